What follows belongs to an exercise in optimizing a design on an open flow for small area, a short achievable clock period and few clock cycles per item; a production flow would make more cautious choices.
Where RTL was checked, it was by simulation tests only, not by an equivalence proof against the original.
Order is by start time. A run may have started before the one above it ended, and the first run may already hold edits.
Some runs may be left out. An edit can pass the tests and still lose a function that they never use.
Function not checked in runs 6 and 7: the RTL went through the layout flow alone.
No activity file was given, so power comes from the tool's default toggle rates.

[flow/run.sh]
#!/bin/bash
# synth_recipe.tcl (not shown) runs the flow's synth.tcl, then flattens the netlist and writes it again
# the make line also repeats each setting of config.mk as NAME=value (left out here)
make -C /OpenROAD-flow-scripts/flow DESIGN_CONFIG=/design/flow/config.mk WORK_HOME=/design/flow/orfs CLKGATE_MAP_FILE= SYNTH_SCRIPT=/design/flow/synth_recipe.tcl finish
[flow/config.mk]
export PLATFORM = sky130hd
export DESIGN_NAME = bitmap_free_slot_finder
export DESIGN_NICKNAME = bitmap_free_slot_finder
export VERILOG_FILES = /design/flow/design.v
export SDC_FILE = /design/flow/constraint.sdc
export NUM_CORES = 4
export LEC_CHECK = 0
export CAP_MARGIN = 20
export CORE_MARGIN = 2
export CORE_UTILIZATION = 40
export SLEW_MARGIN = 20
[flow/constraint.sdc]
create_clock -name core_clock -period 11.0 [get_ports {clk}]
set_input_delay 2.2000 -clock core_clock [delete_from_list [all_inputs] [get_ports {clk}]]
set_output_delay 2.2000 -clock core_clock [all_outputs]
set_load 0.01 [all_outputs]
[flow/design.v]
`timescale 1ns / 1ps
package bfsf_pkg;
    localparam int WORD_BITS_DEF = 32;
    localparam int NUM_WORDS_DEF = 32;
    localparam int MODE_W     = 3;
    localparam int SLOT_W     = 10;
    localparam int RUN_W      = 11;
    localparam int STATUS_W   = 2;
    localparam int CFG_W      = 6;
    localparam int LEN_W      = RUN_W + 1;
    localparam int CFG_ADDR_W = 3;
    localparam int CFG_IDX_W  = CFG_ADDR_W - 2;
    localparam int APB_DATA_W = 32;
    localparam logic [CFG_W-1:0] WIU_RESET = CFG_W'(32);
    localparam logic [CFG_IDX_W-1:0] REG_WORDS_IN_USE = '0;
    localparam logic [MODE_W-1:0] MODE_SET   = 3'd0;
    localparam logic [MODE_W-1:0] MODE_CLEAR = 3'd1;
    localparam logic [MODE_W-1:0] MODE_TEST  = 3'd2;
    localparam logic [MODE_W-1:0] MODE_FIRST = 3'd3;
    localparam logic [MODE_W-1:0] MODE_RUN   = 3'd4;
    localparam logic [STATUS_W-1:0] STATUS_OK    = 2'd0;
    localparam logic [STATUS_W-1:0] STATUS_NONE  = 2'd1;
    localparam logic [STATUS_W-1:0] STATUS_RANGE = 2'd2;
    typedef struct packed {
        logic capture;
        logic clear_step;
        logic loc_step;
        logic acc_exec;
        logic scan_step;
        logic out_load;
    } bfsf_cmd_t;
    typedef struct packed {
        logic clear_last;
        logic search_skip;
        logic loc_hit;
        logic loc_oor;
        logic scan_hit;
        logic scan_last;
    } bfsf_stat_t;
endpackage
`timescale 1ns / 1ps
module bfsf_ram #(
    parameter int WIDTH = 32,
    parameter int DEPTH = 32,
    localparam int ADDR_W = (DEPTH > 1) ? $clog2(DEPTH) : 1
) (
    input  logic              clk,
    input  logic              we,
    input  logic [ADDR_W-1:0] waddr,
    input  logic [WIDTH-1:0]  wdata,
    input  logic [ADDR_W-1:0] raddr,
    output logic [WIDTH-1:0]  rdata
);
    logic [WIDTH-1:0] mem [DEPTH];
    always_ff @(posedge clk)
    begin
        if (we)
        begin
            mem[waddr] <= wdata;
        end
        rdata <= mem[raddr];
    end
endmodule
`timescale 1ns / 1ps
import bfsf_pkg::*;
module bfsf_datapath #(
    parameter int WORD_BITS = WORD_BITS_DEF,
    parameter int NUM_WORDS = NUM_WORDS_DEF
) (
    input  logic                clk,
    input  logic                rst_n,
    input  logic [CFG_W-1:0]    words_in_use,
    input  logic [MODE_W-1:0]   in_mode,
    input  logic [SLOT_W-1:0]   in_slot,
    input  logic [RUN_W-1:0]    in_run,
    input  bfsf_pkg::bfsf_cmd_t           cmd,
    output bfsf_pkg::bfsf_stat_t          stat,
    output logic [STATUS_W-1:0] out_status,
    output logic                out_bit,
    output logic [SLOT_W-1:0]   out_found
);
    localparam int ADDR_W = (NUM_WORDS > 1) ? $clog2(NUM_WORDS) : 1;
    localparam int CNT_W  = $clog2(NUM_WORDS + 1);
    localparam int BIT_W  = $clog2(WORD_BITS);
    localparam int BASE_W = $clog2(NUM_WORDS * WORD_BITS + 1);
    localparam int CMP_W  = (CNT_W > CFG_W) ? CNT_W : CFG_W;
    localparam int LOC_W  = ((BASE_W + 1) > SLOT_W) ? (BASE_W + 1) : SLOT_W;
    localparam int SUM_W  = ((BASE_W > LEN_W) ? BASE_W : LEN_W) + 1;
    logic [CNT_W-1:0]     w_reg, w_next;
    logic [BASE_W-1:0]    base_reg;
    logic [RUN_W-1:0]     carry_reg;
    logic [MODE_W-1:0]    mode_reg;
    logic [SLOT_W-1:0]    slot_reg;
    logic [RUN_W-1:0]     need_reg;
    logic [BIT_W-1:0]     bit_reg;
    logic [STATUS_W-1:0]  res_status_reg;
    logic                 res_bit_reg;
    logic [SLOT_W-1:0]    res_found_reg;
    logic [STATUS_W-1:0]  out_status_reg;
    logic                 out_bit_reg;
    logic [SLOT_W-1:0]    out_found_reg;
    logic [CMP_W-1:0]     wiu_ext;
    logic [CMP_W-1:0]     covered_wide;
    logic [CNT_W-1:0]     covered;
    logic [RUN_W-1:0]     in_need;
    logic                 in_access;
    logic                 in_search;
    logic [CNT_W-1:0]     w_plus;
    logic [BASE_W-1:0]    base_plus;
    logic [LOC_W-1:0]     base_hi;
    logic [LOC_W-1:0]     slot_off;
    logic                 loc_in_word;
    logic                 loc_oor;
    logic                 mem_we;
    logic [ADDR_W-1:0]    mem_raddr;
    logic [CNT_W-1:0]     raddr_sel;
    logic [WORD_BITS-1:0] mem_wdata;
    logic [WORD_BITS-1:0] mem_rdata;
    logic [WORD_BITS-1:0] bit_mask;
    logic                 occ_any [WORD_BITS];
    logic [BIT_W-1:0]     occ_pos [WORD_BITS];
    logic [LEN_W-1:0]     run_len [WORD_BITS];
    logic [WORD_BITS-1:0] hit_vec;
    logic                 hit_any;
    logic [BIT_W-1:0]     hit_pos;
    logic [SUM_W-1:0]     start_sum;
    assign wiu_ext      = CMP_W'(words_in_use);
    assign covered_wide = (wiu_ext > CMP_W'(NUM_WORDS)) ? CMP_W'(NUM_WORDS) : wiu_ext;
    assign covered      = covered_wide[CNT_W-1:0];
    assign in_need   = (in_mode == MODE_FIRST) ? RUN_W'(1) : in_run;
    assign in_access = (in_mode == MODE_SET) || (in_mode == MODE_CLEAR)
                    || (in_mode == MODE_TEST);
    assign in_search = (in_mode == MODE_FIRST) || (in_mode == MODE_RUN);
    assign w_plus    = w_reg + CNT_W'(1);
    assign base_plus = base_reg + BASE_W'(WORD_BITS);
    assign base_hi     = LOC_W'(base_reg) + LOC_W'(WORD_BITS);
    assign slot_off    = LOC_W'(slot_reg) - LOC_W'(base_reg);
    assign loc_in_word = LOC_W'(slot_reg) < base_hi;
    assign loc_oor     = (w_reg == covered);
    assign raddr_sel = cmd.scan_step ? w_plus : w_reg;
    assign mem_raddr = raddr_sel[ADDR_W-1:0];
    assign bit_mask  = WORD_BITS'(1) << bit_reg;
    assign mem_we    = cmd.clear_step
                    || (cmd.acc_exec && ((mode_reg == MODE_SET) || (mode_reg == MODE_CLEAR)));
    always_comb
    begin
        if (cmd.clear_step)
        begin
            mem_wdata = '0;
        end
        else if (mode_reg == MODE_SET)
        begin
            mem_wdata = mem_rdata | bit_mask;
        end
        else
        begin
            mem_wdata = mem_rdata & ~bit_mask;
        end
    end
    bfsf_ram #(
        .WIDTH (WORD_BITS),
        .DEPTH (NUM_WORDS)
    ) u_map (
        .clk   (clk),
        .we    (mem_we),
        .waddr (w_reg[ADDR_W-1:0]),
        .wdata (mem_wdata),
        .raddr (mem_raddr),
        .rdata (mem_rdata)
    );
    always_comb
    begin
        for (int b = 0; b < WORD_BITS; b++)
        begin
            occ_any[b] = 1'b0;
            occ_pos[b] = '0;
            for (int j = 0; j <= b; j++)
            begin
                if (mem_rdata[j])
                begin
                    occ_any[b] = 1'b1;
                    occ_pos[b] = BIT_W'(j);
                end
            end
            if (mem_rdata[b])
            begin
                run_len[b] = '0;
            end
            else if (occ_any[b])
            begin
                run_len[b] = LEN_W'(b) - LEN_W'(occ_pos[b]);
            end
            else
            begin
                run_len[b] = LEN_W'(carry_reg) + LEN_W'(b + 1);
            end
            hit_vec[b] = !mem_rdata[b] && (run_len[b] >= LEN_W'(need_reg));
        end
        hit_any = 1'b0;
        hit_pos = '0;
        for (int b = WORD_BITS - 1; b >= 0; b--)
        begin
            if (hit_vec[b])
            begin
                hit_any = 1'b1;
                hit_pos = BIT_W'(b);
            end
        end
    end
    assign start_sum = SUM_W'(base_reg) + SUM_W'(hit_pos) + SUM_W'(1) - SUM_W'(need_reg);
    always_comb
    begin
        stat.clear_last  = (w_reg == CNT_W'(NUM_WORDS - 1));
        stat.search_skip = (in_need == '0) || (covered == '0);
        stat.loc_hit     = !loc_oor && loc_in_word;
        stat.loc_oor     = loc_oor;
        stat.scan_hit    = hit_any;
        stat.scan_last   = (w_plus == covered);
    end
    always_comb
    begin
        w_next = w_reg;
        if (cmd.capture)
        begin
            w_next = '0;
        end
        else if (cmd.clear_step)
        begin
            w_next = w_plus;
        end
        else if (cmd.loc_step && !loc_oor && !loc_in_word)
        begin
            w_next = w_plus;
        end
        else if (cmd.scan_step && !hit_any)
        begin
            w_next = w_plus;
        end
    end
    always_ff @(posedge clk or negedge rst_n)
    begin
        if (!rst_n)
        begin
            w_reg <= '0;
        end
        else
        begin
            w_reg <= w_next;
        end
    end
    always_ff @(posedge clk)
    begin
        if (cmd.capture)
        begin
            mode_reg      <= in_mode;
            slot_reg      <= in_slot;
            need_reg      <= in_need;
            base_reg      <= '0;
            carry_reg     <= '0;
            res_bit_reg   <= 1'b0;
            res_found_reg <= '0;
            if (in_access)
            begin
                res_status_reg <= STATUS_RANGE;
            end
            else if (in_search)
            begin
                res_status_reg <= STATUS_NONE;
            end
            else
            begin
                res_status_reg <= STATUS_OK;
            end
        end
        if (cmd.loc_step)
        begin
            if (!loc_oor && !loc_in_word)
            begin
                base_reg <= base_plus;
            end
            bit_reg <= slot_off[BIT_W-1:0];
        end
        if (cmd.acc_exec)
        begin
            res_status_reg <= STATUS_OK;
            if (mode_reg == MODE_TEST)
            begin
                res_bit_reg <= mem_rdata[bit_reg];
            end
        end
        if (cmd.scan_step)
        begin
            if (hit_any)
            begin
                res_status_reg <= STATUS_OK;
                res_found_reg  <= start_sum[SLOT_W-1:0];
            end
            else
            begin
                base_reg  <= base_plus;
                carry_reg <= run_len[WORD_BITS-1][RUN_W-1:0];
            end
        end
        if (cmd.out_load)
        begin
            out_status_reg <= res_status_reg;
            out_bit_reg    <= res_bit_reg;
            out_found_reg  <= res_found_reg;
        end
    end
    assign out_status = out_status_reg;
    assign out_bit    = out_bit_reg;
    assign out_found  = out_found_reg;
endmodule
`timescale 1ns / 1ps
import bfsf_pkg::*;
module bfsf_ctrl (
    input  logic              clk,
    input  logic              rst_n,
    input  logic              in_valid,
    input  logic [MODE_W-1:0] in_mode,
    output logic              in_ready,
    output logic              out_valid,
    input  logic              out_ready,
    input  bfsf_pkg::bfsf_stat_t        stat,
    output bfsf_pkg::bfsf_cmd_t         cmd
);
    typedef enum logic [6:0] {
        ST_CLEAR  = 7'b0000001,
        ST_IDLE   = 7'b0000010,
        ST_LOCATE = 7'b0000100,
        ST_ACCESS = 7'b0001000,
        ST_PRIME  = 7'b0010000,
        ST_SCAN   = 7'b0100000,
        ST_RESULT = 7'b1000000
    } state_t;
    state_t state_reg, state_next;
    logic   out_valid_reg, out_valid_next;
    always_comb
    begin
        state_next     = state_reg;
        cmd            = '0;
        in_ready       = 1'b0;
        out_valid_next = out_valid_reg;
        if (out_valid_reg && out_ready)
        begin
            out_valid_next = 1'b0;
        end
        case (state_reg)
            ST_CLEAR:
            begin
                cmd.clear_step = 1'b1;
                if (stat.clear_last)
                begin
                    state_next = ST_IDLE;
                end
            end
            ST_IDLE:
            begin
                in_ready = 1'b1;
                if (in_valid)
                begin
                    cmd.capture = 1'b1;
                    if ((in_mode == MODE_SET) || (in_mode == MODE_CLEAR) || (in_mode == MODE_TEST))
                    begin
                        state_next = ST_LOCATE;
                    end
                    else if (((in_mode == MODE_FIRST) || (in_mode == MODE_RUN)) && !stat.search_skip)
                    begin
                        state_next = ST_PRIME;
                    end
                    else
                    begin
                        state_next = ST_RESULT;
                    end
                end
            end
            ST_LOCATE:
            begin
                cmd.loc_step = 1'b1;
                if (stat.loc_oor)
                begin
                    state_next = ST_RESULT;
                end
                else if (stat.loc_hit)
                begin
                    state_next = ST_ACCESS;
                end
            end
            ST_ACCESS:
            begin
                cmd.acc_exec = 1'b1;
                state_next   = ST_RESULT;
            end
            ST_PRIME:
            begin
                state_next = ST_SCAN;
            end
            ST_SCAN:
            begin
                cmd.scan_step = 1'b1;
                if (stat.scan_hit || stat.scan_last)
                begin
                    state_next = ST_RESULT;
                end
            end
            ST_RESULT:
            begin
                if (!out_valid_reg || out_ready)
                begin
                    cmd.out_load   = 1'b1;
                    out_valid_next = 1'b1;
                    state_next     = ST_IDLE;
                end
            end
            default:
            begin
                state_next = ST_IDLE;
            end
        endcase
    end
    always_ff @(posedge clk or negedge rst_n)
    begin
        if (!rst_n)
        begin
            state_reg     <= ST_CLEAR;
            out_valid_reg <= 1'b0;
        end
        else
        begin
            state_reg     <= state_next;
            out_valid_reg <= out_valid_next;
        end
    end
    assign out_valid = out_valid_reg;
endmodule
`timescale 1ns / 1ps
import bfsf_pkg::*;
module bitmap_free_slot_finder #(
    parameter int WORD_BITS = WORD_BITS_DEF,
    parameter int NUM_WORDS = NUM_WORDS_DEF
) (
    input  logic                  clk,
    input  logic                  rst_n,
    input  logic                  psel,
    input  logic                  penable,
    input  logic                  pwrite,
    input  logic [CFG_ADDR_W-1:0] paddr,
    input  logic [APB_DATA_W-1:0] pwdata,
    output logic [APB_DATA_W-1:0] prdata,
    output logic                  pready,
    input  logic                  req_valid,
    output logic                  req_ready,
    input  logic [MODE_W-1:0]     req_mode,
    input  logic [SLOT_W-1:0]     req_slot_index,
    input  logic [RUN_W-1:0]      req_run_length,
    output logic                  rsp_valid,
    input  logic                  rsp_ready,
    output logic [STATUS_W-1:0]   rsp_status,
    output logic                  rsp_bit_value,
    output logic [SLOT_W-1:0]     rsp_found_slot
);
    logic [CFG_W-1:0] wiu_reg, wiu_next;
    logic             reg_sel;
    logic             cfg_wr;
    bfsf_pkg::bfsf_cmd_t        cmd;
    bfsf_pkg::bfsf_stat_t       stat;
    assign pready  = 1'b1;
    assign reg_sel = (paddr[CFG_ADDR_W-1:2] == REG_WORDS_IN_USE);
    assign cfg_wr  = psel && penable && pwrite && pready && reg_sel;
    assign prdata  = reg_sel ? APB_DATA_W'(wiu_reg) : '0;
    always_comb
    begin
        wiu_next = wiu_reg;
        if (cfg_wr)
        begin
            wiu_next = pwdata[CFG_W-1:0];
        end
    end
    always_ff @(posedge clk or negedge rst_n)
    begin
        if (!rst_n)
        begin
            wiu_reg <= WIU_RESET;
        end
        else
        begin
            wiu_reg <= wiu_next;
        end
    end
    bfsf_ctrl u_ctrl (
        .clk       (clk),
        .rst_n     (rst_n),
        .in_valid  (req_valid),
        .in_mode   (req_mode),
        .in_ready  (req_ready),
        .out_valid (rsp_valid),
        .out_ready (rsp_ready),
        .stat      (stat),
        .cmd       (cmd)
    );
    bfsf_datapath #(
        .WORD_BITS (WORD_BITS),
        .NUM_WORDS (NUM_WORDS)
    ) u_datapath (
        .clk          (clk),
        .rst_n        (rst_n),
        .words_in_use (wiu_reg),
        .in_mode      (req_mode),
        .in_slot      (req_slot_index),
        .in_run       (req_run_length),
        .cmd          (cmd),
        .stat         (stat),
        .out_status   (rsp_status),
        .out_bit      (rsp_bit_value),
        .out_found    (rsp_found_slot)
    );
endmodule
==> results of run 1 <==
## power groups by stage
| stage | sequential (W) | clock, W | combinational (W) |
|---|---|---|---|
| 2_1_floorplan | 0.00541 | 0 | 0.00250 |
| 3_3_place_gp | 0.00543 | 0 | 0.00337 |
| 3_5_place_dp | 0.00543 | 0 | 0.00343 |
| 4_1_cts | 0.00534 | 0.00382 | 0.00344 |
| 5_1_grt | 0.00535 | 0.00399 | 0.00381 |
| 6_report | 0.00534 | 0.00376 | 0.00347 |
## stage by stage
step | setup slack [ps] | power (W)
after global routing | 593 | 0.0131
after floorplan | 3210 | 0.00791
after detailed placement | 1190 | 0.00886
after CTS | 1180 | 0.0126
final | 929 | 0.0126
after global placement | 1230 | 0.00880
## layout by cell type, fill, tap and decap left out, types with 70 or more instances in the layout
| cell | count |
|---|---|
| inv_1 | 88 |
| ha_1 | 429 |
| nor2_1 | 327 |
| mux4_2 | 330 |
| clkbuf_16 | 114 |
| o21ai_0 | 172 |
| buf_4 | 157 |
| xnor2_1 | 143 |
| edfxtp_1 | 1071 |
| xor2_1 | 89 |
| nand3_1 | 70 |
| nand2_1 | 275 |
| a21oi_1 | 275 |
## worst reg2reg max path: cells and delay by family (launching register included)
kind	cells	cell delay (ps)
XOR/XNOR	1	170
buffers and inverters	1	50
adder cells (fa/ha/maj)	4	1480
AO/OA/AOI/OAI	18	5100
multiplexers	1	80
AND/OR/NAND/NOR	7	2500
flip-flops	1	590
## cell families (layout without fill, tap and decap cells)
kind of cell / Yosys count / after routing / synth area share [%]
buffers and inverters: 361 / 521 / 2.40
and+or+nand+nor: 1080 / 1080 / 8.45
muxes: 409 / 409 / 13.5
xor gates and xnor gates: 237 / 237 / 3.38
adders and majority gates: 435 / 435 / 8.94
other: 2 / 29 / 0.0122
DFF: 1153 / 1153 / 55.2
AOI/OAI and AO/OA: 801 / 801 / 8.12
## layout make-up
class | instances | share of cell area [%]
clock buffers | 140 | 4.28
multi-input cells | 2989 | 38.7
well taps | 2030 | 3.69
flip-flops and latches | 1153 | 49.2
inverters | 93 | 0.507
clock inverters | 69 | 0.928
repair buffers | 219 | 2.66
diodes | 2 | 0.00726
## routing by layer
| metal | track usage [%] | wire length (um) |
|---|---|---|
| met5 | 0 | 13 |
| met4 | 9.36 | 8240 |
| met3 | 3.31 | 14100 |
| met2 | 39.1 | 90100 |
| met1 | 31.2 | 74800 |
## how the worst max path moves through the flow
stage | startpoint | endpoint | slack [ps] | cells past startpoint
finish | u_datapath.u_map.rdata[5]$_DFF_P_ | u_datapath.res_found_reg[8]$_DFF_P_ | 930 | 32
detailed placement | u_datapath.u_map.rdata[5]$_DFF_P_ | u_datapath.res_found_reg[8]$_DFF_P_ | 1190 | 34
CTS | u_datapath.u_map.rdata[5]$_DFF_P_ | u_datapath.res_found_reg[8]$_DFF_P_ | 1180 | 34
global route | u_datapath.u_map.rdata[5]$_DFF_P_ | u_datapath.res_found_reg[8]$_DFF_P_ | 590 | 34
floorplan | u_datapath.u_map.rdata[5]$_DFF_P_ | u_datapath.res_found_reg[8]$_DFF_P_ | 3210 | 35
global placement | u_datapath.u_map.rdata[5]$_DFF_P_ | u_datapath.res_found_reg[8]$_DFF_P_ | 1230 | 32
==> flow_metrics.tcl, run 1 <==
set metrics [dict create \
    rsz0062_at_grt "false" \
    cts_resized 0 \
    h-tree-depth 3 \
    r2r_end "u_datapath.res_found_reg[8]$_DFF_P_" \
    power_density_mw_per_mm2 182 \
    criticalPathCategory "register to register" \
    cp-start-kind "register" \
    grt_usage_pct 23.6 \
    run_status "finished clean" \
    grt_pass1_vias 38900 \
    endpoint_kind "register" \
    holdBufCountCts 0 \
    switchingPower_w 0.00386 \
    grt_max_degree 122 \
    top_regs "u_datapath.u_map.mem: 1024 flops, u_datapath.u_map.rdata: 32 flops" \
    multi_input_area_mm2 0.0267 \
    io_buffers 58 \
    dp_hpwl_mm 116 \
    cp_data_required_time_ps 11580 \
    final_core_util_pct 45.3 \
    whs_ps 428 \
    dr_total_vias 39900 \
    hp-class "register to register" \
    worst_slew_pin_slew_ps 1070 \
    maxCapViolCount 0 \
    clk_latency_ps 710 \
    yosysMostFrequentCell "edfxtp_1" \
    post-route-min-period_ps 10070 \
    pin_count 114 \
    ys_seq_elements 1153 \
    min-delay-start "u_datapath.res_found_reg[7]$_DFF_P_" \
    cts.sinks 1153 \
    critPathSlowestCell "nor4_1" \
    hold_viol_final 0 \
    crit_buf_inv 1 \
    final_nets 5069 \
    synth_top_area_share_pct 52.4 \
    ys.flop_type "edfxtp_1" \
    r2r_slack_ps 930 \
    fmax_mhz 99.3 \
    clock_tree.buffer_depth 3 \
    synthCells 4478 \
    start_util_pct 40.3 \
    pwr-share-comb_pct 27.6 \
    synth_edf_count 1071 \
    synth_cell_type_count 89 \
    gr-total-overflow 0 \
    cp.arrival_ps 10650 \
    die_area_mm2 0.157 \
    n_fill_cell 13400 \
    syn_area_per_cell_um2 13.7 \
    clk_pin_slew_ps 60 \
    dp.cells 6484 \
    coreArea_mm2 0.152 \
    clkPwrFrac_pct 29.9 \
    dieHeight_um 396 \
    ant_nets 0 \
    drt-vias-per-instance 5.97 \
    power.internal_w 0.00871 \
    rr_startpoint "u_datapath.u_map.rdata[5]$_DFF_P_" \
    fin_skew_ps 32.5 \
    stdcell_area_mm2 0.0689 \
    place_area_mm2 0.0652 \
    swShare_pct 30.7 \
    regMostFlops "u_datapath.u_map.mem" \
    gp_congestion 0.984 \
    yosysWarningCount 7 \
    holdPathEnd "u_datapath.out_found_reg[7]$_DFFE_PP_" \
    synth_area_mm2 0.0614 \
    peakVddDrop_v 0.000153 \
    reg2reg_depth 32 \
    crit_family "compound AO/OA/AOI/OAI gates" \
    wl_per_cell_um 28.0 \
    fin_cells 6695 \
    synthTopCellsByCount "1,071 x edfxtp_1, 429 x ha_1, 366 x nor2_1, 330 x mux4_2, 297 x a21oi_1" \
    synth_area_leaders "edfxtp_1 52%, mux4_2 12%, ha_1 8.7%" \
    drtIter0Drc 4492 \
    slew_viol_final 0 \
    ff_latch_area_mm2 0.0339 \
    p_seq_share_pct 42.5 \
    drtPass1Iterations 6 \
    async_flop_share_pct 1.73 \
    tns_ps 0 \
    seq_area_frac_synth_pct 55.2 \
    cts_buffers 112 \
    crit_fanout 9 \
    post-cts-setup-buffers 0 \
    p_leak_nw 24.3 \
    die_width_um 396 \
    cts_tree "done" \
    drive_gt1_share_pct 17.7 \
    synth_area_leader_cell "edfxtp_1" \
    placementRows 143 \
    synthToLayoutAreaGrowth_pct 12.2 \
    finalSetupViolCount 0 \
    grt_pass1_wl_mm 272 \
    drc 0 \
    slowest_delay_ps 760 \
    cts_root_buffer "clkbuf_16" \
    final.period_utilization_pct 91.6 \
    relSlewSlack_pct 27.6 \
    antenna_found_initial 6 \
    routed_wl_mm 187 \
    hold-path-cell-count 0 \
    largest_reg_flops 1024 \
]
Testbench counts, summed over its fixed seeds: cycles 126,463, items 9,600.
==> run 2, diff against run 1 <==
==> flow/design.v (replaced) <==
`timescale 1ns / 1ps
package bfsf_pkg;
    localparam int WORD_BITS_DEF = 32;
    localparam int NUM_WORDS_DEF = 32;
    localparam int MODE_W     = 3;
    localparam int SLOT_W     = 10;
    localparam int RUN_W      = 11;
    localparam int STATUS_W   = 2;
    localparam int CFG_W      = 6;
    localparam int LEN_W      = RUN_W + 1;
    localparam int CFG_ADDR_W = 3;
    localparam int CFG_IDX_W  = CFG_ADDR_W - 2;
    localparam int APB_DATA_W = 32;
    localparam logic [CFG_W-1:0] WIU_RESET = CFG_W'(32);
    localparam logic [CFG_IDX_W-1:0] REG_WORDS_IN_USE = '0;
    localparam logic [MODE_W-1:0] MODE_SET   = 3'd0;
    localparam logic [MODE_W-1:0] MODE_CLEAR = 3'd1;
    localparam logic [MODE_W-1:0] MODE_TEST  = 3'd2;
    localparam logic [MODE_W-1:0] MODE_FIRST = 3'd3;
    localparam logic [MODE_W-1:0] MODE_RUN   = 3'd4;
    localparam logic [STATUS_W-1:0] STATUS_OK    = 2'd0;
    localparam logic [STATUS_W-1:0] STATUS_NONE  = 2'd1;
    localparam logic [STATUS_W-1:0] STATUS_RANGE = 2'd2;
    typedef struct packed {
        logic capture;
        logic clear_step;
        logic loc_step;
        logic acc_exec;
        logic scan_step;
        logic out_load;
    } bfsf_cmd_t;
    typedef struct packed {
        logic clear_last;
        logic search_skip;
        logic loc_hit;
        logic loc_oor;
        logic scan_hit;
        logic scan_last;
    } bfsf_stat_t;
endpackage
`timescale 1ns / 1ps
`timescale 1ns / 1ps
`timescale 1ns / 1ps
`timescale 1ns / 1ps
import bfsf_pkg::*;
module bitmap_free_slot_finder #(
    parameter int WORD_BITS = WORD_BITS_DEF,
    parameter int NUM_WORDS = NUM_WORDS_DEF
) (
    input  logic                  clk,
    input  logic                  rst_n,
    input  logic                  psel,
    input  logic                  penable,
    input  logic                  pwrite,
    input  logic [CFG_ADDR_W-1:0] paddr,
    input  logic [APB_DATA_W-1:0] pwdata,
    output logic [APB_DATA_W-1:0] prdata,
    output logic                  pready,
    input  logic                  req_valid,
    output logic                  req_ready,
    input  logic [MODE_W-1:0]     req_mode,
    input  logic [SLOT_W-1:0]     req_slot_index,
    input  logic [RUN_W-1:0]      req_run_length,
    output logic                  rsp_valid,
    input  logic                  rsp_ready,
    output logic [STATUS_W-1:0]   rsp_status,
    output logic                  rsp_bit_value,
    output logic [SLOT_W-1:0]     rsp_found_slot
);
    logic [CFG_W-1:0] wiu_reg;
    logic [5:0]       nw;            
    assign pready = 1'b1;
    assign prdata = paddr[2] ? '0 : APB_DATA_W'(wiu_reg);
    assign nw     = wiu_reg[5] ? 6'd32 : wiu_reg;
    always_ff @(posedge clk or negedge rst_n)
    begin
        if (!rst_n)
            wiu_reg <= WIU_RESET;
        else if (psel && penable && pwrite && !paddr[2])
            wiu_reg <= pwdata[CFG_W-1:0];
    end
    logic [31:0] map_q [32];
    logic [31:0] map_d [32];
    logic        clearing;
    logic        sk_valid;
    logic [2:0]  sk_mode;
    logic [9:0]  sk_slot;
    logic [10:0] sk_run;
    logic        ex_valid;
    logic [2:0]  ex_mode;
    logic [9:0]  ex_slot;
    logic        ex_srch;        
    logic        ex_acc;         
    logic        ex_wr;          
    logic        ex_inr;         
    logic        ex_test;
    logic        ex_set;
    logic        ex_none;        
    logic        ex_lsmall;      
    logic [10:0] ex_len;         
    logic [4:0]  cnt;            
    logic [31:0] cur;
    logic [10:0] need_rem;       
    logic [9:0]  run_start;      
    logic signed [7:0] qh;       
    logic        out_free;
    logic        fire;
    logic        adv;
    assign out_free  = !rsp_valid || rsp_ready;
    assign req_ready = !sk_valid;
    logic [4:0]  rd_addr;
    logic [31:0] rd;
    assign rd_addr = ex_srch ? (cnt + 5'd1) : ex_slot[9:5];
    assign rd      = map_q[rd_addr];
    logic [31:0] f;
    logic [32:0] pre_t;          
    logic        allfree;
    logic [4:0]  suf;            
    logic [31:0] g1, g2, g3, g4;
    logic [32:0] h0, h1, h2, h3, h4, h5;
    logic        hit_a, hit_b, hit, prune, s_done;
    logic [4:0]  pos_b;
    logic [9:0]  found_s;
    always_comb
    begin
        f = ~cur;
        pre_t[0] = 1'b1;
        for (int k = 1; k <= 32; k++)
            pre_t[k] = pre_t[k-1] & f[k-1];
        allfree = pre_t[32];
        suf = '0;
        for (int k = 0; k < 32; k++)
            if (!f[k]) suf = 5'(31 - k);
        for (int s = 0; s < 32; s++)
        begin
            g1[s] = (s + 1 < 32) ? (f[s] & f[s+1])  : 1'b0;
        end
        for (int s = 0; s < 32; s++)
        begin
            g2[s] = (s + 2 < 32) ? (g1[s] & g1[s+2]) : 1'b0;
        end
        for (int s = 0; s < 32; s++)
        begin
            g3[s] = (s + 4 < 32) ? (g2[s] & g2[s+4]) : 1'b0;
        end
        for (int s = 0; s < 32; s++)
        begin
            g4[s] = (s + 8 < 32) ? (g3[s] & g3[s+8]) : 1'b0;
        end
        h0 = '1;
        for (int s = 0; s <= 32; s++)
            h1[s] = !ex_len[0] ? h0[s] : ((s + 1 <= 32) ? (f[s] & h0[s+1])   : 1'b0);
        for (int s = 0; s <= 32; s++)
            h2[s] = !ex_len[1] ? h1[s] : ((s + 2 <= 32) ? (g1[s] & h1[s+2]) : 1'b0);
        for (int s = 0; s <= 32; s++)
            h3[s] = !ex_len[2] ? h2[s] : ((s + 4 <= 32) ? (g2[s] & h2[s+4]) : 1'b0);
        for (int s = 0; s <= 32; s++)
            h4[s] = !ex_len[3] ? h3[s] : ((s + 8 <= 32) ? (g3[s] & h3[s+8]) : 1'b0);
        for (int s = 0; s <= 32; s++)
            h5[s] = !ex_len[4] ? h4[s] : ((s + 16 <= 32) ? (g4[s] & h4[s+16]) : 1'b0);
        hit_b = 1'b0;
        pos_b = '0;
        for (int s = 31; s >= 0; s--)
        begin
            if (h5[s])
            begin
                hit_b = 1'b1;
                pos_b = 5'(s);
            end
        end
        hit_b = hit_b && ex_lsmall;
        hit_a = (need_rem[10:6] == '0) && (need_rem[5:0] <= 6'd32) && pre_t[need_rem[5:0]];
        hit   = !ex_none && (hit_a || hit_b);
        prune = !allfree && ((qh > 0) || ((qh == 0) && (ex_len[4:0] > suf)));
        s_done = ex_none || hit || prune;
        found_s = hit_a ? run_start : {cnt, pos_b};
    end
    logic [1:0] res_status;
    logic       res_bit;
    logic [9:0] res_found;
    always_comb
    begin
        res_status = STATUS_OK;
        res_bit    = 1'b0;
        res_found  = '0;
        if (ex_srch)
        begin
            if (hit)
                res_found = found_s;
            else
                res_status = STATUS_NONE;
        end
        else if (ex_acc)
        begin
            if (!ex_inr)
                res_status = STATUS_RANGE;
            else if (ex_test)
                res_bit = rd[ex_slot[4:0]];
        end
    end
    assign fire = ex_valid && (!ex_srch || s_done) && out_free;
    assign adv  = ex_valid && ex_srch && !s_done;
    always_ff @(posedge clk or negedge rst_n)
    begin
        if (!rst_n)
            rsp_valid <= 1'b0;
        else if (fire)
            rsp_valid <= 1'b1;
        else if (rsp_ready)
            rsp_valid <= 1'b0;
    end
    always_ff @(posedge clk)
    begin
        if (fire)
        begin
            rsp_status     <= res_status;
            rsp_bit_value  <= res_bit;
            rsp_found_slot <= res_found;
        end
    end
    logic        wr_fire;
    logic [31:0] wdata;
    assign wr_fire = ex_valid && ex_wr && out_free;
    always_comb
    begin
        for (int c = 0; c < 32; c++)
            wdata[c] = clearing ? 1'b0 : ((5'(c) == ex_slot[4:0]) ? ex_set : rd[c]);
        for (int r = 0; r < 32; r++)
            map_d[r] = (clearing || (wr_fire && (ex_slot[9:5] == 5'(r)))) ? wdata : map_q[r];
    end
    always_ff @(posedge clk)
    begin
        for (int r = 0; r < 32; r++)
            map_q[r] <= map_d[r];
    end
    always_ff @(posedge clk or negedge rst_n)
    begin
        if (!rst_n)
            clearing <= 1'b1;
        else
            clearing <= 1'b0;
    end
    logic        acc;
    logic        ex_free;
    logic        load_ex;
    logic [2:0]  src_mode;
    logic [9:0]  src_slot;
    logic [10:0] src_run;
    logic [10:0] src_len;
    logic        src_srch;
    logic signed [7:0] src_qh;
    assign acc     = req_valid && !sk_valid;
    assign ex_free = !ex_valid || fire;
    assign load_ex = ex_free && (sk_valid || acc);
    assign src_mode = sk_valid ? sk_mode : req_mode;
    assign src_slot = sk_valid ? sk_slot : req_slot_index;
    assign src_run  = sk_valid ? sk_run  : req_run_length;
    assign src_srch = (src_mode == MODE_FIRST) || (src_mode == MODE_RUN);
    assign src_len  = (src_mode == MODE_FIRST) ? 11'd1 : src_run;
    assign src_qh   = 8'(src_len[10:5]) + 8'd1 - 8'(nw);
    always_ff @(posedge clk or negedge rst_n)
    begin
        if (!rst_n)
        begin
            sk_valid <= 1'b0;
            ex_valid <= 1'b0;
        end
        else
        begin
            sk_valid <= sk_valid ? !ex_free : (acc && !ex_free);
            ex_valid <= load_ex || (ex_valid && !fire);
        end
    end
    always_ff @(posedge clk)
    begin
        if (acc && !ex_free)
        begin
            sk_mode <= req_mode;
            sk_slot <= req_slot_index;
            sk_run  <= req_run_length;
        end
        if (load_ex)
        begin
            ex_mode   <= src_mode;
            ex_slot   <= src_slot;
            ex_srch   <= src_srch;
            ex_acc    <= (src_mode == MODE_SET) || (src_mode == MODE_CLEAR) || (src_mode == MODE_TEST);
            ex_inr    <= (src_slot[9:5] < 5'(nw)) || nw[5];
            ex_wr     <= ((src_mode == MODE_SET) || (src_mode == MODE_CLEAR))
                         && ((src_slot[9:5] < 5'(nw)) || nw[5]);
            ex_test   <= (src_mode == MODE_TEST);
            ex_set    <= (src_mode == MODE_SET);
            ex_len    <= src_len;
            ex_lsmall <= (src_len[10:5] == '0);
            ex_none   <= (src_len == '0) || (src_qh > 8'sd1)
                         || ((src_qh == 8'sd1) && (src_len[4:0] != '0));
            cnt       <= '0;
            need_rem  <= src_len;
            run_start <= '0;
            qh        <= src_qh;
        end
        else if (adv)
        begin
            cnt <= cnt + 5'd1;
            qh  <= qh + 8'sd1;
            if (allfree)
            begin
                need_rem <= need_rem - 11'd32;
            end
            else
            begin
                need_rem  <= ex_len - 11'(suf);
                run_start <= {cnt + 5'd1, 5'd0} - 10'(suf);
            end
        end
        cur <= adv ? rd : ((ex_valid && !fire) ? cur : map_d[0]);
    end
endmodule
==> flow_metrics.tcl, run 2 <==
set metrics [dict create \
    hold-path-cell-count 2 \
    min-delay-start "run_start[8]$_SDFFE_PP0P_" \
    grt_usage_pct 27.5 \
    run_status "finished clean" \
    clk_pin_slew_ps 70 \
    busiest_layer "met2" \
    dieHeight_um 355 \
    largest_reg_flops 1024 \
    synthCells 3376 \
    placementRows 128 \
    drive_gt1_share_pct 14.0 \
    synth_area_leaders "edfxtp_1 67%, a22oi_1 3.0%, a22o_1 2.1%" \
    endpoint_kind "register" \
    gr-total-overflow 0 \
    hold_viol_final 0 \
    final_cell_mix "1,109 x edfxtp_1, 216 x nand2_1, 197 x a22oi_1, 169 x nor2_1, 138 x buf_4" \
    use_met2_pct 43.3 \
    synth_top_area_share_pct 67.4 \
    tns_ps 0 \
    rsz0062_at_grt "false" \
    pin_count 114 \
    die_area_mm2 0.126 \
    synthToLayoutAreaGrowth_pct 14.1 \
    routed_wl_mm 176 \
    ys.flop_type "edfxtp_1" \
    synth_cell_type_count 106 \
    power_density_mw_per_mm2 276 \
    slew_viol_final 0 \
    fin_cells 5193 \
    synth_edf_count 1109 \
    seq_area_frac_synth_pct 69.9 \
    h-tree-depth 3 \
    synth_area_leader_cell "edfxtp_1" \
    dr_total_vias 33700 \
    final_common_cell "edfxtp_1" \
    peakVddDrop_v 0.000166 \
    r2r_slack_ps 4220 \
    dp.cells 4971 \
    drc 0 \
    io_buffers 58 \
    p_total_w 0.0155 \
    start_util_pct 40.4 \
    yosysMostFrequentCell "edfxtp_1" \
    regMostFlops "map_q" \
    syn_area_per_cell_um2 14.6 \
    top_regs "map_q: 1024 flops, cur: 32 flops" \
    cp_data_required_time_ps 11310 \
    grt_pass1_wl_mm 246 \
    n_fill_cell 10700 \
    relSlewSlack_pct 20.4 \
    grt_pass1_vias 31400 \
    grt_max_degree 66 \
    hp-class "register to register" \
    criticalPathCategory "register to register" \
    final.period_utilization_pct 61.7 \
    coreArea_mm2 0.122 \
    fin_skew_ps 98.3 \
    r2r_end "need_rem[5]$_DFFE_PP_" \
    drtIter0Drc 4933 \
    cts_resized 0 \
    maxCapViolCount 0 \
    cts_tree "done" \
    crit_fanout 46 \
    wl_per_cell_um 34.0 \
    fmax_mhz 147 \
    finalSetupViolCount 0 \
    worst_slew_pin_slew_ps 1180 \
    antenna_found_initial 6 \
    clock_tree.buffer_depth 3 \
    post-cts-setup-buffers 0 \
    drtPass1Iterations 8 \
    cp.arrival_ps 7090 \
    ant_nets 0 \
    die_width_um 355 \
    gp_congestion 0.925 \
    ys_seq_elements 1166 \
    use_met3_pct 5.04 \
    yosysWarningCount 3 \
    cts_root_buffer "clkbuf_16" \
    grt_util_met1_pct 37.9 \
    drt-vias-per-instance 6.50 \
    cts_buffers 116 \
    final_nets 3562 \
    p_leak_nw 19.2 \
    reg2reg_depth 18 \
    holdBufCountCts 0 \
    post-route-min-period_ps 6780 \
    synthTopCellsByCount "1,109 x edfxtp_1, 216 x nand2_1, 197 x a22oi_1, 181 x nor2_1, 119 x a22o_1" \
    rr_startpoint "cur[6]$_DFFE_PP_" \
    clk_latency_ps 770 \
    holdPathEnd "run_start[8]$_SDFFE_PP0P_" \
    async_flop_share_pct 0.858 \
    dp_hpwl_mm 98.1 \
    synth_area_mm2 0.0494 \
    cts.sinks 1166 \
    cp-start-kind "register" \
]
-- run 2: cell types whose count changed after synthesis, sizes merged, moves of 114 or more --
| cell | change |
|---|---|
| ha | -402 |
| mux4 | -330 |
| a21oi | -196 |
| a22oi | +195 |
| nor2 | -185 |
| xnor2 | -129 |
| a22o | +119 |
| o21ai | -114 |
-- run 2: stage by stage --
stage	setup WS, ps	util, %	hold slack (ps)	area, um2
2_1_floorplan	5310	-	432	49500
3_3_place_gp	4260	42.9	448	52500
3_5_place_dp	4220	43.0	454	52500
4_1_cts	4170	46.0	470	56300
5_1_grt	3640	46.1	489	56300
6_report	4220	46.1	471	56300
-- run 2: worst max-delay path by stage --
stage,start,endpoint,slack [ps],cells past startpoint
floorplan,cur[4]$_DFFE_PP_,sk_mode[0]$_DFFE_PP_,5310,17
global placement,cur[6]$_DFFE_PP_,qh[1]$_DFFE_PP_,4260,18
detailed placement,cur[6]$_DFFE_PP_,qh[3]$_DFFE_PP_,4220,18
CTS,cur[6]$_DFFE_PP_,need_rem[10]$_DFFE_PP_,4170,18
global route,cur[6]$_DFFE_PP_,need_rem[8]$_DFFE_PP_,3640,18
finish,cur[6]$_DFFE_PP_,need_rem[5]$_DFFE_PP_,4220,18
-- run 2: final cells by class --
class	instances	area (um2)	area share [%]
flip-flops and latches	1166	34500	61.2
clock buffers	151	3100	5.51
multi-input cells	1943	14200	25.3
clock inverters	68	638	1.13
repair buffers	199	1650	2.94
diodes	1	2.50	0.00444
well taps	1625	2030	3.61
inverters	40	150	0.267
-- run 2: per-layer routing --
| metal | part of all wire, % | routed length [um] |
|---|---|---|
| met1 | 39 | 68600 |
| met4 | 4.4 | 7740 |
| met5 | 0.019 | 34 |
| met2 | 46 | 80500 |
| met3 | 11 | 19500 |
-- run 2: cell families after synthesis --
family                   count (synthesis)  share of synthesized area (%)
flip-flops                            1166                           69.9
AO/OA/AOI/OAI                          967                           15.4
AND/OR/NAND/NOR                        763                           7.83
buffers and inverters                  293                           2.88
multiplexers                           123                           2.68
XOR/XNOR                                32                          0.583
adder cells (fa/ha/maj)                 30                          0.806
other                                    2                         0.0152
-- run 2: where the power goes --
part,total [W],internal [W],leakage (nW),switching (W)
Sequential,0.00749,0.00694,11.8,0.000552
Combinational,0.00414,0.00118,5.59,0.00296
Clock,0.00391,0.00216,1.81,0.00175
Total,0.0155,0.0103,19.2,0.00526
-- run 2: critical path, stage by stage, from the launching register on --
cell and delay [ps]:
edfxtp_1 580, nor2_1 400, a211oi_1 150, o31ai_1 280
a31oi_1 140, o311ai_0 580, nand3_1 270, ha_1 360
nand3b_1 90, a21boi_0 260, o21a_1 180, o21ai_0 130
a311oi_1 510, or3_1 220, o21ai_0 80, a31o_2 260
a21oi_4 670, buf_4 590, nand2b_1 630
Testbench counts for the RTL of run 2, summed over its fixed seeds: cycles 16,413, items 9,600.
==> run 3, diff against run 2 <==
--- a/flow/design.v
+++ b/flow/design.v
@@ -80,4 +80,10 @@
             wiu_reg <= pwdata[CFG_W-1:0];
     end
+    localparam int K    = 2;             
+    localparam int CW   = 32 * K;        
+    localparam int LK   = $clog2(K);
+    localparam int LC   = 5 + LK;        
+    localparam int NCH  = 32 / K;        
+    localparam int CB   = 5 - LK;        
     logic [31:0] map_q [32];
     logic [31:0] map_d [32];
@@ -99,9 +105,9 @@
     logic        ex_lsmall;      
     logic [10:0] ex_len;         
-    logic [4:0]  cnt;            
-    logic [31:0] cur;
+    logic [CB-1:0] cnt;          
+    logic [CW-1:0] cur;          
     logic [10:0] need_rem;       
     logic [9:0]  run_start;      
-    logic signed [7:0] qh;       
+    logic signed [12:0] q;       
     logic        out_free;
     logic        fire;
@@ -109,68 +115,78 @@
     assign out_free  = !rsp_valid || rsp_ready;
     assign req_ready = !sk_valid;
-    logic [4:0]  rd_addr;
-    logic [31:0] rd;
-    assign rd_addr = ex_srch ? (cnt + 5'd1) : ex_slot[9:5];
-    assign rd      = map_q[rd_addr];
-    logic [31:0] f;
-    logic [32:0] pre_t;          
-    logic        allfree;
-    logic [4:0]  suf;            
-    logic [31:0] g1, g2, g3, g4;
-    logic [32:0] h0, h1, h2, h3, h4, h5;
+    logic [CB-1:0] rd_addr;
+    logic [CW-1:0] rd;
+    logic [31:0]   rd_row;
+    logic [CW-1:0] rd_mask;      
+    logic [CW-1:0] c0_mask;
+    logic [CW-1:0] c0_next;
+    assign rd_addr = ex_srch ? (cnt + CB'(1)) : ex_slot[9:LC];
+    always_comb
+    begin
+        for (int j = 0; j < K; j++)
+        begin
+            rd[32*j +: 32]      = map_q[K * rd_addr + j];
+            rd_mask[32*j +: 32] = ((6'(K * rd_addr + j)) < nw) ? 32'd0 : '1;
+            c0_mask[32*j +: 32] = ((6'(j)) < nw) ? 32'd0 : '1;
+            c0_next[32*j +: 32] = map_d[j];
+        end
+    end
+    if (K == 1)
+    begin : g_row1
+        assign rd_row = rd;
+    end
+    else
+    begin : g_rowk
+        assign rd_row = rd[32 * ex_slot[LC-1:5] +: 32];
+    end
+    logic [CW-1:0] f;
+    logic [CW:0]   pre_t;        
+    logic          allfree;
+    logic [LC-1:0] suf;          
+    logic [CW-1:0] g [LC];       
+    logic [CW:0]   h [LC+1];     
     logic        hit_a, hit_b, hit, prune, s_done;
-    logic [4:0]  pos_b;
+    logic [LC-1:0] pos_b;
     logic [9:0]  found_s;
+    logic [CW-1:0] pmask, tmask;
     always_comb
     begin
         f = ~cur;
         pre_t[0] = 1'b1;
-        for (int k = 1; k <= 32; k++)
+        for (int k = 1; k <= CW; k++)
             pre_t[k] = pre_t[k-1] & f[k-1];
-        allfree = pre_t[32];
+        allfree = pre_t[CW];
         suf = '0;
-        for (int k = 0; k < 32; k++)
-            if (!f[k]) suf = 5'(31 - k);
-        for (int s = 0; s < 32; s++)
-        begin
-            g1[s] = (s + 1 < 32) ? (f[s] & f[s+1])  : 1'b0;
-        end
-        for (int s = 0; s < 32; s++)
-        begin
-            g2[s] = (s + 2 < 32) ? (g1[s] & g1[s+2]) : 1'b0;
-        end
-        for (int s = 0; s < 32; s++)
-        begin
-            g3[s] = (s + 4 < 32) ? (g2[s] & g2[s+4]) : 1'b0;
-        end
-        for (int s = 0; s < 32; s++)
-        begin
-            g4[s] = (s + 8 < 32) ? (g3[s] & g3[s+8]) : 1'b0;
-        end
-        h0 = '1;
-        for (int s = 0; s <= 32; s++)
-            h1[s] = !ex_len[0] ? h0[s] : ((s + 1 <= 32) ? (f[s] & h0[s+1])   : 1'b0);
-        for (int s = 0; s <= 32; s++)
-            h2[s] = !ex_len[1] ? h1[s] : ((s + 2 <= 32) ? (g1[s] & h1[s+2]) : 1'b0);
-        for (int s = 0; s <= 32; s++)
-            h3[s] = !ex_len[2] ? h2[s] : ((s + 4 <= 32) ? (g2[s] & h2[s+4]) : 1'b0);
-        for (int s = 0; s <= 32; s++)
-            h4[s] = !ex_len[3] ? h3[s] : ((s + 8 <= 32) ? (g3[s] & h3[s+8]) : 1'b0);
-        for (int s = 0; s <= 32; s++)
-            h5[s] = !ex_len[4] ? h4[s] : ((s + 16 <= 32) ? (g4[s] & h4[s+16]) : 1'b0);
+        for (int k = 0; k < CW; k++)
+            if (!f[k]) suf = LC'(CW - 1 - k);
+        g[0] = f;
+        for (int n = 1; n < LC; n++)
+            for (int s = 0; s < CW; s++)
+                g[n][s] = (s + (1 << (n-1)) < CW) ? (g[n-1][s] & g[n-1][s + (1 << (n-1))]) : 1'b0;
+        h[0] = '1;
+        for (int n = 0; n < LC; n++)
+            for (int s = 0; s <= CW; s++)
+                h[n+1][s] = !ex_len[n] ? h[n][s]
+                          : ((s + (1 << n) <= CW) ? (g[n][s] & h[n][s + (1 << n)]) : 1'b0);
         hit_b = 1'b0;
         pos_b = '0;
-        for (int s = 31; s >= 0; s--)
+        for (int s = CW - 1; s >= 0; s--)
         begin
-            if (h5[s])
+            if (h[LC][s])
             begin
                 hit_b = 1'b1;
-                pos_b = 5'(s);
+                pos_b = LC'(s);
             end
         end
         hit_b = hit_b && ex_lsmall;
-        hit_a = (need_rem[10:6] == '0) && (need_rem[5:0] <= 6'd32) && pre_t[need_rem[5:0]];
+        for (int i = 0; i < CW; i++)
+        begin
+            pmask[i] = (11'(i) < need_rem);
+            tmask[i] = (LC'(CW - 1 - i) < q[LC-1:0]);
+        end
+        hit_a = (need_rem <= 11'(CW)) && ((cur & pmask) == '0);
         hit   = !ex_none && (hit_a || hit_b);
-        prune = !allfree && ((qh > 0) || ((qh == 0) && (ex_len[4:0] > suf)));
+        prune = !allfree && ((!q[12] && (q[11:LC] != '0))
+                             || ((q[12:LC] == '0) && ((cur & tmask) != '0)));
         s_done = ex_none || hit || prune;
         found_s = hit_a ? run_start : {cnt, pos_b};
@@ -196,5 +212,5 @@
                 res_status = STATUS_RANGE;
             else if (ex_test)
-                res_bit = rd[ex_slot[4:0]];
+                res_bit = rd_row[ex_slot[4:0]];
         end
     end
@@ -212,5 +228,5 @@
     always_ff @(posedge clk)
     begin
-        if (fire)
+        if (out_free)
         begin
             rsp_status     <= res_status;
@@ -225,5 +241,5 @@
     begin
         for (int c = 0; c < 32; c++)
-            wdata[c] = clearing ? 1'b0 : ((5'(c) == ex_slot[4:0]) ? ex_set : rd[c]);
+            wdata[c] = clearing ? 1'b0 : ((5'(c) == ex_slot[4:0]) ? ex_set : rd_row[c]);
         for (int r = 0; r < 32; r++)
             map_d[r] = (clearing || (wr_fire && (ex_slot[9:5] == 5'(r)))) ? wdata : map_q[r];
@@ -249,5 +265,5 @@
     logic [10:0] src_len;
     logic        src_srch;
-    logic signed [7:0] src_qh;
+    logic signed [12:0] src_q;
     assign acc     = req_valid && !sk_valid;
     assign ex_free = !ex_valid || fire;
@@ -258,5 +274,5 @@
     assign src_srch = (src_mode == MODE_FIRST) || (src_mode == MODE_RUN);
     assign src_len  = (src_mode == MODE_FIRST) ? 11'd1 : src_run;
-    assign src_qh   = 8'(src_len[10:5]) + 8'd1 - 8'(nw);
+    assign src_q    = 13'(src_len) - 13'({nw, 5'd0}) + 13'(CW);
     always_ff @(posedge clk or negedge rst_n)
     begin
@@ -292,27 +308,26 @@
             ex_set    <= (src_mode == MODE_SET);
             ex_len    <= src_len;
-            ex_lsmall <= (src_len[10:5] == '0);
-            ex_none   <= (src_len == '0) || (src_qh > 8'sd1)
-                         || ((src_qh == 8'sd1) && (src_len[4:0] != '0));
+            ex_lsmall <= (src_len < 11'(CW));
+            ex_none   <= (src_len == '0) || (12'(src_len) > 12'({nw, 5'd0}));
             cnt       <= '0;
             need_rem  <= src_len;
             run_start <= '0;
-            qh        <= src_qh;
+            q         <= src_q;
         end
         else if (adv)
         begin
-            cnt <= cnt + 5'd1;
-            qh  <= qh + 8'sd1;
+            cnt <= cnt + CB'(1);
+            q   <= q + 13'(CW);
             if (allfree)
             begin
-                need_rem <= need_rem - 11'd32;
+                need_rem <= need_rem - 11'(CW);
             end
             else
             begin
                 need_rem  <= ex_len - 11'(suf);
-                run_start <= {cnt + 5'd1, 5'd0} - 10'(suf);
+                run_start <= {cnt + CB'(1), LC'(0)} - 10'(suf);
             end
         end
-        cur <= adv ? rd : ((ex_valid && !fire) ? cur : map_d[0]);
+        cur <= adv ? (rd | rd_mask) : ((ex_valid && !fire) ? cur : (c0_next | c0_mask));
     end
 endmodule
==> flow_metrics.tcl, run 3 <==
set metrics [dict create \
    grt_pass1_vias 42000 \
    pin_count 114 \
    grt_max_degree 117 \
    synth_area_mm2 0.0569 \
    critPathSlowestCell "o221a_2" \
    slowest_delay_ps 880 \
    cts.sinks 1197 \
    yosysWarningCount 5 \
    clock_tree.buffer_depth 3 \
    tns_ps 0 \
    hp-class "register to register" \
    h-tree-depth 4 \
    hold_viol_final 0 \
    largest_reg_flops 1024 \
    synthToLayoutAreaGrowth_pct 13.9 \
    cts_tree "done" \
    io_buffers 58 \
    slew_viol_final 0 \
    cts_resized 0 \
    synth_edf_count 1109 \
    synth_area_leader_cell "edfxtp_1" \
    worst_slew_pin_slew_ps 1170 \
    syn_area_per_cell_um2 12.1 \
    final_common_cell "edfxtp_1" \
    drtIter0Drc 6898 \
    routed_wl_mm 235 \
    ys.flop_type "edfxtp_1" \
    synth_cell_type_count 116 \
    drt-vias-per-instance 6.74 \
    clk_pin_slew_ps 60 \
    power_density_mw_per_mm2 288 \
    finalSetupViolCount 0 \
    cp-start-kind "register" \
    die_width_um 381 \
    synthCells 4720 \
    clk_latency_ps 790 \
    drtPass1Iterations 9 \
    coreArea_mm2 0.141 \
    gr-total-overflow 0 \
    crit_chain "buf_4, buf_4, or2_1, a2bb2oi_1, a31o_2, a221oi_1, o21ai_0, o22ai_1, nand3_1, nor3_4, a31oi_4, nor2_4, o221a_2, a2bb2oi_1" \
    async_flop_share_pct 0.835 \
    antenna_found_initial 6 \
    dp_hpwl_mm 140 \
    yosysMostFrequentCell "edfxtp_1" \
    peakVddDrop_v 0.000166 \
    criticalPathCategory "register to register" \
    grt_pass1_wl_mm 326 \
    synth_area_leaders "edfxtp_1 59%, nand2_1 2.9%, a22oi_1 2.8%" \
    gp_congestion 0.970 \
    rsz0062_at_grt "false" \
    dieHeight_um 381 \
    endpoint_kind "register" \
    synth_top_area_share_pct 58.5 \
    placementRows 138 \
    start_util_pct 40.2 \
    post-route-min-period_ps 7190 \
    place_area_mm2 0.0604 \
    final_nets 4833 \
    fmax_mhz 139 \
    dr_total_vias 45400 \
    drive_gt1_share_pct 12.0 \
    n_fill_cell 12800 \
    run_status "finished clean" \
    maxCapViolCount 0 \
    cp_data_required_time_ps 11390 \
    ant_nets 0 \
    grt_usage_pct 31.4 \
    post-cts-setup-buffers 0 \
    cp.arrival_ps 7570 \
    final_cell_mix "1,109 x edfxtp_1, 431 x nand2_1, 314 x a21oi_1, 234 x nor2_1, 213 x a22oi_1" \
    holdBufCountCts 0 \
    stdcell_area_mm2 0.0648 \
    top_regs "map_q: 1024 flops, cur: 64 flops, q: 13 flops" \
    seq_area_frac_synth_pct 61.7 \
    synthTopCellsByCount "1,109 x edfxtp_1, 446 x nand2_1, 316 x a21oi_1, 239 x nor2_1, 217 x o21ai_0" \
    final.period_utilization_pct 65.3 \
    wl_per_cell_um 34.8 \
    fin_skew_ps 44.8 \
    relSlewSlack_pct 22.1 \
    cts_buffers 130 \
    ys_seq_elements 1197 \
    drc 0 \
    p_leak_nw 22.2 \
    whs_ps 473 \
    regMostFlops "map_q" \
    crit_fanout 81 \
    die_area_mm2 0.145 \
    cts_root_buffer "clkbuf_16" \
]
## run 3: changes by cell type after synthesis, sizes merged, moves of 45 or more
cell,previous run,this run
a221oi,105,60
a21oi,101,318
nand2,218,447
nor2,181,241
a22o,119,52
a211oi,40,130
o211ai,17,96
o21ai,62,245
nand3,52,190
clkbuf,105,196
## run 3: per-layer routing
| metal | global-route usage (%) | wire length (um) |
|---|---|---|
| met5 | 0.0661 | 37 |
| met3 | 7.32 | 25300 |
| met1 | 41.3 | 89700 |
| met2 | 48.4 | 105000 |
| met4 | 16.4 | 14500 |
## run 3: metrics by stage
step                      util (%)  worst slack [ps]  power, W  cells
after detailed placement      42.7              4020    0.0140   6488
after global routing          45.8              3560    0.0193   6736
after global placement        42.7              4080    0.0140   6487
after floorplan                  -              5070    0.0112   4746
final                         45.8              3810    0.0187   6741
after CTS                     45.7              3970    0.0184   6727
## run 3: cell families after synthesis
kind of cell               after synthesis  share of synthesized area (%)
DFF                                   1197                           61.7
and+or+nand+nor                       1301                           11.1
buffers and inverters                  446                           3.62
adders and majority gates               28                          0.642
AOI/OAI and AO/OA                     1585                           19.8
muxes                                  125                           2.48
xor gates and xnor gates                36                          0.580
other                                    2                         0.0132
## run 3: worst paths after layout
| path | start | endpoint | slack, ps | cells after the start |
|---|---|---|---|---|
| worst max-delay path | q[0]$_DFFE_PP_ | cur[18]$_DFFE_PP_ | 3810 | 14 |
| max in group asynchronous | rst_n | clearing$_DFF_PN1_ | 8840 | 1 |
| min in group asynchronous | rst_n | sk_valid$_DFF_PN0_ | 1780 | 1 |
| worst min register to register | run_start[8]$_SDFFE_PP0P_ | run_start[8]$_SDFFE_PP0P_ | 470 | 1 |
| worst min-delay path | run_start[8]$_SDFFE_PP0P_ | run_start[8]$_SDFFE_PP0P_ | 470 | 1 |
| worst max register to register | q[0]$_DFFE_PP_ | cur[18]$_DFFE_PP_ | 3810 | 14 |
## run 3: layout make-up
class | instances | area [um2] | share of cell area [%]
antenna | 5 | 12.5 | 0.0193
clock buffer | 168 | 3520 | 5.43
clock inverter | 71 | 718 | 1.11
inverter | 74 | 284 | 0.438
multi-input combinational | 3103 | 20800 | 32.1
sequential | 1197 | 35100 | 54.2
tap | 1890 | 2360 | 3.65
timing repair buffer | 233 | 1960 | 3.03
## run 3: critical path: cells and delay by family, from the launching register on
kind | cells | cell delay (ps)
flops | 1 | 320
compound gates | 8 | 3310
buf+inv | 2 | 1290
simple gates | 4 | 1710
## run 3: power by group
| group | internal (W) | switching [W] | total (W) | leakage (nW) |
|---|---|---|---|---|
| registers | 0.00687 | 0.000818 | 0.00769 | 12.1 |
| clock network | 0.00255 | 0.00185 | 0.00440 | 2.06 |
| logic | 0.00190 | 0.00470 | 0.00660 | 8.09 |
Testbench counts for the RTL of run 3, summed over its fixed seeds: cycles 12,884, items 9,600.
==> run 4, diff against run 3 <==
--- a/flow/config.mk
+++ b/flow/config.mk
@@ -9,3 +9,4 @@
 export CORE_MARGIN = 2
 export CORE_UTILIZATION = 40
+export SETUP_SLACK_MARGIN = 5
 export SLEW_MARGIN = 20
==> flow_metrics.tcl, run 4 <==
set metrics [dict create \
    rsz0062_at_grt "true" \
    synth_edf_count 1109 \
    final_cell_mix "1,109 x edfxtp_1, 430 x nand2_1, 313 x a21oi_1, 233 x nor2_1, 213 x a22oi_1" \
    dp_slack_ps 4020 \
    peakVddDrop_v 0.000165 \
    synth_area_mm2 0.0569 \
    ys_seq_elements 1197 \
    endpoint_kind "register" \
    cts.sinks 1197 \
    final.period_utilization_pct 54.5 \
    clk_pin_slew_ps 60 \
    drtPass1Iterations 6 \
    synth_cell_type_count 116 \
    ant_nets 0 \
    pwr-share-comb_pct 35.7 \
    drtIter0Drc 7550 \
    placementRows 138 \
    coreArea_mm2 0.141 \
    cp.arrival_ps 6480 \
    wl_per_cell_um 35.0 \
    relSlewSlack_pct 20.7 \
    drt-vias-per-instance 6.79 \
    min-delay-start "run_start[8]$_SDFFE_PP0P_" \
    synth_compound_area_share_pct 19.8 \
    ys.flop_type "edfxtp_1" \
    top_regs "map_q: 1024 flops, cur: 64 flops, q: 13 flops" \
    clock_tree.buffer_depth 3 \
    worst_path_most_repeated_cell "buf_4" \
    clk_latency_ps 790 \
    hp-class "register to register" \
    dp_hpwl_mm 140 \
    fin_skew_ps 42.0 \
    post-route-min-period_ps 5990 \
    p_total_w 0.0188 \
    final_core_util_pct 46.1 \
    synth_comb_area_leader "compound AO/OA/AOI/OAI gates" \
    synthXorXnorAreaFrac_pct 0.580 \
    synth_top_area_share_pct 58.5 \
    antenna_found_initial 6 \
    crit_fanout 54 \
    switchingPower_w 0.00745 \
    power_density_mw_per_mm2 288 \
    largest_reg_flops 1024 \
    pin_count 114 \
    n_fill_cell 12700 \
    crit_chain "buf_6, buf_4, a21oi_1, o21ai_1, a21oi_1, buf_4, o21ai_1, nor4_1, nor3_1, nand4_1, nor2_1, a31oi_4, buf_4, o22ai_4, buf_4, a2bb2oi_1" \
    grt_pass1_vias 42100 \
    rr_startpoint "q[1]$_DFFE_PP_" \
    slowest_delay_ps 620 \
    dr_total_vias 45800 \
    grt_max_degree 117 \
    cp_data_required_time_ps 11490 \
    crit_start "q[1]$_DFFE_PP_" \
    synthAdderAreaFrac_pct 0.642 \
    swShare_pct 39.6 \
    grt_usage_pct 31.7 \
    fmax_mhz 167 \
    tns_ps 0 \
    routed_wl_mm 237 \
    dieHeight_um 381 \
    worst_slew_pin_slew_ps 1190 \
    gp_congestion 0.970 \
    synth_area_leader_cell "edfxtp_1" \
    start_util_pct 40.2 \
    synthCells 4720 \
    stdcell_area_mm2 0.0652 \
    p_leak_nw 22.4 \
    async_flop_share_pct 0.835 \
    hold_viol_final 0 \
    crit_family "compound AO/OA/AOI/OAI gates" \
    io_buffers 58 \
    cts_root_buffer "clkbuf_16" \
    cts_tree "done" \
    yosys.area_share.simple_pct 11.1 \
    die_width_um 381 \
    final_common_cell "edfxtp_1" \
    gr-total-overflow 0 \
    place_area_mm2 0.0604 \
    power.internal_w 0.0114 \
    crit_buf_inv 5 \
    yosysWarningCount 5 \
    drc 0 \
    slew_viol_final 0 \
    yosysMostFrequentCell "edfxtp_1" \
    drive_gt1_share_pct 12.8 \
    cp-start-kind "register" \
    run_status "finished clean" \
    p_seq_share_pct 40.9 \
    synth_mux_area_share_pct 2.48 \
    syn_area_per_cell_um2 12.1 \
    fin_ws_ps 5010 \
    grt_pass1_wl_mm 328 \
    die_area_mm2 0.145 \
    synth_area_leaders "edfxtp_1 59%, nand2_1 2.9%, a22oi_1 2.8%" \
    clkPwrFrac_pct 23.4 \
    final_nets 4846 \
    h-tree-depth 4 \
    maxCapViolCount 0 \
    cts_buffers 130 \
    synthToLayoutAreaGrowth_pct 14.6 \
    criticalPathCategory "register to register" \
    critPathSlowestCell "a2bb2oi_1" \
    regMostFlops "map_q" \
    seq_area_frac_synth_pct 61.7 \
    synthTopCellsByCount "1,109 x edfxtp_1, 446 x nand2_1, 316 x a21oi_1, 239 x nor2_1, 217 x o21ai_0" \
    finalSetupViolCount 0 \
]
## run 4: cell counts after synthesis
No cell type changed its count.
## run 4: path summary, 6_finish.rpt
kind,depth (start not counted),slack [ps],end
min in group asynchronous,1,1790,sk_valid$_DFF_PN0_
worst min register to register,1,470,run_start[8]$_SDFFE_PP0P_
worst max-delay path,16,5010,cur[4]$_DFFE_PP_
max in group asynchronous,1,8840,clearing$_DFF_PN1_
worst max register to register,16,5010,cur[4]$_DFFE_PP_
worst min-delay path,1,470,run_start[8]$_SDFFE_PP0P_
## run 4: power groups by stage
| stage | Sequential [W] | Clock, W | Combinational, W |
|---|---|---|---|
| 3_5_place_dp | 0.00775 | 0 | 0.00630 |
| 4_1_cts | 0.00766 | 0.00443 | 0.00642 |
| 3_3_place_gp | 0.00770 | 0 | 0.00626 |
| 2_1_floorplan | 0.00730 | 0 | 0.00393 |
| 5_1_grt | 0.00780 | 0.00460 | 0.00699 |
| 6_report | 0.00769 | 0.00441 | 0.00672 |
## run 4: layout make-up
type | count | area (um2) | share of cell area [%]
inverter | 74 | 298 | 0.457
clock inverter | 71 | 718 | 1.10
multi-input combinational | 3107 | 21100 | 32.4
antenna | 3 | 7.51 | 0.0115
tap | 1890 | 2360 | 3.63
timing repair buffer | 242 | 2080 | 3.19
sequential | 1197 | 35100 | 53.8
clock buffer | 168 | 3520 | 5.40
## run 4: timing repair
item                                    CTS  global route
resized for setup                        37            19
hold buffers                              0             0
cloned                                    4             0
setup buffers                             4             8
endpoints found under the setup margin  233            92
pin swaps                                 7             5
## run 4: per-layer routing
metal	track usage, %	wire, um	share of wire [%]	up-vias
met4	16.4	14400	6.1	4
met3	7.18	26600	11	685
li1	-	-	-	18800
met1	41.7	89400	38	23100
met2	49.0	106000	45	3252
met5	0.0661	27	0.011	-
## run 4: logic make-up after synthesis
| family | Yosys count |
|---|---|
| AOI/OAI and AO/OA | 1585 |
| xor gates and xnor gates | 36 |
| adders and majority gates | 28 |
| buffers and inverters | 446 |
| DFF | 1197 |
| muxes | 125 |
| other | 2 |
| and+or+nand+nor | 1301 |
## run 4: through the flow
stage	hold slack [ps]	instances
floorplan	432	4746
global placement	451	6487
detailed placement	451	6488
CTS	471	6735
global route	490	6750
finish	472	6752
## run 4: worst reg2reg max path, cell delays in order, from the launching register on
cell and delay [ps]:
edfxtp_1 340, buf_6 370, buf_4 490, a21oi_1 150, o21ai_1 370, a21oi_1 130, buf_4 200, o21ai_1 480
nor4_1 150, nor3_1 460, nand4_1 300, nor2_1 420, a31oi_4 260, buf_4 250, o22ai_4 140, buf_4 480
a2bb2oi_1 700
==> run 5, diff against run 4 <==
--- a/flow/design.v
+++ b/flow/design.v
@@ -68,4 +68,10 @@
     output logic [SLOT_W-1:0]     rsp_found_slot
 );
+    localparam int K    = 2;             
+    localparam int CW   = 32 * K;        
+    localparam int LK   = $clog2(K);
+    localparam int LC   = 5 + LK;        
+    localparam int CB   = 5 - LK;        
+    localparam int QW   = 13 - LC;       
     logic [CFG_W-1:0] wiu_reg;
     logic [5:0]       nw;            
@@ -80,10 +86,4 @@
             wiu_reg <= pwdata[CFG_W-1:0];
     end
-    localparam int K    = 2;             
-    localparam int CW   = 32 * K;        
-    localparam int LK   = $clog2(K);
-    localparam int LC   = 5 + LK;        
-    localparam int NCH  = 32 / K;        
-    localparam int CB   = 5 - LK;        
     logic [31:0] map_q [32];
     logic [31:0] map_d [32];
@@ -94,5 +94,4 @@
     logic [10:0] sk_run;
     logic        ex_valid;
-    logic [2:0]  ex_mode;
     logic [9:0]  ex_slot;
     logic        ex_srch;        
@@ -105,13 +104,16 @@
     logic        ex_lsmall;      
     logic [10:0] ex_len;         
+    logic [LC:0] ex_thr;         
     logic [CB-1:0] cnt;          
     logic [CW-1:0] cur;          
     logic [10:0] need_rem;       
     logic [9:0]  run_start;      
-    logic signed [12:0] q;       
-    logic        out_free;
+    logic signed [QW-1:0] qh;    
+    logic        pend_valid;
+    logic [1:0]  pend_status;
+    logic        pend_bit;
+    logic [9:0]  pend_found;
     logic        fire;
     logic        adv;
-    assign out_free  = !rsp_valid || rsp_ready;
     assign req_ready = !sk_valid;
     logic [CB-1:0] rd_addr;
@@ -141,23 +143,26 @@
     end
     logic [CW-1:0] f;
-    logic [CW:0]   pre_t;        
     logic          allfree;
+    logic [LC-1:0] lo_occ;       
+    logic [LC-1:0] hi_occ;       
+    logic [LC:0]   pre;          
     logic [LC-1:0] suf;          
     logic [CW-1:0] g [LC];       
     logic [CW:0]   h [LC+1];     
-    logic        hit_a, hit_b, hit, prune, s_done;
+    logic          hit_a, hit_b, hit, prune, s_done;
     logic [LC-1:0] pos_b;
-    logic [9:0]  found_s;
-    logic [CW-1:0] pmask, tmask;
+    logic [9:0]    found_s;
     always_comb
     begin
-        f = ~cur;
-        pre_t[0] = 1'b1;
-        for (int k = 1; k <= CW; k++)
-            pre_t[k] = pre_t[k-1] & f[k-1];
-        allfree = pre_t[CW];
-        suf = '0;
+        f       = ~cur;
+        allfree = (cur == '0);
+        lo_occ  = '0;
+        for (int k = CW - 1; k >= 0; k--)
+            if (cur[k]) lo_occ = LC'(k);
+        hi_occ  = '0;
         for (int k = 0; k < CW; k++)
-            if (!f[k]) suf = LC'(CW - 1 - k);
+            if (cur[k]) hi_occ = LC'(k);
+        pre = allfree ? (LC+1)'(CW) : {1'b0, lo_occ};
+        suf = LC'(CW - 1) - hi_occ;
         g[0] = f;
         for (int n = 1; n < LC; n++)
@@ -180,13 +185,7 @@
         end
         hit_b = hit_b && ex_lsmall;
-        for (int i = 0; i < CW; i++)
-        begin
-            pmask[i] = (11'(i) < need_rem);
-            tmask[i] = (LC'(CW - 1 - i) < q[LC-1:0]);
-        end
-        hit_a = (need_rem <= 11'(CW)) && ((cur & pmask) == '0);
-        hit   = !ex_none && (hit_a || hit_b);
-        prune = !allfree && ((!q[12] && (q[11:LC] != '0))
-                             || ((q[12:LC] == '0) && ((cur & tmask) != '0)));
+        hit_a  = (need_rem <= 11'(pre));
+        hit    = !ex_none && (hit_a || hit_b);
+        prune  = !allfree && ((qh > 0) || ((qh == 0) && ((LC+1)'(hi_occ) >= ex_thr)));
         s_done = ex_none || hit || prune;
         found_s = hit_a ? run_start : {cnt, pos_b};
@@ -215,14 +214,20 @@
         end
     end
-    assign fire = ex_valid && (!ex_srch || s_done) && out_free;
+    assign fire = ex_valid && (!ex_srch || s_done) && !pend_valid;
     assign adv  = ex_valid && ex_srch && !s_done;
+    logic out_free;
+    assign out_free = !rsp_valid || rsp_ready;
     always_ff @(posedge clk or negedge rst_n)
     begin
         if (!rst_n)
-            rsp_valid <= 1'b0;
-        else if (fire)
-            rsp_valid <= 1'b1;
-        else if (rsp_ready)
-            rsp_valid <= 1'b0;
+        begin
+            rsp_valid  <= 1'b0;
+            pend_valid <= 1'b0;
+        end
+        else
+        begin
+            rsp_valid  <= pend_valid || fire || !out_free;
+            pend_valid <= out_free ? 1'b0 : (pend_valid || fire);
+        end
     end
     always_ff @(posedge clk)
@@ -230,12 +235,18 @@
         if (out_free)
         begin
-            rsp_status     <= res_status;
-            rsp_bit_value  <= res_bit;
-            rsp_found_slot <= res_found;
+            rsp_status     <= pend_valid ? pend_status : res_status;
+            rsp_bit_value  <= pend_valid ? pend_bit    : res_bit;
+            rsp_found_slot <= pend_valid ? pend_found  : res_found;
+        end
+        if (!pend_valid)
+        begin
+            pend_status <= res_status;
+            pend_bit    <= res_bit;
+            pend_found  <= res_found;
         end
     end
     logic        wr_fire;
     logic [31:0] wdata;
-    assign wr_fire = ex_valid && ex_wr && out_free;
+    assign wr_fire = ex_valid && ex_wr && !pend_valid;
     always_comb
     begin
@@ -265,5 +276,6 @@
     logic [10:0] src_len;
     logic        src_srch;
-    logic signed [12:0] src_q;
+    logic        src_inr;
+    logic [12:0] src_q;          
     assign acc     = req_valid && !sk_valid;
     assign ex_free = !ex_valid || fire;
@@ -274,4 +286,5 @@
     assign src_srch = (src_mode == MODE_FIRST) || (src_mode == MODE_RUN);
     assign src_len  = (src_mode == MODE_FIRST) ? 11'd1 : src_run;
+    assign src_inr  = (src_slot[9:5] < 5'(nw)) || nw[5];
     assign src_q    = 13'(src_len) - 13'({nw, 5'd0}) + 13'(CW);
     always_ff @(posedge clk or negedge rst_n)
@@ -298,11 +311,9 @@
         if (load_ex)
         begin
-            ex_mode   <= src_mode;
             ex_slot   <= src_slot;
             ex_srch   <= src_srch;
             ex_acc    <= (src_mode == MODE_SET) || (src_mode == MODE_CLEAR) || (src_mode == MODE_TEST);
-            ex_inr    <= (src_slot[9:5] < 5'(nw)) || nw[5];
-            ex_wr     <= ((src_mode == MODE_SET) || (src_mode == MODE_CLEAR))
-                         && ((src_slot[9:5] < 5'(nw)) || nw[5]);
+            ex_inr    <= src_inr;
+            ex_wr     <= ((src_mode == MODE_SET) || (src_mode == MODE_CLEAR)) && src_inr;
             ex_test   <= (src_mode == MODE_TEST);
             ex_set    <= (src_mode == MODE_SET);
@@ -310,13 +321,14 @@
             ex_lsmall <= (src_len < 11'(CW));
             ex_none   <= (src_len == '0) || (12'(src_len) > 12'({nw, 5'd0}));
+            ex_thr    <= (LC+1)'(CW) - (LC+1)'(src_q[LC-1:0]);
             cnt       <= '0;
             need_rem  <= src_len;
             run_start <= '0;
-            q         <= src_q;
+            qh        <= src_q[12:LC];
         end
         else if (adv)
         begin
             cnt <= cnt + CB'(1);
-            q   <= q + 13'(CW);
+            qh  <= qh + QW'(1);
             if (allfree)
             begin
==> flow/flow/run.sh (new file) <==
#!/bin/bash
cp standard.sh standard_sh.log
bash standard.sh SETUP_SLACK_MARGIN=6.5 finish > standard.log 2>&1
==> flow/standard.sh (new file) <==
#!/bin/bash
# synth_recipe.tcl (not shown) runs the flow's synth.tcl, then flattens the netlist and writes it again
# the make line also repeats each setting of config.mk as NAME=value (left out here)
make -C /OpenROAD-flow-scripts/flow DESIGN_CONFIG=/design/flow/config.mk WORK_HOME=/design/flow/orfs CLKGATE_MAP_FILE= SYNTH_SCRIPT=/design/flow/synth_recipe.tcl "${@:-finish}"
--- a/flow/config.mk
+++ b/flow/config.mk
@@ -9,4 +9,3 @@
 export CORE_MARGIN = 2
 export CORE_UTILIZATION = 40
-export SETUP_SLACK_MARGIN = 5
 export SLEW_MARGIN = 20
removed: flow/run.sh
==> flow_metrics.tcl, run 5 <==
set metrics [dict create \
    synth_top_area_share_pct 57.7 \
    synth_compound_area_share_pct 19.5 \
    hp-class "register to register" \
    routed_wl_mm 256 \
    n_fill_cell 12400 \
    dieHeight_um 385 \
    clk_latency_ps 790 \
    die_width_um 385 \
    pin_count 114 \
    peakVddDrop_v 0.000184 \
    synthTopCellsByCount "1,114 x edfxtp_1, 424 x nand2_1, 330 x a21oi_1, 261 x nor2_1, 238 x o21ai_0" \
    worst_slew_pin_slew_ps 1170 \
    grt_pass1_wl_mm 345 \
    start_util_pct 40.3 \
    cts_buffers 121 \
    async_flop_share_pct 0.905 \
    syn_area_per_cell_um2 11.9 \
    power.internal_w 0.0140 \
    finalSetupViolCount 0 \
    h-tree-depth 3 \
    cts_tree "done" \
    cp_data_required_time_ps 11490 \
    grt_max_degree 128 \
    drtIter0Drc 8156 \
    synth_cell_type_count 109 \
    critPathSlowestCell "edfxtp_1" \
    final_core_util_pct 49.7 \
    regMostFlops "map_q" \
    synth_mux_area_share_pct 2.42 \
    p_seq_share_pct 33.0 \
    r2r_slack_ps 5470 \
    post-route-min-period_ps 5530 \
    slowest_delay_ps 460 \
    die_area_mm2 0.148 \
    slew_viol_final 0 \
    synth_edf_count 1114 \
    hold_viol_final 0 \
    synth_area_leader_cell "edfxtp_1" \
    grt_pass1_vias 44900 \
    synthCells 4881 \
    gr-total-overflow 0 \
    fin_skew_ps 81.0 \
    synthXorXnorAreaFrac_pct 0.604 \
    ys.flop_type "edfxtp_1" \
    synth_area_leaders "edfxtp_1 58%, dfxtp_1 3.1%, a21oi_1 2.8%" \
    criticalPathCategory "register to register" \
    yosysWarningCount 5 \
    top_regs "map_q: 1024 flops, cur: 64 flops" \
    pwr-share-comb_pct 50.4 \
    ant_nets 0 \
    cts_root_buffer "clkbuf_16" \
    drtPass1Iterations 7 \
    synthToLayoutAreaGrowth_pct 23.1 \
    drive_gt1_share_pct 22.7 \
    coreArea_mm2 0.144 \
    ff_latch_area_mm2 0.0356 \
    maxCapViolCount 0 \
    ys_seq_elements 1216 \
    synthAdderAreaFrac_pct 0.910 \
    antenna_found_initial 5 \
    run_status "finished clean" \
    clock_tree.buffer_depth 3 \
    seq_area_frac_synth_pct 61.3 \
    drt-vias-per-instance 6.79 \
    cts.sinks 1216 \
    gp_congestion 1.01 \
    final_cell_mix "1,114 x edfxtp_1, 396 x nand2_1, 371 x buf_4, 306 x a21oi_1, 231 x nor2_1" \
    synth_area_mm2 0.0580 \
    placementRows 139 \
    tns_ps 0 \
    synth_comb_area_leader "compound AO/OA/AOI/OAI gates" \
    clkPwrFrac_pct 16.6 \
    yosysMostFrequentCell "edfxtp_1" \
    relSlewSlack_pct 21.0 \
    dp_hpwl_mm 144 \
    swShare_pct 44.0 \
    clk_pin_slew_ps 60 \
    final_nets 5361 \
    p_leak_nw 24.8 \
    dr_total_vias 49300 \
    io_buffers 58 \
    final_common_cell "edfxtp_1" \
    cp.arrival_ps 6030 \
    drc 0 \
    grt_usage_pct 32.7 \
    largest_reg_flops 1024 \
    holdBufCountCts 0 \
    endpoint_kind "register" \
    rsz0062_at_grt "true" \
    crit_fanout 5 \
    final.period_utilization_pct 50.3 \
    wl_per_cell_um 35.2 \
    cp-start-kind "register" \
    worst_path_most_repeated_cell "buf_6" \
    fmax_mhz 181 \
    multi_input_area_mm2 0.0231 \
    switchingPower_w 0.0110 \
    yosys.area_share.simple_pct 11.4 \
    power_density_mw_per_mm2 350 \
]
## run 5: cell types whose count changed after synthesis, sizes merged, moves of 17 or more
cell    delta
a222oi    +58
a22oi    -104
a32oi     +27
buf       +30
inv       +27
mux2      +18
nand2     -22
nand3     +26
nand4     +26
nor2      +21
o211ai    +20
o21ai     +68
o2bb2a    -17
## run 5: worst paths after layout
path | startpoint | end | cells past startpoint
worst max-delay path | cur[62]$_DFFE_PP_ | qh[6]$_DFFE_PP_ | 31
worst min-delay path | pend_status[1]$_DFF_P_ | pend_status[1]$_DFF_P_ | 2
worst min register to register | pend_status[1]$_DFF_P_ | pend_status[1]$_DFF_P_ | 2
min in group asynchronous | rst_n | pend_valid$_DFF_PN0_ | 1
max in group asynchronous | rst_n | sk_valid$_DFF_PN0_ | 1
worst max register to register | cur[62]$_DFFE_PP_ | qh[6]$_DFFE_PP_ | 31
## run 5: area by class of cell
| class | count | share of cell area, % |
|---|---|---|
| antenna | 3 | 0.0105 |
| clock inverter | 65 | 0.934 |
| clock buffer | 159 | 4.59 |
| multi-input combinational | 3225 | 32.3 |
| timing repair inverter | 17 | 0.182 |
| sequential | 1216 | 49.8 |
| tap | 1903 | 3.33 |
| inverter | 100 | 0.646 |
| timing repair buffer | 573 | 8.18 |
## run 5: power groups by stage
stage	sequential [W]	combinational, W	clock (W)
detailed placement	0.00847	0.00936	0
finish	0.00824	0.0126	0.00416
global route	0.00838	0.0129	0.00434
global placement	0.00839	0.00934	0
floorplan	0.00807	0.00573	0
CTS	0.00825	0.0112	0.00417
## run 5: logic make-up (layout without fill, tap and decap cells)
logic type,Yosys count,in the layout
flops,1216,1216
fa+ha+maj,41,41
buf+inv,495,914
simple gates,1347,1364
mux,128,128
other cells,2,31
xor+xnor,40,40
compound gates,1612,1624
## run 5: critical path, delay by kind of cell (launching register included)
family / cells / cell delay [ps]
compound gates: 16 / 2740
buf+inv: 5 / 700
fa+ha+maj: 2 / 380
xor+xnor: 1 / 130
mux: 1 / 310
simple gates: 6 / 500
flops: 1 / 460
## run 5: per-stage QoR
stage,cell area [um2],hold slack (ps),setup WS (ps),total power (W),std cells
after floorplan,58600,417,5760,0.0138,4907
after global placement,61400,451,3140,0.0177,6644
after detailed placement,61400,455,3120,0.0178,6646
after CTS,69200,450,5460,0.0237,7111
after global routing,71400,495,5340,0.0256,7258
final,71400,471,5470,0.0250,7261
## run 5: timing repair
item	CTS	global route
gates resized for setup	438	178
setup buffers	192	129
pin swaps	84	86
gates cloned	49	17
endpoints found under the hold margin	0	0
endpoints found under the setup margin	1296	824
## run 5: routing by layer
layer / vias up / GRT usage, % / wire [um]
met2: 3744 / 50.4 / 112000
met4: 2 / 16.7 / 17900
met1: 24400 / 43.6 / 94200
li1: 20200 / - / -
met5: - / 0 / 19
met3: 892 / 6.70 / 31000
Testbench counts for the RTL of run 5, summed over its fixed seeds: cycles 12,884, items 9,600.
==> run 6, diff against run 5 <==
--- a/flow/design.v
+++ b/flow/design.v
@@ -104,4 +104,7 @@
     logic        ex_lsmall;      
     logic [10:0] ex_len;         
+    logic [10-LC:0] ex_len_hm1;  
+    logic [LC:0] lo_diff;        
+    logic        lo_borrow;
     logic [LC:0] ex_thr;         
     logic [CB-1:0] cnt;          
@@ -152,4 +155,10 @@
     logic          hit_a, hit_b, hit, prune, s_done;
     logic [LC-1:0] pos_b;
+    logic [CW-1:0] lo_any [LC+1];
+    logic [CW-1:0] hi_any [LC+1];
+    logic [CW-1:0] b_any  [LC+1];
+    logic [LC-1:0] lo_idx [LC+1][CW];
+    logic [LC-1:0] hi_idx [LC+1][CW];
+    logic [LC-1:0] b_idx  [LC+1][CW];
     logic [9:0]    found_s;
     always_comb
@@ -157,12 +166,34 @@
         f       = ~cur;
         allfree = (cur == '0);
-        lo_occ  = '0;
-        for (int k = CW - 1; k >= 0; k--)
-            if (cur[k]) lo_occ = LC'(k);
-        hi_occ  = '0;
-        for (int k = 0; k < CW; k++)
-            if (cur[k]) hi_occ = LC'(k);
+        lo_any[0] = cur;
+        hi_any[0] = cur;
+        for (int i = 0; i < CW; i++)
+        begin
+            lo_idx[0][i] = '0;
+            hi_idx[0][i] = '0;
+        end
+        for (int l = 0; l < LC; l++)
+        begin
+            lo_any[l+1] = '0;
+            hi_any[l+1] = '0;
+            for (int i = 0; i < CW; i++)
+            begin
+                lo_idx[l+1][i] = '0;
+                hi_idx[l+1][i] = '0;
+            end
+            for (int i = 0; i < (CW >> (l + 1)); i++)
+            begin
+                lo_any[l+1][i] = lo_any[l][2*i] | lo_any[l][2*i+1];
+                hi_any[l+1][i] = hi_any[l][2*i] | hi_any[l][2*i+1];
+                lo_idx[l+1][i] = lo_any[l][2*i] ? lo_idx[l][2*i] : (lo_idx[l][2*i+1] | LC'(1 << l));
+                hi_idx[l+1][i] = hi_any[l][2*i+1] ? (hi_idx[l][2*i+1] | LC'(1 << l)) : hi_idx[l][2*i];
+            end
+        end
+        lo_occ = lo_idx[LC][0];
+        hi_occ = hi_idx[LC][0];
         pre = allfree ? (LC+1)'(CW) : {1'b0, lo_occ};
         suf = LC'(CW - 1) - hi_occ;
+        lo_diff   = {1'b0, ex_len[LC-1:0]} - {1'b0, suf};
+        lo_borrow = lo_diff[LC];
         g[0] = f;
         for (int n = 1; n < LC; n++)
@@ -174,15 +205,20 @@
                 h[n+1][s] = !ex_len[n] ? h[n][s]
                           : ((s + (1 << n) <= CW) ? (g[n][s] & h[n][s + (1 << n)]) : 1'b0);
-        hit_b = 1'b0;
-        pos_b = '0;
-        for (int s = CW - 1; s >= 0; s--)
-        begin
-            if (h[LC][s])
+        b_any[0] = h[LC][CW-1:0];
+        for (int i = 0; i < CW; i++)
+            b_idx[0][i] = '0;
+        for (int l = 0; l < LC; l++)
+        begin
+            b_any[l+1] = '0;
+            for (int i = 0; i < CW; i++)
+                b_idx[l+1][i] = '0;
+            for (int i = 0; i < (CW >> (l + 1)); i++)
             begin
-                hit_b = 1'b1;
-                pos_b = LC'(s);
+                b_any[l+1][i] = b_any[l][2*i] | b_any[l][2*i+1];
+                b_idx[l+1][i] = b_any[l][2*i] ? b_idx[l][2*i] : (b_idx[l][2*i+1] | LC'(1 << l));
             end
         end
-        hit_b = hit_b && ex_lsmall;
+        hit_b = b_any[LC][0] && ex_lsmall;
+        pos_b = b_idx[LC][0];
         hit_a  = (need_rem <= 11'(pre));
         hit    = !ex_none && (hit_a || hit_b);
@@ -303,5 +339,5 @@
     always_ff @(posedge clk)
     begin
-        if (acc && !ex_free)
+        if (!sk_valid)
         begin
             sk_mode <= req_mode;
@@ -319,4 +355,5 @@
             ex_set    <= (src_mode == MODE_SET);
             ex_len    <= src_len;
+            ex_len_hm1 <= src_len[10:LC] - (11 - LC)'(1);
             ex_lsmall <= (src_len < 11'(CW));
             ex_none   <= (src_len == '0) || (12'(src_len) > 12'({nw, 5'd0}));
@@ -337,6 +374,6 @@
             else
             begin
-                need_rem  <= ex_len - 11'(suf);
-                run_start <= {cnt + CB'(1), LC'(0)} - 10'(suf);
+                need_rem  <= {(lo_borrow ? ex_len_hm1 : ex_len[10:LC]), lo_diff[LC-1:0]};
+                run_start <= (suf == '0) ? {cnt + CB'(1), LC'(0)} : {cnt, LC'(0) - suf};
             end
         end
==> flow/run.sh (new file) <==
#!/bin/bash
# synth_recipe.tcl (not shown) runs the flow's synth.tcl, then flattens the netlist and writes it again
# the make line also repeats each setting of config.mk as NAME=value (left out here)
make -C /OpenROAD-flow-scripts/flow DESIGN_CONFIG=/design/flow/config.mk WORK_HOME=/design/flow/orfs CLKGATE_MAP_FILE= SYNTH_SCRIPT=/design/flow/synth_recipe.tcl finish
--- a/flow/config.mk
+++ b/flow/config.mk
@@ -9,3 +9,5 @@
 export CORE_MARGIN = 2
 export CORE_UTILIZATION = 40
+export CTS_BUF_LIST = sky130_fd_sc_hd__clkbuf_8
+export SETUP_SLACK_MARGIN = 5
 export SLEW_MARGIN = 20
removed: flow/flow/run.sh
removed: flow/standard.sh
==> flow_metrics.tcl, run 6 <==
set metrics [dict create \
    crit_chain "buf_12, inv_1, buf_4, nor3_1, a2bb2oi_1, o21ai_0, a41oi_2, nand4_1, nor4_4, buf_4, a21oi_4, buf_12, buf_4, or3_4, o22a_1" \
    rr_startpoint "ex_len[3]$_DFFE_PP_" \
    dp_hpwl_mm 145 \
    cts_root_buffer "clkbuf_8" \
    ys_seq_elements 1221 \
    ant_nets 0 \
    crit_family "compound AO/OA/AOI/OAI gates" \
    finalSetupViolCount 0 \
    coreArea_mm2 0.144 \
    grt_usage_pct 31.6 \
    pin_count 114 \
    final.period_utilization_pct 55.4 \
    run_status "finished clean" \
    post-route-min-period_ps 6090 \
    hold_viol_final 0 \
    rsz0062_at_grt "true" \
    yosysMostFrequentCell "edfxtp_1" \
    placementRows 139 \
    final_common_cell "edfxtp_1" \
    fmax_mhz 164 \
    cts_tree "done" \
    gp_congestion 1.01 \
    clk_pin_slew_ps 70 \
    synth_edf_count 1095 \
    wl_met3_mm 27.6 \
    synthCells 4801 \
    top_regs "map_q: 1024 flops, cur: 64 flops" \
    crit_fanout 95 \
    synthTopCellsByCount "1,095 x edfxtp_1, 410 x nand2_1, 283 x a21oi_1, 235 x o21ai_0, 225 x nor2_1" \
    async_flop_share_pct 0.901 \
    path_depth 15 \
    critPathSlowestCell "inv_1" \
    synth_area_mm2 0.0580 \
    syn_area_per_cell_um2 12.1 \
    critPathCapture "cur[0]$_DFFE_PP_" \
    start_util_pct 40.3 \
    synth_top_area_share_pct 56.7 \
    wl_per_cell_um 33.9 \
    slowest_delay_ps 640 \
    met1_length_mm 89.5 \
    slew_viol_final 0 \
    ys.flop_type "edfxtp_1" \
    peakVddDrop_v 0.000186 \
    h-tree-depth 4 \
    whs_ps 468 \
    routed-wl-met2_mm 107 \
    crit_start "ex_len[3]$_DFFE_PP_" \
    criticalPathCategory "register to register" \
    routed_wl_mm 240 \
    antenna_found_initial 24 \
    cp-start-kind "register" \
    r2r_end "cur[0]$_DFFE_PP_" \
    final_core_util_pct 46.5 \
    crit_buf_inv 6 \
    drt-vias-per-instance 6.65 \
    grt_max_degree 102 \
    final_nets 5118 \
    worst_slew_pin_slew_ps 1110 \
    synth_area_leader_cell "edfxtp_1" \
    io_buffers 58 \
    relSlewSlack_pct 25.4 \
    r2r_slack_ps 4910 \
    drc 0 \
    tns_ps 0 \
    regMostFlops "map_q" \
    yosysWarningCount 11 \
    maxCapViolCount 0 \
    grt_pass1_wl_mm 332 \
    die_area_mm2 0.148 \
    synth_area_leaders "edfxtp_1 57%, dfxtp_1 4.0%, nand2_1 2.7%" \
    drtPass1Iterations 7 \
    cts.sinks 1221 \
    synthToLayoutAreaGrowth_pct 15.2 \
    final_cell_mix "1,095 x edfxtp_1, 391 x nand2_1, 285 x buf_4, 277 x a21oi_1, 217 x o21ai_0" \
    power_density_mw_per_mm2 341 \
    cp.arrival_ps 6680 \
    synth_cell_type_count 120 \
    die_width_um 385 \
    cts_buffers 194 \
    endpoint_kind "register" \
    drive_gt1_share_pct 16.9 \
    drtIter0Drc 6217 \
    reg2reg_depth 15 \
    clk_latency_ps 970 \
    fin_skew_ps 101 \
    gr-total-overflow 0 \
    seq_area_frac_synth_pct 61.1 \
    grt_pass1_vias 43600 \
    cp_data_required_time_ps 11590 \
    clock_tree.buffer_depth 3 \
    hp-class "register to register" \
    dieHeight_um 385 \
    worst_path_most_repeated_cell "buf_4" \
    p_leak_nw 23.8 \
    largest_reg_flops 1024 \
    highest_layer "met5" \
    dr_total_vias 47100 \
]
-- run 6: changes by cell type in the layout (fill, tap and decap cells not counted), sizes merged, moves of 38 or more --
cell,change
a22oi,+54
buf,-206
a21oi,-49
mux2i,+56
o21ai,-48
clkbuf,+38
a222oi,-69
inv,+99
-- run 6: metal layers --
layer	GRT usage, %	vias to the layer above
met2	49.0	3404
met5	0	-
met3	7.63	783
met4	17.4	28
li1	-	19500
met1	40.8	23500
-- run 6: worst min-delay path by stage --
stage                                      start                     end  slack, ps  depth (start not counted)
final                     pend_status[1]$_DFF_P_  pend_status[1]$_DFF_P_        470                          2
after global routing           sk_run[6]$_DFF_P_       sk_run[6]$_DFF_P_        500                          1
after CTS                  pend_found[9]$_DFF_P_   pend_found[9]$_DFF_P_        470                          2
after detailed placement  pend_status[1]$_DFF_P_  pend_status[1]$_DFF_P_        460                          2
after global placement    pend_status[1]$_DFF_P_  pend_status[1]$_DFF_P_        430                          2
after floorplan           pend_status[0]$_DFF_P_  pend_status[0]$_DFF_P_        420                          2
-- run 6: cell type report --
type | instances | area [um2]
fill | 13000 | 77000
sequential | 1221 | 35500
multi-input combinational | 3124 | 21700
timing repair buffer | 363 | 3080
clock buffer | 208 | 2860
tap | 1903 | 2380
clock inverter | 148 | 980
inverter | 104 | 407
antenna | 10 | 25.0
timing repair inverter | 1 | 5.00
-- run 6: cell families after synthesis --
group	after synthesis	share of synthesized area (%)
buffers and inverters	486	3.90
xor gates and xnor gates	33	0.524
AOI/OAI and AO/OA	1546	19.0
and+or+nand+nor	1276	11.0
other	2	0.0129
DFF	1221	61.1
muxes	193	3.51
adders and majority gates	44	0.970
-- run 6: worst register-to-register path, stage by stage (launching register included) --
cell and delay (ps):
edfxtp_1 430, buf_12 220, inv_1 790, buf_4 460, nor3_1 120, a2bb2oi_1 560, o21ai_0 360, a41oi_2 580
nand4_1 440, nor4_4 250, buf_4 210, a21oi_4 90, buf_12 150, buf_4 200, or3_4 550, o22a_1 390
-- run 6: metrics by stage --
step                      worst slack [ps]  power [W]  instance area, um2  instances
final                                 4910     0.0228               66900       7082
after global routing                  4890     0.0236               66900       7074
after CTS                             4950     0.0223               66300       7030
after detailed placement              3240     0.0180               61300       6573
after global placement                3320     0.0179               61300       6573
after floorplan                       5120     0.0140               58100       4827
-- run 6: power breakdown --
part	internal (W)	switching (W)
Clock	0.00192	0.00194
Combinational	0.00308	0.00741
Sequential	0.00778	0.000679
-- run 6: what timing repair did --
action / in CTS / in global routing
setup endpoints to repair: 595 / 500
gates resized for setup: 79 / 39
hold buffers: 0 / 0
setup buffers: 96 / 39
cloned: 5 / 2
pin swaps: 22 / 27
==> run 7, diff against run 6 <==
==> flow/flow/run.sh (new file) <==
#!/bin/bash
cp standard.sh standard_sh.log
bash standard.sh SETUP_SLACK_MARGIN=6 finish > standard.log 2>&1
==> flow/standard.sh (new file) <==
#!/bin/bash
# synth_recipe.tcl (not shown) runs the flow's synth.tcl, then flattens the netlist and writes it again
# the make line also repeats each setting of config.mk as NAME=value (left out here)
make -C /OpenROAD-flow-scripts/flow DESIGN_CONFIG=/design/flow/config.mk WORK_HOME=/design/flow/orfs CLKGATE_MAP_FILE= SYNTH_SCRIPT=/design/flow/synth_recipe.tcl "${@:-finish}"
--- a/flow/config.mk
+++ b/flow/config.mk
@@ -10,4 +10,3 @@
 export CORE_UTILIZATION = 40
 export CTS_BUF_LIST = sky130_fd_sc_hd__clkbuf_8
-export SETUP_SLACK_MARGIN = 5
 export SLEW_MARGIN = 20
removed: flow/run.sh
==> flow_metrics.tcl, run 7 <==
set metrics [dict create \
    yosysWarningCount 11 \
    die_area_mm2 0.148 \
    synthTopCellsByCount "1,095 x edfxtp_1, 410 x nand2_1, 283 x a21oi_1, 235 x o21ai_0, 225 x nor2_1" \
    holdPathEnd "pend_found[4]$_DFF_P_" \
    die_width_um 385 \
    cp.arrival_ps 6610 \
    synthToLayoutAreaGrowth_pct 20.8 \
    p_leak_nw 24.9 \
    drt-vias-per-instance 6.62 \
    async_flop_share_pct 0.901 \
    hold-path-cell-count 2 \
    final_cell_mix "1,095 x edfxtp_1, 389 x nand2_1, 302 x buf_4, 268 x a21oi_1, 208 x nor2_1" \
    dieHeight_um 385 \
    synth_cell_type_count 120 \
    dp_hpwl_mm 144 \
    drtIter0Drc 6592 \
    drtPass1Iterations 6 \
    seq_area_frac_synth_pct 61.1 \
    synthCells 4801 \
    grt_usage_pct 32.3 \
    largest_reg_flops 1024 \
    yosysMostFrequentCell "edfxtp_1" \
    post-route-min-period_ps 5920 \
    clock_tree.buffer_depth 3 \
    criticalPathCategory "register to register" \
    endpoint_kind "register" \
    cts_buffers 197 \
    synth_area_mm2 0.0580 \
    clk_pin_slew_ps 60 \
    pwr-share-comb_pct 49.1 \
    synth_edf_count 1095 \
    regMostFlops "map_q" \
    swShare_pct 44.2 \
    run_status "finished clean" \
    cp_data_required_time_ps 11690 \
    synth_area_leader_cell "edfxtp_1" \
    dp.cells 6560 \
    clkPwrFrac_pct 15.9 \
    relSlewSlack_pct 26.1 \
    final_nets 5250 \
    r2r_end "qh[6]$_DFFE_PP_" \
    clk_latency_ps 960 \
    io_buffers 58 \
    grt_max_degree 96 \
    top_regs "map_q: 1024 flops, cur: 64 flops" \
    grt_pass1_wl_mm 339 \
    cp-start-kind "register" \
    cts_root_buffer "clkbuf_8" \
    crit_fanout 6 \
    finalSetupViolCount 0 \
    final.period_utilization_pct 53.8 \
    tns_ps 0 \
    grt_pass1_vias 44400 \
    drive_gt1_share_pct 21.6 \
    peakVddDrop_v 0.000165 \
    start_util_pct 40.3 \
    r2r_slack_ps 5080 \
    min-delay-start "pend_found[4]$_DFF_P_" \
    gp_congestion 1.01 \
    slew_viol_final 0 \
    rr_startpoint "cur[37]$_DFFE_PP_" \
    ant_nets 0 \
    final_common_cell "edfxtp_1" \
    h-tree-depth 4 \
    syn_area_per_cell_um2 12.1 \
    fmax_mhz 169 \
    hp-class "register to register" \
    p_seq_share_pct 35.0 \
    worst_slew_pin_slew_ps 1100 \
    reg2reg_depth 26 \
    hold_viol_final 0 \
    dr_total_vias 47800 \
    fin_cells 7215 \
    antenna_found_initial 13 \
    maxCapViolCount 0 \
    cts.sinks 1221 \
    ys_seq_elements 1221 \
    rsz0062_at_grt "true" \
    placementRows 139 \
    fin_skew_ps 78.0 \
    routed_wl_mm 248 \
    drc 0 \
    switchingPower_w 0.0106 \
    synth_area_leaders "edfxtp_1 57%, dfxtp_1 4.0%, nand2_1 2.7%" \
    pin_count 114 \
    synth_top_area_share_pct 56.7 \
    wl_per_cell_um 34.4 \
    cts_tree "done" \
    coreArea_mm2 0.144 \
    power_density_mw_per_mm2 342 \
    ys.flop_type "edfxtp_1" \
    power.internal_w 0.0134 \
    holdBufCountCts 0 \
    gr-total-overflow 0 \
]
run 7: cell counts after synthesis:
No cell type changed its count.
run 7: power by group through the flow:
stage	Combinational (W)	Clock, W	Sequential [W]
5_1_grt	0.0122	0.00403	0.00856
2_1_floorplan	0.00576	0	0.00824
3_5_place_dp	0.00928	0	0.00873
4_1_cts	0.0106	0.00385	0.00842
6_report	0.0118	0.00382	0.00840
3_3_place_gp	0.00923	0	0.00865
run 7: worst max-delay path, cell delays in order, from the launching register on:
cell and delay (ps):
edfxtp_1 490, buf_4 180, or4_4 560, nor4_4 430, nand2_4 190, buf_6 160
o311ai_4 50, and3_4 240, ha_4 190, a21boi_2 140, o21a_1 180, o21a_1 170
o21a_1 170, o211ai_1 320, a211oi_2 120, or3_4 390, nor4b_4 370, a21oi_4 90
nand2_4 120, inv_6 40, buf_16 110, mux2_4 300, ha_4 180, and3_4 190
nand3_2 70, xor2_1 150, mux2i_1 80
run 7: worst max-delay path by stage:
stage | startpoint | endpoint | slack, ps | depth (start not counted)
5_1_grt | cur[16]$_DFFE_PP_ | qh[6]$_DFFE_PP_ | 5030 | 24
2_1_floorplan | cur[40]$_DFFE_PP_ | cur[0]$_DFFE_PP_ | 5420 | 15
3_5_place_dp | cur[49]$_DFFE_PP_ | qh[6]$_DFFE_PP_ | 3380 | 24
6_report | cur[37]$_DFFE_PP_ | qh[6]$_DFFE_PP_ | 5080 | 26
4_1_cts | cur[26]$_DFFE_PP_ | qh[6]$_DFFE_PP_ | 5230 | 24
3_3_place_gp | cur[43]$_DFFE_PP_ | qh[6]$_DFFE_PP_ | 3470 | 23
run 7: repair_timing:
item	CTS	global route
endpoints found under the setup margin	1274	829
setup buffers	160	82
gates cloned	21	21
pin swaps	76	46
gates resized for setup	309	220
run 7: metrics by stage:
stage	hold slack [ps]	instance area, um2	power [W]	util (%)	setup slack (ps)
final	464	70100	0.0240	48.7	5080
after global routing	496	70100	0.0247	48.7	5030
after CTS	473	68100	0.0228	47.3	5230
after detailed placement	458	61200	0.0180	42.6	3380
after global placement	454	61200	0.0179	42.6	3470
after floorplan	423	58200	0.0140	-	5420
run 7: cell type report:
type | instances | area (um2)
Antenna cell | 3 | 7.51
Clock buffer | 207 | 2850
Clock inverter | 160 | 948
Fill cell | 12700 | 73700
Inverter | 104 | 470
Multi-Input combinational cell | 3129 | 23000
Sequential cell | 1221 | 35500
Tap cell | 1903 | 2380
Timing Repair Buffer | 479 | 4930
Timing Repair inverter | 9 | 65.1
run 7: routing by layer:
layer	vias up	wire [um]	share of wire, %	track usage (%)
met5	-	89	0.036	0
met4	14	16400	6.6	18.3
met3	761	28400	11	7.10
met2	3329	111000	45	49.7
met1	23900	92900	37	42.2
li1	19700	-	-	-
run 7: kinds of logic after synthesis:
group | Yosys count | share of synthesized area (%)
adders and majority gates | 44 | 0.970
xor gates and xnor gates | 33 | 0.524
and+or+nand+nor | 1276 | 11.0
other | 2 | 0.0129
buffers and inverters | 486 | 3.90
AOI/OAI and AO/OA | 1546 | 19.0
DFF | 1221 | 61.1
muxes | 193 | 3.51
==> run 8, diff against run 7 <==
--- a/flow/design.v
+++ b/flow/design.v
@@ -304,4 +304,29 @@
             clearing <= 1'b0;
     end
+    logic [CB-1:0]    cnt_inc;      
+    logic [QW-1:0]    qh_inc;       
+    logic [10-LC:0]   nr_dec;       
+    logic cy_c, cy_q, bw_n;
+    always_comb
+    begin
+        cy_c = 1'b1;
+        for (int i = 0; i < CB; i++)
+        begin
+            cnt_inc[i] = cnt[i] ^ cy_c;
+            cy_c       = cy_c & cnt[i];
+        end
+        cy_q = 1'b1;
+        for (int i = 0; i < QW; i++)
+        begin
+            qh_inc[i] = qh[i] ^ cy_q;
+            cy_q      = cy_q & qh[i];
+        end
+        bw_n = 1'b1;
+        for (int i = 0; i <= 10 - LC; i++)
+        begin
+            nr_dec[i] = need_rem[LC+i] ^ bw_n;
+            bw_n      = bw_n & !need_rem[LC+i];
+        end
+    end
     logic        acc;
     logic        ex_free;
@@ -364,19 +389,20 @@
             qh        <= src_q[12:LC];
         end
-        else if (adv)
+        else if (!pend_valid)
         begin
-            cnt <= cnt + CB'(1);
-            qh  <= qh + QW'(1);
+            cnt <= cnt_inc;
+            qh  <= qh_inc;
             if (allfree)
             begin
-                need_rem <= need_rem - 11'(CW);
+                need_rem <= {nr_dec, need_rem[LC-1:0]};
             end
             else
             begin
                 need_rem  <= {(lo_borrow ? ex_len_hm1 : ex_len[10:LC]), lo_diff[LC-1:0]};
-                run_start <= (suf == '0) ? {cnt + CB'(1), LC'(0)} : {cnt, LC'(0) - suf};
+                run_start <= (suf == '0) ? {cnt_inc, LC'(0)} : {cnt, LC'(0) - suf};
             end
         end
-        cur <= adv ? (rd | rd_mask) : ((ex_valid && !fire) ? cur : (c0_next | c0_mask));
+        if (!pend_valid)
+            cur <= adv ? (rd | rd_mask) : (c0_next | c0_mask);
     end
 endmodule
==> flow/run.sh (new file) <==
#!/bin/bash
# synth_recipe.tcl (not shown) runs the flow's synth.tcl, then flattens the netlist and writes it again
# the make line also repeats each setting of config.mk as NAME=value (left out here)
make -C /OpenROAD-flow-scripts/flow DESIGN_CONFIG=/design/flow/config.mk WORK_HOME=/design/flow/orfs CLKGATE_MAP_FILE= SYNTH_SCRIPT=/design/flow/synth_recipe.tcl finish
--- a/flow/config.mk
+++ b/flow/config.mk
@@ -10,3 +10,4 @@
 export CORE_UTILIZATION = 40
 export CTS_BUF_LIST = sky130_fd_sc_hd__clkbuf_8
+export SETUP_SLACK_MARGIN = 5
 export SLEW_MARGIN = 20
removed: flow/flow/run.sh
removed: flow/standard.sh
==> flow_metrics.tcl, run 8 <==
set metrics [dict create \
    rsz0062_at_grt "false" \
    hp-class "register to register" \
    io_buffers 58 \
    seq_area_frac_synth_pct 62.2 \
    drtIter0Drc 7201 \
    holdBufCountCts 0 \
    yosysMostFrequentCell "edfxtp_1" \
    placementRows 138 \
    fin_cells 6778 \
    ant_nets 0 \
    post-route-min-period_ps 6040 \
    synth_area_leaders "edfxtp_1 58%, dfxtp_1 4.0%, a22oi_1 2.8%" \
    pin_count 114 \
    regMostFlops "map_q" \
    synth_area_mm2 0.0570 \
    dp_slack_ps 3410 \
    synthToLayoutAreaGrowth_pct 13.6 \
    endpoint_kind "register" \
    final_common_cell "edfxtp_1" \
    coreArea_mm2 0.142 \
    dieHeight_um 382 \
    synth_cell_type_count 107 \
    cp_data_required_time_ps 11660 \
    final.period_utilization_pct 54.9 \
    gp_congestion 0.972 \
    synth_top_area_share_pct 57.7 \
    drive_gt1_share_pct 14.9 \
    top_regs "map_q: 1024 flops, cur: 64 flops" \
    syn_area_per_cell_um2 12.4 \
    dr_total_vias 45600 \
    wl_per_cell_um 34.5 \
    largest_reg_flops 1024 \
    routed_wl_mm 234 \
    critPathSlowestCell "o32ai_1" \
    grt_max_degree 101 \
    routed-wl-met2_mm 103 \
    final_nets 4839 \
    final_cell_mix "1,095 x edfxtp_1, 333 x nand2_1, 247 x a21oi_1, 212 x nor2_1, 212 x a22oi_1" \
    run_status "finished clean" \
    synth_area_leader_cell "edfxtp_1" \
    finalSetupViolCount 0 \
    die_area_mm2 0.146 \
    peakVddDrop_v 0.000164 \
    synthCells 4606 \
    worst_path_most_repeated_cell "buf_4" \
    cts_tree "done" \
    crit_chain "buf_4, nor2b_1, mux2i_4, buf_4, buf_4, nand2_4, buf_6, buf_6, mux2_2, a221o_1, o32ai_1, mux2_2, a211oi_4, buf_4, nand2_1, nand2_1, o2bb2a_1" \
    dp.cells 6357 \
    wl_met3_mm 28.7 \
    drt-vias-per-instance 6.72 \
    cts_buffers 193 \
    drc 0 \
    grt_usage_pct 31.2 \
    dp_hpwl_mm 138 \
    criticalPathCategory "register to register" \
    hold_viol_final 0 \
    fin_ws_ps 4960 \
    relSlewSlack_pct 15.2 \
    ys_seq_elements 1221 \
    async_flop_share_pct 0.901 \
    yosysWarningCount 11 \
    crit_fanout 47 \
    p_leak_nw 22.6 \
    die_width_um 382 \
    cts.sinks 1221 \
    maxCapViolCount 0 \
    cts_root_buffer "clkbuf_8" \
    met1_length_mm 86.8 \
    drtPass1Iterations 9 \
    cp-start-kind "register" \
    gr-total-overflow 0 \
    slowest_delay_ps 530 \
    grt_pass1_vias 42200 \
    h-tree-depth 4 \
    clock_tree.buffer_depth 3 \
    ys.flop_type "edfxtp_1" \
    synth_edf_count 1095 \
    power_density_mw_per_mm2 318 \
    clk_pin_slew_ps 70 \
    clk_latency_ps 970 \
    final_core_util_pct 45.7 \
    antenna_found_initial 23 \
    highest_layer "met5" \
    slew_viol_final 0 \
    fin_skew_ps 93.9 \
    tns_ps 0 \
    synthTopCellsByCount "1,095 x edfxtp_1, 350 x nand2_1, 255 x a21oi_1, 223 x nor2_1, 219 x o21ai_0" \
    fmax_mhz 165 \
    cp.arrival_ps 6700 \
    grt_pass1_wl_mm 323 \
    worst_slew_pin_slew_ps 1260 \
    whs_ps 458 \
    start_util_pct 40.3 \
]
==> run 8: cell type report <==
class | count | area (um2)
Sequential cell | 1221 | 35500
Timing Repair Buffer | 266 | 2280
Clock inverter | 149 | 953
Multi-Input combinational cell | 2944 | 20400
Clock buffer | 208 | 2860
Inverter | 95 | 374
Fill cell | 12900 | 76800
Antenna cell | 5 | 12.5
Tap cell | 1890 | 2360
==> run 8: logic make-up (layout without fill, tap and decap cells) <==
logic type	Yosys count	after routing	share of synthesized area [%]
buffers and inverters	470	718	3.78
DFF	1221	1221	62.2
muxes	143	143	2.71
xor gates and xnor gates	25	25	0.384
and+or+nand+nor	1189	1189	10.9
adders and majority gates	52	52	1.17
AOI/OAI and AO/OA	1504	1507	18.8
other	2	33	0.0132
==> run 8: what timing repair did <==
action	CTS	global route
pin swaps	13	7
gates cloned	4	0
gates resized for setup	45	35
endpoints found under the setup margin	347	252
setup buffers	13	39
==> run 8: power by group <==
part | leakage [nW] | internal (W) | switching [W] | total [W]
clock | 2.22 | 0.00188 | 0.00193 | 0.00380
sequential | 12.3 | 0.00744 | 0.000804 | 0.00824
combinational | 8.05 | 0.00244 | 0.00610 | 0.00854
total | 22.6 | 0.0118 | 0.00883 | 0.0206
==> run 8: final timing paths <==
check / depth (start not counted) / from / slack [ps] / endpoint
setup / recovery: 17 / ex_srch$_DFFE_PP_ / 4960 / cur[63]$_DFFE_PN_
hold / removal: 2 / run_start[4]$_SDFFE_PP0P_ / 460 / run_start[4]$_SDFFE_PP0P_
setup reg to reg: 17 / ex_srch$_DFFE_PP_ / 4960 / cur[63]$_DFFE_PN_
hold reg to reg: 2 / run_start[4]$_SDFFE_PP0P_ / 460 / run_start[4]$_SDFFE_PP0P_
max in group asynchronous: 1 / rst_n / 8950 / wiu_reg[1]$_DFFE_PN0P_
min in group asynchronous: 1 / rst_n / 1630 / pend_valid$_DFF_PN0_
==> run 8: metal layers <==
| metal | global-route usage (%) | up-vias |
|---|---|---|
| li1 | - | 18600 |
| met1 | 40.5 | 22700 |
| met2 | 47.7 | 3415 |
| met3 | 7.93 | 809 |
| met4 | 17.5 | 22 |
| met5 | 0 | - |
==> run 8: per-stage QoR <==
step	area [um2]	total power, W
after global routing	64700	0.0212
after global placement	60000	0.0160
final	64800	0.0206
after floorplan	57100	0.0127
after detailed placement	60100	0.0162
after CTS	64300	0.0201
==> run 8: critical path: cells and delay by family, from the launching register on <==
| kind | cells | cell delay (ps) |
|---|---|---|
| buffers and inverters | 6 | 2210 |
| flip-flops | 1 | 330 |
| multiplexers | 3 | 850 |
| AO/OA/AOI/OAI | 4 | 1390 |
| AND/OR/NAND/NOR | 4 | 890 |
Testbench counts for the RTL of run 8, summed over its fixed seeds: cycles 12,884, items 9,600.
==> run 9, diff against run 8 <==
==> flow/design.v: back to that of run 5 <==
==> flow_metrics.tcl, run 9 <==
set metrics [dict create \
    synthToLayoutAreaGrowth_pct 14.0 \
    slew_viol_final 0 \
    cp.arrival_ps 6830 \
    synthAdderAreaFrac_pct 0.910 \
    ys.flop_type "edfxtp_1" \
    coreArea_mm2 0.144 \
    hold-path-cell-count 2 \
    swShare_pct 44.5 \
    die_area_mm2 0.148 \
    rsz0062_at_grt "true" \
    post-route-min-period_ps 6060 \
    worst_slew_pin_slew_ps 1190 \
    ys_seq_elements 1216 \
    yosysMostFrequentCell "edfxtp_1" \
    drive_gt1_share_pct 15.4 \
    pwr-share-comb_pct 46.0 \
    clk_pin_slew_ps 60 \
    criticalPathCategory "register to register" \
    io_buffers 58 \
    fmax_mhz 165 \
    crit_chain "and3_1, mux2i_4, buf_4, nand2_4, buf_4, nor2_1, a21oi_1, o21ai_0, a22oi_1, and4_1, a2111o_1, a31oi_4" \
    largest_reg_flops 1024 \
    drc 0 \
    cts_buffers 195 \
    yosys.area_share.simple_pct 11.4 \
    synth_area_leaders "edfxtp_1 58%, dfxtp_1 3.1%, a21oi_1 2.8%" \
    antenna_found_initial 8 \
    start_util_pct 40.3 \
    wl_per_cell_um 33.1 \
    power.internal_w 0.0123 \
    r2r_end "rsp_bit_value$_DFFE_PN_" \
    r2r_slack_ps 4940 \
    worst_path_most_repeated_cell "buf_4" \
    relSlewSlack_pct 20.2 \
    finalSetupViolCount 0 \
    maxCapViolCount 0 \
    switchingPower_w 0.00989 \
    endpoint_kind "register" \
    cp-start-kind "register" \
    min-delay-start "pend_status[1]$_DFF_P_" \
    critPathSlowestCell "nor2_1" \
    yosysWarningCount 5 \
    synth_comb_area_leader "compound AO/OA/AOI/OAI gates" \
    peakVddDrop_v 0.000150 \
    p_seq_share_pct 37.2 \
    synth_area_leader_cell "edfxtp_1" \
    crit_fanout 30 \
    synthTopCellsByCount "1,114 x edfxtp_1, 424 x nand2_1, 330 x a21oi_1, 261 x nor2_1, 238 x o21ai_0" \
    cts.sinks 1216 \
    tns_ps 0 \
    dr_total_vias 47200 \
    async_flop_share_pct 0.905 \
    synth_mux_area_share_pct 2.42 \
    dp.cells 6649 \
    p_total_w 0.0222 \
    grt_max_degree 79 \
    drt-vias-per-instance 6.62 \
    synth_compound_area_share_pct 19.5 \
    drtPass1Iterations 9 \
    synth_cell_type_count 109 \
    synthXorXnorAreaFrac_pct 0.604 \
    rr_startpoint "cnt[2]$_SDFFE_PP0P_" \
    h-tree-depth 4 \
    power_density_mw_per_mm2 336 \
    final_nets 5169 \
    slowest_delay_ps 820 \
    whs_ps 455 \
    placementRows 139 \
    p_leak_nw 23.2 \
    fin_skew_ps 107 \
    fin_ws_ps 4940 \
    dp_slack_ps 3480 \
    final_common_cell "edfxtp_1" \
    hold_viol_final 0 \
    grt_pass1_vias 43600 \
    gp_congestion 0.997 \
    die_width_um 385 \
    regMostFlops "map_q" \
    clock_tree.buffer_depth 3 \
    final.period_utilization_pct 55.1 \
    clkPwrFrac_pct 16.7 \
    run_status "finished clean" \
    cts_tree "done" \
    drtIter0Drc 7173 \
    reg2reg_depth 12 \
    pin_count 114 \
    synth_area_mm2 0.0580 \
    synthCells 4881 \
    dp_hpwl_mm 145 \
    routed_wl_mm 236 \
    synth_edf_count 1114 \
    ant_nets 0 \
    cts_root_buffer "clkbuf_8" \
    top_regs "map_q: 1024 flops, cur: 64 flops" \
    dieHeight_um 385 \
    synth_top_area_share_pct 57.7 \
    seq_area_frac_synth_pct 61.3 \
    grt_pass1_wl_mm 330 \
    clk_latency_ps 980 \
    crit_start "cnt[2]$_SDFFE_PP0P_" \
    critPathCapture "rsp_bit_value$_DFFE_PN_" \
    cp_data_required_time_ps 11760 \
    holdBufCountCts 0 \
    fin_cells 7122 \
    grt_usage_pct 31.1 \
    n_fill_cell 13100 \
    hp-class "register to register" \
    syn_area_per_cell_um2 11.9 \
    final_cell_mix "1,114 x edfxtp_1, 406 x nand2_1, 325 x a21oi_1, 277 x buf_4, 250 x nor2_1" \
    gr-total-overflow 0 \
]
## run 9: cell types whose count changed after synthesis, moves of 35 or more
cell,change
a22oi_1,-103
a222oi_1,+40
o32a_1,-35
nand3_1,+44
a211oi_1,+40
nor2_1,+38
nand2_1,+74
o21ai_1,+45
a21oi_1,+75
nor4_1,+40
## run 9: logic make-up (layout without fill, tap and decap cells)
group / after synthesis / after routing
AO/OA/AOI/OAI: 1612 / 1613
XOR/XNOR: 40 / 40
adder cells (fa/ha/maj): 41 / 41
buffers and inverters: 495 / 802
flip-flops: 1216 / 1216
multiplexers: 128 / 128
other: 2 / 32
AND/OR/NAND/NOR: 1347 / 1347
## run 9: metrics by stage
step	cell area (um2)	util [%]
CTS	65400	45.5
detailed placement	61100	42.5
floorplan	58100	-
global route	66100	46.0
global placement	61000	42.4
finish	66100	46.0
## run 9: layout make-up
class	instances	area (um2)	share of cell area [%]
repair inverters	1	5.00	0.00757
flip-flops and latches	1216	35600	53.8
multi-input cells	3197	21200	32.1
diodes	4	10.0	0.0151
repair buffers	351	2910	4.39
clock buffers	206	2840	4.29
inverters	100	399	0.604
clock inverters	144	845	1.28
well taps	1903	2380	3.60
## run 9: how the worst min path moves through the flow
stage                             endpoint
floorplan           pend_status[1]$_DFF_P_
global placement    pend_status[1]$_DFF_P_
detailed placement  pend_status[1]$_DFF_P_
CTS                 pend_status[1]$_DFF_P_
global route        pend_status[1]$_DFF_P_
finish              pend_status[1]$_DFF_P_
## run 9: critical path, delay by kind of cell, from the launching register on
| kind | cells | cell delay [ps] |
|---|---|---|
| AND/OR/NAND/NOR | 4 | 1980 |
| flip-flops | 1 | 670 |
| buffers and inverters | 2 | 770 |
| multiplexers | 1 | 290 |
| AO/OA/AOI/OAI | 5 | 2070 |
## run 9: per-layer routing
| layer | vias up | global-route usage [%] | share of wire (%) |
|---|---|---|---|
| met3 | 623 | 7.44 | 12 |
| met2 | 3310 | 47.5 | 45 |
| met1 | 23400 | 41.7 | 38 |
| met4 | 8 | 15.1 | 5.4 |
| li1 | 19800 | - | - |
| met5 | - | 0 | 0.028 |
## run 9: timing repair
item / 4_1_cts / 5_1_grt
pin swaps: 16 / 19
cloned: 2 / 2
resized for setup: 48 / 37
setup endpoints to repair: 475 / 358
setup buffers: 49 / 66
endpoints found under the hold margin: 0 / 0
## run 9: power by group through the flow
stage	Clock, W	Combinational, W	Sequential [W]
global route	0.00395	0.0107	0.00841
floorplan	0	0.00561	0.00807
global placement	0	0.00915	0.00842
detailed placement	0	0.00921	0.00849
CTS	0.00375	0.00961	0.00830
finish	0.00372	0.0102	0.00827
Testbench counts for the RTL of run 9, summed over its fixed seeds: cycles 12,884, items 9,600.
==> run 10, diff against run 9 <==
==> flow/design.v: back to that of run 8 <==
==> flow/flow/run.sh (new file) <==
#!/bin/bash
cp standard.sh standard_sh.log
bash standard.sh SETUP_SLACK_MARGIN=6.5 finish > standard.log 2>&1
==> flow/standard.sh (new file) <==
#!/bin/bash
# synth_recipe.tcl (not shown) runs the flow's synth.tcl, then flattens the netlist and writes it again
# the make line also repeats each setting of config.mk as NAME=value (left out here)
make -C /OpenROAD-flow-scripts/flow DESIGN_CONFIG=/design/flow/config.mk WORK_HOME=/design/flow/orfs CLKGATE_MAP_FILE= SYNTH_SCRIPT=/design/flow/synth_recipe.tcl "${@:-finish}"
--- a/flow/config.mk
+++ b/flow/config.mk
@@ -10,4 +10,3 @@
 export CORE_UTILIZATION = 40
 export CTS_BUF_LIST = sky130_fd_sc_hd__clkbuf_8
-export SETUP_SLACK_MARGIN = 5
 export SLEW_MARGIN = 20
removed: flow/run.sh
==> flow_metrics.tcl, run 10 <==
set metrics [dict create \
    clk_pin_slew_ps 60 \
    synth_edf_count 1095 \
    power.internal_w 0.0127 \
    crit_fanout 6 \
    dp_hpwl_mm 138 \
    die_width_um 382 \
    pin_count 114 \
    h-tree-depth 4 \
    maxCapViolCount 0 \
    coreArea_mm2 0.142 \
    gp_congestion 0.975 \
    finalSetupViolCount 0 \
    drtPass1Iterations 9 \
    rsz0062_at_grt "true" \
    clkPwrFrac_pct 16.9 \
    regMostFlops "map_q" \
    drtIter0Drc 7306 \
    synthCells 4606 \
    slew_viol_final 0 \
    worst_slew_pin_slew_ps 1210 \
    cts_buffers 193 \
    cts.sinks 1221 \
    synth_area_leaders "edfxtp_1 58%, dfxtp_1 4.0%, a22oi_1 2.8%" \
    cts_root_buffer "clkbuf_8" \
    synthTopCellsByCount "1,095 x edfxtp_1, 350 x nand2_1, 255 x a21oi_1, 223 x nor2_1, 219 x o21ai_0" \
    top_regs "map_q: 1024 flops, cur: 64 flops" \
    ant_nets 0 \
    antenna_found_initial 12 \
    clk_latency_ps 950 \
    swShare_pct 42.9 \
    hp-class "register to register" \
    synthToLayoutAreaGrowth_pct 21.8 \
    die_area_mm2 0.146 \
    cp-start-kind "register" \
    final_nets 5074 \
    switchingPower_w 0.00956 \
    whs_ps 457 \
    ys.flop_type "edfxtp_1" \
    cts_tree "done" \
    routed_wl_mm 246 \
    grt_pass1_vias 44600 \
    pwr-share-comb_pct 47.0 \
    clock_tree.buffer_depth 3 \
    run_status "finished clean" \
    placementRows 138 \
    fin_ws_ps 5900 \
    hold-path-cell-count 2 \
    grt_max_degree 71 \
    final_core_util_pct 49.0 \
    fin_skew_ps 77.2 \
    dr_total_vias 47600 \
    tns_ps 0 \
    largest_reg_flops 1024 \
    post-route-min-period_ps 5100 \
    yosysMostFrequentCell "edfxtp_1" \
    p_seq_share_pct 36.1 \
    cp.arrival_ps 5730 \
    async_flop_share_pct 0.901 \
    cp_data_required_time_ps 11630 \
    drt-vias-per-instance 6.78 \
    reg2reg_depth 19 \
    synth_area_leader_cell "edfxtp_1" \
    grt_pass1_wl_mm 340 \
    hold_viol_final 0 \
    p_leak_nw 24.4 \
    grt_usage_pct 32.8 \
    syn_area_per_cell_um2 12.4 \
    criticalPathCategory "register to register" \
    wl_per_cell_um 35.1 \
    final_common_cell "edfxtp_1" \
    relSlewSlack_pct 19.3 \
    synth_area_mm2 0.0570 \
    drive_gt1_share_pct 22.6 \
    gr-total-overflow 0 \
    synth_cell_type_count 107 \
    final_cell_mix "1,095 x edfxtp_1, 328 x nand2_1, 315 x buf_4, 236 x a21oi_1, 212 x a22oi_1" \
    io_buffers 58 \
    synth_top_area_share_pct 57.7 \
    dieHeight_um 382 \
    drc 0 \
    power_density_mw_per_mm2 321 \
    seq_area_frac_synth_pct 62.2 \
    yosysWarningCount 11 \
    start_util_pct 40.3 \
    final.period_utilization_pct 46.4 \
    fmax_mhz 196 \
    peakVddDrop_v 0.000188 \
    dp_slack_ps 4140 \
    endpoint_kind "register" \
    ys_seq_elements 1221 \
]
run 10: cell types whose count changed in the layout (fill, tap and decap cells not counted), moves of 40 or more:
cell / delta
a22oi_1: +103
a21oi_1: -89
nand2_1: -78
nor2_1: -52
a211oi_1: -47
nor4_1: -47
nand3_1: -45
o21ai_1: -45
buf_12: +43
a222oi_1: -40
run 10: path summary, 6_finish.rpt:
| path | from | endpoint | slack (ps) |
|---|---|---|---|
| min in group asynchronous | rst_n | pend_valid$_DFF_PN0_ | 1680 |
| min reg2reg | run_start[4]$_SDFFE_PP0P_ | run_start[4]$_SDFFE_PP0P_ | 460 |
| max in group asynchronous | rst_n | sk_valid$_DFF_PN0_ | 8890 |
| max reg2reg | cur[38]$_DFFE_PN_ | cur[22]$_DFFE_PN_ | 5900 |
| min | run_start[4]$_SDFFE_PP0P_ | run_start[4]$_SDFFE_PP0P_ | 460 |
| max | cur[38]$_DFFE_PN_ | cur[22]$_DFFE_PN_ | 5900 |
run 10: layout make-up:
class	count	area (um2)
Fill cell	12400	72200
Sequential cell	1221	35500
Multi-Input combinational cell	2948	22100
Timing Repair Buffer	491	5240
Clock buffer	210	2890
Tap cell	1890	2360
Clock inverter	151	847
Inverter	95	415
Timing Repair inverter	6	45.0
Antenna cell	6	15.0
run 10: logic make-up after synthesis:
kind of cell	synth area share (%)
xor+xnor	0.384
mux	2.71
fa+ha+maj	1.17
flops	62.2
simple gates	10.9
buf+inv	3.78
compound gates	18.8
other cells	0.0132
run 10: power by group through the flow:
stage               sequential (W)  combinational [W]  clock [W]
finish                     0.00803             0.0105    0.00377
floorplan                  0.00787            0.00498          0
detailed placement         0.00843            0.00771          0
CTS                        0.00802            0.00959    0.00378
global placement           0.00835            0.00766          0
global route               0.00817             0.0107    0.00398
run 10: worst max-delay path, stage by stage (launching register included):
cell and delay, ps:
edfxtp_1 470, buf_6 170, buf_6 110, nor4_4 260, buf_4 200, and2_1 280, a21oi_1 120, o21bai_1 720
ha_1 380, o21a_1 120, o21ai_1 120, nand2b_1 110, a31oi_4 170, o311ai_4 140, buf_6 190, buf_8 120
or2_4 290, buf_12 160, bufbuf_16 260, o32a_1 400
run 10: what timing repair did:
item	CTS	global route
setup buffers	211	56
endpoints found under the setup margin	1213	764
endpoints found under the hold margin	0	0
cloned	35	6
hold buffers	0	0
gates resized for setup	423	121
pin swaps	82	63
run 10: metrics by stage:
stage	area (um2)	power, W	std cells
after global routing	69400	0.0229	7014
after floorplan	57500	0.0128	4632
final	69400	0.0223	7018
after CTS	68300	0.0214	6950
after global placement	60100	0.0160	6343
after detailed placement	60100	0.0161	6343
run 10: metal layers:
metal	wire length [um]	up-vias	track usage [%]
li1	-	19200	-
met1	88000	23500	41.5
met2	108000	3969	49.9
met3	32900	966	9.51
met4	17500	8	19.6
met5	52	-	0
Testbench counts for the RTL of run 10, summed over its fixed seeds: cycles 12,884, items 9,600.
==> run 11, diff against run 10 <==
--- a/flow/design.v
+++ b/flow/design.v
@@ -114,4 +114,5 @@
     logic signed [QW-1:0] qh;    
     logic        pend_valid;
+    logic [10:0] run_max;        
     logic [1:0]  pend_status;
     logic        pend_bit;
@@ -154,4 +155,7 @@
     logic [CW:0]   h [LC+1];     
     logic          hit_a, hit_b, hit, prune, s_done;
+    logic          no_run;       
+    logic [CW-1:0] pmask;        
+    logic [CW-1:0] tmask;        
     logic [LC-1:0] pos_b;
     logic [CW-1:0] lo_any [LC+1];
@@ -221,8 +225,14 @@
         hit_b = b_any[LC][0] && ex_lsmall;
         pos_b = b_idx[LC][0];
-        hit_a  = (need_rem <= 11'(pre));
-        hit    = !ex_none && (hit_a || hit_b);
-        prune  = !allfree && ((qh > 0) || ((qh == 0) && ((LC+1)'(hi_occ) >= ex_thr)));
-        s_done = ex_none || hit || prune;
+        for (int i = 0; i < CW; i++)
+        begin
+            pmask[i] = (11'(i) < need_rem);
+            tmask[i] = ((LC+1)'(i) >= ex_thr);
+        end
+        hit_a  = (need_rem <= 11'(CW)) && ((cur & pmask) == '0);
+        no_run = ex_none || (ex_len > run_max);
+        hit    = !no_run && (hit_a || hit_b);
+        prune  = !allfree && ((qh > 0) || ((qh == 0) && ((cur & tmask) != '0)));
+        s_done = no_run || hit || prune;
         found_s = hit_a ? run_start : {cnt, pos_b};
     end
@@ -304,4 +314,15 @@
             clearing <= 1'b0;
     end
+    always_ff @(posedge clk or negedge rst_n)
+    begin
+        if (!rst_n)
+            run_max <= '1;
+        else if (psel && penable && pwrite && !paddr[2])
+            run_max <= '1;
+        else if (fire && ex_srch && !no_run && !hit)
+            run_max <= ex_len - 11'd1;
+        else if (wr_fire && !ex_set && rd_row[ex_slot[4:0]])
+            run_max <= run_max[10] ? '1 : {run_max[9:0], 1'b1};
+    end
     logic [CB-1:0]    cnt_inc;      
     logic [QW-1:0]    qh_inc;       
==> flow_metrics.tcl, run 11 <==
set metrics [dict create \
    async_flop_share_pct 1.79 \
    ys.flop_type "edfxtp_1" \
    drtIter0Drc 9952 \
    antenna_found_initial 17 \
    cts_root_buffer "clkbuf_8" \
    gp_congestion 0.987 \
    final.period_utilization_pct 44.0 \
    slew_viol_final 0 \
    dieHeight_um 395 \
    worst_slew_pin_slew_ps 1250 \
    grt_pass1_vias 52100 \
    cp_data_required_time_ps 11640 \
    fin_skew_ps 121 \
    hp-class "register to register" \
    final_common_cell "edfxtp_1" \
    die_area_mm2 0.156 \
    seq_area_frac_synth_pct 58.5 \
    criticalPathCategory "register to register" \
    fmax_mhz 206 \
    cp-start-kind "register" \
    dp_hpwl_mm 166 \
    pin_count 114 \
    crit_fanout 15 \
    top_regs "map_q: 1024 flops, cur: 64 flops" \
    regMostFlops "map_q" \
    synthTopCellsByCount "1,095 x edfxtp_1, 388 x nand2_1, 345 x a21oi_1, 323 x o21ai_0, 289 x nor2_1" \
    gr-total-overflow 0 \
    endpoint_kind "register" \
    coreArea_mm2 0.152 \
    clk_pin_slew_ps 60 \
    maxCapViolCount 0 \
    synth_area_leaders "edfxtp_1 54%, dfxtp_1 3.8%, a21oi_1 2.8%" \
    start_util_pct 40.2 \
    synthCells 5328 \
    dr_total_vias 57400 \
    synth_edf_count 1095 \
    synth_top_area_share_pct 53.8 \
    relSlewSlack_pct 16.7 \
    final_cell_mix "1,095 x edfxtp_1, 497 x buf_4, 346 x nand2_1, 289 x a21oi_1, 269 x nor2_1" \
    final_nets 6056 \
    cp.arrival_ps 5480 \
    holdBufCountCts 0 \
    largest_reg_flops 1024 \
    cts.sinks 1232 \
    routed_wl_mm 313 \
    synth_area_mm2 0.0611 \
    placementRows 143 \
    drc 0 \
    io_buffers 58 \
    synth_cell_type_count 112 \
    post-route-min-period_ps 4840 \
    drt-vias-per-instance 7.05 \
    rsz0062_at_grt "true" \
    clk_latency_ps 1010 \
    clock_tree.buffer_depth 3 \
    wl_per_cell_um 38.4 \
    yosysMostFrequentCell "edfxtp_1" \
    tns_ps 0 \
    die_width_um 395 \
    synthToLayoutAreaGrowth_pct 30.4 \
    ys_seq_elements 1232 \
    h-tree-depth 4 \
    yosysWarningCount 11 \
    hold_viol_final 0 \
    synth_area_leader_cell "edfxtp_1" \
    syn_area_per_cell_um2 11.5 \
    grt_max_degree 71 \
    cts_tree "done" \
    grt_pass1_wl_mm 415 \
    grt_usage_pct 37.7 \
    drive_gt1_share_pct 28.3 \
    run_status "finished clean" \
    ant_nets 0 \
    finalSetupViolCount 0 \
    cts_buffers 201 \
    drtPass1Iterations 9 \
]
==> run 11: worst max-delay path, cell delays in order, from the launching register on <==
cell	delay (ps)
edfxtp_1	370
buf_6	140
buf_12	150
buf_16	160
a21oi_1	140
o21ai_0	290
o21ai_2	150
a311oi_2	370
o21ai_2	170
nor4_4	340
nand4_1	270
nor4_4	320
buf_4	180
a31oi_4	90
buf_12	170
nor3b_4	220
buf_12	160
buf_16	130
buf_6	110
buf_12	110
buf_16	130
nand3_2	60
o31a_1	220
==> run 11: area by class of cell <==
type / instances / area, um2
antenna: 8 / 20.0
clock buffer: 214 / 2950
clock inverter: 160 / 1020
fill: 13100 / 72100
inverter: 101 / 464
multi-input combinational: 3564 / 27000
sequential: 1232 / 35800
tap: 2030 / 2540
timing repair buffer: 830 / 9820
timing repair inverter: 7 / 53.8
==> run 11: final timing paths <==
| kind | start | to | slack (ps) | depth (start not counted) |
|---|---|---|---|---|
| max in group asynchronous | rst_n | wiu_reg[5]$_DFFE_PN1P_ | 9000 | 2 |
| max | ex_thr[0]$_DFFE_PP_ | cur[60]$_DFFE_PN_ | 6160 | 22 |
| min reg2reg | pend_status[0]$_DFF_P_ | pend_status[0]$_DFF_P_ | 450 | 2 |
| min | pend_status[0]$_DFF_P_ | pend_status[0]$_DFF_P_ | 450 | 2 |
| max reg2reg | ex_thr[0]$_DFFE_PP_ | cur[60]$_DFFE_PN_ | 6160 | 22 |
| min in group asynchronous | rst_n | sk_valid$_DFF_PN0_ | 1670 | 2 |
==> run 11: per-stage QoR <==
stage	std cells	instance area (um2)	hold WS, ps	setup slack, ps	util, %
after floorplan	5354	61300	412	5530	-
after global placement	7176	64300	431	4170	42.4
after detailed placement	7179	64400	435	4230	42.4
after CTS	7961	76400	451	6220	50.4
after global routing	8141	79600	481	6120	52.5
final	8146	79600	449	6160	52.5
==> run 11: kinds of logic (layout without fill, tap and decap cells) <==
kind of cell             after synthesis  in the layout  share of synthesized area, %
AO/OA/AOI/OAI                       1863           1866                          21.2
AND/OR/NAND/NOR                     1452           1460                          12.1
flip-flops                          1232           1232                          58.5
buffers and inverters                569           1312                          4.27
multiplexers                         125            125                          2.26
adder cells (fa/ha/maj)               53             53                          1.11
XOR/XNOR                              32             32                         0.459
other                                  2             36                        0.0123
==> run 11: what timing repair did <==
item                                     CTS  global route
endpoints found under the setup margin  1212           542
setup buffers                            342           150
resized for setup                        744           290
cloned                                    66            26
pin swaps                                153           118
==> run 11: layer usage <==
| metal | vias up | track usage (%) | share of wire (%) |
|---|---|---|---|
| met5 | - | 0 | 0.059 |
| li1 | 22500 | - | - |
| met4 | 22 | 27.2 | 9.7 |
| met3 | 1556 | 12.0 | 15 |
| met2 | 5412 | 54.8 | 41 |
| met1 | 27900 | 47.1 | 34 |
Testbench counts for the RTL of run 11, summed over its fixed seeds: cycles 12,411, items 9,600.
Power of run 11 is not shown: the default activity estimate is doubtful for this run.
==> run 12, diff against run 11 <==
--- a/flow/design.v
+++ b/flow/design.v
@@ -156,6 +156,4 @@
     logic          hit_a, hit_b, hit, prune, s_done;
     logic          no_run;       
-    logic [CW-1:0] pmask;        
-    logic [CW-1:0] tmask;        
     logic [LC-1:0] pos_b;
     logic [CW-1:0] lo_any [LC+1];
@@ -225,13 +223,8 @@
         hit_b = b_any[LC][0] && ex_lsmall;
         pos_b = b_idx[LC][0];
-        for (int i = 0; i < CW; i++)
-        begin
-            pmask[i] = (11'(i) < need_rem);
-            tmask[i] = ((LC+1)'(i) >= ex_thr);
-        end
-        hit_a  = (need_rem <= 11'(CW)) && ((cur & pmask) == '0);
+        hit_a  = (need_rem <= 11'(pre));
         no_run = ex_none || (ex_len > run_max);
         hit    = !no_run && (hit_a || hit_b);
-        prune  = !allfree && ((qh > 0) || ((qh == 0) && ((cur & tmask) != '0)));
+        prune  = !allfree && ((qh > 0) || ((qh == 0) && ((LC+1)'(hi_occ) >= ex_thr)));
         s_done = no_run || hit || prune;
         found_s = hit_a ? run_start : {cnt, pos_b};
==> flow_metrics.tcl, run 12 <==
set metrics [dict create \
    r2r_end "cur[1]$_DFFE_PN_" \
    cp-start-kind "register" \
    grt_pass1_wl_mm 380 \
    cts_buffers 199 \
    grt_usage_pct 35.6 \
    synth_area_leader_cell "edfxtp_1" \
    dp.cells 6858 \
    dr_total_vias 53000 \
    drive_gt1_share_pct 26.1 \
    syn_area_per_cell_um2 11.7 \
    ys.flop_type "edfxtp_1" \
    criticalPathCategory "register to register" \
    run_status "finished clean" \
    routed_wl_mm 283 \
    cp.arrival_ps 5820 \
    fmax_mhz 196 \
    cts.sinks 1232 \
    yosysWarningCount 11 \
    die_width_um 389 \
    clk_pin_slew_ps 60 \
    rsz0062_at_grt "true" \
    synth_cell_type_count 111 \
    cts_tree "done" \
    stdcell_area_mm2 0.0751 \
    yosys.area_share.simple_pct 11.9 \
    relSlewSlack_pct 23.6 \
    synth_area_mm2 0.0593 \
    clock_tree.buffer_depth 3 \
    cts_root_buffer "clkbuf_8" \
    hp-class "register to register" \
    dieHeight_um 389 \
    endpoint_kind "register" \
    final_cell_mix "1,095 x edfxtp_1, 453 x nand2_1, 409 x buf_4, 256 x a21oi_1, 223 x nor2_1" \
    place_area_mm2 0.0626 \
    final.period_utilization_pct 46.5 \
    maxCapViolCount 0 \
    synthAdderAreaFrac_pct 1.40 \
    gp_congestion 0.995 \
    synth_comb_area_leader "compound AO/OA/AOI/OAI gates" \
    synth_mux_area_share_pct 2.66 \
    rr_startpoint "cur[21]$_DFFE_PN_" \
    antenna_found_initial 12 \
    dp_hpwl_mm 157 \
    fin_skew_ps 101 \
    multi_input_area_mm2 0.0250 \
    hold_viol_final 0 \
    crit_fanout 8 \
    yosysMostFrequentCell "edfxtp_1" \
    post-route-min-period_ps 5110 \
    drt-vias-per-instance 6.89 \
    reg2reg_depth 26 \
    grt_pass1_vias 48100 \
    fin_cells 7689 \
    synthXorXnorAreaFrac_pct 0.517 \
    synthCells 5069 \
    n_fill_cell 12700 \
    pin_count 114 \
    synth_edf_count 1095 \
    synthToLayoutAreaGrowth_pct 26.6 \
    holdBufCountCts 0 \
    seq_area_frac_synth_pct 60.3 \
    synth_compound_area_share_pct 19.2 \
    gr-total-overflow 0 \
    tns_ps 0 \
    ant_nets 0 \
    crit_start "cur[21]$_DFFE_PN_" \
    drtIter0Drc 8535 \
    grt_max_degree 77 \
    slew_viol_final 0 \
    critPathCapture "cur[1]$_DFFE_PN_" \
    r2r_slack_ps 5890 \
    start_util_pct 40.2 \
    largest_reg_flops 1024 \
    synth_top_area_share_pct 55.4 \
    h-tree-depth 4 \
    synthTopCellsByCount "1,095 x edfxtp_1, 493 x nand2_1, 283 x a21oi_1, 268 x nor2_1, 242 x o21ai_0" \
    placementRows 141 \
    async_flop_share_pct 1.79 \
    coreArea_mm2 0.147 \
    synth_area_leaders "edfxtp_1 55%, dfxtp_1 3.9%, nand2_1 3.1%" \
    clk_latency_ps 980 \
    die_area_mm2 0.151 \
    final_common_cell "edfxtp_1" \
    wl_per_cell_um 36.7 \
    drtPass1Iterations 9 \
    top_regs "map_q: 1024 flops, cur: 64 flops" \
    cp_data_required_time_ps 11710 \
    worst_slew_pin_slew_ps 1150 \
    finalSetupViolCount 0 \
    ff_latch_area_mm2 0.0358 \
    regMostFlops "map_q" \
    drc 0 \
    io_buffers 58 \
    ys_seq_elements 1232 \
    final_nets 5698 \
]
[run 12: cell types whose count changed in the layout (fill, tap and decap cells not counted), sizes merged, moves of 23 or more]
cell,before,now
buf,743,588
o21ai,355,269
a211oi,137,114
o211ai,153,93
nand2,392,496
and3,57,33
a22o,76,46
nor2,294,271
nor3,145,107
a21o,56,30
a21oi,354,286
nand3,171,203
[run 12: worst min-delay path by stage]
stage / cells past startpoint / start / end / slack, ps
4_1_cts: 2 / pend_status[1]$_DFF_P_ / pend_status[1]$_DFF_P_ / 460
3_3_place_gp: 2 / pend_status[1]$_DFF_P_ / pend_status[1]$_DFF_P_ / 440
6_report: 2 / pend_found[9]$_DFF_P_ / pend_found[9]$_DFF_P_ / 450
3_5_place_dp: 2 / pend_status[1]$_DFF_P_ / pend_status[1]$_DFF_P_ / 440
2_1_floorplan: 2 / pend_bit$_DFF_P_ / pend_bit$_DFF_P_ / 420
5_1_grt: 2 / pend_found[3]$_DFF_P_ / pend_found[3]$_DFF_P_ / 470
[run 12: metal layers]
layer	GRT usage, %	routed length, um	vias to the layer above
li1	-	-	21100
met1	44.8	98700	26100
met5	0.670	248	-
met2	53.4	122000	4597
met4	24.4	23900	8
met3	9.60	37700	1177
[run 12: cell type report]
class	instances	area share, %
timing repair buffer	658	9.73
clock buffer	212	3.89
antenna	15	0.0500
timing repair inverter	11	0.100
sequential	1232	47.6
inverter	117	0.672
clock inverter	166	1.43
multi-input combinational	3348	33.3
tap	1930	3.22
[run 12: kinds of logic (layout without fill, tap and decap cells)]
| group | count (synthesis) | count (layout) |
|---|---|---|
| muxes | 147 | 148 |
| buffers and inverters | 524 | 1164 |
| AOI/OAI and AO/OA | 1613 | 1614 |
| DFF | 1232 | 1232 |
| other | 2 | 43 |
| adders and majority gates | 65 | 65 |
| and+or+nand+nor | 1451 | 1458 |
| xor gates and xnor gates | 35 | 35 |
[run 12: what timing repair did]
action	CTS	global route
resized for setup	616	226
setup endpoints to repair	1192	497
pin swaps	126	103
cloned	48	16
setup buffers	261	111
[run 12: stage by stage]
| stage | hold slack, ps | setup WS (ps) | util, % |
|---|---|---|---|
| global placement | 442 | 3950 | 42.5 |
| global route | 475 | 5720 | 50.9 |
| detailed placement | 444 | 4010 | 42.5 |
| floorplan | 417 | 6200 | - |
| CTS | 460 | 5870 | 49.2 |
| finish | 450 | 5890 | 50.9 |
[run 12: worst max-delay path: stages (launching register included)]
cell	delay, ps
edfxtp_1	610
nor4_4	370
buf_4	210
nand3_2	230
a21oi_1	190
o21a_1	220
nor2_1	80
a31oi_2	230
nor4_4	120
ha_1	330
nand2_1	80
a21o_1	170
a21oi_2	130
o21ai_1	80
a21oi_1	140
nor2_1	60
nor2_2	120
nor3_4	70
or2_4	260
nor4_4	220
buf_6	170
buf_12	110
buf_12	140
buf_12	130
buf_16	150
nor3_2	50
a31oi_1	250
Testbench counts for the RTL of run 12, summed over its fixed seeds: cycles 12,411, items 9,600.
Power of run 12 is not shown: the default activity estimate is doubtful for this run.
==> run 13, diff against run 12 <==
--- a/flow/design.v
+++ b/flow/design.v
@@ -114,5 +114,4 @@
     logic signed [QW-1:0] qh;    
     logic        pend_valid;
-    logic [10:0] run_max;        
     logic [1:0]  pend_status;
     logic        pend_bit;
@@ -155,5 +154,4 @@
     logic [CW:0]   h [LC+1];     
     logic          hit_a, hit_b, hit, prune, s_done;
-    logic          no_run;       
     logic [LC-1:0] pos_b;
     logic [CW-1:0] lo_any [LC+1];
@@ -224,8 +222,7 @@
         pos_b = b_idx[LC][0];
         hit_a  = (need_rem <= 11'(pre));
-        no_run = ex_none || (ex_len > run_max);
-        hit    = !no_run && (hit_a || hit_b);
+        hit    = !ex_none && (hit_a || hit_b);
         prune  = !allfree && ((qh > 0) || ((qh == 0) && ((LC+1)'(hi_occ) >= ex_thr)));
-        s_done = no_run || hit || prune;
+        s_done = ex_none || hit || prune;
         found_s = hit_a ? run_start : {cnt, pos_b};
     end
@@ -307,15 +304,4 @@
             clearing <= 1'b0;
     end
-    always_ff @(posedge clk or negedge rst_n)
-    begin
-        if (!rst_n)
-            run_max <= '1;
-        else if (psel && penable && pwrite && !paddr[2])
-            run_max <= '1;
-        else if (fire && ex_srch && !no_run && !hit)
-            run_max <= ex_len - 11'd1;
-        else if (wr_fire && !ex_set && rd_row[ex_slot[4:0]])
-            run_max <= run_max[10] ? '1 : {run_max[9:0], 1'b1};
-    end
     logic [CB-1:0]    cnt_inc;      
     logic [QW-1:0]    qh_inc;       
==> flow/flow/run.sh (replaced) <==
#!/bin/bash
cp standard.sh standard_sh.log
bash standard.sh SETUP_SLACK_MARGIN=6 finish > standard.log 2>&1
==> flow_metrics.tcl, run 13 <==
set metrics [dict create \
    crit_chain "buf_4, nor4_4, buf_4, nand2_1, o31ai_1, o21a_1, o21bai_1, or4b_1, a211oi_4, buf_12, a31oi_4, o31ai_4, buf_12, buf_12, o2bb2a_1" \
    cts_buffers 194 \
    grt_pass1_vias 44200 \
    worst_slew_pin_slew_ps 1260 \
    relSlewSlack_pct 15.0 \
    clk_latency_ps 950 \
    drtIter0Drc 7441 \
    routed_wl_mm 245 \
    cp-start-kind "register" \
    power_density_mw_per_mm2 323 \
    slowest_delay_ps 1120 \
    wl_per_cell_um 35.2 \
    final_nets 5007 \
    drtPass1Iterations 6 \
    endpoint_kind "register" \
    synth_area_mm2 0.0570 \
    dp_hpwl_mm 139 \
    cts_tree "done" \
    seq_area_frac_synth_pct 62.2 \
    p_leak_nw 23.8 \
    hold-path-cell-count 2 \
    start_util_pct 40.3 \
    hold_viol_final 0 \
    swShare_pct 43.0 \
    async_flop_share_pct 0.901 \
    drc 0 \
    io_buffers 58 \
    gp_congestion 0.969 \
    synthTopCellsByCount "1,095 x edfxtp_1, 350 x nand2_1, 255 x a21oi_1, 223 x nor2_1, 219 x o21ai_0" \
    final.period_utilization_pct 46.7 \
    antenna_found_initial 17 \
    die_width_um 382 \
    critPathSlowestCell "o31ai_1" \
    power.internal_w 0.0124 \
    post-route-min-period_ps 5130 \
    placementRows 138 \
    finalSetupViolCount 0 \
    clk_pin_slew_ps 60 \
    run_status "finished clean" \
    dr_total_vias 47000 \
    ys_seq_elements 1221 \
    worst_path_most_repeated_cell "buf_12" \
    tns_ps 0 \
    gr-total-overflow 0 \
    synthToLayoutAreaGrowth_pct 18.5 \
    grt_pass1_wl_mm 337 \
    ys.flop_type "edfxtp_1" \
    synth_top_area_share_pct 57.7 \
    clkPwrFrac_pct 17.4 \
    top_regs "map_q: 1024 flops, cur: 64 flops" \
    slew_viol_final 0 \
    drt-vias-per-instance 6.77 \
    synth_area_leader_cell "edfxtp_1" \
    final_common_cell "edfxtp_1" \
    synth_edf_count 1095 \
    peakVddDrop_v 0.000190 \
    coreArea_mm2 0.142 \
    reg2reg_depth 15 \
    switchingPower_w 0.00938 \
    final_cell_mix "1,095 x edfxtp_1, 329 x nand2_1, 303 x buf_4, 240 x a21oi_1, 214 x clkbuf_8" \
    syn_area_per_cell_um2 12.4 \
    pin_count 114 \
    cp_data_required_time_ps 11560 \
    grt_usage_pct 32.5 \
    crit_fanout 19 \
    clock_tree.buffer_depth 3 \
    p_seq_share_pct 36.9 \
    dieHeight_um 382 \
    synth_cell_type_count 107 \
    hp-class "register to register" \
    cts.sinks 1221 \
    grt_max_degree 71 \
    pwr-share-comb_pct 45.6 \
    regMostFlops "map_q" \
    criticalPathCategory "register to register" \
    ant_nets 0 \
    cts_root_buffer "clkbuf_8" \
    yosysWarningCount 11 \
    synthCells 4606 \
    synth_area_leaders "edfxtp_1 58%, dfxtp_1 4.0%, a22oi_1 2.8%" \
    fin_ws_ps 5870 \
    maxCapViolCount 0 \
    die_area_mm2 0.146 \
    rsz0062_at_grt "true" \
    fmax_mhz 195 \
    dp_slack_ps 3670 \
    h-tree-depth 4 \
    largest_reg_flops 1024 \
    drive_gt1_share_pct 20.2 \
    yosysMostFrequentCell "edfxtp_1" \
    cp.arrival_ps 5700 \
    fin_skew_ps 95.0 \
]
-- run 13: path summary, 6_finish.rpt --
path / from / endpoint / slack, ps
setup / recovery: cur[60]$_DFFE_PN_ / cur[39]$_DFFE_PN_ / 5870
hold / removal: run_start[4]$_SDFFE_PP0P_ / run_start[4]$_SDFFE_PP0P_ / 450
setup reg to reg: cur[60]$_DFFE_PN_ / cur[39]$_DFFE_PN_ / 5870
hold reg to reg: run_start[4]$_SDFFE_PP0P_ / run_start[4]$_SDFFE_PP0P_ / 450
max in group asynchronous: rst_n / wiu_reg[2]$_DFFE_PN0P_ / 8900
min in group asynchronous: rst_n / ex_valid$_DFF_PN0_ / 1700
-- run 13: timing repair --
action | 4_1_cts | 5_1_grt
hold buffers | 0 | 0
cloned | 16 | 8
pin swaps | 61 | 46
resized for setup | 230 | 141
setup buffers | 177 | 32
endpoints found under the setup margin | 1212 | 613
-- run 13: per-layer routing --
layer / global-route usage [%] / up-vias / routed length (um)
li1: - / 19000 / -
met1: 41.8 / 23400 / 88800
met2: 49.1 / 3662 / 106000
met3: 8.84 / 975 / 31300
met4: 19.5 / 22 / 18100
met5: 0 / - / 141
-- run 13: cell families after synthesis --
| group | count (synthesis) | synth area share [%] |
|---|---|---|
| AOI/OAI and AO/OA | 1504 | 18.8 |
| DFF | 1221 | 62.2 |
| and+or+nand+nor | 1189 | 10.9 |
| buffers and inverters | 470 | 3.78 |
| muxes | 143 | 2.71 |
| adders and majority gates | 52 | 1.17 |
| xor gates and xnor gates | 25 | 0.384 |
| other | 2 | 0.0132 |
-- run 13: layout make-up --
type | count | area, um2
clock buffers | 214 | 2950
diodes | 3 | 7.51
clock inverters | 148 | 843
flip-flops and latches | 1221 | 35500
repair inverters | 5 | 37.5
well taps | 1890 | 2360
fillers | 12600 | 74000
multi-input cells | 2949 | 21500
repair buffers | 423 | 3950
inverters | 95 | 410
-- run 13: power groups by stage --
stage	logic, W	registers, W	clock network (W)
global placement	0.00772	0.00835	0
CTS	0.00908	0.00806	0.00381
finish	0.00996	0.00806	0.00380
detailed placement	0.00777	0.00843	0
floorplan	0.00488	0.00787	0
global route	0.0102	0.00819	0.00403
-- run 13: worst max-delay path: cells and delay by family, from the launching register on --
family	cells	cell delay, ps
AO/OA/AOI/OAI	7	2620
buffers and inverters	5	910
flip-flops	1	450
AND/OR/NAND/NOR	3	810
-- run 13: stage by stage --
stage               utilization [%]  cell area [um2]  cells  total power (W)  hold WS [ps]
finish                         47.7            67500   6948           0.0218           454
global route                   47.7            67500   6946           0.0224           482
CTS                            47.0            66500   6905           0.0210           453
detailed placement             42.4            60000   6350           0.0162           444
global placement               42.4            60000   6349           0.0161           440
floorplan                         -            57100   4632           0.0128           417
Testbench counts for the RTL of run 13, summed over its fixed seeds: cycles 12,884, items 9,600.

[re-timing with driven ports]
No port has a modelled driver above. Below, the same layouts with a new extraction and two added sets of constraints.
Step 1: set_driving_cell puts a clkbuf_16 on clk and a buf_2 on each other input, an assumption about the parent block.
Step 2 moves the port delays by t, midway between the first and last clock arrival at a register: inputs arrive t later, outputs are due t later. That takes back most of the time a late clock gives input paths.
a / b / c = ideal ports / drivers / drivers and shift; a / b = the first two.
run | t, ns | setup slack, ns | worst hold slack (ns) | latest minus earliest clock arrival (ns) | worst data-port slew with drivers (ns)
run 1 | 0.760 | 0.929 / 0.929 / 0.929 | 0.428 / 0.428 / 0.428 | 0.038 / 0.039 | 0.05
run 2 | 0.789 | 4.217 / 4.217 / 4.217 | 0.471 / 0.471 / 0.471 | 0.098 / 0.098 | 0.06
run 3 | 0.845 | 3.814 / 3.814 / 3.814 | 0.473 / 0.473 / 0.473 | 0.046 / 0.045 | 0.08
run 4 | 0.843 | 5.007 / 5.007 / 4.876 | 0.472 / 0.472 / 0.472 | 0.043 / 0.043 | 0.08
run 5 | 0.821 | 5.469 / 5.469 / 5.288 | 0.471 / 0.471 / 0.471 | 0.081 / 0.081 | 0.06
run 6 | 1.000 | 4.909 / 4.909 / 4.909 | 0.468 / 0.468 / 0.468 | 0.101 / 0.101 | 0.11
run 7 | 0.997 | 5.083 / 5.083 / 5.083 | 0.464 / 0.464 / 0.464 | 0.083 / 0.083 | 0.04
run 8 | 0.997 | 4.958 / 4.958 / 4.958 | 0.458 / 0.458 / 0.458 | 0.095 / 0.094 | 0.06
run 9 | 1.002 | 4.937 / 4.937 / 4.774 | 0.455 / 0.455 / 0.455 | 0.107 / 0.107 | 0.10
run 10 | 0.986 | 5.899 / 5.899 / 5.377 | 0.457 / 0.457 / 0.457 | 0.081 / 0.081 | 0.08
run 11 | 1.034 | 6.157 / 6.139 / 5.560 | 0.449 / 0.449 / 0.449 | 0.121 / 0.122 | 0.09
run 12 | 1.016 | 5.888 / 5.888 / 5.492 | 0.450 / 0.450 / 0.450 | 0.101 / 0.101 | 0.06
run 13 | 0.983 | 5.866 / 5.866 / 5.324 | 0.454 / 0.454 / 0.454 | 0.098 / 0.098 | 0.05
After both steps setup and hold are still met in every run listed. The setup slack of run 11, which loses most, moves by -0.018 ns with the drivers and by -0.597 ns with both steps.
